Background: an optimization exercise with open tools, aiming at small area. Do not read the settings as production practice.
RTL that was checked went through simulation tests only; none was proved equivalent to the original.
The runs stand in the order in which they began. Some may have run side by side, so a run need not build on the results above it, and the first need not be the original design.
Not every run is shown, and edits may drop behaviour that the tests do not exercise.
Function not checked in runs 4 and 5: the RTL went through the layout flow alone.
Power figures rest on the tool's default switching activity, not on a simulated workload.

==> design/flow/run.sh <==
#!/bin/bash
# synth_recipe.tcl (not shown) runs the flow's synth.tcl, then flattens the netlist and writes it again
# the make line also repeats each setting of config.mk as NAME=value (left out here)
make -C /OpenROAD-flow-scripts/flow DESIGN_CONFIG=/design/flow/config.mk WORK_HOME=/design/flow/orfs CLKGATE_MAP_FILE= SYNTH_SCRIPT=/design/flow/synth_recipe.tcl finish
==> design/flow/constraint.sdc <==
create_clock -name core_clock -period 14.0 [get_ports {clk_i}]
set_input_delay 2.8000 -clock core_clock [delete_from_list [all_inputs] [get_ports {clk_i}]]
set_output_delay 2.8000 -clock core_clock [all_outputs]
set_load 0.01 [all_outputs]
==> design/flow/design.v <==
`default_nettype none
package scene_pkg;
    typedef struct packed {
        logic [7:0] r;
        logic [7:0] g;
        logic [7:0] b;
    } rgb_t;
    typedef struct packed {
        logic [11:0] x;     
        logic [10:0] y;     
    } raster_pos_t;
    typedef struct packed {
        logic d;     
        logic v;
        logic h;
    } sync_t;
    typedef struct packed {
        logic v;
        logic h;
    } blank_t;
endpackage
`default_nettype wire
`timescale 1ns/1ps
`default_nettype none
module raster_tracker
(
    input  wire logic        clk_i,
    input  wire logic        rst_i,
    input  wire logic        cen_i,         
    input  scene_pkg::blank_t           blank_i,
    output scene_pkg::raster_pos_t      pos_o,
    output logic             frame_tick_o   
);
    scene_pkg::blank_t      blank_q;     
    scene_pkg::raster_pos_t pos_q;
    logic h_fall;
    logic h_rise;
    logic v_fall;
    assign h_fall = blank_q.h & ~blank_i.h;     
    assign h_rise = ~blank_q.h & blank_i.h;     
    assign v_fall = blank_q.v & ~blank_i.v;     
    always_ff @(posedge clk_i) begin
        if (rst_i) begin
            blank_q <= '0;
            pos_q   <= '0;
        end else if (cen_i) begin
            blank_q <= blank_i;
            if (h_fall) begin
                pos_q.x <= '0;
            end else if (!blank_i.h) begin
                pos_q.x <= pos_q.x + 12'd1;
            end
            if (v_fall) begin
                pos_q.y <= '0;
            end else if (h_rise) begin
                pos_q.y <= pos_q.y + 11'd1;
            end
        end
    end
    assign pos_o = pos_q;
    assign frame_tick_o = cen_i & v_fall;
endmodule
`default_nettype wire
`timescale 1ns/1ps
`default_nettype none
module snowflake_unit
#(
    parameter int unsigned FLAKE_INDEX = 0
) (
    input  wire logic        clk_i,
    input  wire logic        rst_i,
    input  wire logic        cen_i,
    input  wire logic        frame_tick_i,    
    input  scene_pkg::raster_pos_t      pos_i,
    output logic             hit_o
);
    localparam int unsigned INIT_X = (160 * FLAKE_INDEX) % 1920;
    localparam int unsigned INIT_Y = (90 * FLAKE_INDEX) % 1080;
    localparam logic [3:0]  FLAKE_SPEED = 4'((FLAKE_INDEX % 8) + 1);
    localparam int unsigned ARM_W = 2;      
    logic [11:0] flake_x_q;
    logic [10:0] flake_y_q;
    logic [11:0] y_sum;         
    logic [11:0] x_shift;       
    logic [11:0] x_wrapped;
    logic [11:0] dx;
    logic [10:0] dy;
    logic [12:0] d_sum;
    logic        in_box;
    logic        in_shape;
    assign y_sum     = {1'b0, flake_y_q} + {8'd0, FLAKE_SPEED};
    assign x_shift   = flake_x_q + 12'(137);
    assign x_wrapped = (x_shift >= 12'(1920)) ? x_shift - 12'(1920) : x_shift;
    always_ff @(posedge clk_i) begin
        if (rst_i) begin
            flake_x_q <= 12'(INIT_X);
            flake_y_q <= 11'(INIT_Y);
        end else if (cen_i && frame_tick_i) begin
            if (y_sum >= 12'(1080)) begin
                flake_y_q <= '0;             
                flake_x_q <= x_wrapped;      
            end else begin
                flake_y_q <= y_sum[10:0];
            end
        end
    end
    assign dx = (pos_i.x >= flake_x_q) ? pos_i.x - flake_x_q : flake_x_q - pos_i.x;
    assign dy = (pos_i.y >= flake_y_q) ? pos_i.y - flake_y_q : flake_y_q - pos_i.y;
    assign d_sum = {1'b0, dx} + {2'b00, dy};
    assign in_box = (dx <= 12'(8)) && (dy <= 11'(8));
    always_comb begin
        in_shape = 1'b0;
        if (dx < 12'(ARM_W) && dy < 11'(ARM_W)) begin
            in_shape = 1'b1;                             
        end else if (dy < 11'(ARM_W) && dx < 12'(8)) begin
            in_shape = 1'b1;                             
        end else if (dx < 12'(ARM_W) && dy < 11'(8)) begin
            in_shape = 1'b1;                             
        end else if (dx == {1'b0, dy} && dx < 12'(8)) begin
            in_shape = 1'b1;                             
        end else if (d_sum < 13'd3 && (dx > 12'd1 || dy > 11'd1)) begin
            in_shape = 1'b1;                             
        end
    end
    assign hit_o = in_box & in_shape;
endmodule
`default_nettype wire
`timescale 1ns/1ps
`default_nettype none
module pacman_sprite
(
    input  scene_pkg::raster_pos_t      pos_i,
    output logic             hit_o
);
    logic signed [31:0] rel_x;      
    logic signed [31:0] rel_y;
    logic signed [31:0] abs_y;
    logic signed [31:0] dist_sq;
    logic               in_circle;
    logic               in_mouth;
    assign rel_x = $signed({20'd0, pos_i.x}) - 32'sd960;
    assign rel_y = $signed({21'd0, pos_i.y}) - 32'sd250;
    assign abs_y = (rel_y < 0) ? -rel_y : rel_y;
    assign dist_sq   = rel_x * rel_x + rel_y * rel_y;
    assign in_circle = dist_sq < 32'sd900;
    assign in_mouth = (rel_x > 0) && ((abs_y <<< 6) < rel_x * 32'sd45);
    assign hit_o = in_circle & ~in_mouth;
endmodule
`default_nettype wire
`timescale 1ns/1ps
`default_nettype none
module scene_compositor
(
    input  wire logic                    clk_i,
    input  wire logic                    rst_i,
    input  wire logic                    cen_i,
    input  scene_pkg::raster_pos_t                  pos_i,
    input  wire logic [12-1:0] flake_hit_i,    
    input  wire logic                    pac_hit_i,
    input  scene_pkg::sync_t                        sync_i,
    output scene_pkg::rgb_t                         rgb_o,
    output scene_pkg::sync_t                        sync_o
);
    logic [11:0] cell_x;        
    logic [10:0] cell_y;
    logic        in_field;
    logic        dot_hit;
    scene_pkg::rgb_t  pix;
    scene_pkg::rgb_t  rgb_q;
    scene_pkg::sync_t sync_q;
    assign cell_x = pos_i.x % 12'(50);
    assign cell_y = pos_i.y % 11'(50);
    assign in_field = (pos_i.x >= 12'(80)) && (pos_i.x < 12'(1840)) &&
                      (pos_i.y >= 11'(80)) && (pos_i.y < 11'(1000));
    assign dot_hit = in_field &&
                     (cell_x >= 12'(22)) && (cell_x < 12'(28)) &&
                     (cell_y >= 11'(22)) && (cell_y < 11'(28));
    always_comb begin
        pix = '0;                                    
        if (dot_hit) begin
            pix = scene_pkg::rgb_t'(24'hFF_FF_FF);
        end
        if (pac_hit_i) begin
            pix = scene_pkg::rgb_t'(24'hFF_FF_00);
        end
        for (int i = 0; i < 12; i++) begin
            if (flake_hit_i[i]) begin
                pix = scene_pkg::rgb_t'(24'hFF_FF_FF);          
            end
        end
    end
    always_ff @(posedge clk_i) begin
        if (rst_i) begin
            rgb_q  <= '0;
            sync_q <= '0;
        end else if (cen_i) begin
            rgb_q  <= pix;
            sync_q <= sync_i;
        end
    end
    assign rgb_o  = rgb_q;
    assign sync_o = sync_q;
endmodule
`default_nettype wire
`timescale 1ns/1ps
`default_nettype none
module snow_scene_top
(
    input  wire logic  clk_i,
    input  wire logic  rst_i,
    input  wire logic  cen_i,        
    input  scene_pkg::rgb_t       vid_rgb_i,    
    input  scene_pkg::blank_t      blank_i,
    input  scene_pkg::sync_t      sync_i,
    output scene_pkg::sync_t      sync_o,       
    output scene_pkg::rgb_t       rgb_o
);
    scene_pkg::raster_pos_t             pos;
    logic                    frame_tick;
    logic [12-1:0] flake_hit;
    logic                    pac_hit;
    raster_tracker u_raster_tracker (
        .clk_i        (clk_i),
        .rst_i        (rst_i),
        .cen_i        (cen_i),
        .blank_i      (blank_i),
        .pos_o        (pos),
        .frame_tick_o (frame_tick)
    );
    for (genvar i = 0; i < 12; i++) begin : gen_flakes
        snowflake_unit #(
            .FLAKE_INDEX (i)
        ) u_flake (
            .clk_i        (clk_i),
            .rst_i        (rst_i),
            .cen_i        (cen_i),
            .frame_tick_i (frame_tick),
            .pos_i        (pos),
            .hit_o        (flake_hit[i])
        );
    end
    pacman_sprite u_pacman (
        .pos_i (pos),
        .hit_o (pac_hit)
    );
    scene_compositor u_compositor (
        .clk_i       (clk_i),
        .rst_i       (rst_i),
        .cen_i       (cen_i),
        .pos_i       (pos),
        .flake_hit_i (flake_hit),
        .pac_hit_i   (pac_hit),
        .sync_i      (sync_i),
        .rgb_o       (rgb_o),
        .sync_o      (sync_o)
    );
endmodule
`default_nettype wire
==> design/flow/config.mk <==
export PLATFORM = sky130hd
export DESIGN_NAME = snow_scene_top
export DESIGN_NICKNAME = snow_scene_top
export VERILOG_FILES = /design/flow/design.v
export SDC_FILE = /design/flow/constraint.sdc
export NUM_CORES = 4
export LEC_CHECK = 0
export CAP_MARGIN = 20
export CORE_MARGIN = 2
export CORE_UTILIZATION = 40
export SLEW_MARGIN = 20
==> results of run 1 <==
-- state kept, by name, summed over array words and instances, names as in the netlist --
signal	count
gen_flakes.u_flake.flake_x_q	144
gen_flakes.u_flake.flake_y_q	125
u_compositor.rgb_q	2
u_compositor.sync_q	3
u_raster_tracker.blank_q	2
u_raster_tracker.pos_q	23
-- area by class of cell --
type                    count  area (um^2)  area share, %
multi-input cells        6005        49200           76.7
flip-flops and latches    299         6020           9.38
inverters                1005         3770           5.88
well taps                1930         2410           3.76
clock buffers              66         1330           2.07
repair buffers            158         1280           2.00
clock inverters            16          145          0.226
-- placed cells by master (no fill, tap or decap), types with 119 or more instances in the layout --
cell type / n
nand2_1: 467
inv_1: 983
nand3_1: 164
mux2i_1: 173
buf_4: 123
dfxtp_1: 276
fa_1: 388
nor3_1: 140
ha_1: 955
a21oi_1: 568
a21o_1: 308
o21ai_0: 394
xor2_1: 119
xnor2_1: 440
o21bai_1: 147
nor2_1: 514
-- cells by family (layout without fill, tap and decap cells) --
group                    after synthesis  after routing  synth area share [%]
adder cells (fa/ha/maj)             1344           1344                  33.0
flip-flops                           299            299                  10.0
AND/OR/NAND/NOR                     1810           1810                  14.5
AO/OA/AOI/OAI                       2038           2038                  22.3
buffers and inverters               1259           1245                  8.06
multiplexers                         228            228                  3.95
XOR/XNOR                             564            564                  8.29
other                                  2             21                0.0125
-- metal layers --
metal / wire [um] / share of wire, %
met1: 82800 / 44
met2: 84000 / 45
met3: 12900 / 6.9
met4: 6540 / 3.5
met5: 0 / 0
-- through the flow --
stage	setup slack, ns	total power [mW]	hold slack, ns
floorplan	0.0632	4.99	0.456
global placement	0.389	6.11	0.474
detailed placement	0.467	6.20	0.484
CTS	0.382	7.43	0.493
global route	0.0392	8.44	0.507
finish	1.08	7.53	0.496
-- worst register-to-register path: cells and delay by family (launching register included) --
kind	cells	cell delay, ns
adder cells (fa/ha/maj)	14	6.04
AO/OA/AOI/OAI	19	3.34
AND/OR/NAND/NOR	13	2.27
buffers and inverters	6	0.45
flip-flops	1	0.35
XOR/XNOR	2	0.35
-- final timing paths --
path | startpoint | end | slack, ns
max reg2reg | u_raster_tracker.pos_q[1] | u_compositor.rgb_q[22] | 1.08
min reg2reg | gen_flakes[11].u_flake.flake_x_q[11] | gen_flakes[11].u_flake.flake_x_q[11] | 0.50
min | gen_flakes[11].u_flake.flake_x_q[11] | gen_flakes[11].u_flake.flake_x_q[11] | 0.50
max | u_raster_tracker.pos_q[1] | u_compositor.rgb_q[22] | 1.08
-- power groups by stage --
stage                     Clock, mW  Sequential, mW  Combinational (mW)
after floorplan                   0           0.889                4.10
after global placement            0           0.889                5.22
after detailed placement          0           0.890                5.31
after CTS                      1.21           0.871                5.36
after global routing           1.23           0.872                6.34
final                          1.17           0.871                5.48
-- synth_stat cells, types with 24 or more instances --
cell	number	area share [%]
o31ai_1	57	0.71
nand3_1	164	1.4
mux2_2	53	1.0
a31oi_1	95	0.99
o21ai_0	395	3.3
o211ai_1	34	0.43
a221o_1	30	0.50
mux2i_1	173	2.9
xnor2_1	441	6.5
nor2b_1	89	0.93
and2_1	25	0.26
dfxtp_1	299	10
nor2_1	517	3.2
xor2_1	120	1.8
nand4_1	73	0.76
nor3_1	141	1.2
a21o_1	308	3.9
o21bai_1	147	1.8
nand2b_1	63	0.66
a2111oi_0	24	0.35
clkbuf_1	206	1.3
a21oi_1	573	4.8
ha_1	955	20
fa_1	389	13
or3_1	45	0.47
nor4_1	84	0.88
a221oi_1	26	0.38
o22ai_1	31	0.32
and3_1	45	0.47
o21a_1	35	0.44
a211oi_1	53	0.66
inv_1	990	6.2
nand2_1	469	2.9
==> out/summary.txt, run 1 <==
Worst Reg-to-Reg Cells: 54
drt wl/cell: 19.6 um
Finished Cell Area: 0.0642 mm^2
Mapped Cells: 7544
Logic pwr share: 72.8%
Clk Latency, worst-skew pair: 0.65 ns
Period minus WS final: 12.92 ns
Post-synth top flop: dfxtp_1
final setup fails: 0
synthesized area: 0.0599 mm^2
min-delay worst type: reg2reg
Setup Total Neg Slack: 0 ns
Sequential Power Share: 11.6%
share of cells above drive strength 1: 4.99%
FFs w/ async S/R, synth: 0%
Fill cells: 15000
synth unique cells: 112
IO Port Bufs: 34
worst path bufs/invs: 6
status: finished clean
first-pass GRT wire length: 292 mm
FMAX: 77.4 MHz
via/cell ratio: 5.69
CTS buffer count: 45
critical path peak fanout: 5
number of post-CTS setup repair buffers: 0
Crit. End Element: flip-flop
HPWL after detailed placement: 139 mm
Slew headroom: 16.0%
P_sw: 3.71 mW
Layout area overhead: 7.23%
DRC Markers: 0
Final ANT Viol Nets: 0
Post-Route WL: 186 mm
CP max stage delay: 0.65 ns
M1 GR Usage: 32.6%
Net Sw Frac: 49.2%
initial core utilization: 40.4%
grt total ovfl: 0
H-tree depth: 2
Vias: 53900
most numerous cell on the critical path: fa_1
FP Rows: 141
Clock Sinks: 299
Cell Pwr Density: 117 mW/mm^2
Resized cells post-CTS: 0
RSZ-0062 raised after global routing: false
Slew Limit Fails: 0
placed insts: 9397
fin util: 43.3%
sequential-to-total area share from yosys stat: 10.0%
pin count of the biggest net entering global routing: 61
routability-driven placement congestion ratio: 0.942
Clock Power Share: 15.6%
Most Used Layer, Global Route: met2
Syn Area/Cell: 7.94 um^2
DRT iter0 DRCs: 4057
Longest Clk Path Bufs: 3
GR Util met3: 3.18%
Hold Crit Depth: 2
core outline area: 0.148 mm^2
IO Count: 59
Placed Area: 0.0627 mm^2
Layout Cells excl Fill: 9479
Arr. time, crit path: 13.44 ns
ratio of final minimum period to clock period: 92.3%
crit path kind: reg2reg
vias in the first global route: 52100
die width: 391 um
Total Routing Usage GR: 24.0%
# nets final: 8890
instance count on the critical path: 54
static leakage: 30.5 nW
Startpoint Class: flip-flop
DRT Pass-1 Iters: 6
Root Buffer: clkbuf_16
die area: 0.153 mm^2
Clock transition at path regs: 0.06 ns
crit-path leading delay family: adder cells
Yosys Warn Count: 14
met2 Resource Use GR: 39.1%
#FFs+latches synth: 299
Tightest Pin Transition: 1.24 ns
diode count: 0
Die H: 391 um
slowest library cell on the worst path: fa_2
MaxCap Viol Count: 0
CTS tree: built
number of enable flip-flop cells after synthesis: 0
final hold vios: 0
Worst VDD drop: 1160 uV
clock skew: 0.0380 ns
Int Pwr: 3.82 mW
Crit path required time: 14.52 ns
hold buffers post-CTS: 0
initial antenna violation count: 8
==> run 2: changes to the inputs <==
==> design/flow/design.v (replaced) <==
`default_nettype none
package scene_pkg;
    typedef struct packed {
        logic [7:0] r;
        logic [7:0] g;
        logic [7:0] b;
    } rgb_t;
    typedef struct packed {
        logic [11:0] x;     
        logic [10:0] y;     
    } raster_pos_t;
    typedef struct packed {
        logic d;     
        logic v;
        logic h;
    } sync_t;
    typedef struct packed {
        logic v;
        logic h;
    } blank_t;
endpackage
`default_nettype wire
`timescale 1ns/1ps
`default_nettype none
module raster_tracker
(
    input  wire logic        clk_i,
    input  wire logic        rst_i,
    input  wire logic        cen_i,         
    input  scene_pkg::blank_t           blank_i,
    output logic [10:0]      xo_o,          
    output logic [10:0]      yo_o,          
    output logic             dot_x_o,       
    output logic             dot_y_o,       
    output logic             frame_tick_o   
);
    function automatic logic [11:0] inc11(input logic [10:0] a);
        logic c;
        c = 1'b1;
        for (int i = 0; i < 11; i++) begin
            inc11[i] = a[i] ^ c;
            c        = a[i] & c;
        end
        inc11[11] = c;
    endfunction
    function automatic logic [6:0] inc6(input logic [5:0] a);
        logic c;
        c = 1'b1;
        for (int i = 0; i < 6; i++) begin
            inc6[i] = a[i] ^ c;
            c       = a[i] & c;
        end
        inc6[6] = c;
    endfunction
    scene_pkg::blank_t blank_q;
    logic [10:0] xo_q;
    logic [10:0] yo_q;
    logic [5:0]  cx_q;           
    logic [5:0]  cy_q;           
    logic [11:0] xo_inc;
    logic [11:0] yo_inc;
    logic [6:0]  cx_inc;
    logic [6:0]  cy_inc;
    logic h_fall;
    logic h_rise;
    logic v_fall;
    assign h_fall = blank_q.h & ~blank_i.h;
    assign h_rise = ~blank_q.h & blank_i.h;
    assign v_fall = blank_q.v & ~blank_i.v;
    assign xo_inc = inc11(xo_q);
    assign yo_inc = inc11(yo_q);
    assign cx_inc = inc6(cx_q);
    assign cy_inc = inc6(cy_q);
    always_ff @(posedge clk_i) begin
        if (rst_i) begin
            blank_q <= '0;
            xo_q    <= 11'd7;
            yo_q    <= 11'd7;
            cx_q    <= 6'd34;
            cy_q    <= 6'd34;
        end else if (cen_i) begin
            blank_q <= blank_i;
            if (h_fall) begin
                xo_q <= 11'd7;
                cx_q <= 6'd34;
            end else if (!blank_i.h) begin
                xo_q <= xo_inc[10:0];
                cx_q <= cx_inc[6] ? 6'd14 : cx_inc[5:0];
            end
            if (v_fall) begin
                yo_q <= 11'd7;
                cy_q <= 6'd34;
            end else if (h_rise) begin
                yo_q <= yo_inc[10:0];
                cy_q <= cy_inc[6] ? 6'd14 : cy_inc[5:0];
            end
        end
    end
    assign xo_o = xo_q;
    assign yo_o = yo_q;
    assign dot_x_o = cx_q[5] & cx_q[4] & cx_q[3] & ~(cx_q[2] & cx_q[1]);
    assign dot_y_o = cy_q[5] & cy_q[4] & cy_q[3] & ~(cy_q[2] & cy_q[1]);
    assign frame_tick_o = cen_i & v_fall;
endmodule
`default_nettype wire
`timescale 1ns/1ps
`default_nettype none
module snowflake_unit
#(
    parameter int unsigned FLAKE_INDEX = 0
) (
    input  wire logic        clk_i,
    input  wire logic        rst_i,
    input  wire logic        frame_tick_i,    
    input  wire logic [10:0] xo_i,            
    input  wire logic [10:0] yo_i,            
    output logic             hit_o
);
    localparam int unsigned INIT_X = (160 * FLAKE_INDEX) % 1920;
    localparam int unsigned INIT_Y = (90 * FLAKE_INDEX) % 1080;
    localparam int unsigned FLAKE_SPEED = (FLAKE_INDEX % 8) + 1;
    localparam logic [10:0] WRAP_Y = 11'(1080 - FLAKE_SPEED);
    function automatic logic [11:0] add11(input logic [10:0] a, input logic [10:0] b,
                                          input logic cin);
        logic c;
        c = cin;
        for (int i = 0; i < 11; i++) begin
            add11[i] = a[i] ^ b[i] ^ c;
            c        = (a[i] & b[i]) | (a[i] & c) | (b[i] & c);
        end
        add11[11] = c;
    endfunction
    logic [10:0] flake_x_q;
    logic [10:0] flake_y_q;
    logic        wrap;          
    logic        move;          
    logic        jump;          
    logic [11:0] y_sum;         
    logic [11:0] l_sum;         
    logic [11:0] h_sum;         
    logic [3:0]  h_next;        
    logic [10:0] y_next;
    logic [10:0] x_next;
    logic [11:0] u;             
    logic [11:0] v;             
    logic [2:0]  dx;
    logic [2:0]  dy;
    logic        in_shape;
    assign move   = frame_tick_i;
    assign wrap   = add11(flake_y_q, ~WRAP_Y, 1'b1) >> 11;
    assign jump   = move & wrap;
    assign y_sum  = add11(flake_y_q, move ? 11'(FLAKE_SPEED) : 11'd0, 1'b0);
    assign y_next = jump ? 11'd0 : y_sum[10:0];
    assign l_sum  = add11({4'd0, flake_x_q[6:0]}, jump ? 11'd9 : 11'd0, 1'b0);
    assign h_sum  = add11({7'd0, flake_x_q[10:7]}, {10'd0, jump}, l_sum[7]);
    assign h_next = (h_sum[4:0] == 5'd15) ? 4'd0 :
                    (h_sum[4:0] == 5'd16) ? 4'd1 : h_sum[3:0];
    assign x_next = {h_next, l_sum[6:0]};
    always_ff @(posedge clk_i) begin
        if (rst_i) begin
            flake_x_q <= 11'(INIT_X);
            flake_y_q <= 11'(INIT_Y);
        end else begin
            flake_x_q <= x_next;
            flake_y_q <= y_next;
        end
    end
    assign u = add11(xo_i, ~flake_x_q, 1'b1);
    assign v = add11(yo_i, ~flake_y_q, 1'b1);
    assign dx = u[3] ? {u[2] ^ (u[1] & u[0]), u[1] ^ u[0], ~u[0]} : ~u[2:0];
    assign dy = v[3] ? {v[2] ^ (v[1] & v[0]), v[1] ^ v[0], ~v[0]} : ~v[2:0];
    assign in_shape = (dx[2:1] == 2'd0) || (dy[2:1] == 2'd0) || (dx == dy);
    assign hit_o = (u[10:4] == 7'd0) && (v[10:4] == 7'd0) &&
                   (u[3:0] != 4'd15) && (v[3:0] != 4'd15) && in_shape;
endmodule
`default_nettype wire
`timescale 1ns/1ps
`default_nettype none
module pacman_sprite
(
    input  wire logic [10:0] xo_i,      
    input  wire logic [10:0] yo_i,      
    output logic             hit_o
);
    logic [10:0] rel_x;         
    logic [10:0] rel_y;         
    logic [4:0]  ax;
    logic [4:0]  ay;
    logic        x_in;
    logic        y_in;
    logic [4:0]  w_left;        
    logic [4:0]  w_right;       
    function automatic logic [10:0] add11(input logic [10:0] a, input logic [10:0] b,
                                          input logic cin);
        logic c;
        c = cin;
        for (int i = 0; i < 11; i++) begin
            add11[i] = a[i] ^ b[i] ^ c;
            c        = (a[i] & b[i]) | (a[i] & c) | (b[i] & c);
        end
    endfunction
    function automatic logic le5(input logic [4:0] a, input logic [4:0] b);
        logic c;
        c = 1'b1;
        for (int i = 0; i < 5; i++) begin
            c = (b[i] & ~a[i]) | (b[i] & c) | (~a[i] & c);
        end
        le5 = c;
    endfunction
    function automatic logic [4:0] neg5(input logic [4:0] a);
        logic c;
        c = 1'b1;
        for (int i = 0; i < 5; i++) begin
            neg5[i] = ~a[i] ^ c;
            c       = ~a[i] & c;
        end
    endfunction
    localparam logic [10:0] PAC_XO = 960 + 7;
    localparam logic [10:0] PAC_YO = 250 + 7;
    assign rel_x = add11(xo_i, ~PAC_XO, 1'b1);
    assign rel_y = add11(yo_i, ~PAC_YO, 1'b1);
    assign x_in = (rel_x[10:5] == 6'h00) ? (rel_x[4:0] != 5'd30 && rel_x[4:0] != 5'd31)
                : (rel_x[10:5] == 6'h3f) ? (rel_x[4:2] != 3'd0 || rel_x[1:0] == 2'd3) : 1'b0;
    assign y_in = (rel_y[10:5] == 6'h00) ? (rel_y[4:0] != 5'd30 && rel_y[4:0] != 5'd31)
                : (rel_y[10:5] == 6'h3f) ? (rel_y[4:2] != 3'd0 || rel_y[1:0] == 2'd3) : 1'b0;
    assign ax = rel_x[10] ? neg5(rel_x[4:0]) : rel_x[4:0];
    assign ay = rel_y[10] ? neg5(rel_y[4:0]) : rel_y[4:0];
    localparam logic [159:0] W_LEFT  = {5'd0, 5'd0, 5'd7, 5'd10, 5'd13, 5'd14, 5'd16, 5'd17, 5'd19, 5'd20, 5'd21, 5'd22, 5'd23, 5'd23, 5'd24, 5'd25, 5'd25, 5'd26, 5'd27, 5'd27, 5'd27, 5'd28, 5'd28, 5'd28, 5'd29, 5'd29, 5'd29, 5'd29, 5'd29, 5'd29, 5'd29, 5'd29};
    localparam logic [159:0] W_RIGHT = {5'd0, 5'd0, 5'd7, 5'd10, 5'd13, 5'd14, 5'd16, 5'd17, 5'd19, 5'd20, 5'd21, 5'd22, 5'd23, 5'd23, 5'd24, 5'd22, 5'd21, 5'd19, 5'd18, 5'd17, 5'd15, 5'd14, 5'd12, 5'd11, 5'd9, 5'd8, 5'd7, 5'd5, 5'd4, 5'd2, 5'd1, 5'd0};
    assign w_left  = W_LEFT[ay * 5 +: 5];
    assign w_right = W_RIGHT[ay * 5 +: 5];
    assign hit_o = x_in && y_in &&
                   ((rel_x[10] || rel_x[4:0] == 5'd0) ? le5(ax, w_left) : le5(ax, w_right));
endmodule
`default_nettype wire
`timescale 1ns/1ps
`default_nettype none
module scene_compositor
(
    input  wire logic                    clk_i,
    input  wire logic                    rst_i,
    input  wire logic                    cen_i,
    input  wire logic [10:0]             xo_i,           
    input  wire logic [10:0]             yo_i,           
    input  wire logic                    dot_x_i,        
    input  wire logic                    dot_y_i,        
    input  wire logic [12-1:0] flake_hit_i,
    input  wire logic                    pac_hit_i,
    input  scene_pkg::sync_t             sync_i,
    output scene_pkg::rgb_t              rgb_o,
    output scene_pkg::sync_t             sync_o
);
    logic        in_field;
    logic        dot_hit;
    logic        flake_hit;
    logic        rg_q;          
    logic        b_q;           
    scene_pkg::sync_t sync_q;
    assign in_field = (|xo_i[10:7]) && !(&xo_i[10:8] && (xo_i[7] || xo_i[6])) &&
                      (|yo_i[10:7]) && !yo_i[10];
    assign dot_hit   = in_field && dot_x_i && dot_y_i;
    assign flake_hit = |flake_hit_i;
    always_ff @(posedge clk_i) begin
        if (rst_i) begin
            rg_q   <= 1'b0;
            b_q    <= 1'b0;
            sync_q <= '0;
        end else if (cen_i) begin
            rg_q   <= flake_hit || pac_hit_i || dot_hit;
            b_q    <= flake_hit || (dot_hit && !pac_hit_i);
            sync_q <= sync_i;
        end
    end
    assign rgb_o  = {{16{rg_q}}, {8{b_q}}};
    assign sync_o = sync_q;
endmodule
`default_nettype wire
`timescale 1ns/1ps
`default_nettype none
module snow_scene_top
(
    input  wire logic  clk_i,
    input  wire logic  rst_i,
    input  wire logic  cen_i,        
    input  scene_pkg::rgb_t       vid_rgb_i,    
    input  scene_pkg::blank_t      blank_i,
    input  scene_pkg::sync_t      sync_i,
    output scene_pkg::sync_t      sync_o,       
    output scene_pkg::rgb_t       rgb_o
);
    logic [10:0]             xo;
    logic [10:0]             yo;
    logic                    dot_x;
    logic                    dot_y;
    logic                    frame_tick;
    logic [12-1:0] flake_hit;
    logic                    pac_hit;
    raster_tracker u_raster_tracker (
        .clk_i        (clk_i),
        .rst_i        (rst_i),
        .cen_i        (cen_i),
        .blank_i      (blank_i),
        .xo_o         (xo),
        .yo_o         (yo),
        .dot_x_o      (dot_x),
        .dot_y_o      (dot_y),
        .frame_tick_o (frame_tick)
    );
    for (genvar i = 0; i < 12; i++) begin : gen_flakes
        snowflake_unit #(
            .FLAKE_INDEX (i)
        ) u_flake (
            .clk_i        (clk_i),
            .rst_i        (rst_i),
            .frame_tick_i (frame_tick),
            .xo_i         (xo),
            .yo_i         (yo),
            .hit_o        (flake_hit[i])
        );
    end
    pacman_sprite u_pacman (
        .xo_i  (xo),
        .yo_i  (yo),
        .hit_o (pac_hit)
    );
    scene_compositor u_compositor (
        .clk_i       (clk_i),
        .rst_i       (rst_i),
        .cen_i       (cen_i),
        .xo_i        (xo),
        .yo_i        (yo),
        .dot_x_i     (dot_x),
        .dot_y_i     (dot_y),
        .flake_hit_i (flake_hit),
        .pac_hit_i   (pac_hit),
        .sync_i      (sync_i),
        .rgb_o       (rgb_o),
        .sync_o      (sync_o)
    );
endmodule
`default_nettype wire
--- a/design/flow/config.mk
+++ b/design/flow/config.mk
@@ -6,4 +6,5 @@
 export NUM_CORES = 4
 export LEC_CHECK = 0
+export ABC_AREA = 1
 export CAP_MARGIN = 20
 export CORE_MARGIN = 2
==> run 2 against run 1 <==
Compared with the run above: via count fell by 70%; setup slack better by 5.4 ns; utilization up 1.6 points; critical path depth fell by 33; wire length down 73%; register-to-register slack improved by 6.5 ns; final cell count decreased by 65%; critical path type is now in2reg; hold slack got worse by 0.042 ns; cell area is 61% lower.
==> out/summary.txt, run 2 <==
status: finished clean
Tightest Pin Transition: 0.927 ns (-0.317 ns)
Synth area leaders: dfxtp_1 (27%), fa_1 (21%), ha_1 (18%)
largest register by flop count: gen_flakes.u_flake.flake_x_q
IO Count: 59 (unchanged)
DRT Pass-1 Iters: 4 (-2)
ratio of final minimum period to clock period: 53.4% (-39 points)
diode count: 0 (unchanged)
Fill cells: 5311 (-65%)
Finished Cell Area: 0.0249 mm^2 (-61%)
min-delay worst type: reg2reg
Die H: 241 um (-38%)
HPWL after detailed placement: 37.0 mm (-73%)
largest registers: gen_flakes.u_flake.flake_x_q (132), gen_flakes.u_flake.flake_y_q (125)
H-tree depth: 2 (unchanged)
Yosys top cell area share: 26.5% (+6.6 points)
Resized cells post-CTS: 0 (unchanged)
crit-path leading delay family: adder cells
Post-synth top flop: dfxtp_1
CP max stage delay: 0.51 ns (-0.14 ns)
CTS tree: built
pin count of the biggest net entering global routing: 67 (+9.8%)
hold slack: 0.454 ns (-0.0417 ns)
DRC Markers: 0 (unchanged)
M1 GR Usage: 25.5% (-7.1 points)
Syn Area/Cell: 9.00 um^2 (+13%)
Post-Route WL: 51.2 mm (-73%)
DRT iter0 DRCs: 795 (-80%)
fin util: 45.0% (+1.6 points)
Mapped Cells: 2498 (-67%)
critical path peak fanout: 33 (+28)
die area: 0.0581 mm^2 (-62%)
instance count on the critical path: 21 (-61%)
met2 Resource Use GR: 30.0% (-9.1 points)
commonest cells in the netlist: inv_1 (423), nand2_1 (374), ha_1 (322)
Worst Setup SP: cen_i
die width: 241 um (-38%)
worst path bufs/invs: 6 (unchanged)
grt total ovfl: 0 (unchanged)
Longest Clk Path Bufs: 3 (unchanged)
most numerous cell on the critical path: ha_1
r2r endpoint: u_compositor.b_q
routability-driven placement congestion ratio: 0.858 (-8.9%)
max FFs per register: 132 (-8.3%)
vias in the first global route: 16400 (-69%)
final setup fails: 0 (unchanged)
hold buffers post-CTS: 0 (unchanged)
Total Routing Usage GR: 18.6% (-5.3 points)
Multi-input gate area: 0.0146 mm^2 (-70%)
GR Util met3: 3.21% (+0.039 points)
number of post-CTS setup repair buffers: 0 (unchanged)
synthesized area: 0.0225 mm^2 (-62%)
initial core utilization: 40.6% (+0.23 points)
FP Rows: 86 (-39%)
sequential-to-total area share from yosys stat: 26.5% (+17 points)
CTS buffer count: 37 (-18%)
Most Used Layer, Global Route: met2
share of cells above drive strength 1: 5.58% (+0.58 points)
Cell Chain, Critical Path: clkdlybuf4s50_1 -> clkinv_1 -> nor2_4 -> buf_4 -> inv_1 -> nor3_1 -> buf_4 -> ha_1 -> ha_1 -> ha_1 -> fa_1 -> ha_1 -> ha_1 -> ha_1 -> fa_1 -> ha_1 -> ha_1 -> ha_1 -> inv_1 -> nor3_1 -> o21ai_0
Root Buffer: clkbuf_16
Vias: 16100 (-70%)
Cell Pwr Density: 89.4 mW/mm^2 (-24%)
Worst Reg-to-Reg Cells: 26 (-52%)
IO Port Bufs: 34 (unchanged)
core outline area: 0.0553 mm^2 (-63%)
commonest non-fill, non-tap cell in the layout: inv_1
worst reg2reg startpoint: u_raster_tracker.yo_q[0]
Crit. End Element: flip-flop
cell with the most instances after synthesis: inv_1
Period minus WS final: 7.47 ns (-5.45 ns)
crit path kind: in2reg
RSZ-0062 raised after global routing: false
Place WS: 5.98 ns (+5.52 ns)
FMAX: 134 MHz (+73%)
Worst VDD drop: 65.5 uV (-94%)
Clk Latency, worst-skew pair: 0.56 ns (-0.09 ns)
commonest cells after routing, fill and taps aside: inv_1 (421), nand2_1 (374), ha_1 (322)
Crit path required time: 14.39 ns (-0.13 ns)
drt wl/cell: 15.4 um (-21%)
Yosys Warn Count: 15 (+1)
MaxCap Viol Count: 0 (unchanged)
Startpoint Class: input port
area leader, netlist: dfxtp_1
Arr. time, crit path: 7.86 ns (-5.58 ns)
FFs w/ async S/R, synth: 0% (unchanged)
Clock Sinks: 298 (-0.33%)
Final ANT Viol Nets: 0 (unchanged)
Placed Area: 0.0236 mm^2 (-62%)
Slew Limit Fails: 0 (unchanged)
synth unique cells: 54 (-52%)
Sequential Area: 0.00597 mm^2 (-0.89%)
worst reg2reg setup slack: 7.58 ns (+6.50 ns)
setup ws final: 6.53 ns (+5.45 ns)
# nets final: 3129 (-65%)
static leakage: 11.3 nW (-63%)
first-pass GRT wire length: 84.0 mm (-71%)
initial antenna violation count: 0 (-8)
Clock transition at path regs: 0.06 ns (about the same)
#FFs+latches synth: 298 (-0.33%)
slowest library cell on the worst path: clkdlybuf4s50_1
Slew headroom: 38.0% (+22 points)
clock skew: 0.0227 ns (-0.0154 ns)
via/cell ratio: 4.86 (-15%)
Layout area overhead: 10.6%
final hold vios: 0 (unchanged)
Setup Total Neg Slack: 0 ns (unchanged)
CP endpoint: gen_flakes[11].u_flake.flake_x_q[7]
number of enable flip-flop cells after synthesis: 0 (unchanged)
-- run 2: area by class of cell --
| type | count | share of cell area [%] |
|---|---|---|
| clock buffer | 54 | 4.34 |
| sequential | 298 | 24.0 |
| tap | 748 | 3.76 |
| timing repair buffer | 62 | 2.20 |
| multi-input combinational | 1710 | 58.5 |
| clock inverter | 11 | 0.674 |
| inverter | 430 | 6.50 |
-- run 2: worst min-delay path by stage --
stage / from / end / slack, ns / cells after the start
floorplan: gen_flakes[11].u_flake.flake_y_q[1] / gen_flakes[11].u_flake.flake_y_q[1] / 0.42 / 2
global placement: gen_flakes[3].u_flake.flake_y_q[1] / gen_flakes[3].u_flake.flake_y_q[1] / 0.44 / 2
detailed placement: gen_flakes[3].u_flake.flake_y_q[1] / gen_flakes[3].u_flake.flake_y_q[1] / 0.44 / 2
CTS: gen_flakes[11].u_flake.flake_y_q[1] / gen_flakes[11].u_flake.flake_y_q[1] / 0.46 / 2
global route: gen_flakes[3].u_flake.flake_y_q[1] / gen_flakes[3].u_flake.flake_y_q[1] / 0.49 / 2
finish: gen_flakes[11].u_flake.flake_y_q[1] / gen_flakes[11].u_flake.flake_y_q[1] / 0.45 / 2
-- run 2: report_power, final --
part,internal (mW),leakage (nW),switching (mW),total (mW)
Clock,0.608,0.608,0.387,0.995
Sequential,0.857,2.41,0.0124,0.870
Combinational,0.140,8.28,0.218,0.358
-- run 2: per-layer routing --
metal | vias to the layer above | share of wire (%)
met5 | - | 0
met4 | 0 | 3.3
met3 | 96 | 4.9
met2 | 288 | 45
met1 | 7691 | 47
li1 | 8023 | -
-- run 2: tightest hold or removal path: cells and delay by family (launching register included) --
family	cells	cell delay, ns
flip-flops	1	0.31
AND/OR/NAND/NOR	2	0.10
-- run 2: cells by family (layout without fill, tap and decap cells) --
family / after synthesis / count (layout) / share of synthesized area, %
AND/OR/NAND/NOR: 866 / 866 / 16.8
adder cells (fa/ha/maj): 558 / 558 / 39.0
buffers and inverters: 490 / 557 / 8.74
flip-flops: 298 / 298 / 26.5
AO/OA/AOI/OAI: 189 / 189 / 5.15
XOR/XNOR: 97 / 97 / 3.81
-- run 2: stage by stage --
| step | instances | power, mW |
|---|---|---|
| 2_1_floorplan | 2498 | 1.16 |
| 5_1_grt | 3313 | 2.34 |
| 4_1_cts | 3313 | 2.25 |
| 3_3_place_gp | 3248 | 1.23 |
| 3_5_place_dp | 3248 | 1.24 |
| 6_report | 3313 | 2.22 |
==> run 3: changes to the inputs <==
--- a/design/flow/design.v
+++ b/design/flow/design.v
@@ -115,10 +115,10 @@
     input  wire logic [10:0] xo_i,            
     input  wire logic [10:0] yo_i,            
+    output logic [10:0]      flake_x_o,
+    output logic [10:0]      flake_y_o,
+    output logic [10:0]      u_o,             
+    output logic [10:0]      v_o,             
     output logic             hit_o
 );
-    localparam int unsigned INIT_X = (160 * FLAKE_INDEX) % 1920;
-    localparam int unsigned INIT_Y = (90 * FLAKE_INDEX) % 1080;
-    localparam int unsigned FLAKE_SPEED = (FLAKE_INDEX % 8) + 1;
-    localparam logic [10:0] WRAP_Y = 11'(1080 - FLAKE_SPEED);
     function automatic logic [11:0] add11(input logic [10:0] a, input logic [10:0] b,
                                           input logic cin);
@@ -131,4 +131,19 @@
         add11[11] = c;
     endfunction
+    function automatic logic flake_hit(input logic [10:0] u, input logic [10:0] v);
+        logic [2:0] dx;
+        logic [2:0] dy;
+        dx = u[3] ? {u[2] ^ (u[1] & u[0]), u[1] ^ u[0], ~u[0]} : ~u[2:0];
+        dy = v[3] ? {v[2] ^ (v[1] & v[0]), v[1] ^ v[0], ~v[0]} : ~v[2:0];
+        flake_hit = (u[10:4] == 7'd0) && (v[10:4] == 7'd0) &&
+                    (u[3:0] != 4'd15) && (v[3:0] != 4'd15) &&
+                    ((dx[2:1] == 2'd0) || (dy[2:1] == 2'd0) || (dx == dy));
+    endfunction
+    localparam int unsigned INIT_X = (160 * FLAKE_INDEX) % 1920;
+    localparam int unsigned INIT_Y = (90 * FLAKE_INDEX) % 1080;
+    localparam int unsigned FLAKE_SPEED = (FLAKE_INDEX % 8) + 1;
+    localparam logic [10:0] WRAP_Y = 1080 - FLAKE_SPEED;
+    localparam logic [10:0] SPEED  = FLAKE_SPEED;
+    localparam logic [10:0] STEP_L = 137 % 128;
     logic [10:0] flake_x_q;
     logic [10:0] flake_y_q;
@@ -142,15 +157,12 @@
     logic [10:0] y_next;
     logic [10:0] x_next;
-    logic [11:0] u;             
-    logic [11:0] v;             
-    logic [2:0]  dx;
-    logic [2:0]  dy;
-    logic        in_shape;
+    logic [11:0] u;
+    logic [11:0] v;
     assign move   = frame_tick_i;
     assign wrap   = add11(flake_y_q, ~WRAP_Y, 1'b1) >> 11;
     assign jump   = move & wrap;
-    assign y_sum  = add11(flake_y_q, move ? 11'(FLAKE_SPEED) : 11'd0, 1'b0);
+    assign y_sum  = add11(flake_y_q, move ? SPEED : 11'd0, 1'b0);
     assign y_next = jump ? 11'd0 : y_sum[10:0];
-    assign l_sum  = add11({4'd0, flake_x_q[6:0]}, jump ? 11'd9 : 11'd0, 1'b0);
+    assign l_sum  = add11({4'd0, flake_x_q[6:0]}, jump ? STEP_L : 11'd0, 1'b0);
     assign h_sum  = add11({7'd0, flake_x_q[10:7]}, {10'd0, jump}, l_sum[7]);
     assign h_next = (h_sum[4:0] == 5'd15) ? 4'd0 :
@@ -168,9 +180,57 @@
     assign u = add11(xo_i, ~flake_x_q, 1'b1);
     assign v = add11(yo_i, ~flake_y_q, 1'b1);
-    assign dx = u[3] ? {u[2] ^ (u[1] & u[0]), u[1] ^ u[0], ~u[0]} : ~u[2:0];
-    assign dy = v[3] ? {v[2] ^ (v[1] & v[0]), v[1] ^ v[0], ~v[0]} : ~v[2:0];
-    assign in_shape = (dx[2:1] == 2'd0) || (dy[2:1] == 2'd0) || (dx == dy);
-    assign hit_o = (u[10:4] == 7'd0) && (v[10:4] == 7'd0) &&
-                   (u[3:0] != 4'd15) && (v[3:0] != 4'd15) && in_shape;
+    assign flake_x_o = flake_x_q;
+    assign flake_y_o = flake_y_q;
+    assign u_o       = u[10:0];
+    assign v_o       = v[10:0];
+    assign hit_o     = flake_hit(u[10:0], v[10:0]);
+endmodule
+module snowflake_twin
+#(
+    parameter int unsigned FLAKE_INDEX = 8        
+) (
+    input  wire logic [10:0] flake_x_i,       
+    input  wire logic [10:0] flake_y_i,
+    input  wire logic [10:0] u_i,             
+    input  wire logic [10:0] v_i,
+    output logic             hit_o
+);
+    function automatic logic [11:0] add11(input logic [10:0] a, input logic [10:0] b,
+                                          input logic cin);
+        logic c;
+        c = cin;
+        for (int i = 0; i < 11; i++) begin
+            add11[i] = a[i] ^ b[i] ^ c;
+            c        = (a[i] & b[i]) | (a[i] & c) | (b[i] & c);
+        end
+        add11[11] = c;
+    endfunction
+    function automatic logic flake_hit(input logic [10:0] u, input logic [10:0] v);
+        logic [2:0] dx;
+        logic [2:0] dy;
+        dx = u[3] ? {u[2] ^ (u[1] & u[0]), u[1] ^ u[0], ~u[0]} : ~u[2:0];
+        dy = v[3] ? {v[2] ^ (v[1] & v[0]), v[1] ^ v[0], ~v[0]} : ~v[2:0];
+        flake_hit = (u[10:4] == 7'd0) && (v[10:4] == 7'd0) &&
+                    (u[3:0] != 4'd15) && (v[3:0] != 4'd15) &&
+                    ((dx[2:1] == 2'd0) || (dy[2:1] == 2'd0) || (dx == dy));
+    endfunction
+    localparam bit ODD_PHASE = (FLAKE_INDEX == 11);
+    localparam logic [10:0] Y_LOW   = 1080 / 3;                           
+    localparam logic [10:0] X_OV_LO = 1920 - 1280;                        
+    localparam logic [10:0] X_OV_HI = 1920 - 1280 - 137;        
+    logic        low;           
+    logic        ov;            
+    logic [10:0] ku;            
+    logic [10:0] kv;            
+    logic [11:0] u;
+    logic [11:0] v;
+    assign low = add11(flake_y_i, ~Y_LOW, 1'b1) >> 11;
+    assign ov  = add11(flake_x_i, low ? ~X_OV_HI : ~X_OV_LO, 1'b1) >> 11;
+    assign ku = low ? (ov ? 11'd503 : 11'd631)       
+                    : (ov ? 11'd640 : 11'd768);      
+    assign kv = low ? {8'd45, 1'b0, ODD_PHASE & flake_y_i[1], 1'b0} : 11'd1328;
+    assign u = add11(u_i, ku, 1'b0);
+    assign v = add11(v_i, kv, 1'b0);
+    assign hit_o = flake_hit(u[10:0], v[10:0]);
 endmodule
 `default_nettype wire
@@ -307,5 +367,9 @@
         .frame_tick_o (frame_tick)
     );
-    for (genvar i = 0; i < 12; i++) begin : gen_flakes
+    logic [10:0] flake_x [8];
+    logic [10:0] flake_y [8];
+    logic [10:0] flake_u [8];
+    logic [10:0] flake_v [8];
+    for (genvar i = 0; i < 8; i++) begin : gen_flakes
         snowflake_unit #(
             .FLAKE_INDEX (i)
@@ -316,7 +380,22 @@
             .xo_i         (xo),
             .yo_i         (yo),
+            .flake_x_o    (flake_x[i]),
+            .flake_y_o    (flake_y[i]),
+            .u_o          (flake_u[i]),
+            .v_o          (flake_v[i]),
             .hit_o        (flake_hit[i])
         );
     end
+    for (genvar i = 8; i < 12; i++) begin : gen_twins
+        snowflake_twin #(
+            .FLAKE_INDEX (i)
+        ) u_twin (
+            .flake_x_i (flake_x[i - 8]),
+            .flake_y_i (flake_y[i - 8]),
+            .u_i       (flake_u[i - 8]),
+            .v_i       (flake_v[i - 8]),
+            .hit_o     (flake_hit[i])
+        );
+    end
     pacman_sprite u_pacman (
         .xo_i  (xo),
==> run 3 against run 2 <==
Compared with the run above: still clean; area after synthesis fell by 16%; clock-buffer cell count fell by 16; global-route usage fell by 0.27 points; via count fell by 13%; clock power fell by 34%; clock skew fell by 0.0044 ns; critical path type unchanged.
==> out/summary.txt, run 3 <==
status: finished clean
pin count of the biggest net entering global routing: 78 (+16%)
Layout Cells excl Fill: 2872 (-13%)
Setup Total Neg Slack: 0 ns (unchanged)
DRT iter0 DRCs: 661 (-17%)
Slew Limit Fails: 0 (unchanged)
#FFs+latches synth: 212 (-29%)
routability-driven placement congestion ratio: 0.856 (-0.26%)
Worst VDD drop: 91.2 uV (+39%)
hold buffers post-CTS: 0 (unchanged)
number of enable flip-flop cells after synthesis: 0 (unchanged)
Cell Pwr Density: 79.1 mW/mm^2 (-12%)
commonest cells after routing, fill and taps aside: inv_1 (401), nand2_1 (340), ha_1 (274)
final hold vios: 0 (unchanged)
Mapped Cells: 2222 (-11%)
Root Buffer: clkbuf_16
instance count on the critical path: 22 (+4.8%)
xor/xnor cell area share of the yosys netlist: 4.08% (+0.27 points)
critical path peak fanout: 25 (-24%)
DRT Pass-1 Iters: 5 (+1)
CTS tree: built
slowest library cell on the worst path: clkdlybuf4s50_1
simple-gate area share of the yosys netlist: 18.9% (+2.1 points)
CP max stage delay: 0.49 ns (-0.02 ns)
Layout area overhead: 9.04%
Compound-Gate Fraction of Synth Area: 5.68% (+0.53 points)
Clock Sinks: 212 (-29%)
core outline area: 0.0466 mm^2 (-16%)
final setup fails: 0 (unchanged)
Yosys top cell area share: 22.5% (-4.0 points)
synth unique cells: 61 (+13%)
Cell Chain, Critical Path: clkdlybuf4s50_1 -> inv_1 -> nor2_2 -> buf_4 -> nand3_1 -> inv_1 -> ha_1 -> ha_1 -> ha_1 -> fa_1 -> ha_1 -> ha_1 -> ha_1 -> fa_1 -> ha_1 -> ha_1 -> ha_1 -> inv_1 -> nor4_1 -> inv_1 -> nand2_1 -> nand2_1
Period minus WS final: 7.38 ns (-0.0899 ns)
Final ANT Viol Nets: 0 (unchanged)
Fill cells: 4552 (-14%)
RSZ-0062 raised after global routing: false
most numerous cell on the critical path: ha_1
crit path kind: in2reg
initial antenna violation count: 0 (unchanged)
MaxCap Viol Count: 0 (unchanged)
Clk Latency, worst-skew pair: 0.56 ns (about the same)
max FFs per register: 88 (-33%)
commonest cells in the netlist: inv_1 (402), nand2_1 (340), ha_1 (274)
HPWL after detailed placement: 33.8 mm (-8.6%)
Longest Clk Path Bufs: 3 (unchanged)
Post-synth top flop: dfxtp_1
grt total ovfl: 0 (unchanged)
Arr. time, crit path: 7.79 ns (-0.07 ns)
Clock transition at path regs: 0.06 ns (about the same)
H-tree depth: 1 (-1)
Synth area leaders: dfxtp_1 (23%), fa_1 (21%), ha_1 (18%)
Slew headroom: 29.9% (-8.1 points)
sequential-to-total area share from yosys stat: 22.5% (-4.0 points)
drt wl/cell: 15.2 um (-1.5%)
worst path bufs/invs: 6 (unchanged)
Yosys Warn Count: 20 (+5)
FFs w/ async S/R, synth: 0% (unchanged)
Startpoint Class: input port
mux share of post-synthesis cell area: 0% (unchanged)
Syn Area/Cell: 8.48 um^2 (-5.7%)
via/cell ratio: 4.86 (about the same)
FMAX: 135 MHz (+1.2%)
die area: 0.0489 mm^2 (-16%)
Crit path required time: 14.41 ns (+0.02 ns)
area leader, netlist: dfxtp_1
largest family of logic cells by synthesized area: adder cells
Resized cells post-CTS: 0 (unchanged)
die width: 221 um (-8.3%)
ratio of final minimum period to clock period: 52.7% (-0.64 points)
Worst Reg-to-Reg Cells: 24 (-7.7%)
Sequential Area: 0.00424 mm^2 (-29%)
Multi-input gate area: 0.0127 mm^2 (-13%)
CTS buffer count: 26 (-30%)
number of post-CTS setup repair buffers: 0 (unchanged)
largest registers: gen_flakes.u_flake.flake_x_q (88), gen_flakes.u_flake.flake_y_q (83)
vias in the first global route: 14500 (-12%)
min-delay worst type: reg2reg
placed insts: 2827 (-13%)
initial core utilization: 40.5% (-0.16 points)
synthesized area: 0.0188 mm^2 (-16%)
diode count: 0 (unchanged)
clock skew: 0.0182 ns (-0.00442 ns)
static leakage: 9.67 nW (-14%)
Hold Crit Depth: 2 (unchanged)
FP Rows: 79 (-8.1%)
commonest non-fill, non-tap cell in the layout: inv_1
IO Port Bufs: 34 (unchanged)
cell with the most instances after synthesis: inv_1
crit-path leading delay family: adder cells
largest register by flop count: gen_flakes.u_flake.flake_x_q
Post-Route WL: 43.7 mm (-15%)
# nets final: 2749 (-12%)
DRC Markers: 0 (unchanged)
share of cells above drive strength 1: 5.12% (-0.45 points)
Die H: 221 um (-8.3%)
Crit. End Element: flip-flop
Total Routing Usage GR: 18.4% (-0.27 points)
first-pass GRT wire length: 72.7 mm (-13%)
adder-cell share of the synthesized area: 38.9% (-0.040 points)
Vias: 14000 (-13%)
Tightest Pin Transition: 1.05 ns (+0.123 ns)
IO Count: 59 (unchanged)
## run 3: changes by cell type after synthesis, moves of 10 or more
cell,before,now
clkbuf_1,29,19
fa_1,236,195
ha_1,322,274
nor3b_1,12,2
a21oi_1,39,55
nand2_1,374,340
inv_1,423,402
nor2_1,247,237
dfxtp_1,298,212
## run 3: layer usage
metal	global-route usage, %	wire length, um	vias to the layer above
met5	0	0	-
met4	6.26	1720	0
met3	2.89	1640	93
met2	32.0	20700	177
met1	23.1	19700	6612
li1	-	-	7083
## run 3: area by class of cell
type,instances,area share (%)
tap,607,3.70
timing repair buffer,47,2.11
inverter,413,7.62
multi-input combinational,1548,62.0
clock inverter,7,0.189
clock buffer,38,3.78
sequential,212,20.7
## run 3: power breakdown
| group | internal, mW | leakage [nW] | switching [mW] |
|---|---|---|---|
| Clock | 0.381 | 0.409 | 0.274 |
| Combinational | 0.136 | 7.55 | 0.208 |
| Sequential | 0.613 | 1.72 | 0.0133 |
## run 3: path summary, 6_finish.rpt
path / start / to / slack (ns)
setup / recovery: cen_i / gen_flakes[4].u_flake.flake_x_q[9] / 6.62
hold / removal: u_raster_tracker.blank_q[1] / u_raster_tracker.blank_q[1] / 0.46
setup reg to reg: u_raster_tracker.xo_q[0] / u_compositor.b_q / 6.97
hold reg to reg: u_raster_tracker.blank_q[1] / u_raster_tracker.blank_q[1] / 0.46
## run 3: cell families after synthesis
group,Yosys count
flip-flops,212
adder cells (fa/ha/maj),469
buffers and inverters,462
AND/OR/NAND/NOR,806
XOR/XNOR,87
AO/OA/AOI/OAI,186
## run 3: stage by stage
| stage | util (%) | hold slack, ns | total power, mW | setup slack (ns) | cell area, um^2 |
|---|---|---|---|---|---|
| finish | 44.1 | 0.461 | 1.63 | 6.62 | 20500 |
| global route | 44.1 | 0.497 | 1.72 | 6.25 | 20500 |
| CTS | 44.1 | 0.462 | 1.64 | 6.65 | 20500 |
| detailed placement | 42.4 | 0.453 | 0.982 | 6.06 | 19700 |
| global placement | 42.4 | 0.441 | 0.972 | 6.17 | 19700 |
| floorplan | - | 0.431 | 0.903 | 7.17 | 18800 |
## run 3: worst min-delay path, stage by stage, from the launching register on
cell and delay [ns]:
dfxtp_1 0.30, inv_1 0.06, a21oi_1 0.06
==> run 4: changes to the inputs <==
--- a/design/flow/design.v
+++ b/design/flow/design.v
@@ -35,7 +35,7 @@
     output logic             frame_tick_o   
 );
-    function automatic logic [11:0] inc11(input logic [10:0] a);
+    function automatic logic [11:0] inc11(input logic [10:0] a, input logic cin);
         logic c;
-        c = 1'b1;
+        c = cin;
         for (int i = 0; i < 11; i++) begin
             inc11[i] = a[i] ^ c;
@@ -44,7 +44,7 @@
         inc11[11] = c;
     endfunction
-    function automatic logic [6:0] inc6(input logic [5:0] a);
+    function automatic logic [6:0] inc6(input logic [5:0] a, input logic cin);
         logic c;
-        c = 1'b1;
+        c = cin;
         for (int i = 0; i < 6; i++) begin
             inc6[i] = a[i] ^ c;
@@ -65,36 +65,32 @@
     logic h_rise;
     logic v_fall;
+    logic x_load;
+    logic x_step;
+    logic y_load;
+    logic y_step;
     assign h_fall = blank_q.h & ~blank_i.h;
     assign h_rise = ~blank_q.h & blank_i.h;
     assign v_fall = blank_q.v & ~blank_i.v;
-    assign xo_inc = inc11(xo_q);
-    assign yo_inc = inc11(yo_q);
-    assign cx_inc = inc6(cx_q);
-    assign cy_inc = inc6(cy_q);
+    assign x_load = rst_i | (cen_i & h_fall);
+    assign x_step = cen_i & ~blank_i.h;
+    assign y_load = rst_i | (cen_i & v_fall);
+    assign y_step = cen_i & h_rise;
+    assign xo_inc = inc11(xo_q, x_step);
+    assign yo_inc = inc11(yo_q, y_step);
+    assign cx_inc = inc6(cx_q, x_step);
+    assign cy_inc = inc6(cy_q, y_step);
     always_ff @(posedge clk_i) begin
         if (rst_i) begin
             blank_q <= '0;
-            xo_q    <= 11'd7;
-            yo_q    <= 11'd7;
-            cx_q    <= 6'd34;
-            cy_q    <= 6'd34;
         end else if (cen_i) begin
             blank_q <= blank_i;
-            if (h_fall) begin
-                xo_q <= 11'd7;
-                cx_q <= 6'd34;
-            end else if (!blank_i.h) begin
-                xo_q <= xo_inc[10:0];
-                cx_q <= cx_inc[6] ? 6'd14 : cx_inc[5:0];
-            end
-            if (v_fall) begin
-                yo_q <= 11'd7;
-                cy_q <= 6'd34;
-            end else if (h_rise) begin
-                yo_q <= yo_inc[10:0];
-                cy_q <= cy_inc[6] ? 6'd14 : cy_inc[5:0];
-            end
         end
     end
+    always_ff @(posedge clk_i) begin
+        xo_q <= x_load ? 11'd7 : xo_inc[10:0];
+        cx_q <= x_load ? 6'd34 : cx_inc[6] ? 6'd14 : cx_inc[5:0];
+        yo_q <= y_load ? 11'd7 : yo_inc[10:0];
+        cy_q <= y_load ? 6'd34 : cy_inc[6] ? 6'd14 : cy_inc[5:0];
+    end
     assign xo_o = xo_q;
     assign yo_o = yo_q;
--- a/design/flow/config.mk
+++ b/design/flow/config.mk
@@ -10,3 +10,4 @@
 export CORE_MARGIN = 2
 export CORE_UTILIZATION = 40
+export CTS_BUF_LIST = sky130_fd_sc_hd__clkbuf_4
 export SLEW_MARGIN = 20
==> run 4 against run 3 <==
Compared with the run above: non-clock buffer count fell by 1; utilization fell by 0.33 points; sequential share of layout area rose by 0.29 points; critical path depth rose by 1; via count fell by 0.71%; first-iteration DRC count fell by 9.7%; sequential cell count did not move; clock power fell by 13%; clock-buffer cell count rose by 50; synthesized cell count fell by 2.9%; critical endpoint is now gen_flakes[4].u_flake.flake_x_q[10].
==> out/summary.txt, run 4 <==
most numerous cell on the critical path: ha_1
Clk Latency, worst-skew pair: 0.82 ns (+0.26 ns)
Arr. time, crit path: 7.99 ns (+0.20 ns)
DRT Pass-1 Iters: 7 (+2)
synthesized area: 0.0186 mm^2 (-1.3%)
first-pass GRT wire length: 70.3 mm (-3.3%)
die area: 0.0482 mm^2 (-1.3%)
cell with the most instances after synthesis: inv_1
Slew headroom: 26.3% (-3.6 points)
Post-synth top flop: dfxtp_1
Setup Total Neg Slack: 0 ns (unchanged)
Layout area overhead: 8.98% (about the same)
Longest Clk Path Bufs: 3 (unchanged)
DRC Markers: 0 (unchanged)
Worst Setup SP: cen_i
min-delay worst type: reg2reg
MaxCap Viol Count: 0 (unchanged)
initial core utilization: 40.2% (-0.28 points)
static leakage: 9.75 nW (+0.86%)
#FFs+latches synth: 212 (unchanged)
ratio of final minimum period to clock period: 52.3% (-0.40 points)
Most Used Layer, Global Route: met2
vias in the first global route: 14200 (-2.0%)
hold buffers post-CTS: 0 (unchanged)
Crit. End Element: flip-flop
core outline area: 0.0463 mm^2 (-0.64%)
commonest cells in the netlist: inv_1 (417), nand2_1 (283), ha_1 (280)
Sequential Area: 0.00425 mm^2 (about the same)
final setup fails: 0 (unchanged)
Finished Cell Area: 0.0203 mm^2 (-1.4%)
Mapped Cells: 2158 (-2.9%)
pin count of the biggest net entering global routing: 64 (-18%)
GR Util met3: 2.72% (-0.18 points)
critical path peak fanout: 23 (-8.0%)
slowest library cell on the worst path: clkdlybuf4s50_1
Startpoint Class: input port
DRT iter0 DRCs: 597 (-9.7%)
FFs w/ async S/R, synth: 0% (unchanged)
sequential-to-total area share from yosys stat: 22.8% (+0.30 points)
met2 Resource Use GR: 32.0% (-0.080 points)
Period minus WS final: 7.33 ns (-0.0556 ns)
IO Count: 59 (unchanged)
Root Buffer: clkbuf_4
Tightest Pin Transition: 1.10 ns (+0.0544 ns)
crit path kind: in2reg
Vias: 13900 (-0.71%)
number of enable flip-flop cells after synthesis: 0 (unchanged)
Worst VDD drop: 55.8 uV (-39%)
max FFs per register: 88 (unchanged)
Yosys top cell area share: 22.8% (+0.30 points)
area leader, netlist: dfxtp_1
die width: 220 um (-0.65%)
# nets final: 2729 (-0.73%)
via/cell ratio: 4.82 (-0.88%)
CP max stage delay: 0.54 ns (+0.05 ns)
M1 GR Usage: 23.5% (+0.46 points)
status: finished clean
Post-Route WL: 42.8 mm (-2.2%)
CTS buffer count: 61 (+130%)
Clock Sinks: 212 (unchanged)
grt total ovfl: 0 (unchanged)
Total Routing Usage GR: 18.7% (+0.28 points)
final hold vios: 0 (unchanged)
Syn Area/Cell: 8.62 um^2 (+1.6%)
H-tree depth: 2 (+1)
Yosys Warn Count: 20 (unchanged)
commonest non-fill, non-tap cell in the layout: inv_1
synth unique cells: 53 (-13%)
drt wl/cell: 14.9 um (-2.4%)
Multi-input gate area: 0.0125 mm^2 (-2.1%)
commonest cells after routing, fill and taps aside: inv_1 (417), nand2_1 (283), ha_1 (280)
Placed Area: 0.0195 mm^2 (-1.2%)
initial antenna violation count: 1 (+1)
HPWL after detailed placement: 32.9 mm (-2.5%)
Die H: 220 um (-0.65%)
Slew Limit Fails: 0 (unchanged)
RSZ-0062 raised after global routing: false
Final ANT Viol Nets: 0 (unchanged)
Resized cells post-CTS: 0 (unchanged)
CTS tree: built
largest registers: gen_flakes.u_flake.flake_x_q (88), gen_flakes.u_flake.flake_y_q (83)
Synth area leaders: dfxtp_1 (23%), fa_1 (21%), ha_1 (19%)
Worst Min Path Start: u_raster_tracker.blank_q[1]
Fill cells: 4583 (+0.68%)
IO Port Bufs: 34 (unchanged)
Crit path required time: 14.66 ns (+0.25 ns)
FP Rows: 79 (unchanged)
largest register by flop count: gen_flakes.u_flake.flake_x_q
share of cells above drive strength 1: 7.67% (+2.5 points)
worst reg2reg startpoint: u_raster_tracker.xo_q[0]
Cell Pwr Density: 77.1 mW/mm^2 (-2.6%)
Clock transition at path regs: 0.07 ns (about the same)
routability-driven placement congestion ratio: 0.851 (-0.54%)
Total Power: 1.56 mW (-3.9%)
number of post-CTS setup repair buffers: 0 (unchanged)
Cell Chain, Critical Path: clkdlybuf4s50_1 -> inv_1 -> nor2_1 -> nand2_1 -> clkinv_1 -> buf_4 -> nand3_1 -> inv_1 -> ha_1 -> ha_1 -> ha_1 -> fa_1 -> ha_1 -> ha_1 -> ha_1 -> fa_1 -> ha_1 -> ha_1 -> ha_1 -> nor4b_1 -> nor3_1 -> nand2_1 -> inv_1
clock skew: 0.0758 ns (+0.0576 ns)
FMAX: 136 MHz (+0.76%)
## run 4: cell count changes in the layout (fill, tap and decap cells not counted), sizes merged, moves of 14 or more
cell / change
inv: +15
a21oi: -27
o21ai: -14
clkbuf: +50
nand2: -54
clkinv: +15
## run 4: layout make-up
class                      instances  share of cell area (%)
antenna                            1                  0.0123
clock buffer                      88                    3.26
clock inverter                    22                   0.500
inverter                         428                    7.93
multi-input combinational       1473                    61.5
sequential                       212                    20.9
tap                              607                    3.75
timing repair buffer              46                    2.10
## run 4: cell families (layout without fill, tap and decap cells)
family,count (synthesis),after routing,share of synthesized area (%)
AND/OR/NAND/NOR,763,763,18.3
flip-flops,212,212,22.8
XOR/XNOR,88,88,4.19
other,0,1,0
AO/OA/AOI/OAI,147,147,4.70
adder cells (fa/ha/maj),475,475,39.8
buffers and inverters,473,584,10.1
## run 4: worst paths after layout
kind | end | slack, ns | cells after the start
hold / removal | u_raster_tracker.blank_q[1] | 0.51 | 2
setup / recovery | gen_flakes[4].u_flake.flake_x_q[10] | 6.67 | 23
setup reg to reg | u_compositor.b_q | 6.72 | 22
hold reg to reg | u_raster_tracker.blank_q[1] | 0.51 | 2
## run 4: through the flow
step | instances | hold WS (ns) | worst slack [ns] | utilization [%]
2_1_floorplan | 2158 | 0.463 | 6.83 | -
3_3_place_gp | 2766 | 0.483 | 5.99 | 42.2
3_5_place_dp | 2766 | 0.494 | 5.84 | 42.2
4_1_cts | 2876 | 0.506 | 6.68 | 43.8
5_1_grt | 2877 | 0.544 | 6.33 | 43.8
6_report | 2877 | 0.507 | 6.67 | 43.8
## run 4: report_power, final
group	total, mW	internal (mW)	switching, mW
combinational	0.367	0.147	0.220
clock	0.569	0.289	0.280
sequential	0.626	0.611	0.0148
## run 4: critical path: cells and delay by family
kind | cells | cell delay [ns]
adder cells (fa/ha/maj) | 11 | 2.58
AND/OR/NAND/NOR | 6 | 1.21
buffers and inverters | 6 | 1.37
## run 4: layer usage
layer / routed length (um) / vias to the layer above
met1: 19500 / 6613
met5: 0 / -
li1: - / 6983
met2: 20500 / 190
met3: 1460 / 80
met4: 1330 / 0
==> run 5: changes to the inputs <==
--- a/design/flow/config.mk
+++ b/design/flow/config.mk
@@ -10,4 +10,6 @@
 export CORE_MARGIN = 2
 export CORE_UTILIZATION = 40
-export CTS_BUF_LIST = sky130_fd_sc_hd__clkbuf_4
+export CTS_BUF_LIST = sky130_fd_sc_hd__clkbuf_16
+export CTS_CLUSTER_DIAMETER = 80
+export CTS_CLUSTER_SIZE = 25
 export SLEW_MARGIN = 20
==> run 5 against run 4 <==
Compared with the run above: critical path type unchanged; largest cell class unchanged; via count fell by 2.3%; total power fell by 2.7%; combinational power barely moved; cell area fell by 0.82%.
==> out/summary.txt, run 5 <==
Tightest Pin Transition: 1.14 ns (+0.0319 ns)
CP max stage delay: 0.55 ns (about the same)
Vias: 13500 (-2.3%)
Yosys top cell area share: 22.8% (unchanged)
CTS buffer count: 17 (-72%)
placed insts: 2766 (unchanged)
routability-driven placement congestion ratio: 0.851 (unchanged)
Clock transition at path regs: 0.09 ns (+0.02 ns)
Slew headroom: 24.1% (-2.1 points)
final setup fails: 0 (unchanged)
Yosys Warn Count: 20 (unchanged)
FMAX: 132 MHz (-3.4%)
adder-cell share of the synthesized area: 39.8% (unchanged)
Post-Route WL: 42.3 mm (-0.96%)
mux share of post-synthesis cell area: 0% (unchanged)
crit path kind: in2reg
critical path peak fanout: 23 (unchanged)
first-pass GRT wire length: 69.5 mm (-1.2%)
slowest library cell on the worst path: clkdlybuf4s50_1
number of post-CTS setup repair buffers: 0 (unchanged)
commonest cells after routing, fill and taps aside: inv_1 (417), nand2_1 (283), ha_1 (280)
max FFs per register: 88 (unchanged)
hold buffers post-CTS: 0 (unchanged)
Slew Limit Fails: 0 (unchanged)
HPWL after detailed placement: 32.9 mm (unchanged)
Layout Cells excl Fill: 2796 (-2.8%)
drt wl/cell: 15.1 um (+1.9%)
die area: 0.0482 mm^2 (unchanged)
DRT iter0 DRCs: 612 (+2.5%)
Die H: 220 um (unchanged)
largest register by flop count: gen_flakes.u_flake.flake_x_q
static leakage: 9.58 nW (-1.8%)
IO Port Bufs: 34 (unchanged)
Crit. End Element: flip-flop
cell with the most instances after synthesis: inv_1
min-delay worst type: reg2reg
Resized cells post-CTS: 0 (unchanged)
Startpoint Class: input port
hold slack: 0.512 ns (+0.00533 ns)
die width: 220 um (unchanged)
CTS tree: built
Longest Clk Path Bufs: 3 (unchanged)
H-tree depth: 1 (-1)
Layout area overhead: 8.09%
FFs w/ async S/R, synth: 0% (unchanged)
largest family of logic cells by synthesized area: adder cells
share of cells above drive strength 1: 5.03% (-2.6 points)
Synth area leaders: dfxtp_1 (23%), fa_1 (21%), ha_1 (19%)
IO Count: 59 (unchanged)
Period minus WS final: 7.59 ns (+0.259 ns)
RSZ-0062 raised after global routing: false
xor/xnor cell area share of the yosys netlist: 4.19% (unchanged)
Cell Chain, Critical Path: clkdlybuf4s50_1 -> inv_1 -> nor2_1 -> nand2_1 -> clkinv_1 -> buf_4 -> nand3_1 -> inv_1 -> ha_1 -> ha_1 -> ha_1 -> fa_1 -> ha_1 -> ha_1 -> ha_1 -> fa_1 -> ha_1 -> ha_1 -> ha_1 -> nor4b_1 -> nor3_1 -> nand2_1 -> inv_1
Total Power: 1.52 mW (-2.7%)
Clk Latency, worst-skew pair: 0.53 ns (-0.29 ns)
diode count: 0 (-1)
ratio of final minimum period to clock period: 54.2% (+1.9 points)
MaxCap Viol Count: 0 (unchanged)
Crit path required time: 14.41 ns (-0.25 ns)
initial antenna violation count: 0 (-1)
area leader, netlist: dfxtp_1
synthesized area: 0.0186 mm^2 (unchanged)
commonest cells in the netlist: inv_1 (417), nand2_1 (283), ha_1 (280)
Clock Sinks: 212 (unchanged)
synth unique cells: 53 (unchanged)
DRT Pass-1 Iters: 5 (-2)
sequential-to-total area share from yosys stat: 22.8% (unchanged)
Syn Area/Cell: 8.62 um^2 (unchanged)
Total Routing Usage GR: 18.3% (-0.35 points)
number of enable flip-flop cells after synthesis: 0 (unchanged)
pin count of the biggest net entering global routing: 64 (unchanged)
largest registers: gen_flakes.u_flake.flake_x_q (88), gen_flakes.u_flake.flake_y_q (83)
Root Buffer: clkbuf_16
commonest non-fill, non-tap cell in the layout: inv_1
initial core utilization: 40.2% (unchanged)
clock skew: 0.0366 ns (-0.0393 ns)
fin util: 43.4% (-0.36 points)
grt total ovfl: 0 (unchanged)
Setup Total Neg Slack: 0 ns (unchanged)
Mapped Cells: 2158 (unchanged)
# nets final: 2685 (-1.6%)
via/cell ratio: 4.84 (+0.51%)
#FFs+latches synth: 212 (unchanged)
Arr. time, crit path: 8.00 ns (about the same)
FP Rows: 79 (unchanged)
simple-gate area share of the yosys netlist: 18.3% (unchanged)
core outline area: 0.0463 mm^2 (unchanged)
Cell Pwr Density: 75.6 mW/mm^2 (-1.9%)
DRC Markers: 0 (unchanged)
Final ANT Viol Nets: 0 (unchanged)
vias in the first global route: 13800 (-2.7%)
Worst VDD drop: 60.5 uV (+8.3%)
status: finished clean
most numerous cell on the critical path: ha_1
Post-synth top flop: dfxtp_1
Compound-Gate Fraction of Synth Area: 4.70% (unchanged)
final hold vios: 0 (unchanged)
-- run 5: cell types whose count changed in the layout (fill, tap and decap cells not counted), moves of 2 or more --
cell / before / now
clkinv_2: 3 / 0
inv_6: 1 / 3
clkbuf_16: 0 / 17
clkinv_1: 17 / 1
clkinvlp_4: 0 / 2
clkbuf_4: 88 / 0
clkinv_8: 0 / 4
-- run 5: cell type report --
type | instances | area, um^2
inverter | 428 | 1610
clock inverter | 13 | 173
tap | 607 | 759
timing repair buffer | 46 | 425
clock buffer | 17 | 425
multi-input combinational | 1473 | 12500
fill | 4560 | 26200
sequential | 212 | 4250
-- run 5: per-stage QoR --
| stage | setup WS, ns | area (um^2) |
|---|---|---|
| 2_1_floorplan | 6.83 | 18600 |
| 6_report | 6.41 | 20100 |
| 5_1_grt | 6.08 | 20100 |
| 3_3_place_gp | 5.99 | 19500 |
| 3_5_place_dp | 5.84 | 19500 |
| 4_1_cts | 6.40 | 20100 |
-- run 5: layer usage --
metal | track usage [%] | part of all wire (%) | vias up
met5 | 0 | 0 | -
met1 | 23.8 | 47 | 6488
met3 | 1.93 | 2.5 | 67
met4 | 5.28 | 3.0 | 0
li1 | - | - | 6835
met2 | 32.1 | 48 | 155
-- run 5: kinds of logic (layout without fill, tap and decap cells) --
group           count (synthesis)  in the layout
fa+ha+maj                     475            475
compound gates                147            147
flops                         212            212
xor+xnor                       88             88
simple gates                  763            763
buf+inv                       473            504
-- run 5: power by group --
part / internal (mW) / switching, mW / leakage, nW
sequential: 0.610 / 0.0147 / 1.71
combinational: 0.147 / 0.220 / 7.58
clock: 0.259 / 0.268 / 0.283
total: 1.02 / 0.503 / 9.58
-- run 5: worst paths after layout --
kind / slack [ns] / startpoint / depth (start not counted) / endpoint
worst max-delay path: 6.41 / cen_i / 23 / gen_flakes[4].u_flake.flake_x_q[10]
worst min-delay path: 0.51 / u_raster_tracker.blank_q[1] / 2 / u_raster_tracker.blank_q[1]
worst max register to register: 6.72 / u_raster_tracker.xo_q[0] / 24 / u_compositor.b_q
worst min register to register: 0.51 / u_raster_tracker.blank_q[1] / 2 / u_raster_tracker.blank_q[1]
-- run 5: worst max-delay path, delay by kind of cell --
family,cells,cell delay (ns)
buffers and inverters,6,1.39
adder cells (fa/ha/maj),11,2.59
AND/OR/NAND/NOR,6,1.19
==> run 6: changes to the inputs <==
--- a/design/flow/design.v
+++ b/design/flow/design.v
@@ -31,4 +31,6 @@
     output logic [10:0]      xo_o,          
     output logic [10:0]      yo_o,          
+    output logic [6:0]       xh_m1_o,       
+    output logic [6:0]       yh_m1_o,       
     output logic             dot_x_o,       
     output logic             dot_y_o,       
@@ -93,4 +95,14 @@
         cy_q <= y_load ? 6'd34 : cy_inc[6] ? 6'd14 : cy_inc[5:0];
     end
+    function automatic logic [6:0] dec7(input logic [6:0] a);
+        logic b;
+        b = 1'b1;
+        for (int i = 0; i < 7; i++) begin
+            dec7[i] = a[i] ^ b;
+            b       = ~a[i] & b;
+        end
+    endfunction
+    assign xh_m1_o = dec7(xo_q[10:4]);
+    assign yh_m1_o = dec7(yo_q[10:4]);
     assign xo_o = xo_q;
     assign yo_o = yo_q;
@@ -111,4 +123,6 @@
     input  wire logic [10:0] xo_i,            
     input  wire logic [10:0] yo_i,            
+    input  wire logic [6:0]  xh_m1_i,         
+    input  wire logic [6:0]  yh_m1_i,         
     output logic [10:0]      flake_x_o,
     output logic [10:0]      flake_y_o,
@@ -174,11 +188,33 @@
         end
     end
-    assign u = add11(xo_i, ~flake_x_q, 1'b1);
-    assign v = add11(yo_i, ~flake_y_q, 1'b1);
+    function automatic logic [4:0] sub4(input logic [3:0] a, input logic [3:0] b);
+        logic c;
+        c = 1'b1;
+        for (int i = 0; i < 4; i++) begin
+            sub4[i] = a[i] ^ ~b[i] ^ c;
+            c       = (a[i] & ~b[i]) | (a[i] & c) | (~b[i] & c);
+        end
+        sub4[4] = ~c;
+    endfunction
     assign flake_x_o = flake_x_q;
     assign flake_y_o = flake_y_q;
-    assign u_o       = u[10:0];
-    assign v_o       = v[10:0];
-    assign hit_o     = flake_hit(u[10:0], v[10:0]);
+    if (FLAKE_INDEX < 4) begin : g_offsets
+        assign u = add11(xo_i, ~flake_x_q, 1'b1);
+        assign v = add11(yo_i, ~flake_y_q, 1'b1);
+    end else begin : g_split
+        logic [4:0] ul;
+        logic [4:0] vl;
+        logic       u_in;
+        logic       v_in;
+        assign ul   = sub4(xo_i[3:0], flake_x_q[3:0]);
+        assign vl   = sub4(yo_i[3:0], flake_y_q[3:0]);
+        assign u_in = ul[4] ? (xh_m1_i == flake_x_q[10:4]) : (xo_i[10:4] == flake_x_q[10:4]);
+        assign v_in = vl[4] ? (yh_m1_i == flake_y_q[10:4]) : (yo_i[10:4] == flake_y_q[10:4]);
+        assign u    = {7'd0, ~u_in, ul[3:0]};
+        assign v    = {7'd0, ~v_in, vl[3:0]};
+    end
+    assign u_o   = u[10:0];
+    assign v_o   = v[10:0];
+    assign hit_o = flake_hit(u[10:0], v[10:0]);
 endmodule
 module snowflake_twin
@@ -347,4 +383,6 @@
     logic [10:0]             xo;
     logic [10:0]             yo;
+    logic [6:0]              xh_m1;
+    logic [6:0]              yh_m1;
     logic                    dot_x;
     logic                    dot_y;
@@ -359,4 +397,6 @@
         .xo_o         (xo),
         .yo_o         (yo),
+        .xh_m1_o      (xh_m1),
+        .yh_m1_o      (yh_m1),
         .dot_x_o      (dot_x),
         .dot_y_o      (dot_y),
@@ -376,4 +416,6 @@
             .xo_i         (xo),
             .yo_i         (yo),
+            .xh_m1_i      (xh_m1),
+            .yh_m1_i      (yh_m1),
             .flake_x_o    (flake_x[i]),
             .flake_y_o    (flake_y[i]),
==> design/flow/flow/run.sh (new file) <==
#!/bin/bash
# Layout flow: the standard synthesis, then its combinational logic
# re-mapped by ABC with a stronger area script (registers, their names and
# cells untouched), then the standard layout from that netlist.
# Each tool's output goes to a log file of its own in this folder.
set -euo pipefail

LIB=$FLOW_HOME/platforms/$FLOW_PLATFORM/lib/sky130_fd_sc_hd__tt_025C_1v80.lib
RES=orfs/results/$FLOW_PLATFORM/snow_scene_top/base
LOGS=orfs/logs/$FLOW_PLATFORM/snow_scene_top/base

# 1. Standard synthesis
bash standard.sh synth > 1_standard_synth.log 2>&1
cp $RES/1_2_yosys.v 1_2_yosys_standard.v

# 2. Re-map the combinational logic; keep the standard netlist if this fails
python3 flow/gen_cells.py "$LIB" cells_comb.v > 2_gen_cells.log 2>&1
DONT_USE=$(grep -o -- '-dont_use [A-Za-z0-9_]*' $LOGS/1_2_yosys.log | sort -u | tr '\n' ' ')
if yosys -p "
    read_liberty -lib $LIB
    read_verilog cells_comb.v
    read_verilog 1_2_yosys_standard.v
    hierarchy -top $FLOW_TOP
    techmap -autoproc -map cells_comb.v
    flatten
    opt -full
    techmap
    opt -fast
    abc -liberty $LIB $DONT_USE -script $PWD/flow/reopt.abc
    opt_clean -purge
    hilomap -singleton -hicell sky130_fd_sc_hd__conb_1 HI -locell sky130_fd_sc_hd__conb_1 LO
    splitnets
    opt_clean -purge
    tee -o 3_reopt_stat.txt stat -liberty $LIB
    read_liberty -lib $LIB
    check -assert -mapped
    write_verilog -noattr -nohex -nodec 1_2_yosys_reopt.v
  " > 3_reopt_yosys.log 2>&1; then
  n_std=$(grep -c 'sky130_fd_sc_hd__dfxtp' 1_2_yosys_standard.v || true)
  n_new=$(grep -c 'sky130_fd_sc_hd__dfxtp' 1_2_yosys_reopt.v || true)
  if [[ "$n_std" == "$n_new" ]]; then
    cp 1_2_yosys_reopt.v $RES/1_2_yosys.v
    touch $RES/1_2_yosys.v
    echo "using the re-mapped netlist ($n_new registers)" > 4_choice.log
  else
    echo "register count changed ($n_std -> $n_new): standard netlist kept" > 4_choice.log
  fi
else
  echo "re-map failed: standard netlist kept" > 4_choice.log
fi

# 3. Standard layout from the chosen netlist
bash standard.sh > 5_standard_layout.log 2>&1
==> design/flow/flow/gen_cells.py (new file) <==
"""Write Verilog models of the combinational cells of a liberty file.

usage: python3 gen_cells.py LIB OUT.v
Each cell with only combinational output functions becomes a module with
one assign per output; sequential, tristate and function-less cells are
left out, so they stay black boxes.
"""
import re
import sys

lib, out = sys.argv[1], sys.argv[2]
text = open(lib).read()
mods = []
for chunk in re.split(r'\n\s*cell\s*\(\s*"?', text)[1:]:
    name = re.match(r'\w+', chunk).group(0)
    if re.search(r'\b(ff|latch|statetable)\s*\(', chunk) or 'three_state' in chunk:
        continue
    ins, outs = [], []
    for pin, body in re.findall(r'pin\s*\(\s*"?(\w+)"?\s*\)\s*\{(.*?)\n\s{8}\}', chunk, re.S):
        d = re.search(r'direction\s*:\s*"?(\w+)"?', body)
        if not d:
            continue
        if d.group(1) == 'input':
            ins.append(pin)
        elif d.group(1) == 'output':
            f = re.search(r'function\s*:\s*"([^"]*)"', body)
            if not f:
                outs = None
                break
            outs.append((pin, f.group(1).replace('!', '~').replace('+', '|').replace('*', '&')))
    if not outs:
        continue
    s = 'module %s(%s);\n' % (name, ', '.join(ins + [o for o, _ in outs]))
    s += ''.join('  input %s;\n' % i for i in ins)
    s += ''.join('  output %s;\n  assign %s = %s;\n' % (o, o, f) for o, f in outs)
    mods.append(s + 'endmodule\n')
open(out, 'w').write(''.join(mods))
print('%d combinational cell models' % len(mods))
==> design/flow/flow/reopt.abc (new file) <==
strash
ifraig
dc2
balance; resub -K 6; rewrite; resub -K 6 -N 2; refactor; resub -K 8; balance; resub -K 8 -N 2; rewrite; resub -K 10; rewrite -z; resub -K 10 -N 2; balance; resub -K 12; refactor -z; resub -K 12 -N 2; rewrite -z; balance
dc2
balance; resub -K 6; rewrite; resub -K 6 -N 2; refactor; resub -K 8; balance; resub -K 8 -N 2; rewrite; resub -K 10; rewrite -z; resub -K 10 -N 2; balance; resub -K 12; refactor -z; resub -K 12 -N 2; rewrite -z; balance
dch -f
map -a
topo
==> design/flow/standard.sh (new file) <==
#!/bin/bash
# synth_recipe.tcl (not shown) runs the flow's synth.tcl, then flattens the netlist and writes it again
# the make line also repeats each setting of config.mk as NAME=value (left out here)
make -C /OpenROAD-flow-scripts/flow DESIGN_CONFIG=/design/flow/config.mk WORK_HOME=/design/flow/orfs CLKGATE_MAP_FILE= SYNTH_SCRIPT=/design/flow/synth_recipe.tcl "${@:-finish}"
removed: design/flow/run.sh
==> run 6 against run 5 <==
Compared with the run above: first-iteration DRC count increased by 83%; largest cell class unchanged; setup slack improved by 0.79 ns; critical path type unchanged; die area decreased by 13%; global-route usage increased by 6.7 points; clock power increased by 16%; area after synthesis decreased by 13%; register-to-register slack improved by 0.57 ns; clock-buffer cell count increased by 4; cell area decreased by 9.8%; still clean; sequential share of layout area increased by 2.3 points; clock skew decreased by 0.022 ns; critical endpoint is now gen_flakes[7].u_flake.flake_x_q[9].
==> out/summary.txt, run 6 <==
die width: 205 um (-6.5%)
IO Count: 59 (unchanged)
Hold Crit Depth: 2 (unchanged)
CTS tree: built
final setup fails: 0 (unchanged)
FP Rows: 73 (-7.6%)
Vias: 17400 (+28%)
max FFs per register: 88 (unchanged)
Place WS: 6.62 ns (+0.784 ns)
Total Routing Usage GR: 25.0% (+6.7 points)
MaxCap Viol Count: 0 (unchanged)
grt total ovfl: 0 (unchanged)
pin count of the biggest net entering global routing: 68 (+6.3%)
RSZ-0062 raised after global routing: false
status: finished clean
Fill cells: 4274 (-6.3%)
commonest non-fill, non-tap cell in the layout: nor2_1
slowest library cell on the worst path: clkdlybuf4s50_1
Final ANT Viol Nets: 0 (unchanged)
setup ws final: 7.20 ns (+0.787 ns)
Cell Pwr Density: 83.3 mW/mm^2 (+10%)
Slew Limit Fails: 0 (unchanged)
crit-path leading delay family: simple AND/OR/NAND/NOR gates
Arr. time, crit path: 7.22 ns (-0.78 ns)
Clock Power Share: 40.4% (+5.7 points)
synthesized area: 0.0162 mm^2 (-13%)
Period minus WS final: 6.80 ns (-0.787 ns)
Slew headroom: 36.4% (+12 points)
static leakage: 6.67 nW (-30%)
Root Buffer: clkbuf_16
crit path kind: in2reg
drt wl/cell: 16.2 um (+7.2%)
core outline area: 0.0398 mm^2 (-14%)
Die H: 205 um (-6.5%)
Syn Area/Cell: 6.16 um^2 (-29%)
diode count: 0 (unchanged)
Layout Cells excl Fill: 3256 (+16%)
IO Port Bufs: 34 (unchanged)
commonest cells after routing, fill and taps aside: nor2_1 (587), nand2_1 (407), clkinv_1 (359)
H-tree depth: 1 (unchanged)
P_sw: 0.479 mW (-4.8%)
critical path peak fanout: 22 (-4.3%)
vias in the first global route: 15700 (+14%)
hold buffers post-CTS: 0 (unchanged)
Crit path required time: 14.42 ns (about the same)
DRT iter0 DRCs: 1118 (+83%)
Yosys Warn Count: 20 (unchanged)
Worst Reg-to-Reg Cells: 22 (-8.3%)
CP max stage delay: 0.69 ns (+0.14 ns)
Tightest Pin Transition: 0.954 ns (-0.183 ns)
Longest Clk Path Bufs: 3 (unchanged)
DRT Pass-1 Iters: 6 (+1)
instance count on the critical path: 21 (-8.7%)
placed insts: 3218 (+16%)
Post-Route WL: 52.9 mm (+25%)
Mapped Cells: 2631 (+22%)
most numerous cell on the critical path: nor2_1
Logic pwr share: 18.6% (-5.6 points)
Layout area overhead: 11.9%
largest registers: gen_flakes.u_flake.flake_x_q (88), gen_flakes.u_flake.flake_y_q (83)
number of post-CTS setup repair buffers: 0 (unchanged)
ratio of final minimum period to clock period: 48.6% (-5.6 points)
initial core utilization: 40.7% (+0.49 points)
worst path bufs/invs: 5 (-1)
hold slack: 0.483 ns (-0.0287 ns)
Int Pwr: 1.03 mW (+1.5%)
routability-driven placement congestion ratio: 0.942 (+11%)
Startpoint Class: input port
die area: 0.0421 mm^2 (-13%)
share of cells above drive strength 1: 4.03% (-1.0 points)
initial antenna violation count: 0 (unchanged)
via/cell ratio: 5.34 (+10%)
Resized cells post-CTS: 0 (unchanged)
CTS buffer count: 21 (+4)
first-pass GRT wire length: 82.3 mm (+18%)
FMAX: 147 MHz (+12%)
Worst VDD drop: 105 uV (+74%)
Cell Chain, Critical Path: clkdlybuf4s50_1 -> clkinv_1 -> nor2_1 -> nand2_1 -> buf_4 -> clkinv_1 -> nand3_1 -> nor2_1 -> nand2_1 -> nor2_1 -> nor3_1 -> nor2_1 -> nor2_1 -> nand2_1 -> clkinv_1 -> nand2_1 -> o21ai_0 -> xor2_1 -> nand3_1 -> o21ai_0 -> nor3_1
DRC Markers: 0 (unchanged)
Clock Sinks: 212 (unchanged)
Clock transition at path regs: 0.08 ns (about the same)
Setup Total Neg Slack: 0 ns (unchanged)
Clk Latency, worst-skew pair: 0.54 ns (about the same)
largest register by flop count: gen_flakes.u_flake.flake_x_q
Net Sw Frac: 31.7% (-1.4 points)
final hold vios: 0 (unchanged)
# nets final: 2748 (+2.3%)
clock skew: 0.0148 ns (-0.0217 ns)
Crit. End Element: flip-flop
min-delay worst type: reg2reg
HPWL after detailed placement: 38.4 mm (+17%)
Sequential Power Share: 40.9% (-0.2 points)
## run 6: changes by cell type in the layout (fill, tap and decap cells not counted), moves of 195 or more
| cell | before | now |
|---|---|---|
| o21ai_0 | 63 | 258 |
| ha_1 | 280 | 0 |
| nor2_1 | 237 | 587 |
| clkinv_1 | 1 | 359 |
| inv_1 | 417 | 1 |
| fa_1 | 195 | 0 |
## run 6: metal layers
layer / vias up / track usage [%] / part of all wire, %
met5: - / 0 / 0
met2: 513 / 41.8 / 44
met4: 0 / 9.76 / 4.1
li1: 8905 / - / -
met3: 123 / 3.26 / 6.5
met1: 7831 / 32.5 / 45
## run 6: cell type report
| cell class | count | area [um^2] | area share [%] |
|---|---|---|---|
| Multi-Input combinational cell | 2060 | 10600 | 58.5 |
| Sequential cell | 212 | 4240 | 23.4 |
| Inverter | 359 | 1350 | 7.43 |
| Tap cell | 525 | 657 | 3.62 |
| Timing Repair Buffer | 62 | 551 | 3.04 |
| Clock buffer | 21 | 526 | 2.90 |
| Clock inverter | 17 | 196 | 1.08 |
## run 6: through the flow
step	util (%)	cell area, um^2	power, mW
3_5_place_dp	43.7	17400	0.908
4_1_cts	45.5	18100	1.52
3_3_place_gp	43.7	17400	0.904
5_1_grt	45.5	18100	1.58
2_1_floorplan	-	16200	0.821
6_report	45.5	18100	1.51
## run 6: path summary, 6_finish.rpt
check,from,to,slack (ns)
setup / recovery,cen_i,gen_flakes[7].u_flake.flake_x_q[9],7.20
hold / removal,gen_flakes[4].u_flake.flake_y_q[10],gen_flakes[4].u_flake.flake_y_q[10],0.48
setup reg to reg,u_raster_tracker.xo_q[1],u_compositor.rg_q,7.29
hold reg to reg,gen_flakes[4].u_flake.flake_y_q[10],gen_flakes[4].u_flake.flake_y_q[10],0.48
## run 6: power groups by stage
stage / sequential [mW] / combinational (mW) / clock [mW]
3_3_place_gp: 0.632 / 0.272 / 0
3_5_place_dp: 0.632 / 0.276 / 0
5_1_grt: 0.619 / 0.314 / 0.645
4_1_cts: 0.618 / 0.278 / 0.623
6_report: 0.618 / 0.281 / 0.611
2_1_floorplan: 0.639 / 0.182 / 0
## run 6: worst reg2reg max path, delay by kind of cell, from the launching register on
kind,cells,cell delay [ns]
DFF,1,0.65
buffers and inverters,3,0.97
AOI/OAI and AO/OA,15,4.49
and+or+nand+nor,4,0.49
==> run 7: changes to the inputs <==
--- a/design/flow/flow/run.sh
+++ b/design/flow/flow/run.sh
@@ -50,4 +50,6 @@
 fi
 
-# 3. Standard layout from the chosen netlist
+# 3. Standard layout from the chosen netlist, with the smallest buffer on
+#    each input and output port
+export BUFFER_PORTS_ARGS="-buffer_cell sky130_fd_sc_hd__buf_1"
 bash standard.sh > 5_standard_layout.log 2>&1
--- a/design/flow/config.mk
+++ b/design/flow/config.mk
@@ -13,3 +13,4 @@
 export CTS_CLUSTER_DIAMETER = 80
 export CTS_CLUSTER_SIZE = 25
+export GPL_TIMING_DRIVEN = 0
 export SLEW_MARGIN = 20
==> run 7 against run 6 <==
Compared with the run above: sequential cell count is the same; clock skew rose by 0.017 ns; total power fell by 2.1%; combinational power fell by about 10%; utilization fell by 1.0 points; non-clock buffer count fell by 27; clock-buffer cell count unchanged; cell area decreased by 2.2%; final cell count shrank 0.89%; critical path type is now reg2reg; largest cell class unchanged.
==> out/summary.txt, run 7 <==
commonest non-fill, non-tap cell in the layout: nor2_1
initial antenna violation count: 0 (unchanged)
Startpoint Class: flip-flop
pin count of the biggest net entering global routing: 97 (+43%)
HPWL after detailed placement: 37.6 mm (-2.2%)
Crit. End Element: flip-flop
Finished Cell Area: 0.0177 mm^2 (-2.2%)
synthesized area: 0.0162 mm^2 (unchanged)
placed insts: 3191 (-0.84%)
core outline area: 0.0398 mm^2 (unchanged)
share of cells above drive strength 1: 3.18% (-0.85 points)
CTS buffer count: 20 (-4.8%)
Mapped Cells: 2631 (unchanged)
vias in the first global route: 15900 (+1.5%)
DRC Markers: 0 (unchanged)
Total Power: 1.48 mW (-2.1%)
CTS tree: built
die width: 205 um (unchanged)
Vias: 17300 (-0.44%)
diode count: 0 (unchanged)
final setup fails: 0 (unchanged)
clock skew: 0.0316 ns (+0.0168 ns)
Fill cells: 4316 (+0.98%)
Place WS: 6.36 ns (-0.258 ns)
Clk Latency, worst-skew pair: 0.55 ns (about the same)
largest register by flop count: gen_flakes.u_flake.flake_x_q
first-pass GRT wire length: 83.7 mm (+1.6%)
crit path kind: reg2reg
commonest cells after routing, fill and taps aside: nor2_1 (587), nand2_1 (406), clkinv_1 (358)
Syn Area/Cell: 6.16 um^2 (unchanged)
routability-driven placement congestion ratio: 0.932 (-1.1%)
Slew headroom: 26.2% (-10 points)
fin util: 44.5% (-1.0 points)
max FFs per register: 88 (unchanged)
IO Port Bufs: 34 (unchanged)
DRT iter0 DRCs: 1205 (+7.8%)
Worst VDD drop: 98.6 uV (-6.2%)
Total Routing Usage GR: 25.3% (+0.39 points)
Crit path required time: 14.43 ns (about the same)
setup ws final: 6.84 ns (-0.364 ns)
IO Count: 59 (unchanged)
# nets final: 2720 (-1.0%)
hold buffers post-CTS: 0 (unchanged)
MaxCap Viol Count: 0 (unchanged)
Arr. time, crit path: 7.60 ns (+0.38 ns)
Clock transition at path regs: 0.08 ns (about the same)
initial core utilization: 40.7% (unchanged)
static leakage: 6.45 nW (-3.3%)
ratio of final minimum period to clock period: 51.2% (+2.6 points)
drt wl/cell: 16.4 um (+1.2%)
Clock Sinks: 212 (unchanged)
Cell Pwr Density: 83.4 mW/mm^2 (about the same)
Layout Cells excl Fill: 3227 (-0.89%)
RSZ-0062 raised after global routing: false
largest registers: gen_flakes.u_flake.flake_x_q (88), gen_flakes.u_flake.flake_y_q (83)
Placed Area: 0.0170 mm^2 (-2.2%)
Tightest Pin Transition: 1.11 ns (+0.152 ns)
hold slack: 0.486 ns (+0.00244 ns)
H-tree depth: 1 (unchanged)
FMAX: 140 MHz (-5.1%)
die area: 0.0421 mm^2 (unchanged)
status: finished clean
Final ANT Viol Nets: 0 (unchanged)
Longest Clk Path Bufs: 3 (unchanged)
Yosys Warn Count: 20 (unchanged)
Resized cells post-CTS: 0 (unchanged)
critical path peak fanout: 13 (-41%)
min-delay worst type: reg2reg
number of post-CTS setup repair buffers: 0 (unchanged)
Layout area overhead: 9.43%
grt total ovfl: 0 (unchanged)
Setup Total Neg Slack: 0 ns (unchanged)
Period minus WS final: 7.16 ns (+0.364 ns)
Die H: 205 um (unchanged)
DRT Pass-1 Iters: 6 (unchanged)
Root Buffer: clkbuf_16
Slew Limit Fails: 0 (unchanged)
Post-Route WL: 53.0 mm (+0.32%)
FP Rows: 73 (unchanged)
via/cell ratio: 5.36 (+0.46%)
final hold vios: 0 (unchanged)
run 7: report_power, final:
| group | switching [mW] | leakage (nW) | total [mW] | internal, mW |
|---|---|---|---|---|
| logic | 0.170 | 4.40 | 0.253 | 0.0833 |
| clock network | 0.299 | 0.342 | 0.594 | 0.295 |
| registers | 0.0219 | 1.71 | 0.631 | 0.609 |
run 7: metal layers:
metal	up-vias	track usage [%]	routed length (um)
met2	516	43.1	24000
li1	8833	-	-
met1	7818	32.7	23700
met3	129	2.63	2930
met5	-	0	0
met4	0	10.7	2450
run 7: worst paths after layout:
path	from	to	slack, ns	cells after the start
setup / recovery	u_raster_tracker.yo_q[3]	u_compositor.rg_q	6.84	21
hold / removal	u_raster_tracker.cy_q[3]	u_raster_tracker.cy_q[3]	0.49	2
setup reg to reg	u_raster_tracker.yo_q[3]	u_compositor.rg_q	6.84	21
hold reg to reg	u_raster_tracker.cy_q[3]	u_raster_tracker.cy_q[3]	0.49	2
run 7: critical path, cell delays in order (launching register included):
cell	delay, ns
dfxtp_1	1.06
clkinv_1	0.95
nor2_1	0.29
nor2_1	0.10
a21oi_1	0.72
o21ai_0	0.30
o22ai_1	0.18
a221oi_1	0.07
o211ai_1	0.17
a21oi_1	0.08
nand2_1	0.08
a2111oi_0	0.05
o2111ai_1	0.13
o32a_2	0.25
o311ai_0	0.23
a311oi_1	0.59
o21ai_0	0.37
a311oi_1	0.34
o311ai_1	0.30
a41oi_1	0.41
clkinv_1	0.12
o221a_2	0.23
run 7: layout make-up:
class | instances | area [um^2] | share of cell area (%)
clock inverters | 15 | 175 | 0.988
multi-input cells | 2060 | 10600 | 59.9
inverters | 359 | 1350 | 7.63
clock buffers | 21 | 526 | 2.96
well taps | 525 | 657 | 3.70
flip-flops and latches | 212 | 4250 | 23.9
repair buffers | 35 | 156 | 0.882
==> run 8: changes to the inputs <==
--- a/design/flow/flow/reopt.abc
+++ b/design/flow/flow/reopt.abc
@@ -5,5 +5,7 @@
 dc2
 balance; resub -K 6; rewrite; resub -K 6 -N 2; refactor; resub -K 8; balance; resub -K 8 -N 2; rewrite; resub -K 10; rewrite -z; resub -K 10 -N 2; balance; resub -K 12; refactor -z; resub -K 12 -N 2; rewrite -z; balance
+dc2
+balance; resub -K 6; rewrite; resub -K 6 -N 2; refactor; resub -K 8; balance; resub -K 8 -N 2; rewrite; resub -K 10; rewrite -z; resub -K 10 -N 2; balance; resub -K 12; refactor -z; resub -K 12 -N 2; rewrite -z; balance
 dch -f
-map -a
+amap -m
 topo
==> run 8 against run 7 <==
Compared with the run above: maximum frequency fell by 11%; combinational power is 5% lower; clock power rose by 0.7%; critical path depth rose by 3; final cell count fell by 7.7%; cell area shrank 6.2%; synthesized cell count shrank 8.8%; wire length increased by 0.68%; first-iteration DRC count is 16% higher; highest routed layer unchanged; setup slack worse by 0.86 ns; utilization down 0.16 points; register-to-register slack improved by 0.31 ns.
==> out/summary.txt, run 8 <==
ratio of final minimum period to clock period: 57.3% (+6.1 points)
Syn Area/Cell: 6.31 um^2 (+2.4%)
Worst Setup SP: cen_i
fin util: 44.4% (-0.16 points)
Post-Route WL: 53.4 mm (+0.68%)
FMAX: 125 MHz (-11%)
core outline area: 0.0375 mm^2 (-5.9%)
Worst Min Path Start: gen_flakes[7].u_flake.flake_y_q[1]
MaxCap Viol Count: 0 (unchanged)
CP max stage delay: 0.62 ns (-0.44 ns)
Tightest Pin Transition: 1.16 ns (+0.0560 ns)
diode count: 0 (unchanged)
initial antenna violation count: 0 (unchanged)
Setup Total Neg Slack: 0 ns (unchanged)
Crit. End Element: flip-flop
Crit path required time: 14.46 ns (+0.03 ns)
Vias: 17400 (+0.79%)
Startpoint Class: input port
number of post-CTS setup repair buffers: 0 (unchanged)
Yosys Warn Count: 20 (unchanged)
placed insts: 2945 (-7.7%)
Placed Area: 0.0159 mm^2 (-6.4%)
IO Count: 59 (unchanged)
die area: 0.0394 mm^2 (-6.5%)
Final ANT Viol Nets: 0 (unchanged)
Clock Sinks: 212 (unchanged)
commonest cells after routing, fill and taps aside: nor2_1 (468), o21ai_0 (310), clkinv_1 (301)
Layout Cells excl Fill: 2977 (-7.7%)
DRT Pass-1 Iters: 6 (unchanged)
CTS tree: built
most numerous cell on the critical path: nor2_1
Cell Pwr Density: 88.3 mW/mm^2 (+5.9%)
Mapped Cells: 2399 (-8.8%)
largest register by flop count: gen_flakes.u_flake.flake_x_q
worst path bufs/invs: 5 (+3)
final hold vios: 0 (unchanged)
largest registers: gen_flakes.u_flake.flake_x_q (88), gen_flakes.u_flake.flake_y_q (83)
Clk Latency, worst-skew pair: 0.54 ns (about the same)
FP Rows: 71 (-2.7%)
Worst VDD drop: 65.4 uV (-34%)
IO Port Bufs: 34 (unchanged)
synthesized area: 0.0151 mm^2 (-6.6%)
first-pass GRT wire length: 83.3 mm (-0.40%)
Total Routing Usage GR: 27.1% (+1.7 points)
pin count of the biggest net entering global routing: 72 (-26%)
drt wl/cell: 17.9 um (+9.1%)
Total Power: 1.47 mW (-0.65%)
Root Buffer: clkbuf_16
initial core utilization: 40.4% (-0.32 points)
vias in the first global route: 15500 (-2.8%)
Period minus WS final: 8.02 ns (+0.857 ns)
crit path kind: in2reg
DRT iter0 DRCs: 1392 (+16%)
Die H: 199 um (-3.3%)
Resized cells post-CTS: 0 (unchanged)
Slew headroom: 22.5% (-3.7 points)
share of cells above drive strength 1: 1.66% (-1.5 points)
H-tree depth: 1 (unchanged)
slowest library cell on the worst path: buf_1
commonest non-fill, non-tap cell in the layout: nor2_1
final setup fails: 0 (unchanged)
RSZ-0062 raised after global routing: false
Clock transition at path regs: 0.09 ns (about the same)
Longest Clk Path Bufs: 3 (unchanged)
via/cell ratio: 5.86 (+9.3%)
status: finished clean
Arr. time, crit path: 8.48 ns (+0.88 ns)
hold buffers post-CTS: 0 (unchanged)
# nets final: 2486 (-8.6%)
Layout area overhead: 9.90%
clock skew: 0.0270 ns (-0.00453 ns)
routability-driven placement congestion ratio: 0.914 (-1.9%)
HPWL after detailed placement: 37.2 mm (-1.1%)
crit-path leading delay family: simple AND/OR/NAND/NOR gates
static leakage: 5.50 nW (-15%)
Slew Limit Fails: 0 (unchanged)
DRC Markers: 0 (unchanged)
min-delay worst type: reg2reg
Finished Cell Area: 0.0166 mm^2 (-6.2%)
Cell Chain, Critical Path: buf_1 -> clkinv_1 -> nor2_1 -> nand2_2 -> clkinv_1 -> o211ai_1 -> nor2_1 -> nand2_1 -> nor2_1 -> nor3_1 -> nor2_1 -> nor2_1 -> and2_0 -> nand2_1 -> clkinv_1 -> nor2_1 -> clkinv_1 -> o21ai_0 -> nand2_1 -> nor2_1 -> nand2_1 -> o21ai_0 -> o21ai_0 -> a211oi_1
max FFs per register: 88 (unchanged)
CTS buffer count: 18 (-10%)
die width: 199 um (-3.3%)
grt total ovfl: 0 (unchanged)
worst reg2reg startpoint: u_raster_tracker.yo_q[1]
critical path peak fanout: 21 (+8)
-- run 8: area by class of cell --
type,instances,area [um^2]
Inverter,303,1140
Multi-Input combinational cell,1884,9760
Fill cell,3948,20900
Timing Repair Buffer,35,149
Sequential cell,212,4250
Clock buffer,19,475
Tap cell,511,639
Clock inverter,13,219
-- run 8: worst min-delay path: stages, from the launching register on --
cell     delay (ns)
dfxtp_1        0.33
nand2_1        0.06
nand2_1        0.04
-- run 8: stage by stage --
step                      hold slack (ns)  setup slack [ns]
after floorplan                     0.436              7.76
after global placement              0.448              2.97
after detailed placement            0.453              5.15
after CTS                           0.467              5.72
after global routing                0.487              5.53
final                               0.463              5.98
-- run 8: final timing paths --
check,cells past startpoint,slack (ns),endpoint
setup / recovery,24,5.98,gen_flakes[7].u_flake.flake_x_q[9]
setup reg to reg,28,7.15,u_compositor.rg_q
hold / removal,2,0.46,gen_flakes[7].u_flake.flake_y_q[1]
hold reg to reg,2,0.46,gen_flakes[7].u_flake.flake_y_q[1]
-- run 8: report_power, final --
group	switching [mW]	internal, mW
clock	0.303	0.295
combinational	0.163	0.0780
sequential	0.0207	0.609
-- run 8: per-layer routing --
metal	share of wire (%)	track usage [%]
met1	45	36.6
met2	43	43.2
met3	7.9	4.51
met4	4.1	10.3
met5	0	0
==> run 9: changes to the inputs <==
--- a/design/flow/flow/run.sh
+++ b/design/flow/flow/run.sh
@@ -51,5 +51,7 @@
 
 # 3. Standard layout from the chosen netlist, with the smallest buffer on
-#    each input and output port
+#    each input and output port and a clock tree without dummy loads
 export BUFFER_PORTS_ARGS="-buffer_cell sky130_fd_sc_hd__buf_1"
+# Clock tree: the settings of config.mk, without dummy loads
+export CTS_ARGS="-sink_clustering_enable -repair_clock_nets -sink_clustering_size 25 -sink_clustering_max_diameter 80 -buf_list sky130_fd_sc_hd__clkbuf_16 -dont_use_dummy_load"
 bash standard.sh > 5_standard_layout.log 2>&1
==> run 9 against run 8 <==
Compared with the run above: clock skew increased by 0.029 ns; sequential share of layout area increased by 0.38 points; combinational power about the same; global-route usage decreased by 0.064 points; clock-buffer cell count decreased by 1; maximum frequency increased by 0.54%; area after synthesis unchanged; register-to-register slack got worse by 0.02 ns; largest power group unchanged; highest routed layer unchanged.
==> out/summary.txt, run 9 <==
core outline area: 0.0375 mm^2 (unchanged)
largest register by flop count: gen_flakes.u_flake.flake_x_q
Cell Chain, Critical Path: buf_1 -> clkinv_1 -> nor2_1 -> nand2_2 -> clkinv_1 -> o211ai_1 -> nor2_1 -> nand2_1 -> nor2_1 -> nor3_1 -> nor2_1 -> nor2_1 -> and2_0 -> nand2_1 -> clkinv_1 -> nor2_1 -> clkinv_1 -> o21ai_0 -> nand2_1 -> nor2_1 -> nand2_1 -> o21ai_0 -> o21ai_0 -> a211oi_1
number of post-CTS setup repair buffers: 0 (unchanged)
Total Routing Usage GR: 27.0% (-0.064 points)
commonest non-fill, non-tap cell in the layout: nor2_1
max FFs per register: 88 (unchanged)
Tightest Pin Transition: 1.19 ns (+0.0277 ns)
Placed Area: 0.0159 mm^2 (unchanged)
final hold vios: 0 (unchanged)
Root Buffer: clkbuf_16
Longest Clk Path Bufs: 3 (unchanged)
initial antenna violation count: 0 (unchanged)
Arr. time, crit path: 8.42 ns (-0.06 ns)
initial core utilization: 40.4% (unchanged)
Slew headroom: 20.6% (-1.8 points)
Finished Cell Area: 0.0164 mm^2 (-1.5%)
diode count: 0 (unchanged)
slowest library cell on the worst path: buf_1
worst path bufs/invs: 5 (unchanged)
# nets final: 2486 (unchanged)
Clock Sinks: 212 (unchanged)
most numerous cell on the critical path: nor2_1
via/cell ratio: 5.84 (-0.27%)
first-pass GRT wire length: 83.1 mm (-0.29%)
CP max stage delay: 0.60 ns (-0.02 ns)
largest registers: gen_flakes.u_flake.flake_x_q (88), gen_flakes.u_flake.flake_y_q (83)
Layout area overhead: 8.29%
grt total ovfl: 0 (unchanged)
hold buffers post-CTS: 0 (unchanged)
Clock transition at path regs: 0.07 ns (-0.02 ns)
Resized cells post-CTS: 0 (unchanged)
min-delay worst type: reg2reg
Syn Area/Cell: 6.31 um^2 (unchanged)
placed insts: 2945 (unchanged)
Worst Reg-to-Reg Cells: 28 (unchanged)
Slew Limit Fails: 0 (unchanged)
worst reg2reg setup slack: 7.13 ns (-0.02 ns)
DRT iter0 DRCs: 1364 (-2.0%)
FP Rows: 71 (unchanged)
critical path peak fanout: 21 (unchanged)
r2r endpoint: u_compositor.rg_q
Worst Min Path Start: gen_flakes[7].u_flake.flake_y_q[1]
vias in the first global route: 15500 (+0.0065%)
clock skew: 0.0556 ns (+0.0286 ns)
hold endpoint: gen_flakes[7].u_flake.flake_y_q[1]
H-tree depth: 1 (unchanged)
Clk Latency, worst-skew pair: 0.53 ns (about the same)
Hold Crit Depth: 2 (unchanged)
Worst VDD drop: 64.9 uV (-0.69%)
status: finished clean
Layout Cells excl Fill: 2963 (-0.47%)
RSZ-0062 raised after global routing: false
DRT Pass-1 Iters: 5 (-1)
worst reg2reg startpoint: u_raster_tracker.yo_q[1]
Die H: 199 um (unchanged)
commonest cells after routing, fill and taps aside: nor2_1 (468), o21ai_0 (310), clkinv_1 (301)
IO Port Bufs: 34 (unchanged)
share of cells above drive strength 1: 1.10% (-0.56 points)
Mapped Cells: 2399 (unchanged)
Post-Route WL: 53.3 mm (-0.16%)
static leakage: 5.39 nW (-2.1%)
Vias: 17300 (-0.73%)
Startpoint Class: input port
Crit. End Element: flip-flop
crit-path leading delay family: simple AND/OR/NAND/NOR gates
Cell Pwr Density: 81.1 mW/mm^2 (-8.2%)
crit path kind: in2reg
die width: 199 um (unchanged)
FMAX: 125 MHz (+0.54%)
die area: 0.0394 mm^2 (unchanged)
Period minus WS final: 7.98 ns (-0.0433 ns)
fin util: 43.7% (-0.65 points)
Final ANT Viol Nets: 0 (unchanged)
routability-driven placement congestion ratio: 0.914 (unchanged)
IO Count: 59 (unchanged)
final setup fails: 0 (unchanged)
CTS tree: built
CTS buffer count: 18 (unchanged)
Setup Total Neg Slack: 0 ns (unchanged)
pin count of the biggest net entering global routing: 72 (unchanged)
drt wl/cell: 18.0 um (+0.31%)
synthesized area: 0.0151 mm^2 (unchanged)
DRC Markers: 0 (unchanged)
MaxCap Viol Count: 0 (unchanged)
ratio of final minimum period to clock period: 57.0% (-0.31 points)
Yosys Warn Count: 20 (unchanged)
HPWL after detailed placement: 37.2 mm (unchanged)
Crit path required time: 14.44 ns (-0.02 ns)
-- run 9: cell type report --
class | count | area (um^2)
fillers | 3967 | 21100
repair buffers | 35 | 149
clock buffers | 18 | 450
flip-flops and latches | 212 | 4250
multi-input cells | 1884 | 9760
well taps | 511 | 639
inverters | 303 | 1140
-- run 9: tightest hold or removal path, cell delays in order, from the launching register on --
cell,delay (ns)
dfxtp_1,0.32
nand2_1,0.06
nand2_1,0.04
-- run 9: worst max path at each step --
stage	slack, ns	endpoint	from	depth (start not counted)
after floorplan	7.76	gen_flakes[7].u_flake.flake_x_q[9]	cen_i	23
after global placement	2.97	u_raster_tracker.xo_q[6]	rst_i	6
after detailed placement	5.15	gen_flakes[7].u_flake.flake_x_q[9]	cen_i	23
after CTS	5.72	gen_flakes[7].u_flake.flake_x_q[9]	cen_i	24
after global routing	5.55	gen_flakes[7].u_flake.flake_x_q[9]	cen_i	24
final	6.02	gen_flakes[7].u_flake.flake_x_q[9]	cen_i	24
-- run 9: routing by layer --
metal / track usage [%] / vias to the layer above / wire length [um]
met5: 0 / - / 0
met4: 10.9 / 0 / 2340
met3: 4.65 / 108 / 4130
met2: 43.0 / 551 / 22600
met1: 36.3 / 7784 / 24300
li1: - / 8861 / -
-- run 9: per-stage QoR --
stage / hold WS (ns) / total power [mW] / setup WS [ns]
global placement: 0.448 / 0.874 / 2.97
CTS: 0.463 / 1.34 / 5.72
finish: 0.460 / 1.33 / 6.02
detailed placement: 0.453 / 0.879 / 5.15
global route: 0.483 / 1.39 / 5.55
floorplan: 0.436 / 0.806 / 7.76
-- run 9: power by group --
group | internal (mW) | total [mW] | switching [mW] | leakage (nW)
clock network | 0.227 | 0.457 | 0.230 | 0.222
registers | 0.609 | 0.630 | 0.0207 | 1.71
logic | 0.0780 | 0.241 | 0.163 | 3.45
total | 0.915 | 1.33 | 0.414 | 5.39
==> run 10: changes to the inputs <==
--- a/design/flow/design.v
+++ b/design/flow/design.v
@@ -262,6 +262,14 @@
                     : (ov ? 11'd640 : 11'd768);      
     assign kv = low ? {8'd45, 1'b0, ODD_PHASE & flake_y_i[1], 1'b0} : 11'd1328;
-    assign u = add11(u_i, ku, 1'b0);
-    assign v = add11(v_i, kv, 1'b0);
+    logic [11:0] ul;
+    logic [11:0] vl;
+    logic [11:0] uh_zero;
+    logic [11:0] vh_zero;
+    assign ul      = add11({7'd0, u_i[3:0]}, {7'd0, ku[3:0]}, 1'b0);
+    assign vl      = add11({7'd0, v_i[3:0]}, {7'd0, kv[3:0]}, 1'b0);
+    assign uh_zero = add11({4'd0, ~ku[10:4]}, {10'd0, ~ul[4]}, 1'b0);      
+    assign vh_zero = add11({4'd0, ~kv[10:4]}, {10'd0, ~vl[4]}, 1'b0);
+    assign u = {1'b0, (u_i[10:4] == uh_zero[6:0]) ? 7'd0 : 7'd1, ul[3:0]};
+    assign v = {1'b0, (v_i[10:4] == vh_zero[6:0]) ? 7'd0 : 7'd1, vl[3:0]};
     assign hit_o = flake_hit(u[10:0], v[10:0]);
 endmodule
==> run 10 against run 9 <==
Compared with the run above: via count is 1.9% lower; final cell count is 4.0% lower; highest routed layer unchanged; largest power group unchanged; first-iteration DRC count is 15% higher; largest cell class unchanged.
==> out/summary.txt, run 10 <==
crit path kind: in2reg
core outline area: 0.0365 mm^2 (-2.6%)
die area: 0.0386 mm^2 (-2.0%)
Vias: 17000 (-1.9%)
vias in the first global route: 14800 (-4.4%)
Sequential Power Share: 48.7% (+1.3 points)
commonest cells after routing, fill and taps aside: nor2_1 (427), clkinv_1 (308), o21ai_0 (291)
critical path peak fanout: 21 (unchanged)
diode count: 0 (unchanged)
Cell Pwr Density: 80.9 mW/mm^2 (-0.20%)
RSZ-0062 raised after global routing: false
Layout Cells excl Fill: 2844 (-4.0%)
Post-Route WL: 51.8 mm (-2.9%)
Multi-input gate area: 0.00944 mm^2 (-3.3%)
Resized cells post-CTS: 0 (unchanged)
grt total ovfl: 0 (unchanged)
CTS buffer count: 16 (-2)
Int Pwr: 0.888 mW (-2.9%)
initial core utilization: 40.6% (+0.22 points)
Crit path required time: 14.35 ns (-0.09 ns)
ratio of final minimum period to clock period: 54.5% (-2.5 points)
met2 Resource Use GR: 42.0% (-1.0 points)
HPWL after detailed placement: 36.3 mm (-2.5%)
Crit. End Element: flip-flop
clock skew: 0.0377 ns (-0.0180 ns)
hold buffers post-CTS: 0 (unchanged)
IO Port Bufs: 34 (unchanged)
Longest Clk Path Bufs: 3 (unchanged)
Slew headroom: 25.8% (+5.1 points)
first-pass GRT wire length: 79.3 mm (-4.5%)
share of cells above drive strength 1: 0.968% (-0.13 points)
max FFs per register: 88 (unchanged)
Yosys Warn Count: 20 (unchanged)
Clock Sinks: 212 (unchanged)
Clock Power Share: 33.0% (-1.4 points)
M1 GR Usage: 35.8% (-0.50 points)
initial antenna violation count: 0 (unchanged)
Layout area overhead: 7.81%
GR Util met3: 2.75% (-1.9 points)
Sequential Area: 0.00425 mm^2 (about the same)
Worst Reg-to-Reg Cells: 24 (-14%)
worst reg2reg setup slack: 7.27 ns (+0.14 ns)
drt wl/cell: 18.2 um (+1.2%)
Net Sw Frac: 31.3% (+0.19 points)
placed insts: 2828 (-4.0%)
FP Rows: 70 (-1.4%)
CTS tree: built
Setup Total Neg Slack: 0 ns (unchanged)
Syn Area/Cell: 6.38 um^2 (+1.1%)
Root Buffer: clkbuf_16
via/cell ratio: 5.97 (+2.2%)
DRT iter0 DRCs: 1569 (+15%)
min-delay worst type: reg2reg
number of post-CTS setup repair buffers: 0 (unchanged)
final setup fails: 0 (unchanged)
Mapped Cells: 2325 (-3.1%)
Die H: 197 um (-1.0%)
Worst Setup SP: cen_i
die width: 197 um (-1.0%)
Worst VDD drop: 78.9 uV (+22%)
routability-driven placement congestion ratio: 0.912 (-0.24%)
synthesized area: 0.0148 mm^2 (-2.0%)
commonest non-fill, non-tap cell in the layout: nor2_1
Final ANT Viol Nets: 0 (unchanged)
IO Count: 59 (unchanged)
Arr. time, crit path: 7.98 ns (-0.44 ns)
MaxCap Viol Count: 0 (unchanged)
Tightest Pin Transition: 1.11 ns (-0.0821 ns)
status: finished clean
H-tree depth: 1 (unchanged)
hold slack: 0.482 ns (+0.0216 ns)
Fill cells: 3836 (-3.3%)
Startpoint Class: input port
pin count of the biggest net entering global routing: 69 (-4.2%)
Period minus WS final: 7.63 ns (-0.350 ns)
Most Used Layer, Global Route: met2
DRT Pass-1 Iters: 7 (+2)
static leakage: 5.25 nW (-2.5%)
r2r endpoint: u_compositor.b_q
Slew Limit Fails: 0 (unchanged)
Logic pwr share: 18.2% (about the same)
# nets final: 2410 (-3.1%)
FMAX: 131 MHz (+4.6%)
largest registers: gen_flakes.u_flake.flake_x_q (88), gen_flakes.u_flake.flake_y_q (83)
final hold vios: 0 (unchanged)
P_sw: 0.405 mW (-2.1%)
CP endpoint: gen_flakes[4].u_flake.flake_x_q[10]
DRC Markers: 0 (unchanged)
largest register by flop count: gen_flakes.u_flake.flake_x_q
Total Routing Usage GR: 26.2% (-0.79 points)
Clock transition at path regs: 0.07 ns (about the same)
Clk Latency, worst-skew pair: 0.51 ns (-0.02 ns)
worst reg2reg startpoint: u_raster_tracker.yo_q[0]
==> run 10: worst min path at each step <==
| stage | startpoint | end | slack (ns) | depth (start not counted) |
|---|---|---|---|---|
| 6_report | gen_flakes[0].u_flake.flake_y_q[10] | gen_flakes[0].u_flake.flake_y_q[10] | 0.48 | 2 |
| 2_1_floorplan | gen_flakes[7].u_flake.flake_y_q[10] | gen_flakes[7].u_flake.flake_y_q[10] | 0.44 | 2 |
| 3_3_place_gp | gen_flakes[7].u_flake.flake_y_q[10] | gen_flakes[7].u_flake.flake_y_q[10] | 0.46 | 2 |
| 5_1_grt | gen_flakes[7].u_flake.flake_x_q[4] | gen_flakes[7].u_flake.flake_x_q[4] | 0.51 | 2 |
| 4_1_cts | gen_flakes[0].u_flake.flake_y_q[10] | gen_flakes[0].u_flake.flake_y_q[10] | 0.49 | 2 |
| 3_5_place_dp | gen_flakes[0].u_flake.flake_y_q[10] | gen_flakes[0].u_flake.flake_y_q[10] | 0.47 | 2 |
==> run 10: worst max-delay path, cell delays in order <==
cell	delay [ns]
buf_1	0.22
clkinv_1	0.21
nor2_1	0.09
nand2_1	0.78
clkinv_1	0.96
nand3b_1	0.70
nor2_1	0.15
nand2_1	0.11
nor2_1	0.08
nor3_1	0.23
nor2_1	0.09
nor2_1	0.20
nand2_1	0.13
nor2_1	0.14
nor2_1	0.06
nand2_1	0.10
o21ai_0	0.14
nand2_1	0.12
o21ai_0	0.11
nor4_1	0.29
nand2b_1	0.19
a211oi_1	0.05
==> run 10: power by group through the flow <==
stage / clock network, mW / registers (mW) / logic, mW
6_report: 0.427 / 0.630 / 0.236
3_5_place_dp: 0 / 0.643 / 0.230
5_1_grt: 0.456 / 0.631 / 0.263
4_1_cts: 0.440 / 0.629 / 0.231
3_3_place_gp: 0 / 0.642 / 0.226
2_1_floorplan: 0 / 0.638 / 0.163
==> run 10: routing by layer <==
metal	share of wire [%]	wire [um]
met1	44	23000
met2	43	22400
met3	7.8	4030
met4	4.7	2430
met5	0	0
==> run 10: cell type report <==
| type | instances | share of cell area, % |
|---|---|---|
| sequential | 212 | 26.6 |
| multi-input combinational | 1804 | 59.0 |
| timing repair buffer | 35 | 0.932 |
| tap | 468 | 3.66 |
| clock buffer | 16 | 2.51 |
| inverter | 309 | 7.29 |
==> run 10: per-stage QoR <==
step,total power [mW],setup WS [ns],instance area [um^2],util [%]
2_1_floorplan,0.801,7.79,14800,-
3_3_place_gp,0.869,4.31,15500,42.5
3_5_place_dp,0.873,5.98,15600,42.7
4_1_cts,1.30,6.45,16000,43.8
5_1_grt,1.35,5.80,16000,43.8
6_report,1.29,6.37,16000,43.8
==> run 11: changes to the inputs <==
--- a/design/flow/flow/run.sh
+++ b/design/flow/flow/run.sh
@@ -54,4 +54,4 @@
 export BUFFER_PORTS_ARGS="-buffer_cell sky130_fd_sc_hd__buf_1"
 # Clock tree: the settings of config.mk, without dummy loads
-export CTS_ARGS="-sink_clustering_enable -repair_clock_nets -sink_clustering_size 25 -sink_clustering_max_diameter 80 -buf_list sky130_fd_sc_hd__clkbuf_16 -dont_use_dummy_load"
+export CTS_ARGS="-sink_clustering_enable -repair_clock_nets -sink_clustering_size 24 -sink_clustering_max_diameter 70 -buf_list sky130_fd_sc_hd__clkbuf_8 -dont_use_dummy_load"
 bash standard.sh > 5_standard_layout.log 2>&1
--- a/design/flow/config.mk
+++ b/design/flow/config.mk
@@ -10,7 +10,7 @@
 export CORE_MARGIN = 2
 export CORE_UTILIZATION = 40
-export CTS_BUF_LIST = sky130_fd_sc_hd__clkbuf_16
-export CTS_CLUSTER_DIAMETER = 80
-export CTS_CLUSTER_SIZE = 25
+export CTS_BUF_LIST = sky130_fd_sc_hd__clkbuf_8
+export CTS_CLUSTER_DIAMETER = 70
+export CTS_CLUSTER_SIZE = 24
 export GPL_TIMING_DRIVEN = 0
 export SLEW_MARGIN = 20
==> run 11 against run 10 <==
Compared with the run above: die area unchanged; sequential share of layout area increased by 0.21 points; sequential power about the same; hold slack got worse by 0.0012 ns; clock-buffer cell count increased by 4; wire length decreased by 0.21%; non-clock buffer count unchanged; utilization decreased by 0.34 points; critical endpoint unchanged; largest power group unchanged.
==> out/summary.txt, run 11 <==
Period minus WS final: 7.56 ns (-0.0624 ns)
Clock Sinks: 212 (unchanged)
die area: 0.0386 mm^2 (unchanged)
commonest non-fill, non-tap cell in the layout: nor2_1
hold buffers post-CTS: 0 (unchanged)
share of cells above drive strength 1: 1.13% (+0.17 points)
grt total ovfl: 0 (unchanged)
via/cell ratio: 5.95 (-0.36%)
Layout Cells excl Fill: 2848 (+0.14%)
Fill cells: 3860 (+0.63%)
Syn Area/Cell: 6.38 um^2 (unchanged)
Clk Latency, worst-skew pair: 0.55 ns (+0.04 ns)
Clock Power Share: 28.4% (-4.6 points)
Die H: 197 um (unchanged)
Arr. time, crit path: 7.99 ns (about the same)
Post-Route WL: 51.7 mm (-0.21%)
largest register by flop count: gen_flakes.u_flake.flake_x_q
Resized cells post-CTS: 0 (unchanged)
Tightest Pin Transition: 1.14 ns (+0.0330 ns)
diode count: 0 (unchanged)
Int Pwr: 0.812 mW (-8.5%)
critical path peak fanout: 21 (unchanged)
setup ws final: 6.44 ns (+0.0624 ns)
pin count of the biggest net entering global routing: 69 (unchanged)
initial antenna violation count: 0 (unchanged)
Longest Clk Path Bufs: 3 (unchanged)
clock skew: 0.0641 ns (+0.0265 ns)
Final ANT Viol Nets: 0 (unchanged)
Sequential Power Share: 52.2% (+3.5 points)
Worst Reg-to-Reg Cells: 24 (unchanged)
max FFs per register: 88 (unchanged)
DRT Pass-1 Iters: 6 (-1)
CTS tree: built
Layout area overhead: 6.96%
final setup fails: 0 (unchanged)
HPWL after detailed placement: 36.3 mm (unchanged)
Net Sw Frac: 32.7% (+1.4 points)
hold slack: 0.480 ns (-0.00116 ns)
Worst VDD drop: 77.2 uV (-2.2%)
Vias: 16900 (-0.22%)
first-pass GRT wire length: 79.4 mm (about the same)
initial core utilization: 40.6% (unchanged)
synthesized area: 0.0148 mm^2 (unchanged)
Mapped Cells: 2325 (unchanged)
IO Count: 59 (unchanged)
P_sw: 0.395 mW (-2.4%)
# nets final: 2414 (+0.17%)
Startpoint Class: input port
IO Port Bufs: 34 (unchanged)
vias in the first global route: 14800 (+0.0068%)
status: finished clean
H-tree depth: 1 (unchanged)
Yosys Warn Count: 20 (unchanged)
DRT iter0 DRCs: 1469 (-6.4%)
FP Rows: 70 (unchanged)
commonest cells after routing, fill and taps aside: nor2_1 (427), clkinv_1 (308), o21ai_0 (291)
final hold vios: 0 (unchanged)
crit path kind: in2reg
Slew headroom: 23.6% (-2.2 points)
Crit path required time: 14.43 ns (+0.08 ns)
static leakage: 5.20 nW (-1.0%)
min-delay worst type: reg2reg
placed insts: 2828 (unchanged)
Slew Limit Fails: 0 (unchanged)
Clock transition at path regs: 0.08 ns (about the same)
Hold Crit Depth: 2 (unchanged)
Setup Total Neg Slack: 0 ns (unchanged)
Cell Pwr Density: 76.1 mW/mm^2 (-5.9%)
drt wl/cell: 18.1 um (-0.35%)
core outline area: 0.0365 mm^2 (unchanged)
DRC Markers: 0 (unchanged)
die width: 197 um (unchanged)
Total Routing Usage GR: 26.3% (about the same)
Logic pwr share: 19.5% (+1.3 points)
CTS buffer count: 20 (+4)
FMAX: 132 MHz (+0.83%)
ratio of final minimum period to clock period: 54.0% (-0.45 points)
Crit. End Element: flip-flop
largest registers: gen_flakes.u_flake.flake_x_q (88), gen_flakes.u_flake.flake_y_q (83)
number of post-CTS setup repair buffers: 0 (unchanged)
Root Buffer: clkbuf_8
RSZ-0062 raised after global routing: false
routability-driven placement congestion ratio: 0.912 (unchanged)
MaxCap Viol Count: 0 (unchanged)
Place WS: 5.98 ns (unchanged)
run 11: final timing paths:
path | start | to | slack (ns)
worst max register to register | u_raster_tracker.yo_q[0] | u_compositor.b_q | 7.36
worst min register to register | gen_flakes[0].u_flake.flake_y_q[1] | gen_flakes[0].u_flake.flake_y_q[2] | 0.48
worst max-delay path | cen_i | gen_flakes[4].u_flake.flake_x_q[10] | 6.44
worst min-delay path | gen_flakes[0].u_flake.flake_y_q[1] | gen_flakes[0].u_flake.flake_y_q[2] | 0.48
run 11: worst max-delay path, stage by stage:
cell and delay (ns):
buf_1 0.22, clkinv_1 0.22, nor2_1 0.09, nand2_1 0.79, clkinv_1 0.95, nand3b_1 0.70
nor2_1 0.15, nand2_1 0.12, nor2_1 0.08, nor3_1 0.23, nor2_1 0.09, nor2_1 0.20
nand2_1 0.12, nor2_1 0.14, nor2_1 0.06, nand2_1 0.10, o21ai_0 0.14, nand2_1 0.11
o21ai_0 0.11, nor4_1 0.29, nand2b_1 0.19, a211oi_1 0.05
run 11: final cells by class:
type	count	area [um^2]	share of cell area (%)
clock buffer	20	275	1.74
inverter	309	1160	7.35
multi-input combinational	1804	9440	59.5
sequential	212	4250	26.8
tap	468	586	3.69
timing repair buffer	35	149	0.939
run 11: power groups by stage:
stage / combinational, mW / clock [mW] / sequential [mW]
2_1_floorplan: 0.163 / 0 / 0.638
3_3_place_gp: 0.226 / 0 / 0.642
3_5_place_dp: 0.230 / 0 / 0.643
4_1_cts: 0.231 / 0.354 / 0.629
5_1_grt: 0.263 / 0.374 / 0.631
6_report: 0.235 / 0.342 / 0.630
run 11: layer usage:
| layer | vias up | GRT usage (%) | routed length [um] |
|---|---|---|---|
| met1 | 7677 | 36.0 | 23300 |
| li1 | 8595 | - | - |
| met4 | 0 | 11.9 | 2530 |
| met2 | 557 | 41.8 | 22100 |
| met5 | - | 0 | 0 |
| met3 | 115 | 2.72 | 3730 |
run 11: per-stage QoR:
stage	instance area, um^2	power [mW]	utilization (%)
final	15900	1.21	43.4
after global routing	15900	1.27	43.4
after CTS	15900	1.21	43.4
after detailed placement	15600	0.873	42.7
after global placement	15500	0.869	42.5
after floorplan	14800	0.801	-
==> run 12: changes to the inputs <==
--- a/design/flow/flow/run.sh
+++ b/design/flow/flow/run.sh
@@ -54,4 +54,4 @@
 export BUFFER_PORTS_ARGS="-buffer_cell sky130_fd_sc_hd__buf_1"
 # Clock tree: the settings of config.mk, without dummy loads
-export CTS_ARGS="-sink_clustering_enable -repair_clock_nets -sink_clustering_size 24 -sink_clustering_max_diameter 70 -buf_list sky130_fd_sc_hd__clkbuf_8 -dont_use_dummy_load"
+export CTS_ARGS="-sink_clustering_enable -repair_clock_nets -sink_clustering_size 18 -sink_clustering_max_diameter 60 -buf_list sky130_fd_sc_hd__clkbuf_8 -dont_use_dummy_load"
 bash standard.sh > 5_standard_layout.log 2>&1
--- a/design/flow/config.mk
+++ b/design/flow/config.mk
@@ -11,6 +11,6 @@
 export CORE_UTILIZATION = 40
 export CTS_BUF_LIST = sky130_fd_sc_hd__clkbuf_8
-export CTS_CLUSTER_DIAMETER = 70
-export CTS_CLUSTER_SIZE = 24
+export CTS_CLUSTER_DIAMETER = 60
+export CTS_CLUSTER_SIZE = 18
 export GPL_TIMING_DRIVEN = 0
 export SLEW_MARGIN = 20
==> run 12 against run 11 <==
Compared with the run above: still clean; sequential cell count did not move; clock skew fell by 0.0096 ns; combinational power barely moved; hold slack improved by 0.0024 ns; clock-buffer cell count rose by 5; setup slack improved by 0.011 ns; final cell count rose by 0.18%; sequential power barely moved; via count rose by 0.12%; clock power rose by 12%; global-route usage rose by 0.13 points; total power rose by 3.4%; critical endpoint unchanged; largest power group unchanged; highest routed layer unchanged.
==> out/summary.txt, run 12 <==
initial core utilization: 40.6% (unchanged)
MaxCap Viol Count: 0 (unchanged)
critical path peak fanout: 21 (unchanged)
vias in the first global route: 14900 (+0.51%)
Most Used Layer, Global Route: met2
Startpoint Class: input port
Longest Clk Path Bufs: 3 (unchanged)
Crit path required time: 14.48 ns (+0.05 ns)
H-tree depth: 1 (unchanged)
FMAX: 132 MHz (+0.15%)
IO Count: 59 (unchanged)
CTS buffer count: 25 (+25%)
static leakage: 5.24 nW (+0.69%)
hold buffers post-CTS: 0 (unchanged)
DRT Pass-1 Iters: 8 (+2)
GR Util met3: 3.25% (+0.53 points)
Resized cells post-CTS: 0 (unchanged)
Crit. End Element: flip-flop
Period minus WS final: 7.55 ns (-0.0113 ns)
Slew Limit Fails: 0 (unchanged)
Clk Latency, worst-skew pair: 0.61 ns (+0.06 ns)
crit path kind: in2reg
FP Rows: 70 (unchanged)
final setup fails: 0 (unchanged)
initial antenna violation count: 0 (unchanged)
Total Routing Usage GR: 26.4% (+0.13 points)
Vias: 17000 (+0.12%)
M1 GR Usage: 35.8% (-0.16 points)
Root Buffer: clkbuf_8
Die H: 197 um (unchanged)
DRT iter0 DRCs: 1600 (+8.9%)
Slew headroom: 24.8% (+1.2 points)
slowest library cell on the worst path: clkinv_1
# nets final: 2419 (+0.21%)
final hold vios: 0 (unchanged)
hold slack: 0.483 ns (+0.00244 ns)
Post-Route WL: 51.9 mm (+0.35%)
die area: 0.0386 mm^2 (unchanged)
Clock transition at path regs: 0.09 ns (about the same)
routability-driven placement congestion ratio: 0.912 (unchanged)
met2 Resource Use GR: 41.7% (-0.12 points)
core outline area: 0.0365 mm^2 (unchanged)
share of cells above drive strength 1: 1.34% (+0.21 points)
largest registers: gen_flakes.u_flake.flake_x_q (88), gen_flakes.u_flake.flake_y_q (83)
Yosys Warn Count: 20 (unchanged)
RSZ-0062 raised after global routing: false
grt total ovfl: 0 (unchanged)
Clock Sinks: 212 (unchanged)
Total Power: 1.25 mW (+3.4%)
drt wl/cell: 18.2 um (+0.17%)
min-delay worst type: reg2reg
number of post-CTS setup repair buffers: 0 (unchanged)
Cell Pwr Density: 78.4 mW/mm^2 (+2.9%)
largest register by flop count: gen_flakes.u_flake.flake_x_q
pin count of the biggest net entering global routing: 69 (unchanged)
Arr. time, crit path: 8.03 ns (+0.04 ns)
Setup Total Neg Slack: 0 ns (unchanged)
synthesized area: 0.0148 mm^2 (unchanged)
clock skew: 0.0545 ns (-0.00964 ns)
Cell Chain, Critical Path: buf_1 -> clkinv_1 -> nor2_1 -> nand2_1 -> clkinv_1 -> nand3b_1 -> nor2_1 -> nand2_1 -> nor2_1 -> nor3_1 -> nor2_1 -> nor2_1 -> nand2_1 -> nor2_1 -> nor2_1 -> nand2_1 -> o21ai_0 -> nand2_1 -> o21ai_0 -> nor4_1 -> nand2b_1 -> a211oi_1
most numerous cell on the critical path: nor2_1
Tightest Pin Transition: 1.12 ns (-0.0185 ns)
die width: 197 um (unchanged)
commonest cells after routing, fill and taps aside: nor2_1 (427), clkinv_1 (308), o21ai_0 (291)
DRC Markers: 0 (unchanged)
IO Port Bufs: 34 (unchanged)
Worst VDD drop: 71.3 uV (-7.8%)
Syn Area/Cell: 6.38 um^2 (unchanged)
Layout area overhead: 7.43%
max FFs per register: 88 (unchanged)
first-pass GRT wire length: 79.5 mm (+0.19%)
CTS tree: built
HPWL after detailed placement: 36.3 mm (unchanged)
commonest non-fill, non-tap cell in the layout: nor2_1
Mapped Cells: 2325 (unchanged)
via/cell ratio: 5.95 (about the same)
worst reg2reg setup slack: 7.26 ns (-0.10 ns)
status: finished clean
diode count: 0 (unchanged)
Final ANT Viol Nets: 0 (unchanged)
ratio of final minimum period to clock period: 54.0% (-0.081 points)
CP max stage delay: 0.96 ns (about the same)
## run 12: power breakdown
part           switching, mW  total [mW]  internal (mW)
Sequential            0.0206       0.630          0.609
Combinational          0.161       0.236         0.0750
Clock                  0.225       0.382          0.158
## run 12: final cells by class
| class | count | area [um^2] |
|---|---|---|
| well taps | 468 | 586 |
| flip-flops and latches | 212 | 4250 |
| inverters | 309 | 1160 |
| repair buffers | 35 | 149 |
| multi-input cells | 1804 | 9440 |
| clock buffers | 25 | 344 |
| fillers | 3860 | 20600 |
## run 12: final timing paths
kind / startpoint / to / cells after the start
worst min register to register: gen_flakes[7].u_flake.flake_x_q[4] / gen_flakes[7].u_flake.flake_x_q[4] / 2
worst max-delay path: cen_i / gen_flakes[4].u_flake.flake_x_q[10] / 22
worst max register to register: u_raster_tracker.yo_q[0] / u_compositor.b_q / 24
worst min-delay path: gen_flakes[7].u_flake.flake_x_q[4] / gen_flakes[7].u_flake.flake_x_q[4] / 2
## run 12: per-stage QoR
step / setup slack (ns) / instances / utilization (%) / area [um^2]
2_1_floorplan: 7.79 / 2325 / - / 14800
3_3_place_gp: 4.31 / 2827 / 42.5 / 15500
3_5_place_dp: 5.98 / 2828 / 42.7 / 15600
4_1_cts: 6.59 / 2853 / 43.6 / 15900
5_1_grt: 5.93 / 2853 / 43.6 / 15900
6_report: 6.45 / 2853 / 43.6 / 15900
## run 12: metal layers
metal | wire length [um] | up-vias
li1 | - | 8589
met1 | 23200 | 7690
met2 | 22100 | 564
met3 | 3880 | 122
met4 | 2590 | 0
met5 | 0 | -
## run 12: worst max-delay path: cells and delay by family
family / cells / cell delay, ns
AO/OA/AOI/OAI: 3 / 0.30
buffers and inverters: 3 / 1.39
AND/OR/NAND/NOR: 16 / 3.49
==> run 13: changes to the inputs <==
--- a/design/flow/design.v
+++ b/design/flow/design.v
@@ -129,4 +129,5 @@
     output logic [10:0]      u_o,             
     output logic [10:0]      v_o,             
+    output logic             low_o,           
     output logic             hit_o
 );
@@ -156,4 +157,5 @@
     localparam logic [10:0] SPEED  = FLAKE_SPEED;
     localparam logic [10:0] STEP_L = 137 % 128;
+    localparam logic [10:0] Y_LOW  = 1080 / 3;
     logic [10:0] flake_x_q;
     logic [10:0] flake_y_q;
@@ -199,4 +201,5 @@
     assign flake_x_o = flake_x_q;
     assign flake_y_o = flake_y_q;
+    assign low_o     = add11(flake_y_q, ~Y_LOW, 1'b1) >> 11;
     if (FLAKE_INDEX < 4) begin : g_offsets
         assign u = add11(xo_i, ~flake_x_q, 1'b1);
@@ -218,4 +221,100 @@
     assign hit_o = flake_hit(u[10:0], v[10:0]);
 endmodule
+module snowflake_follower
+#(
+    parameter int unsigned FLAKE_INDEX = 1        
+) (
+    input  wire logic        clk_i,
+    input  wire logic        rst_i,
+    input  wire logic        frame_tick_i,    
+    input  wire logic [10:0] xo_i,            
+    input  wire logic [10:0] lead_y_i,        
+    input  wire logic [10:0] lead_v_i,        
+    output logic [10:0]      flake_x_o,
+    output logic [10:0]      u_o,             
+    output logic [10:0]      v_o,             
+    output logic             low_o,           
+    output logic             hit_o
+);
+    function automatic logic [11:0] add11(input logic [10:0] a, input logic [10:0] b,
+                                          input logic cin);
+        logic c;
+        c = cin;
+        for (int i = 0; i < 11; i++) begin
+            add11[i] = a[i] ^ b[i] ^ c;
+            c        = (a[i] & b[i]) | (a[i] & c) | (b[i] & c);
+        end
+        add11[11] = c;
+    endfunction
+    function automatic logic flake_hit(input logic [10:0] u, input logic [10:0] v);
+        logic [2:0] dx;
+        logic [2:0] dy;
+        dx = u[3] ? {u[2] ^ (u[1] & u[0]), u[1] ^ u[0], ~u[0]} : ~u[2:0];
+        dy = v[3] ? {v[2] ^ (v[1] & v[0]), v[1] ^ v[0], ~v[0]} : ~v[2:0];
+        flake_hit = (u[10:4] == 7'd0) && (v[10:4] == 7'd0) &&
+                    (u[3:0] != 4'd15) && (v[3:0] != 4'd15) &&
+                    ((dx[2:1] == 2'd0) || (dy[2:1] == 2'd0) || (dx == dy));
+    endfunction
+    localparam int unsigned INIT_X = (160 * FLAKE_INDEX) % 1920;
+    localparam int unsigned INIT_Y = (90 * FLAKE_INDEX) % 1080;
+    localparam int unsigned FLAKE_SPEED = (FLAKE_INDEX % 8) + 1;
+    localparam logic [10:0] STEP_L = 137 % 128;
+    localparam logic [10:0] T1 = (FLAKE_INDEX == 1) ? 495  : 300;
+    localparam logic [10:0] T2 = (FLAKE_INDEX == 1) ? 1035 : 660;
+    localparam logic [10:0] T3 = (FLAKE_INDEX == 1) ? 2047 : 1020;     
+    localparam logic [10:0] R0 = (FLAKE_INDEX == 1) ? 135  : 60;
+    localparam logic [10:0] R1 = (FLAKE_INDEX == 1) ? 675  : 420;
+    localparam logic [10:0] R2 = (FLAKE_INDEX == 1) ? 2047 : 780;
+    localparam logic [10:0] K0 = (2048 + 0 - INIT_Y) % 2048;
+    localparam logic [10:0] K1 = (2048 + 1080 - INIT_Y) % 2048;
+    localparam logic [10:0] K2 = (2048 + 2160 - INIT_Y) % 2048;
+    localparam logic [10:0] K3 = (2048 + 3240 - INIT_Y) % 2048;
+    logic [10:0] flake_x_q;
+    logic        ge1;
+    logic        ge2;
+    logic        ge3;
+    logic        move;
+    logic        jump;
+    logic [11:0] l_sum;
+    logic [11:0] h_sum;
+    logic [3:0]  h_next;
+    logic [10:0] x_next;
+    logic [10:0] k;
+    logic [10:0] lead_mul;      
+    logic [11:0] v_part;
+    logic [11:0] u;
+    logic [11:0] v;
+    assign ge1 = add11(lead_y_i, ~T1, 1'b1) >> 11;
+    assign ge2 = add11(lead_y_i, ~T2, 1'b1) >> 11;
+    assign ge3 = add11(lead_y_i, ~T3, 1'b1) >> 11;
+    assign move = frame_tick_i;
+    assign jump = move & ((lead_y_i == T1 - 11'd1) || (lead_y_i == T2 - 11'd1) ||
+                          (lead_y_i == T3 - 11'd1));
+    assign l_sum  = add11({4'd0, flake_x_q[6:0]}, jump ? STEP_L : 11'd0, 1'b0);
+    assign h_sum  = add11({7'd0, flake_x_q[10:7]}, {10'd0, jump}, l_sum[7]);
+    assign h_next = (h_sum[4:0] == 5'd15) ? 4'd0 :
+                    (h_sum[4:0] == 5'd16) ? 4'd1 : h_sum[3:0];
+    assign x_next = {h_next, l_sum[6:0]};
+    always_ff @(posedge clk_i) begin
+        if (rst_i) begin
+            flake_x_q <= 11'(INIT_X);
+        end else begin
+            flake_x_q <= x_next;
+        end
+    end
+    assign k        = ge3 ? K3 : ge2 ? K2 : ge1 ? K1 : K0;
+    assign lead_mul = (FLAKE_INDEX == 1) ? lead_y_i : {lead_y_i[9:0], 1'b0};
+    assign v_part   = add11(lead_v_i, ~lead_mul, 1'b1);
+    assign v        = add11(v_part[10:0], k, 1'b0);
+    assign u        = add11(xo_i, ~flake_x_q, 1'b1);
+    assign low_o = ge3 ? 1'b0 :
+                   ge2 ? (add11(lead_y_i, ~R2, 1'b1) >> 11) :
+                   ge1 ? (add11(lead_y_i, ~R1, 1'b1) >> 11) :
+                         (add11(lead_y_i, ~R0, 1'b1) >> 11);
+    assign flake_x_o = flake_x_q;
+    assign u_o       = u[10:0];
+    assign v_o       = v[10:0];
+    assign hit_o     = flake_hit(u[10:0], v[10:0]);
+endmodule
 module snowflake_twin
 #(
@@ -223,5 +322,6 @@
 ) (
     input  wire logic [10:0] flake_x_i,       
-    input  wire logic [10:0] flake_y_i,
+    input  wire logic        low_i,           
+    input  wire logic        odd_i,           
     input  wire logic [10:0] u_i,             
     input  wire logic [10:0] v_i,
@@ -248,5 +348,4 @@
     endfunction
     localparam bit ODD_PHASE = (FLAKE_INDEX == 11);
-    localparam logic [10:0] Y_LOW   = 1080 / 3;                           
     localparam logic [10:0] X_OV_LO = 1920 - 1280;                        
     localparam logic [10:0] X_OV_HI = 1920 - 1280 - 137;        
@@ -257,9 +356,9 @@
     logic [11:0] u;
     logic [11:0] v;
-    assign low = add11(flake_y_i, ~Y_LOW, 1'b1) >> 11;
+    assign low = low_i;
     assign ov  = add11(flake_x_i, low ? ~X_OV_HI : ~X_OV_LO, 1'b1) >> 11;
     assign ku = low ? (ov ? 11'd503 : 11'd631)       
                     : (ov ? 11'd640 : 11'd768);      
-    assign kv = low ? {8'd45, 1'b0, ODD_PHASE & flake_y_i[1], 1'b0} : 11'd1328;
+    assign kv = low ? {8'd45, 1'b0, ODD_PHASE & odd_i, 1'b0} : 11'd1328;
     logic [11:0] ul;
     logic [11:0] vl;
@@ -415,21 +514,42 @@
     logic [10:0] flake_u [8];
     logic [10:0] flake_v [8];
+    logic        flake_low [8];
     for (genvar i = 0; i < 8; i++) begin : gen_flakes
-        snowflake_unit #(
-            .FLAKE_INDEX (i)
-        ) u_flake (
-            .clk_i        (clk_i),
-            .rst_i        (rst_i),
-            .frame_tick_i (frame_tick),
-            .xo_i         (xo),
-            .yo_i         (yo),
-            .xh_m1_i      (xh_m1),
-            .yh_m1_i      (yh_m1),
-            .flake_x_o    (flake_x[i]),
-            .flake_y_o    (flake_y[i]),
-            .u_o          (flake_u[i]),
-            .v_o          (flake_v[i]),
-            .hit_o        (flake_hit[i])
-        );
+        if (i == 1 || i == 2) begin : g_follow
+            snowflake_follower #(
+                .FLAKE_INDEX (i)
+            ) u_flake (
+                .clk_i        (clk_i),
+                .rst_i        (rst_i),
+                .frame_tick_i (frame_tick),
+                .xo_i         (xo),
+                .lead_y_i     (flake_y[0]),
+                .lead_v_i     (flake_v[0]),
+                .flake_x_o    (flake_x[i]),
+                .u_o          (flake_u[i]),
+                .v_o          (flake_v[i]),
+                .low_o        (flake_low[i]),
+                .hit_o        (flake_hit[i])
+            );
+            assign flake_y[i] = '0;
+        end else begin : g_unit
+            snowflake_unit #(
+                .FLAKE_INDEX (i)
+            ) u_flake (
+                .clk_i        (clk_i),
+                .rst_i        (rst_i),
+                .frame_tick_i (frame_tick),
+                .xo_i         (xo),
+                .yo_i         (yo),
+                .xh_m1_i      (xh_m1),
+                .yh_m1_i      (yh_m1),
+                .flake_x_o    (flake_x[i]),
+                .flake_y_o    (flake_y[i]),
+                .u_o          (flake_u[i]),
+                .v_o          (flake_v[i]),
+                .low_o        (flake_low[i]),
+                .hit_o        (flake_hit[i])
+            );
+        end
     end
     for (genvar i = 8; i < 12; i++) begin : gen_twins
@@ -438,5 +558,6 @@
         ) u_twin (
             .flake_x_i (flake_x[i - 8]),
-            .flake_y_i (flake_y[i - 8]),
+            .low_i     (flake_low[i - 8]),
+            .odd_i     (flake_y[i - 8][1]),
             .u_i       (flake_u[i - 8]),
             .v_i       (flake_v[i - 8]),
==> run 13 against run 12 <==
Compared with the run above: cell area decreased by 2.0%; critical path depth rose by 7; wire length fell by 3.8%; clock-buffer cell count down 8; hold slack got worse by 0.018 ns; largest cell class unchanged.
==> out/summary.txt, run 13 <==
status: finished clean
DRT Pass-1 Iters: 6 (-2)
Tightest Pin Transition: 1.13 ns (+0.00641 ns)
Final ANT Viol Nets: 0 (unchanged)
largest register by flop count: gen_flakes.g_unit.u_flake.flake_x_q
CTS tree: built
FP Rows: 70 (unchanged)
static leakage: 5.16 nW (-1.5%)
routability-driven placement congestion ratio: 0.937 (+2.7%)
hold buffers post-CTS: 0 (unchanged)
Startpoint Class: flip-flop
diode count: 0 (unchanged)
DRT iter0 DRCs: 1395 (-13%)
Root Buffer: clkbuf_8
Mapped Cells: 2360 (+1.5%)
final hold vios: 0 (unchanged)
commonest cells after routing, fill and taps aside: nor2_1 (457), o21ai_0 (321), clkinv_1 (301)
Slew headroom: 24.1% (-0.66 points)
Crit. End Element: flip-flop
MaxCap Viol Count: 0 (unchanged)
grt total ovfl: 0 (unchanged)
initial core utilization: 40.3% (-0.27 points)
Clock Sinks: 191 (-9.9%)
Arr. time, crit path: 7.98 ns (-0.05 ns)
critical path peak fanout: 18 (-14%)
Post-Route WL: 49.9 mm (-3.8%)
min-delay worst type: reg2reg
Clock transition at path regs: 0.10 ns (about the same)
initial antenna violation count: 0 (unchanged)
Vias: 16900 (-0.25%)
hold slack: 0.465 ns (-0.0177 ns)
number of post-CTS setup repair buffers: 0 (unchanged)
RSZ-0062 raised after global routing: false
die area: 0.0381 mm^2 (-1.4%)
Yosys Warn Count: 22 (+10%)
Cell Pwr Density: 76.1 mW/mm^2 (-2.9%)
# nets final: 2447 (+1.2%)
Syn Area/Cell: 6.19 um^2 (-2.8%)
FMAX: 132 MHz (about the same)
first-pass GRT wire length: 78.5 mm (-1.3%)
Period minus WS final: 7.56 ns (+0.00287 ns)
clock skew: 0.0382 ns (-0.0163 ns)
Die H: 195 um (-0.68%)
Multi-input gate area: 0.00967 mm^2 (+2.4%)
core outline area: 0.0363 mm^2 (-0.72%)
pin count of the biggest net entering global routing: 37 (-46%)
Resized cells post-CTS: 0 (unchanged)
largest registers: gen_flakes.g_unit.u_flake.flake_x_q (66), gen_flakes.g_unit.u_flake.flake_y_q (62), gen_flakes.g_follow.u_flake.flake_x_q (22)
Worst VDD drop: 63.7 uV (-11%)
final setup fails: 0 (unchanged)
H-tree depth: 4 (+3)
drt wl/cell: 17.3 um (-4.8%)
CTS buffer count: 17 (-32%)
commonest non-fill, non-tap cell in the layout: nor2_1
ratio of final minimum period to clock period: 54.0% (about the same)
Setup Total Neg Slack: 0 ns (unchanged)
Total Routing Usage GR: 26.1% (-0.27 points)
max FFs per register: 66 (-25%)
Longest Clk Path Bufs: 2 (-1)
die width: 195 um (-0.68%)
share of cells above drive strength 1: 0.912% (-0.43 points)
HPWL after detailed placement: 37.7 mm (+4.0%)
IO Count: 59 (unchanged)
Layout area overhead: 6.80%
Clk Latency, worst-skew pair: 0.52 ns (-0.09 ns)
Crit path required time: 14.42 ns (-0.06 ns)
synthesized area: 0.0146 mm^2 (-1.4%)
DRC Markers: 0 (unchanged)
Fill cells: 3930 (+1.8%)
slowest library cell on the worst path: dfxtp_1
most numerous cell on the critical path: clkinv_1
Slew Limit Fails: 0 (unchanged)
CP max stage delay: 0.92 ns (-0.04 ns)
crit path kind: reg2reg
via/cell ratio: 5.87 (-1.2%)
Sequential Area: 0.00382 mm^2 (-10%)
vias in the first global route: 15200 (+2.1%)
IO Port Bufs: 34 (unchanged)
run 13: critical path, delay by kind of cell, from the launching register on:
family,cells,cell delay [ns]
AO/OA/AOI/OAI,9,2.51
buffers and inverters,6,1.80
flip-flops,1,0.92
AND/OR/NAND/NOR,14,2.25
run 13: through the flow:
step	std cells	area (um^2)	worst slack [ns]	power (mW)	util, %
after global placement	2862	15300	3.61	0.891	42.3
after detailed placement	2864	15400	6.01	0.897	42.4
after floorplan	2360	14600	7.96	0.809	-
after CTS	2881	15600	6.53	1.19	43.1
after global routing	2881	15600	5.73	1.26	43.1
final	2881	15600	6.44	1.19	43.1
run 13: path summary, 6_finish.rpt:
kind,start,to,slack (ns),cells past startpoint
max,u_raster_tracker.yo_q[2],u_compositor.rg_q,6.44,29
max reg2reg,u_raster_tracker.yo_q[2],u_compositor.rg_q,6.44,29
min,gen_flakes[7].g_unit.u_flake.flake_y_q[1],gen_flakes[7].g_unit.u_flake.flake_y_q[1],0.47,2
min reg2reg,gen_flakes[7].g_unit.u_flake.flake_y_q[1],gen_flakes[7].g_unit.u_flake.flake_y_q[1],0.47,2
run 13: area by class of cell:
type | instances | share of cell area, %
Clock buffer | 17 | 1.50
Multi-Input combinational cell | 1867 | 61.9
Timing Repair Buffer | 36 | 1.08
Sequential cell | 191 | 24.5
Inverter | 302 | 7.27
Tap cell | 468 | 3.75
run 13: power breakdown:
part           internal (mW)  switching [mW]  total (mW)
logic                  0.106           0.220       0.326
registers              0.549          0.0158       0.565
clock network          0.108           0.190       0.298
run 13: routing by layer:
metal | share of wire, % | global-route usage (%) | wire length [um] | up-vias
li1 | - | - | - | 8677
met5 | 0 | 0 | 0 | -
met2 | 46 | 43.2 | 22700 | 557
met4 | 4.9 | 13.3 | 2450 | 0
met3 | 6.7 | 4.53 | 3330 | 104
met1 | 43 | 32.7 | 21400 | 7584
==> run 14: changes to the inputs <==
--- a/design/flow/flow/reopt.abc
+++ b/design/flow/flow/reopt.abc
@@ -1,4 +1,8 @@
 strash
 ifraig
+dc2
+balance; resub -K 6; rewrite; resub -K 6 -N 2; refactor; resub -K 8; balance; resub -K 8 -N 2; rewrite; resub -K 10; rewrite -z; resub -K 10 -N 2; balance; resub -K 12; refactor -z; resub -K 12 -N 2; rewrite -z; balance
+dc2
+balance; resub -K 6; rewrite; resub -K 6 -N 2; refactor; resub -K 8; balance; resub -K 8 -N 2; rewrite; resub -K 10; rewrite -z; resub -K 10 -N 2; balance; resub -K 12; refactor -z; resub -K 12 -N 2; rewrite -z; balance
 dc2
 balance; resub -K 6; rewrite; resub -K 6 -N 2; refactor; resub -K 8; balance; resub -K 8 -N 2; rewrite; resub -K 10; rewrite -z; resub -K 10 -N 2; balance; resub -K 12; refactor -z; resub -K 12 -N 2; rewrite -z; balance
==> run 14 against run 13 <==
Compared with the run above: still clean; sequential cell count did not move; via count rose by 0.96%; combinational power rose by 2%; clock skew fell by 0.0043 ns; synthesized cell count fell by 0.93%; total power rose by 0.24%; setup slack improved by 0.044 ns; area after synthesis fell by 0.97%; clock-buffer cell count did not move; clock power barely moved; critical path type is now in2reg; highest routed layer unchanged.
==> out/summary.txt, run 14 <==
status: finished clean
drt wl/cell: 17.3 um (+0.19%)
initial antenna violation count: 0 (unchanged)
crit path kind: in2reg
Longest Clk Path Bufs: 2 (unchanged)
IO Port Bufs: 34 (unchanged)
share of cells above drive strength 1: 1.00% (+0.091 points)
Clock Power Share: 24.9% (about the same)
HPWL after detailed placement: 37.8 mm (+0.17%)
CTS buffer count: 17 (unchanged)
Root Buffer: clkbuf_8
RSZ-0062 raised after global routing: false
via/cell ratio: 5.99 (+1.9%)
Layout area overhead: 6.90%
die width: 194 um (-0.48%)
Slew headroom: 27.6% (+3.5 points)
Cell Pwr Density: 76.9 mW/mm^2 (+1.1%)
DRC Markers: 0 (unchanged)
hold buffers post-CTS: 0 (unchanged)
Crit. End Element: flip-flop
synthesized area: 0.0145 mm^2 (-0.97%)
Mapped Cells: 2338 (-0.93%)
Period minus WS final: 7.51 ns (-0.0438 ns)
Final ANT Viol Nets: 0 (unchanged)
CTS tree: built
Worst Reg-to-Reg Cells: 31 (+6.9%)
Layout Cells excl Fill: 2854 (-0.94%)
H-tree depth: 4 (unchanged)
worst reg2reg setup slack: 6.59 ns (+0.15 ns)
largest register by flop count: gen_flakes.g_unit.u_flake.flake_x_q
pin count of the biggest net entering global routing: 38 (+2.7%)
worst reg2reg startpoint: u_raster_tracker.yo_q[2]
placed insts: 2836 (-0.98%)
min-delay worst type: reg2reg
clock skew: 0.0339 ns (-0.00431 ns)
Die H: 194 um (-0.48%)
FMAX: 133 MHz (+0.58%)
Tightest Pin Transition: 1.07 ns (-0.0532 ns)
hold slack: 0.468 ns (+0.00244 ns)
final hold vios: 0 (unchanged)
# nets final: 2427 (-0.82%)
die area: 0.0377 mm^2 (-0.95%)
first-pass GRT wire length: 78.1 mm (-0.61%)
DRT iter0 DRCs: 1197 (-14%)
initial core utilization: 40.7% (+0.39 points)
diode count: 0 (unchanged)
Fill cells: 3802 (-3.3%)
largest registers: gen_flakes.g_unit.u_flake.flake_x_q (66), gen_flakes.g_unit.u_flake.flake_y_q (62), gen_flakes.g_follow.u_flake.flake_x_q (22)
FP Rows: 69 (-1.4%)
static leakage: 5.12 nW (-0.70%)
Logic pwr share: 27.8% (+0.4 points)
routability-driven placement congestion ratio: 0.920 (-1.8%)
CP endpoint: gen_flakes[7].g_unit.u_flake.flake_x_q[9]
fin util: 43.5% (+0.46 points)
grt total ovfl: 0 (unchanged)
Post-Route WL: 49.5 mm (-0.75%)
commonest non-fill, non-tap cell in the layout: nor2_1
core outline area: 0.0356 mm^2 (-1.9%)
Total Routing Usage GR: 25.7% (-0.41 points)
vias in the first global route: 15200 (+0.040%)
number of post-CTS setup repair buffers: 0 (unchanged)
final setup fails: 0 (unchanged)
Crit path required time: 14.37 ns (-0.05 ns)
Sequential Power Share: 47.3% (-0.2 points)
r2r endpoint: u_compositor.rg_q
commonest cells after routing, fill and taps aside: nor2_1 (459), o21ai_0 (330), nand2_1 (287)
Int Pwr: 0.762 mW (about the same)
Clock Sinks: 191 (unchanged)
Net Sw Frac: 36.0% (+0.14 points)
DRT Pass-1 Iters: 6 (unchanged)
MaxCap Viol Count: 0 (unchanged)
Yosys Warn Count: 22 (unchanged)
Clk Latency, worst-skew pair: 0.50 ns (-0.02 ns)
Vias: 17100 (+0.96%)
critical path peak fanout: 18 (unchanged)
P_sw: 0.428 mW (+0.64%)
IO Count: 59 (unchanged)
Worst Setup SP: cen_i
Total Power: 1.19 mW (+0.24%)
Syn Area/Cell: 6.19 um^2 (about the same)
Arr. time, crit path: 7.88 ns (-0.10 ns)
Resized cells post-CTS: 0 (unchanged)
max FFs per register: 66 (unchanged)
Worst VDD drop: 117 uV (+84%)
Startpoint Class: input port
Setup Total Neg Slack: 0 ns (unchanged)
Slew Limit Fails: 0 (unchanged)
Clock transition at path regs: 0.10 ns (about the same)
ratio of final minimum period to clock period: 53.7% (-0.31 points)
-- run 14: critical path, cell delays in order --
cell and delay [ns]:
buf_1 0.19, clkinv_1 0.17, nor2_1 0.08, nand2_1 0.66
clkinv_1 0.81, o211ai_1 0.72, nor2_1 0.18, nand2_1 0.15
nor2_1 0.08, nor3_1 0.24, nor2_1 0.10, nor2_1 0.18
nand2_1 0.13, nor2_1 0.13, nor2_1 0.08, clkinv_1 0.10
o22ai_1 0.08, nand2_1 0.11, o21ai_0 0.11, nor3_1 0.25
clkinv_1 0.09, o21ai_0 0.32, a211oi_1 0.10
-- run 14: power by group through the flow --
| stage | combinational (mW) | clock, mW | sequential, mW |
|---|---|---|---|
| floorplan | 0.234 | 0 | 0.575 |
| global placement | 0.317 | 0 | 0.576 |
| detailed placement | 0.324 | 0 | 0.576 |
| CTS | 0.325 | 0.305 | 0.563 |
| global route | 0.370 | 0.326 | 0.565 |
| finish | 0.331 | 0.297 | 0.564 |
-- run 14: layout make-up --
cell class | instances | area, um^2 | share of cell area (%)
Multi-Input combinational cell | 1865 | 9600 | 62.0
Sequential cell | 191 | 3820 | 24.7
Timing Repair Buffer | 38 | 181 | 1.17
Inverter | 282 | 1060 | 6.85
Tap cell | 461 | 577 | 3.73
Clock buffer | 17 | 234 | 1.51
-- run 14: per-stage QoR --
step,area (um^2),setup WS (ns)
after floorplan,14500,7.96
after global placement,15200,4.20
after detailed placement,15200,5.90
after CTS,15500,6.45
after global routing,15500,5.77
final,15500,6.49
-- run 14: worst min path at each step --
stage / depth (start not counted) / end / slack, ns / start
after floorplan: 2 / gen_flakes[3].g_unit.u_flake.flake_y_q[1] / 0.43 / gen_flakes[3].g_unit.u_flake.flake_y_q[1]
after global placement: 2 / gen_flakes[3].g_unit.u_flake.flake_y_q[1] / 0.44 / gen_flakes[3].g_unit.u_flake.flake_y_q[1]
after detailed placement: 2 / gen_flakes[7].g_unit.u_flake.flake_y_q[1] / 0.45 / gen_flakes[7].g_unit.u_flake.flake_y_q[1]
after CTS: 2 / gen_flakes[7].g_unit.u_flake.flake_y_q[1] / 0.47 / gen_flakes[7].g_unit.u_flake.flake_y_q[1]
after global routing: 2 / gen_flakes[7].g_unit.u_flake.flake_y_q[1] / 0.48 / gen_flakes[7].g_unit.u_flake.flake_y_q[1]
final: 2 / gen_flakes[3].g_unit.u_flake.flake_y_q[1] / 0.47 / gen_flakes[3].g_unit.u_flake.flake_y_q[1]
-- run 14: layer usage --
layer	up-vias	global-route usage, %	share of wire [%]
met3	111	3.10	5.9
li1	8656	-	-
met4	0	11.7	4.2
met2	543	44.1	47
met1	7775	32.2	43
met5	-	0	0

[separate check: timing with driven ports]
How much do the figures lean on ideal ports? The routed layouts below were timed once more, with nothing changed but the port constraints.
Step 1 sets driving cells, clkbuf_16 on the clock port and buf_2 on the other inputs (assumed; they add their load-dependent delay and slew).
Step 2, shift: input delay + t, output delay - t, t = (earliest + latest rising clock arrival at the registers) / 2. This alone moves slack from input paths to output paths.
Slacks: no drivers / after step 1 / after step 2; pairs: no drivers / after step 1.
run	t, ns	slack for setup (ns)	worst setup path after step 2	worst slew at a driven data input, ns
run 1	0.692	1.079 / 1.079 / 1.079	register to register	0.05
run 2	0.611	6.527 / 6.564 / 5.953	input to register	0.04
run 3	0.605	6.617 / 6.645 / 6.040	input to register	0.04
run 4	0.835	6.673 / 6.699 / 5.864	input to register	0.03
run 5	0.564	6.414 / 6.444 / 5.880	input to register	0.03
run 6	0.589	7.200 / 7.231 / 6.642	input to register	0.03
run 7	0.589	6.837 / 6.837 / 6.335	input to register	0.03
run 8	0.583	5.980 / 5.994 / 5.411	input to register	0.04
run 9	0.561	6.023 / 6.038 / 5.477	input to register	0.04
run 10	0.544	6.373 / 6.405 / 5.861	input to register	0.04
run 11	0.579	6.435 / 6.463 / 5.885	input to register	0.03
run 12	0.635	6.447 / 6.472 / 5.838	input to register	0.03
run 13	0.546	6.444 / 6.444 / 6.073	input to register	0.03
run 14	0.536	6.488 / 6.515 / 5.979	input to register	0.03
After both steps every run listed still meets setup and hold. The setup slack of run 4, which loses most, moves by +0.026 ns with the drivers and by -0.809 ns with both steps.
